Source: an optimization exercise on an open RTL-to-GDS flow (aim: small area, a short achievable clock period and few clock cycles per item). Production flows keep margins and buffers that such runs may drop.
Where RTL was checked, it was by simulation tests only, not by an equivalence proof against the original.
Order is by start time. A run may have started before the one above it ended, and the first run may already hold edits.
Not every run is shown, and edits may drop behaviour that the tests do not exercise.
Only the layout flow was run in runs 1, 2, 9 and 12; the RTL was not checked for function there.

<file path="design/flow/run.sh">
#!/bin/bash
# synth_recipe.tcl (not shown) runs the flow's synth.tcl, then flattens the netlist and writes it again
# the make line also repeats each setting of config.mk as NAME=value (left out here)
make -C /OpenROAD-flow-scripts/flow DESIGN_CONFIG=/design/flow/config.mk WORK_HOME=/design/flow/orfs CLKGATE_MAP_FILE= SYNTH_SCRIPT=/design/flow/synth_recipe.tcl finish
</file>
<file path="design/flow/config.mk">
export PLATFORM = sky130hd
export DESIGN_NAME = servo_ramp_trigger_controller_unit
export DESIGN_NICKNAME = servo_ramp_trigger_controller_unit
export VERILOG_FILES = /design/flow/design.v
export SDC_FILE = /design/flow/constraint.sdc
export NUM_CORES = 4
export LEC_CHECK = 0
export CAP_MARGIN = 20
export CORE_MARGIN = 2
export CORE_UTILIZATION = 40
export SLEW_MARGIN = 20
</file>
<file path="design/flow/constraint.sdc">
create_clock -name core_clock -period 9.5 [get_ports {clock}]
set_input_delay 1.9000 -clock core_clock [delete_from_list [all_inputs] [get_ports {clock}]]
set_output_delay 1.9000 -clock core_clock [all_outputs]
set_load 0.01 [all_outputs]
</file>
<file path="design/flow/design.v">
`default_nettype none
package srtc_pkg;
   localparam int unsigned POS_W   = 16;
   localparam int unsigned DELTA_W = 15;
   localparam int unsigned US_W    = 11;
   localparam int unsigned PULSE_W = 12;
   localparam int unsigned PROD_W  = 27;
   localparam int unsigned CODE_W  = 3;
   localparam logic [7:0] CSR_BISTABLE_MODE      = 8'd0;
   localparam logic [7:0] CSR_TRIGGER_ACTIVE_LOW = 8'd1;
   localparam logic [7:0] CSR_MIN_PULSE_US       = 8'd2;
   localparam logic [7:0] CSR_PULSE_SPAN_US      = 8'd3;
   localparam logic [US_W-1:0] MIN_PULSE_RESET  = 11'd1000;
   localparam logic [US_W-1:0] PULSE_SPAN_RESET = 11'd1000;
   localparam logic [CODE_W-1:0] RAMP_CODE_IDLE  = 3'd0;
   localparam logic [CODE_W-1:0] RAMP_CODE_ATOB  = 3'd1;
   localparam logic [CODE_W-1:0] RAMP_CODE_ATTOP = 3'd2;
   localparam logic [CODE_W-1:0] RAMP_CODE_BTOA  = 3'd3;
   localparam logic [CODE_W-1:0] RAMP_CODE_WAIT  = 3'd4;
endpackage
`default_nettype wire
`default_nettype none
module srtc_useq (
   input  wire  clock,
   input  wire  reset,
   input  wire  req_valid,
   input  wire  rsp_ready,
   output logic adv,
   output logic in_fire,
   output logic v1,
   output logic v2,
   output logic v3,
   output logic rsp_valid
);
   assign adv     = !rsp_valid || rsp_ready;
   assign in_fire = req_valid && adv && !reset;
   always_ff @(posedge clock) begin
      if (reset) begin
         v1        <= 1'b0;
         v2        <= 1'b0;
         v3        <= 1'b0;
         rsp_valid <= 1'b0;
      end else if (adv) begin
         v1        <= in_fire;
         v2        <= v1;
         v3        <= v2;
         rsp_valid <= v3;
      end
   end
endmodule
`default_nettype wire
`default_nettype none
import srtc_pkg::*;
module srtc_ramp (
   input  wire                             clock,
   input  wire                             reset,
   input  wire                             en,
   input  wire                             bistable_mode,
   input  wire                             act,
   input  wire [srtc_pkg::DELTA_W-1:0]     delta,
   output logic [srtc_pkg::CODE_W-1:0]     state_code,
   output logic [srtc_pkg::POS_W-1:0]      phase
);
   logic [CODE_W-1:0]  state_ff;
   logic [CODE_W-1:0]  state_in;
   logic [POS_W-1:0]   phasor_ff;
   logic [POS_W-1:0]   phasor_in;
   logic               rising_ff;
   logic               rising_in;
   logic               dir;
   logic [POS_W:0]     up_sum;
   logic [POS_W:0]     down_sum;
   logic [POS_W-1:0]   adv_phase;
   logic               hit;
   always_comb begin
      dir = rising_ff;
      if (bistable_mode) begin
         if (state_ff == RAMP_CODE_ATOB && !act) begin
            dir = 1'b0;
         end else if (state_ff == RAMP_CODE_BTOA && act) begin
            dir = 1'b1;
         end
      end
   end
   assign up_sum   = {1'b0, phasor_ff} + {2'b00, delta};
   assign down_sum = {1'b0, phasor_ff} - {2'b00, delta};
   always_comb begin
      if (dir) begin
         hit       = up_sum[POS_W];
         adv_phase = up_sum[POS_W] ? {POS_W{1'b1}} : up_sum[POS_W-1:0];
      end else begin
         hit       = down_sum[POS_W];
         adv_phase = down_sum[POS_W] ? {POS_W{1'b0}} : down_sum[POS_W-1:0];
      end
   end
   always_comb begin
      state_in  = state_ff;
      phasor_in = phasor_ff;
      rising_in = rising_ff;
      if (bistable_mode) begin
         case (state_ff)
            RAMP_CODE_IDLE: begin
               if (act) begin
                  state_in  = RAMP_CODE_ATOB;
                  rising_in = 1'b1;
               end
            end
            RAMP_CODE_ATOB: begin
               if (!act) begin
                  state_in  = RAMP_CODE_BTOA;
                  rising_in = 1'b0;
               end
               phasor_in = adv_phase;
               if (hit) begin
                  state_in = RAMP_CODE_ATTOP;
               end
            end
            RAMP_CODE_ATTOP: begin
               if (!act) begin
                  state_in  = RAMP_CODE_BTOA;
                  rising_in = 1'b0;
               end
            end
            RAMP_CODE_BTOA: begin
               if (act) begin
                  state_in  = RAMP_CODE_ATOB;
                  rising_in = 1'b1;
               end
               phasor_in = adv_phase;
               if (hit) begin
                  state_in = RAMP_CODE_IDLE;
               end
            end
            default: state_in = RAMP_CODE_IDLE;
         endcase
      end else begin
         case (state_ff)
            RAMP_CODE_IDLE: begin
               if (act) begin
                  state_in  = RAMP_CODE_ATOB;
                  rising_in = 1'b1;
               end
            end
            RAMP_CODE_ATOB: begin
               phasor_in = adv_phase;
               if (hit) begin
                  state_in  = RAMP_CODE_BTOA;
                  rising_in = 1'b0;
               end
            end
            RAMP_CODE_ATTOP: begin
               state_in  = RAMP_CODE_BTOA;
               rising_in = 1'b0;
            end
            RAMP_CODE_BTOA: begin
               phasor_in = adv_phase;
               if (hit) begin
                  state_in = RAMP_CODE_WAIT;
               end
            end
            RAMP_CODE_WAIT: begin
               if (!act) begin
                  state_in = RAMP_CODE_IDLE;
               end
            end
            default: state_in = RAMP_CODE_IDLE;
         endcase
      end
   end
   always_ff @(posedge clock) begin
      if (reset) begin
         state_ff  <= RAMP_CODE_IDLE;
         phasor_ff <= '0;
         rising_ff <= 1'b1;
      end else if (en) begin
         state_ff  <= state_in;
         phasor_ff <= phasor_in;
         rising_ff <= rising_in;
      end
   end
   assign state_code = state_ff;
   assign phase      = phasor_ff;
endmodule
`default_nettype wire
`default_nettype none
import srtc_pkg::*;
module srtc_dpath (
   input  wire                           clock,
   input  wire                           adv,
   input  wire                           trigger_active_low,
   input  wire [srtc_pkg::US_W-1:0]      min_pulse_us,
   input  wire [srtc_pkg::US_W-1:0]      pulse_span_us,
   input  wire [srtc_pkg::POS_W-1:0]     pos_a,
   input  wire [srtc_pkg::POS_W-1:0]     pos_b,
   input  wire [srtc_pkg::POS_W-1:0]     travel_time,
   input  wire                           trigger_pin,
   input  wire [srtc_pkg::CODE_W-1:0]    state_code,
   input  wire [srtc_pkg::POS_W-1:0]     phase,
   output logic                          act,
   output logic [srtc_pkg::DELTA_W-1:0]  delta,
   output logic [srtc_pkg::PULSE_W-1:0]  rsp_pulse_us,
   output logic [srtc_pkg::CODE_W-1:0]   rsp_ramp_state,
   output logic [srtc_pkg::POS_W-1:0]    rsp_phase
);
   logic [POS_W-1:0]   a1_ff;
   logic [POS_W-1:0]   dmag1_ff;
   logic               dneg1_ff;
   logic [7:0]         tt1_ff;
   logic               pin1_ff;
   logic [PROD_W-1:0]  rp2_ff;
   logic [PROD_W-1:0]  op2_ff;
   logic               neg2_ff;
   logic [PROD_W-1:0]  p3_ff;
   logic [PULSE_W-1:0] mo3_ff;
   logic               neg3_ff;
   logic [POS_W-1:0]   phase3_ff;
   logic [CODE_W-1:0]  state3_ff;
   logic [POS_W:0]     diff;
   logic [3:0]         seg;
   logic [3:0]         frac;
   logic [DELTA_W-1:0] base;
   logic [9:0]         slope;
   logic [US_W-1:0]    rq;
   logic [POS_W:0]     rng_rem;
   logic [US_W-1:0]    oq;
   logic [POS_W:0]     off_rem;
   logic [PROD_W-1:0]  res_prod;
   logic [US_W-1:0]    pq;
   logic [POS_W:0]     res_rem;
   logic [PULSE_W-1:0] res_q;
   logic               res_cin;
   function automatic logic [srtc_pkg::DELTA_W-1:0] step_base(input logic [3:0] idx);
      case (idx)
         4'd0:  step_base = 15'd131;
         4'd1:  step_base = 15'd164;
         4'd2:  step_base = 15'd218;
         4'd3:  step_base = 15'd262;
         4'd4:  step_base = 15'd328;
         4'd5:  step_base = 15'd437;
         4'd6:  step_base = 15'd524;
         4'd7:  step_base = 15'd655;
         4'd8:  step_base = 15'd749;
         4'd9:  step_base = 15'd874;
         4'd10: step_base = 15'd1049;
         4'd11: step_base = 15'd1311;
         4'd12: step_base = 15'd1748;
         4'd13: step_base = 15'd2621;
         4'd14: step_base = 15'd5243;
         default: step_base = 15'd13107;
      endcase
   endfunction
   function automatic logic [9:0] step_slope(input logic [3:0] idx);
      case (idx)
         4'd0:  step_slope = 10'd2;
         4'd1:  step_slope = 10'd3;
         4'd2:  step_slope = 10'd2;
         4'd3:  step_slope = 10'd4;
         4'd4:  step_slope = 10'd6;
         4'd5:  step_slope = 10'd5;
         4'd6:  step_slope = 10'd8;
         4'd7:  step_slope = 10'd5;
         4'd8:  step_slope = 10'd7;
         4'd9:  step_slope = 10'd10;
         4'd10: step_slope = 10'd16;
         4'd11: step_slope = 10'd27;
         4'd12: step_slope = 10'd54;
         4'd13: step_slope = 10'd163;
         4'd14: step_slope = 10'd491;
         default: step_slope = 10'd819;
      endcase
   endfunction
   assign diff = {1'b0, pos_b} - {1'b0, pos_a};
   always_ff @(posedge clock) begin
      if (adv) begin
         a1_ff    <= pos_a;
         dmag1_ff <= diff[POS_W] ? (pos_a - pos_b) : diff[POS_W-1:0];
         dneg1_ff <= diff[POS_W];
         tt1_ff   <= travel_time[15:8];
         pin1_ff  <= trigger_pin;
      end
   end
   assign act   = pin1_ff ^ trigger_active_low;
   assign seg   = tt1_ff[7:4];
   assign frac  = tt1_ff[3:0];
   assign base  = step_base(seg);
   assign slope = step_slope(seg);
   assign delta = base + DELTA_W'(slope * frac);
   always_ff @(posedge clock) begin
      if (adv) begin
         rp2_ff  <= PROD_W'(dmag1_ff) * PROD_W'(pulse_span_us);
         op2_ff  <= PROD_W'(a1_ff) * PROD_W'(pulse_span_us);
         neg2_ff <= dneg1_ff;
      end
   end
   assign rq      = rp2_ff[PROD_W-1:POS_W];
   assign rng_rem = {1'b0, rp2_ff[POS_W-1:0]} + {6'b0, rq} + 17'd1;
   assign oq      = op2_ff[PROD_W-1:POS_W];
   assign off_rem = {1'b0, op2_ff[POS_W-1:0]} + {6'b0, oq} + 17'd1;
   assign res_prod = PROD_W'(phase) * PROD_W'(rq) + (rng_rem[POS_W] ? PROD_W'(phase) : PROD_W'(0));
   always_ff @(posedge clock) begin
      if (adv) begin
         p3_ff     <= res_prod;
         mo3_ff    <= {1'b0, min_pulse_us} + {1'b0, oq} + {11'b0, off_rem[POS_W]};
         neg3_ff   <= neg2_ff;
         phase3_ff <= phase;
         state3_ff <= state_code;
      end
   end
   assign pq      = p3_ff[PROD_W-1:POS_W];
   assign res_rem = {1'b0, p3_ff[POS_W-1:0]} + {6'b0, pq} + 17'd1;
   assign res_q   = {1'b0, pq} ^ {PULSE_W{neg3_ff}};
   assign res_cin = res_rem[POS_W] ^ neg3_ff;
   always_ff @(posedge clock) begin
      if (adv) begin
         rsp_pulse_us   <= mo3_ff + res_q + {11'b0, res_cin};
         rsp_ramp_state <= state3_ff;
         rsp_phase      <= phase3_ff;
      end
   end
endmodule
`default_nettype wire
`default_nettype none
import srtc_pkg::*;
module servo_ramp_trigger_controller_unit (
   input  wire         clock,
   input  wire         reset,
   input  wire         req_tvalid,
   output logic        req_tready,
   input  wire  [55:0] req_tdata,
   output logic        rsp_tvalid,
   input  wire         rsp_tready,
   output logic [31:0] rsp_tdata,
   input  wire         csr_valid,
   output logic        csr_ready,
   input  wire  [7:0]  csr_index,
   input  wire  [10:0] csr_data
);
   logic               bistable_mode_ff;
   logic               trigger_active_low_ff;
   logic [US_W-1:0]    min_pulse_us_ff;
   logic [US_W-1:0]    pulse_span_us_ff;
   logic               adv;
   logic               in_fire;
   logic               v1;
   logic               v2;
   logic               v3;
   logic               act;
   logic [DELTA_W-1:0] delta;
   logic [CODE_W-1:0]  state_code;
   logic [POS_W-1:0]   phase;
   logic [PULSE_W-1:0] rsp_pulse_us;
   logic [CODE_W-1:0]  rsp_ramp_state;
   logic [POS_W-1:0]   rsp_phase;
   assign csr_ready = !reset;
   always_ff @(posedge clock) begin
      if (reset) begin
         bistable_mode_ff      <= 1'b1;
         trigger_active_low_ff <= 1'b1;
         min_pulse_us_ff       <= MIN_PULSE_RESET;
         pulse_span_us_ff      <= PULSE_SPAN_RESET;
      end else if (csr_valid) begin
         case (csr_index)
            CSR_BISTABLE_MODE:      bistable_mode_ff      <= csr_data[0];
            CSR_TRIGGER_ACTIVE_LOW: trigger_active_low_ff <= csr_data[0];
            CSR_MIN_PULSE_US:       min_pulse_us_ff       <= csr_data;
            CSR_PULSE_SPAN_US:      pulse_span_us_ff      <= csr_data;
            default: begin
            end
         endcase
      end
   end
   srtc_useq u_useq (
      .clock     (clock),
      .reset     (reset),
      .req_valid (req_tvalid),
      .rsp_ready (rsp_tready),
      .adv       (adv),
      .in_fire   (in_fire),
      .v1        (v1),
      .v2        (v2),
      .v3        (v3),
      .rsp_valid (rsp_tvalid)
   );
   assign req_tready = adv && !reset;
   srtc_ramp u_ramp (
      .clock         (clock),
      .reset         (reset),
      .en            (adv && v1),
      .bistable_mode (bistable_mode_ff),
      .act           (act),
      .delta         (delta),
      .state_code    (state_code),
      .phase         (phase)
   );
   srtc_dpath u_dpath (
      .clock              (clock),
      .adv                (adv),
      .trigger_active_low (trigger_active_low_ff),
      .min_pulse_us       (min_pulse_us_ff),
      .pulse_span_us      (pulse_span_us_ff),
      .pos_a              (req_tdata[15:0]),
      .pos_b              (req_tdata[31:16]),
      .travel_time        (req_tdata[47:32]),
      .trigger_pin        (req_tdata[48]),
      .state_code         (state_code),
      .phase              (phase),
      .act                (act),
      .delta              (delta),
      .rsp_pulse_us       (rsp_pulse_us),
      .rsp_ramp_state     (rsp_ramp_state),
      .rsp_phase          (rsp_phase)
   );
   assign rsp_tdata = {1'b0, rsp_phase, rsp_ramp_state, rsp_pulse_us};
endmodule
`default_nettype wire
</file>
==> results of run 1 <==
registers in the layout, summed over array words and instances, names as in the netlist, 3 cells and up:
signal / count
min_pulse_us_ff: 11
pulse_span_us_ff: 11
u_dpath.a1_ff: 16
u_dpath.base: 14
u_dpath.dmag1_ff: 16
u_dpath.mo3_ff: 12
u_dpath.op2_ff: 27
u_dpath.p3_ff: 27
u_dpath.phase3_ff: 16
u_dpath.rp2_ff: 27
u_dpath.rsp_phase: 16
u_dpath.rsp_pulse_us: 12
u_dpath.rsp_ramp_state: 3
u_dpath.slope: 9
u_dpath.state3_ff: 3
u_dpath.tt1_ff: 8
u_ramp.phasor_ff: 16
u_ramp.state_ff: 3
stage by stage:
stage | std cells | area, sq um | util (%) | setup WS, ps | hold slack [ps]
finish | 4444 | 35000 | 44.4 | 1960 | 399
global route | 4444 | 35000 | 44.4 | 1570 | 406
CTS | 4444 | 35000 | 44.4 | 1960 | 401
detailed placement | 4380 | 33800 | 42.8 | 1990 | 405
global placement | 4380 | 33800 | 42.8 | 2030 | 401
floorplan | 3336 | 31800 | - | 2230 | 400
placed cells by master, fill, tap and decap left out, types with 11 or more instances in the layout:
master and count:
buf_4 27, a21boi_0 13, xor2_1 39, a31oi_1 11, nand2b_1 27, o21ai_0 92
or3_1 12, and2_1 238, nor3_1 30, inv_1 539, nand3_1 20, or2_2 12
mux2i_1 44, and3_1 15, fa_1 416, a21o_1 40, clkbuf_16 36, edfxtp_1 187
o21bai_1 22, a21oi_1 136, nand2_1 452, dfxtp_1 70, ha_1 347, clkdlybuf4s50_1 98
xnor2_1 95, nor2b_1 23, o21a_1 31, nor2_1 135, o211ai_1 15
layout make-up:
cell class,count,area (sq um)
flip-flops and latches,258,7040
inverters,540,2030
clock inverters,22,270
clock buffers,42,953
repair buffers,125,1180
well taps,1050,1310
fillers,7693,43900
multi-input cells,2407,22200
metal layers:
layer	vias to the layer above	wire length [um]	part of all wire [%]	global-route usage [%]
met2	457	33800	46	30.1
li1	10801	-	-	-
met1	11211	34300	47	25.5
met3	108	3290	4.5	2.50
met5	-	0	0	0
met4	0	1950	2.7	5.58
worst min-delay path by stage:
stage | from | end | slack [ps]
6_report | u_dpath.dneg1_ff | u_dpath.neg2_ff | 400
3_5_place_dp | u_dpath.neg2_ff | u_dpath.neg3_ff | 400
3_3_place_gp | u_dpath.phase3_ff[1] | u_dpath.rsp_phase[1] | 400
2_1_floorplan | u_dpath.dneg1_ff | u_dpath.neg2_ff | 400
5_1_grt | u_dpath.dneg1_ff | u_dpath.neg2_ff | 410
4_1_cts | u_dpath.dneg1_ff | u_dpath.neg2_ff | 400
kinds of logic (layout without fill, tap and decap cells):
logic type                 Yosys count  count (layout)
and+or+nand+nor                    992             992
adders and majority gates          763             763
buffers and inverters              671             729
AOI/OAI and AO/OA                  471             471
DFF                                258             258
xor gates and xnor gates           134             134
muxes                               46              46
other                                1               1
==> results.txt, run 1 <==
Number of antenna diodes = 0
Max-Cap Viols = 0
Number of library cell types mapped by synthesis = 91
Row cnt = 103
Worst-Skew Late Latency = 560 ps
Synthesized instance count = 3336
Max Fclk = 133 MHz
Top post-synthesis cells by area = fa_1 (26%), edfxtp_1 (18%), ha_1 (14%)
Final count of hold timing violations = 0
# nets final = 4210
Multiplexer share of the synthesized area = 1.49%
Gr ovfl total = 0
Fin. max-slew vios = 0
Post-DP HPWL = 56300 um
Compound-Gate Fraction of Synth Area = 9.96%
Yosys warnings = 4
Commonest cells post-synth = inv_1 (540), nand2_1 (452), fa_1 (416)
R2R Setup Slk = 1960 ps
DR vias = 22577
Die W = 286 um
Main combinational cell family by area after synthesis = adder cells
Routability cong. = 0.841
Hold WC Path Type = register to register
Clock Skew = 28.1 ps
Seq/Total Area, Yosys = 22.1%
Period utilization = 79.4%
DRT antenna net count = 0
Xor/xnor share of the synthesized area = 3.69%
Stages on worst setup path = 28
Simple-Gate Fraction of Synth Area = 14.8%
Commonest register cell after synthesis = edfxtp_1
Slew headroom = 37.0%
First drt pass iteration count = 5
Cts-stage hold buffer count = 0
Crit start category = register
Hold path depth = 0
Final setup viols = 0
Status = no timing/DRC/antenna violations
Cell depth of the worst flop-to-flop path = 28
Placeable Area = 78900 sq um
Vias in the first global route = 23427
CTS tree = done
Buf/Inv on CP = 4
Global-route wire length before repair = 122000 um
Fin crit period = 7540 ps
Crit Reg-Reg Endpoint = u_dpath.p3_ff[23]
CP Capture Type = register
Mapped Area = 31800 sq um
Drt initial violations = 1037
Pin count of the biggest net entering global routing = 67
Arrival time worst endpoint = 7840 ps
Worst-margin pin slew = 944 ps
Critical path fanouts, max = 17
Delay-heaviest family, CP = compound AO/OA/AOI/OAI gates
Max clock buf depth = 3
Most frequent cell after synthesis = inv_1
CP required = 9800 ps
Initial antenna violation count = 1
TritonCTS buffer count = 35
Share of layout cells above drive strength 1 = 3.92%
Routed WL per cell = 16.5 um
DRC = 0
RSZ-0062 raised after global routing = no
Die area = 81700 sq um
Adder-cell share of the synthesized area = 39.9%
Detailed Route WL = 73300 um
Crit path kind = register to register
Post-synth EDFFs = 187
Clock Sinks = 258
CTS root buffer = clkbuf_16
Asr flop ratio synth = 0%
Initial core utilization = 40.3%
Die H = 286 um
Crit. Startpoint = u_dpath.rp2_ff[17]
Synth Area per Inst = 9.53 sq um
Critical path's most frequent cell = o21a_1
Reg clk slew, reported paths = 60 ps
CP max stage delay = 840 ps
Top-area cell type share of the netlist area = 26.2%
Ports = 115
Post-CTS Repair Setup Buffers = 0
CP endpoint = u_dpath.p3_ff[23]
Post-synth top area cell = fa_1
Max stage delay cell, worst path = edfxtp_1
Synthesis-to-layout area growth = 10.1%
Port Buffers = 98
H-tree Lvls = 2
Resized cells post-CTS = 0
Drt via density = 5.08
Synthesis-stage register bit count = 258
TNS Setup = 0 ps
Total global-route track usage = 18.5%
Reg2reg start = u_dpath.rp2_ff[17]
Power of run 1 is not shown: the default activity estimate is doubtful for this run.
==> inputs of run 2 (changes only) <==
--- a/design/flow/config.mk
+++ b/design/flow/config.mk
@@ -8,4 +8,5 @@
 export CAP_MARGIN = 20
 export CORE_MARGIN = 2
 export CORE_UTILIZATION = 40
+export SETUP_SLACK_MARGIN = 5
 export SLEW_MARGIN = 20
==> run 2 against run 1 <==
Setup slack gained 1300 ps. Die area did not move. Non-clock buffer count grew 83. Highest routed layer unchanged.
==> results.txt, run 2 <==
Status = no timing/DRC/antenna violations
Synth Area per Inst = 9.53 sq um
Final count of hold timing violations = 0
H-tree Lvls = 2
Filler instances = 7425
Synthesized instance count = 3336
Die W = 286 um
Reg clk slew, reported paths = 60 ps
Cell depth of the worst flop-to-flop path = 28
DRC = 0
Routability cong. = 0.832
Row cnt = 103
TNS Setup = 0 ps
Top-area cell type share of the netlist area = 26.2%
Critical path's most frequent cell = o21a_1
Finished Cell Area = 36900 sq um
Number of antenna diodes = 0
TritonCTS buffer count = 34
Drt via density = 5.10
Post-synth top area cell = fa_1
Max stage delay cell, worst path = fa_1
Clock Skew = 19.5 ps
Total global-route track usage = 18.9%
Final setup viols = 0
Seq/Total Area, Yosys = 22.1%
Commonest non-fill, non-tap cell in the layout = inv_1
Top post-synthesis cells by area = fa_1 (26%), edfxtp_1 (18%), ha_1 (14%)
Yosys warnings = 4
Number of library cell types mapped by synthesis = 91
Synthesis-stage register bit count = 258
Crit start category = register
Most frequent cells in the layout = inv_1 (529), nand2_1 (440), fa_1 (408), ha_1 (320), and2_1 (233)
CP Capture Type = register
Hold path depth = 0
Post-synth EDFFs = 187
Fin. max-slew vios = 0
DR vias = 23068
Placed cell area = 34200 sq um
CTS root buffer = clkbuf_16
First drt pass iteration count = 5
CTS tree = done
Crit path kind = register to register
Die area = 81700 sq um
CP max stage delay = 490 ps
Detailed Route WL = 76100 um
# nets final = 4294
DRT antenna net count = 0
Gr ovfl total = 0
DP Worst Slack = 2190 ps
Vias in the first global route = 23542
Worst-margin pin slew = 1080 ps
Clock Sinks = 258
Asr flop ratio synth = 0%
Initial antenna violation count = 1
Hold WC Path Type = register to register
Pin count of the biggest net entering global routing = 143
Mapped Area = 31800 sq um
Initial core utilization = 40.3%
Die H = 286 um
Most frequent cell after synthesis = inv_1
Post-DP HPWL = 55700 um
Biggest regs = u_dpath.op2_ff x27, u_dpath.p3_ff x27, u_dpath.rp2_ff x27
Fin crit period = 6280 ps
Global-route wire length before repair = 124000 um
CP required = 9800 ps
Synthesis-to-layout area growth = 16.1%
Share of layout cells above drive strength 1 = 11.5%
Period utilization = 66.1%
Max Fclk = 159 MHz
Ports = 115
Commonest register cell after synthesis = edfxtp_1
Worst-Skew Late Latency = 560 ps
Final Util = 46.8%
Critical path fanouts, max = 6
Max clock buf depth = 3
Max-Cap Viols = 0
Port Buffers = 98
Slew headroom = 28.2%
RSZ-0062 raised after global routing = yes
Routed WL per cell = 16.8 um
Arrival time worst endpoint = 6590 ps
Drt initial violations = 1196
Placeable Area = 78900 sq um
Commonest cells post-synth = inv_1 (540), nand2_1 (452), fa_1 (416)
PnR worst setup slack = 3220 ps
[run 2: cell counts after synthesis]
No cell type changed its count.
[run 2: metrics by stage]
| step | std cells | hold WS [ps] |
|---|---|---|
| 3_3_place_gp | 4375 | 401 |
| 3_5_place_dp | 4375 | 405 |
| 5_1_grt | 4527 | 423 |
| 4_1_cts | 4504 | 419 |
| 2_1_floorplan | 3336 | 400 |
| 6_report | 4527 | 417 |
[run 2: logic make-up after synthesis]
kind of cell             after synthesis  synth area share (%)
AND/OR/NAND/NOR                      992                  14.8
adder cells (fa/ha/maj)              763                  39.9
buffers and inverters                671                  8.03
AO/OA/AOI/OAI                        471                  9.96
flip-flops                           258                  22.1
XOR/XNOR                             134                  3.69
multiplexers                          46                  1.49
other                                  1                0.0118
[run 2: final timing paths]
kind	startpoint	slack (ps)	endpoint
setup / recovery	u_dpath.rp2_ff[17]	3220	u_dpath.p3_ff[23]
setup reg to reg	u_dpath.rp2_ff[17]	3220	u_dpath.p3_ff[23]
hold / removal	u_dpath.phase3_ff[4]	420	u_dpath.rsp_phase[4]
hold reg to reg	u_dpath.phase3_ff[4]	420	u_dpath.rsp_phase[4]
[run 2: timing repair]
| action | 4_1_cts | 5_1_grt |
|---|---|---|
| gates resized for setup | 116 | 81 |
| cloned | 4 | 0 |
| pin swaps | 68 | 58 |
| hold buffers | 0 | 0 |
| endpoints found under the setup margin | 104 | 129 |
| setup buffers | 63 | 23 |
[run 2: metal layers]
layer	GRT usage, %	wire (um)	up-vias
li1	-	-	10983
met4	4.57	1670	0
met1	26.6	35900	11472
met5	0	0	-
met2	30.8	35100	520
met3	2.40	3480	93
[run 2: cell type report]
cell class	count	area (sq um)	share of cell area, %
flip-flops and latches	258	7040	19.1
clock buffers	37	883	2.39
well taps	1050	1310	3.56
multi-input cells	2409	23300	63.1
repair buffers	208	2010	5.44
inverters	540	2030	5.51
clock inverters	25	317	0.858
[run 2: worst max-delay path, delay by kind of cell (launching register included)]
kind | cells | cell delay (ps)
AND/OR/NAND/NOR | 3 | 380
adder cells (fa/ha/maj) | 6 | 2460
XOR/XNOR | 1 | 120
AO/OA/AOI/OAI | 14 | 2480
buffers and inverters | 4 | 200
flip-flops | 1 | 400
Power of run 2 is not shown: the default activity estimate is doubtful for this run.
==> inputs of run 3 (changes only) <==
--- a/design/flow/design.v
+++ b/design/flow/design.v
@@ -29,7 +29,6 @@
    output logic in_fire,
    output logic v1,
    output logic v2,
-   output logic v3,
    output logic rsp_valid
 );
    assign adv     = !rsp_valid || rsp_ready;
@@ -38,13 +37,11 @@
       if (reset) begin
          v1        <= 1'b0;
          v2        <= 1'b0;
-         v3        <= 1'b0;
          rsp_valid <= 1'b0;
       end else if (adv) begin
          v1        <= in_fire;
          v2        <= v1;
-         v3        <= v2;
-         rsp_valid <= v3;
+         rsp_valid <= v2;
       end
    end
 endmodule
@@ -68,8 +65,7 @@
    logic               rising_ff;
    logic               rising_in;
    logic               dir;
-   logic [POS_W:0]     up_sum;
-   logic [POS_W:0]     down_sum;
+   logic [POS_W:0]     sum;
    logic [POS_W-1:0]   adv_phase;
    logic               hit;
    always_comb begin
@@ -82,15 +78,13 @@
          end
       end
    end
-   assign up_sum   = {1'b0, phasor_ff} + {2'b00, delta};
-   assign down_sum = {1'b0, phasor_ff} - {2'b00, delta};
+   assign sum = {1'b0, phasor_ff} + ({2'b00, delta} ^ {(POS_W+1){!dir}}) + {16'b0, !dir};
    always_comb begin
-      if (dir) begin
-         hit       = up_sum[POS_W];
-         adv_phase = up_sum[POS_W] ? {POS_W{1'b1}} : up_sum[POS_W-1:0];
+      hit = sum[POS_W];
+      if (hit) begin
+         adv_phase = {POS_W{dir}};
       end else begin
-         hit       = down_sum[POS_W];
-         adv_phase = down_sum[POS_W] ? {POS_W{1'b0}} : down_sum[POS_W-1:0];
+         adv_phase = sum[POS_W-1:0];
       end
    end
    always_comb begin
@@ -205,7 +199,7 @@
    logic [POS_W-1:0]   a1_ff;
    logic [POS_W-1:0]   dmag1_ff;
    logic               dneg1_ff;
-   logic [7:0]         tt1_ff;
+   logic [DELTA_W-1:0] delta1_ff;
    logic               pin1_ff;
    logic [PROD_W-1:0]  rp2_ff;
    logic [PROD_W-1:0]  op2_ff;
@@ -220,13 +214,17 @@
    logic [3:0]         frac;
    logic [DELTA_W-1:0] base;
    logic [9:0]         slope;
+   logic               rng_carry;
+   logic               off_carry;
+   logic               res_carry;
+   logic [PULSE_W-1:0] sum0;
+   logic [PULSE_W-1:0] sum1;
+   logic [PROD_W-1:0]  rng_prod;
+   logic [PROD_W-1:0]  off_prod;
    logic [US_W-1:0]    rq;
-   logic [POS_W:0]     rng_rem;
    logic [US_W-1:0]    oq;
-   logic [POS_W:0]     off_rem;
    logic [PROD_W-1:0]  res_prod;
    logic [US_W-1:0]    pq;
-   logic [POS_W:0]     res_rem;
    logic [PULSE_W-1:0] res_q;
    logic               res_cin;
    function automatic logic [srtc_pkg::DELTA_W-1:0] step_base(input logic [3:0] idx);
@@ -269,54 +267,1366 @@
          default: step_slope = 10'd819;
       endcase
    endfunction
-   assign diff = {1'b0, pos_b} - {1'b0, pos_a};
+   function automatic logic div_carry(input logic [srtc_pkg::PROD_W-1:0] x);
+      div_carry = (&x[15:11]) & (x[10:0] >= ~x[26:16]);
+   endfunction
+   assign diff  = {1'b0, pos_b} - {1'b0, pos_a};
+   assign seg   = travel_time[15:12];
+   assign frac  = travel_time[11:8];
+   assign base  = step_base(seg);
+   assign slope = step_slope(seg);
    always_ff @(posedge clock) begin
       if (adv) begin
          a1_ff    <= pos_a;
          dmag1_ff <= diff[POS_W] ? (pos_a - pos_b) : diff[POS_W-1:0];
          dneg1_ff <= diff[POS_W];
-         tt1_ff   <= travel_time[15:8];
+         delta1_ff <= base + DELTA_W'(slope * frac);
          pin1_ff  <= trigger_pin;
       end
    end
    assign act   = pin1_ff ^ trigger_active_low;
-   assign seg   = tt1_ff[7:4];
-   assign frac  = tt1_ff[3:0];
-   assign base  = step_base(seg);
-   assign slope = step_slope(seg);
-   assign delta = base + DELTA_W'(slope * frac);
+   assign delta = delta1_ff;
+   srtc_mul u_mul_rng (
+      .x  (dmag1_ff),
+      .y  (pulse_span_us),
+      .yc (1'b0),
+      .p  (rng_prod)
+   );
+   srtc_mul u_mul_off (
+      .x  (a1_ff),
+      .y  (pulse_span_us),
+      .yc (1'b0),
+      .p  (off_prod)
+   );
    always_ff @(posedge clock) begin
       if (adv) begin
-         rp2_ff  <= PROD_W'(dmag1_ff) * PROD_W'(pulse_span_us);
-         op2_ff  <= PROD_W'(a1_ff) * PROD_W'(pulse_span_us);
+         rp2_ff  <= rng_prod;
+         op2_ff  <= off_prod;
          neg2_ff <= dneg1_ff;
       end
    end
-   assign rq      = rp2_ff[PROD_W-1:POS_W];
-   assign rng_rem = {1'b0, rp2_ff[POS_W-1:0]} + {6'b0, rq} + 17'd1;
-   assign oq      = op2_ff[PROD_W-1:POS_W];
-   assign off_rem = {1'b0, op2_ff[POS_W-1:0]} + {6'b0, oq} + 17'd1;
-   assign res_prod = PROD_W'(phase) * PROD_W'(rq) + (rng_rem[POS_W] ? PROD_W'(phase) : PROD_W'(0));
+   assign rq        = rp2_ff[PROD_W-1:POS_W];
+   assign rng_carry = div_carry(rp2_ff);
+   assign oq        = op2_ff[PROD_W-1:POS_W];
+   assign off_carry = div_carry(op2_ff);
+   srtc_mul_late u_mul_res (
+      .x  (phase),
+      .y  (rq),
+      .yc (rng_carry),
+      .p  (res_prod)
+   );
    always_ff @(posedge clock) begin
       if (adv) begin
          p3_ff     <= res_prod;
-         mo3_ff    <= {1'b0, min_pulse_us} + {1'b0, oq} + {11'b0, off_rem[POS_W]};
+         mo3_ff    <= {1'b0, min_pulse_us} + {1'b0, oq} + {11'b0, off_carry};
          neg3_ff   <= neg2_ff;
          phase3_ff <= phase;
          state3_ff <= state_code;
       end
    end
-   assign pq      = p3_ff[PROD_W-1:POS_W];
-   assign res_rem = {1'b0, p3_ff[POS_W-1:0]} + {6'b0, pq} + 17'd1;
-   assign res_q   = {1'b0, pq} ^ {PULSE_W{neg3_ff}};
-   assign res_cin = res_rem[POS_W] ^ neg3_ff;
-   always_ff @(posedge clock) begin
-      if (adv) begin
-         rsp_pulse_us   <= mo3_ff + res_q + {11'b0, res_cin};
-         rsp_ramp_state <= state3_ff;
-         rsp_phase      <= phase3_ff;
-      end
-   end
+   assign pq        = p3_ff[PROD_W-1:POS_W];
+   assign res_carry = div_carry(p3_ff);
+   assign res_q     = {1'b0, pq} ^ {PULSE_W{neg3_ff}};
+   assign res_cin   = res_carry ^ neg3_ff;
+   assign sum0      = mo3_ff + res_q;
+   assign sum1      = mo3_ff + res_q + 12'd1;
+   assign rsp_pulse_us   = res_cin ? sum1 : sum0;
+   assign rsp_ramp_state = state3_ff;
+   assign rsp_phase      = phase3_ff;
+endmodule
+`default_nettype wire
+`default_nettype none
+module srtc_mul (
+   input  wire [15:0] x,
+   input  wire [10:0] y,
+   input  wire        yc,
+   output wire [26:0] p
+);
+   wire bp1_1;
+   wire bn1_2;
+   wire bp2_3;
+   wire bn2_4;
+   wire bng_5;
+   assign bp1_1 = ~y[1] & (y[0] ^ yc);
+   assign bn1_2 = y[1] & (y[0] ^ yc);
+   assign bp2_3 = ~y[1] & y[0] & yc;
+   assign bn2_4 = y[1] & ~y[0] & ~yc;
+   assign bng_5 = y[1] & ~(y[0] & yc);
+   wire pp6;
+   assign pp6 = (bp1_1 & x[0]) | (bn1_2 & ~x[0]) | bn2_4;
+   wire pp7;
+   assign pp7 = (bp1_1 & x[1]) | (bn1_2 & ~x[1]) | (bp2_3 & x[0]) | (bn2_4 & ~x[0]);
+   wire pp8;
+   assign pp8 = (bp1_1 & x[2]) | (bn1_2 & ~x[2]) | (bp2_3 & x[1]) | (bn2_4 & ~x[1]);
+   wire pp9;
+   assign pp9 = (bp1_1 & x[3]) | (bn1_2 & ~x[3]) | (bp2_3 & x[2]) | (bn2_4 & ~x[2]);
+   wire pp10;
+   assign pp10 = (bp1_1 & x[4]) | (bn1_2 & ~x[4]) | (bp2_3 & x[3]) | (bn2_4 & ~x[3]);
+   wire pp11;
+   assign pp11 = (bp1_1 & x[5]) | (bn1_2 & ~x[5]) | (bp2_3 & x[4]) | (bn2_4 & ~x[4]);
+   wire pp12;
+   assign pp12 = (bp1_1 & x[6]) | (bn1_2 & ~x[6]) | (bp2_3 & x[5]) | (bn2_4 & ~x[5]);
+   wire pp13;
+   assign pp13 = (bp1_1 & x[7]) | (bn1_2 & ~x[7]) | (bp2_3 & x[6]) | (bn2_4 & ~x[6]);
+   wire pp14;
+   assign pp14 = (bp1_1 & x[8]) | (bn1_2 & ~x[8]) | (bp2_3 & x[7]) | (bn2_4 & ~x[7]);
+   wire pp15;
+   assign pp15 = (bp1_1 & x[9]) | (bn1_2 & ~x[9]) | (bp2_3 & x[8]) | (bn2_4 & ~x[8]);
+   wire pp16;
+   assign pp16 = (bp1_1 & x[10]) | (bn1_2 & ~x[10]) | (bp2_3 & x[9]) | (bn2_4 & ~x[9]);
+   wire pp17;
+   assign pp17 = (bp1_1 & x[11]) | (bn1_2 & ~x[11]) | (bp2_3 & x[10]) | (bn2_4 & ~x[10]);
+   wire pp18;
+   assign pp18 = (bp1_1 & x[12]) | (bn1_2 & ~x[12]) | (bp2_3 & x[11]) | (bn2_4 & ~x[11]);
+   wire pp19;
+   assign pp19 = (bp1_1 & x[13]) | (bn1_2 & ~x[13]) | (bp2_3 & x[12]) | (bn2_4 & ~x[12]);
+   wire pp20;
+   assign pp20 = (bp1_1 & x[14]) | (bn1_2 & ~x[14]) | (bp2_3 & x[13]) | (bn2_4 & ~x[13]);
+   wire pp21;
+   assign pp21 = (bp1_1 & x[15]) | (bn1_2 & ~x[15]) | (bp2_3 & x[14]) | (bn2_4 & ~x[14]);
+   wire pp22;
+   assign pp22 = bn1_2 | (bp2_3 & x[15]) | (bn2_4 & ~x[15]);
+   wire nn23;
+   assign nn23 = ~bng_5;
+   wire bp1_24;
+   wire bn1_25;
+   wire bp2_26;
+   wire bn2_27;
+   wire bng_28;
+   assign bp1_24 = ~y[3] & (y[2] ^ y[1]);
+   assign bn1_25 = y[3] & (y[2] ^ y[1]);
+   assign bp2_26 = ~y[3] & y[2] & y[1];
+   assign bn2_27 = y[3] & ~y[2] & ~y[1];
+   assign bng_28 = y[3] & ~(y[2] & y[1]);
+   wire pp29;
+   assign pp29 = (bp1_24 & x[0]) | (bn1_25 & ~x[0]) | bn2_27;
+   wire pp30;
+   assign pp30 = (bp1_24 & x[1]) | (bn1_25 & ~x[1]) | (bp2_26 & x[0]) | (bn2_27 & ~x[0]);
+   wire pp31;
+   assign pp31 = (bp1_24 & x[2]) | (bn1_25 & ~x[2]) | (bp2_26 & x[1]) | (bn2_27 & ~x[1]);
+   wire pp32;
+   assign pp32 = (bp1_24 & x[3]) | (bn1_25 & ~x[3]) | (bp2_26 & x[2]) | (bn2_27 & ~x[2]);
+   wire pp33;
+   assign pp33 = (bp1_24 & x[4]) | (bn1_25 & ~x[4]) | (bp2_26 & x[3]) | (bn2_27 & ~x[3]);
+   wire pp34;
+   assign pp34 = (bp1_24 & x[5]) | (bn1_25 & ~x[5]) | (bp2_26 & x[4]) | (bn2_27 & ~x[4]);
+   wire pp35;
+   assign pp35 = (bp1_24 & x[6]) | (bn1_25 & ~x[6]) | (bp2_26 & x[5]) | (bn2_27 & ~x[5]);
+   wire pp36;
+   assign pp36 = (bp1_24 & x[7]) | (bn1_25 & ~x[7]) | (bp2_26 & x[6]) | (bn2_27 & ~x[6]);
+   wire pp37;
+   assign pp37 = (bp1_24 & x[8]) | (bn1_25 & ~x[8]) | (bp2_26 & x[7]) | (bn2_27 & ~x[7]);
+   wire pp38;
+   assign pp38 = (bp1_24 & x[9]) | (bn1_25 & ~x[9]) | (bp2_26 & x[8]) | (bn2_27 & ~x[8]);
+   wire pp39;
+   assign pp39 = (bp1_24 & x[10]) | (bn1_25 & ~x[10]) | (bp2_26 & x[9]) | (bn2_27 & ~x[9]);
+   wire pp40;
+   assign pp40 = (bp1_24 & x[11]) | (bn1_25 & ~x[11]) | (bp2_26 & x[10]) | (bn2_27 & ~x[10]);
+   wire pp41;
+   assign pp41 = (bp1_24 & x[12]) | (bn1_25 & ~x[12]) | (bp2_26 & x[11]) | (bn2_27 & ~x[11]);
+   wire pp42;
+   assign pp42 = (bp1_24 & x[13]) | (bn1_25 & ~x[13]) | (bp2_26 & x[12]) | (bn2_27 & ~x[12]);
+   wire pp43;
+   assign pp43 = (bp1_24 & x[14]) | (bn1_25 & ~x[14]) | (bp2_26 & x[13]) | (bn2_27 & ~x[13]);
+   wire pp44;
+   assign pp44 = (bp1_24 & x[15]) | (bn1_25 & ~x[15]) | (bp2_26 & x[14]) | (bn2_27 & ~x[14]);
+   wire pp45;
+   assign pp45 = bn1_25 | (bp2_26 & x[15]) | (bn2_27 & ~x[15]);
+   wire nn46;
+   assign nn46 = ~bng_28;
+   wire bp1_47;
+   wire bn1_48;
+   wire bp2_49;
+   wire bn2_50;
+   wire bng_51;
+   assign bp1_47 = ~y[5] & (y[4] ^ y[3]);
+   assign bn1_48 = y[5] & (y[4] ^ y[3]);
+   assign bp2_49 = ~y[5] & y[4] & y[3];
+   assign bn2_50 = y[5] & ~y[4] & ~y[3];
+   assign bng_51 = y[5] & ~(y[4] & y[3]);
+   wire pp52;
+   assign pp52 = (bp1_47 & x[0]) | (bn1_48 & ~x[0]) | bn2_50;
+   wire pp53;
+   assign pp53 = (bp1_47 & x[1]) | (bn1_48 & ~x[1]) | (bp2_49 & x[0]) | (bn2_50 & ~x[0]);
+   wire pp54;
+   assign pp54 = (bp1_47 & x[2]) | (bn1_48 & ~x[2]) | (bp2_49 & x[1]) | (bn2_50 & ~x[1]);
+   wire pp55;
+   assign pp55 = (bp1_47 & x[3]) | (bn1_48 & ~x[3]) | (bp2_49 & x[2]) | (bn2_50 & ~x[2]);
+   wire pp56;
+   assign pp56 = (bp1_47 & x[4]) | (bn1_48 & ~x[4]) | (bp2_49 & x[3]) | (bn2_50 & ~x[3]);
+   wire pp57;
+   assign pp57 = (bp1_47 & x[5]) | (bn1_48 & ~x[5]) | (bp2_49 & x[4]) | (bn2_50 & ~x[4]);
+   wire pp58;
+   assign pp58 = (bp1_47 & x[6]) | (bn1_48 & ~x[6]) | (bp2_49 & x[5]) | (bn2_50 & ~x[5]);
+   wire pp59;
+   assign pp59 = (bp1_47 & x[7]) | (bn1_48 & ~x[7]) | (bp2_49 & x[6]) | (bn2_50 & ~x[6]);
+   wire pp60;
+   assign pp60 = (bp1_47 & x[8]) | (bn1_48 & ~x[8]) | (bp2_49 & x[7]) | (bn2_50 & ~x[7]);
+   wire pp61;
+   assign pp61 = (bp1_47 & x[9]) | (bn1_48 & ~x[9]) | (bp2_49 & x[8]) | (bn2_50 & ~x[8]);
+   wire pp62;
+   assign pp62 = (bp1_47 & x[10]) | (bn1_48 & ~x[10]) | (bp2_49 & x[9]) | (bn2_50 & ~x[9]);
+   wire pp63;
+   assign pp63 = (bp1_47 & x[11]) | (bn1_48 & ~x[11]) | (bp2_49 & x[10]) | (bn2_50 & ~x[10]);
+   wire pp64;
+   assign pp64 = (bp1_47 & x[12]) | (bn1_48 & ~x[12]) | (bp2_49 & x[11]) | (bn2_50 & ~x[11]);
+   wire pp65;
+   assign pp65 = (bp1_47 & x[13]) | (bn1_48 & ~x[13]) | (bp2_49 & x[12]) | (bn2_50 & ~x[12]);
+   wire pp66;
+   assign pp66 = (bp1_47 & x[14]) | (bn1_48 & ~x[14]) | (bp2_49 & x[13]) | (bn2_50 & ~x[13]);
+   wire pp67;
+   assign pp67 = (bp1_47 & x[15]) | (bn1_48 & ~x[15]) | (bp2_49 & x[14]) | (bn2_50 & ~x[14]);
+   wire pp68;
+   assign pp68 = bn1_48 | (bp2_49 & x[15]) | (bn2_50 & ~x[15]);
+   wire nn69;
+   assign nn69 = ~bng_51;
+   wire bp1_70;
+   wire bn1_71;
+   wire bp2_72;
+   wire bn2_73;
+   wire bng_74;
+   assign bp1_70 = ~y[7] & (y[6] ^ y[5]);
+   assign bn1_71 = y[7] & (y[6] ^ y[5]);
+   assign bp2_72 = ~y[7] & y[6] & y[5];
+   assign bn2_73 = y[7] & ~y[6] & ~y[5];
+   assign bng_74 = y[7] & ~(y[6] & y[5]);
+   wire pp75;
+   assign pp75 = (bp1_70 & x[0]) | (bn1_71 & ~x[0]) | bn2_73;
+   wire pp76;
+   assign pp76 = (bp1_70 & x[1]) | (bn1_71 & ~x[1]) | (bp2_72 & x[0]) | (bn2_73 & ~x[0]);
+   wire pp77;
+   assign pp77 = (bp1_70 & x[2]) | (bn1_71 & ~x[2]) | (bp2_72 & x[1]) | (bn2_73 & ~x[1]);
+   wire pp78;
+   assign pp78 = (bp1_70 & x[3]) | (bn1_71 & ~x[3]) | (bp2_72 & x[2]) | (bn2_73 & ~x[2]);
+   wire pp79;
+   assign pp79 = (bp1_70 & x[4]) | (bn1_71 & ~x[4]) | (bp2_72 & x[3]) | (bn2_73 & ~x[3]);
+   wire pp80;
+   assign pp80 = (bp1_70 & x[5]) | (bn1_71 & ~x[5]) | (bp2_72 & x[4]) | (bn2_73 & ~x[4]);
+   wire pp81;
+   assign pp81 = (bp1_70 & x[6]) | (bn1_71 & ~x[6]) | (bp2_72 & x[5]) | (bn2_73 & ~x[5]);
+   wire pp82;
+   assign pp82 = (bp1_70 & x[7]) | (bn1_71 & ~x[7]) | (bp2_72 & x[6]) | (bn2_73 & ~x[6]);
+   wire pp83;
+   assign pp83 = (bp1_70 & x[8]) | (bn1_71 & ~x[8]) | (bp2_72 & x[7]) | (bn2_73 & ~x[7]);
+   wire pp84;
+   assign pp84 = (bp1_70 & x[9]) | (bn1_71 & ~x[9]) | (bp2_72 & x[8]) | (bn2_73 & ~x[8]);
+   wire pp85;
+   assign pp85 = (bp1_70 & x[10]) | (bn1_71 & ~x[10]) | (bp2_72 & x[9]) | (bn2_73 & ~x[9]);
+   wire pp86;
+   assign pp86 = (bp1_70 & x[11]) | (bn1_71 & ~x[11]) | (bp2_72 & x[10]) | (bn2_73 & ~x[10]);
+   wire pp87;
+   assign pp87 = (bp1_70 & x[12]) | (bn1_71 & ~x[12]) | (bp2_72 & x[11]) | (bn2_73 & ~x[11]);
+   wire pp88;
+   assign pp88 = (bp1_70 & x[13]) | (bn1_71 & ~x[13]) | (bp2_72 & x[12]) | (bn2_73 & ~x[12]);
+   wire pp89;
+   assign pp89 = (bp1_70 & x[14]) | (bn1_71 & ~x[14]) | (bp2_72 & x[13]) | (bn2_73 & ~x[13]);
+   wire pp90;
+   assign pp90 = (bp1_70 & x[15]) | (bn1_71 & ~x[15]) | (bp2_72 & x[14]) | (bn2_73 & ~x[14]);
+   wire pp91;
+   assign pp91 = bn1_71 | (bp2_72 & x[15]) | (bn2_73 & ~x[15]);
+   wire nn92;
+   assign nn92 = ~bng_74;
+   wire bp1_93;
+   wire bn1_94;
+   wire bp2_95;
+   wire bn2_96;
+   wire bng_97;
+   assign bp1_93 = ~y[9] & (y[8] ^ y[7]);
+   assign bn1_94 = y[9] & (y[8] ^ y[7]);
+   assign bp2_95 = ~y[9] & y[8] & y[7];
+   assign bn2_96 = y[9] & ~y[8] & ~y[7];
+   assign bng_97 = y[9] & ~(y[8] & y[7]);
+   wire pp98;
+   assign pp98 = (bp1_93 & x[0]) | (bn1_94 & ~x[0]) | bn2_96;
+   wire pp99;
+   assign pp99 = (bp1_93 & x[1]) | (bn1_94 & ~x[1]) | (bp2_95 & x[0]) | (bn2_96 & ~x[0]);
+   wire pp100;
+   assign pp100 = (bp1_93 & x[2]) | (bn1_94 & ~x[2]) | (bp2_95 & x[1]) | (bn2_96 & ~x[1]);
+   wire pp101;
+   assign pp101 = (bp1_93 & x[3]) | (bn1_94 & ~x[3]) | (bp2_95 & x[2]) | (bn2_96 & ~x[2]);
+   wire pp102;
+   assign pp102 = (bp1_93 & x[4]) | (bn1_94 & ~x[4]) | (bp2_95 & x[3]) | (bn2_96 & ~x[3]);
+   wire pp103;
+   assign pp103 = (bp1_93 & x[5]) | (bn1_94 & ~x[5]) | (bp2_95 & x[4]) | (bn2_96 & ~x[4]);
+   wire pp104;
+   assign pp104 = (bp1_93 & x[6]) | (bn1_94 & ~x[6]) | (bp2_95 & x[5]) | (bn2_96 & ~x[5]);
+   wire pp105;
+   assign pp105 = (bp1_93 & x[7]) | (bn1_94 & ~x[7]) | (bp2_95 & x[6]) | (bn2_96 & ~x[6]);
+   wire pp106;
+   assign pp106 = (bp1_93 & x[8]) | (bn1_94 & ~x[8]) | (bp2_95 & x[7]) | (bn2_96 & ~x[7]);
+   wire pp107;
+   assign pp107 = (bp1_93 & x[9]) | (bn1_94 & ~x[9]) | (bp2_95 & x[8]) | (bn2_96 & ~x[8]);
+   wire pp108;
+   assign pp108 = (bp1_93 & x[10]) | (bn1_94 & ~x[10]) | (bp2_95 & x[9]) | (bn2_96 & ~x[9]);
+   wire pp109;
+   assign pp109 = (bp1_93 & x[11]) | (bn1_94 & ~x[11]) | (bp2_95 & x[10]) | (bn2_96 & ~x[10]);
+   wire pp110;
+   assign pp110 = (bp1_93 & x[12]) | (bn1_94 & ~x[12]) | (bp2_95 & x[11]) | (bn2_96 & ~x[11]);
+   wire pp111;
+   assign pp111 = (bp1_93 & x[13]) | (bn1_94 & ~x[13]) | (bp2_95 & x[12]) | (bn2_96 & ~x[12]);
+   wire pp112;
+   assign pp112 = (bp1_93 & x[14]) | (bn1_94 & ~x[14]) | (bp2_95 & x[13]) | (bn2_96 & ~x[13]);
+   wire pp113;
+   assign pp113 = (bp1_93 & x[15]) | (bn1_94 & ~x[15]) | (bp2_95 & x[14]) | (bn2_96 & ~x[14]);
+   wire pp114;
+   assign pp114 = bn1_94 | (bp2_95 & x[15]) | (bn2_96 & ~x[15]);
+   wire nn115;
+   assign nn115 = ~bng_97;
+   wire bp1_116;
+   wire bn1_117;
+   wire bp2_118;
+   wire bn2_119;
+   wire bng_120;
+   assign bp1_116 = ~1'b0 & (y[10] ^ y[9]);
+   assign bn1_117 = 1'b0 & (y[10] ^ y[9]);
+   assign bp2_118 = ~1'b0 & y[10] & y[9];
+   assign bn2_119 = 1'b0 & ~y[10] & ~y[9];
+   assign bng_120 = 1'b0 & ~(y[10] & y[9]);
+   wire pp121;
+   assign pp121 = (bp1_116 & x[0]);
+   wire pp122;
+   assign pp122 = (bp1_116 & x[1]) | (bp2_118 & x[0]);
+   wire pp123;
+   assign pp123 = (bp1_116 & x[2]) | (bp2_118 & x[1]);
+   wire pp124;
+   assign pp124 = (bp1_116 & x[3]) | (bp2_118 & x[2]);
+   wire pp125;
+   assign pp125 = (bp1_116 & x[4]) | (bp2_118 & x[3]);
+   wire pp126;
+   assign pp126 = (bp1_116 & x[5]) | (bp2_118 & x[4]);
+   wire pp127;
+   assign pp127 = (bp1_116 & x[6]) | (bp2_118 & x[5]);
+   wire pp128;
+   assign pp128 = (bp1_116 & x[7]) | (bp2_118 & x[6]);
+   wire pp129;
+   assign pp129 = (bp1_116 & x[8]) | (bp2_118 & x[7]);
+   wire pp130;
+   assign pp130 = (bp1_116 & x[9]) | (bp2_118 & x[8]);
+   wire pp131;
+   assign pp131 = (bp1_116 & x[10]) | (bp2_118 & x[9]);
+   wire pp132;
+   assign pp132 = (bp1_116 & x[11]) | (bp2_118 & x[10]);
+   wire pp133;
+   assign pp133 = (bp1_116 & x[12]) | (bp2_118 & x[11]);
+   wire pp134;
+   assign pp134 = (bp1_116 & x[13]) | (bp2_118 & x[12]);
+   wire pp135;
+   assign pp135 = (bp1_116 & x[14]) | (bp2_118 & x[13]);
+   wire pp136;
+   assign pp136 = (bp1_116 & x[15]) | (bp2_118 & x[14]);
+   wire pp137;
+   assign pp137 = (bp2_118 & x[15]);
+   wire hs138;
+   wire hc139;
+   assign hs138 = 1'b1 ^ nn23;
+   assign hc139 = 1'b1 & nn23;
+   wire hs140;
+   wire hc141;
+   assign hs140 = 1'b1 ^ pp45;
+   assign hc141 = 1'b1 & pp45;
+   wire hs142;
+   wire hc143;
+   assign hs142 = pp12 ^ pp33;
+   assign hc143 = pp12 & pp33;
+   wire hs144;
+   wire hc145;
+   assign hs144 = pp13 ^ pp34;
+   assign hc145 = pp13 & pp34;
+   wire fs146;
+   wire fc147;
+   assign fs146 = pp14 ^ pp35 ^ pp56;
+   assign fc147 = (pp14 & pp35) | (pp14 & pp56) | (pp35 & pp56);
+   wire hs148;
+   wire hc149;
+   assign hs148 = pp77 ^ pp98;
+   assign hc149 = pp77 & pp98;
+   wire fs150;
+   wire fc151;
+   assign fs150 = pp15 ^ pp36 ^ pp57;
+   assign fc151 = (pp15 & pp36) | (pp15 & pp57) | (pp36 & pp57);
+   wire hs152;
+   wire hc153;
+   assign hs152 = pp78 ^ pp99;
+   assign hc153 = pp78 & pp99;
+   wire fs154;
+   wire fc155;
+   assign fs154 = pp16 ^ pp37 ^ pp58;
+   assign fc155 = (pp16 & pp37) | (pp16 & pp58) | (pp37 & pp58);
+   wire fs156;
+   wire fc157;
+   assign fs156 = pp79 ^ pp100 ^ pp121;
+   assign fc157 = (pp79 & pp100) | (pp79 & pp121) | (pp100 & pp121);
+   wire fs158;
+   wire fc159;
+   assign fs158 = pp17 ^ pp38 ^ pp59;
+   assign fc159 = (pp17 & pp38) | (pp17 & pp59) | (pp38 & pp59);
+   wire fs160;
+   wire fc161;
+   assign fs160 = pp80 ^ pp101 ^ pp122;
+   assign fc161 = (pp80 & pp101) | (pp80 & pp122) | (pp101 & pp122);
+   wire fs162;
+   wire fc163;
+   assign fs162 = pp18 ^ pp39 ^ pp60;
+   assign fc163 = (pp18 & pp39) | (pp18 & pp60) | (pp39 & pp60);
+   wire fs164;
+   wire fc165;
+   assign fs164 = pp81 ^ pp102 ^ pp123;
+   assign fc165 = (pp81 & pp102) | (pp81 & pp123) | (pp102 & pp123);
+   wire fs166;
+   wire fc167;
+   assign fs166 = pp19 ^ pp40 ^ pp61;
+   assign fc167 = (pp19 & pp40) | (pp19 & pp61) | (pp40 & pp61);
+   wire fs168;
+   wire fc169;
+   assign fs168 = pp82 ^ pp103 ^ pp124;
+   assign fc169 = (pp82 & pp103) | (pp82 & pp124) | (pp103 & pp124);
+   wire fs170;
+   wire fc171;
+   assign fs170 = pp20 ^ pp41 ^ pp62;
+   assign fc171 = (pp20 & pp41) | (pp20 & pp62) | (pp41 & pp62);
+   wire fs172;
+   wire fc173;
+   assign fs172 = pp83 ^ pp104 ^ pp125;
+   assign fc173 = (pp83 & pp104) | (pp83 & pp125) | (pp104 & pp125);
+   wire fs174;
+   wire fc175;
+   assign fs174 = pp21 ^ pp42 ^ pp63;
+   assign fc175 = (pp21 & pp42) | (pp21 & pp63) | (pp42 & pp63);
+   wire fs176;
+   wire fc177;
+   assign fs176 = pp84 ^ pp105 ^ pp126;
+   assign fc177 = (pp84 & pp105) | (pp84 & pp126) | (pp105 & pp126);
+   wire fs178;
+   wire fc179;
+   assign fs178 = pp22 ^ pp43 ^ pp64;
+   assign fc179 = (pp22 & pp43) | (pp22 & pp64) | (pp43 & pp64);
+   wire fs180;
+   wire fc181;
+   assign fs180 = pp85 ^ pp106 ^ pp127;
+   assign fc181 = (pp85 & pp106) | (pp85 & pp127) | (pp106 & pp127);
+   wire fs182;
+   wire fc183;
+   assign fs182 = pp44 ^ pp65 ^ pp86;
+   assign fc183 = (pp44 & pp65) | (pp44 & pp86) | (pp65 & pp86);
+   wire fs184;
+   wire fc185;
+   assign fs184 = pp107 ^ pp128 ^ hs138;
+   assign fc185 = (pp107 & pp128) | (pp107 & hs138) | (pp128 & hs138);
+   wire fs186;
+   wire fc187;
+   assign fs186 = pp66 ^ pp87 ^ pp108;
+   assign fc187 = (pp66 & pp87) | (pp66 & pp108) | (pp87 & pp108);
+   wire fs188;
+   wire fc189;
+   assign fs188 = pp129 ^ hc139 ^ hs140;
+   assign fc189 = (pp129 & hc139) | (pp129 & hs140) | (hc139 & hs140);
+   wire fs190;
+   wire fc191;
+   assign fs190 = nn46 ^ pp67 ^ pp88;
+   assign fc191 = (nn46 & pp67) | (nn46 & pp88) | (pp67 & pp88);
+   wire fs192;
+   wire fc193;
+   assign fs192 = pp109 ^ pp130 ^ hc141;
+   assign fc193 = (pp109 & pp130) | (pp109 & hc141) | (pp130 & hc141);
+   wire fs194;
+   wire fc195;
+   assign fs194 = 1'b1 ^ pp68 ^ pp89;
+   assign fc195 = (1'b1 & pp68) | (1'b1 & pp89) | (pp68 & pp89);
+   wire hs196;
+   wire hc197;
+   assign hs196 = pp110 ^ pp131;
+   assign hc197 = pp110 & pp131;
+   wire fs198;
+   wire fc199;
+   assign fs198 = nn69 ^ pp90 ^ pp111;
+   assign fc199 = (nn69 & pp90) | (nn69 & pp111) | (pp90 & pp111);
+   wire hs200;
+   wire hc201;
+   assign hs200 = 1'b1 ^ pp91;
+   assign hc201 = 1'b1 & pp91;
+   wire hs202;
+   wire hc203;
+   assign hs202 = pp10 ^ pp31;
+   assign hc203 = pp10 & pp31;
+   wire hs204;
+   wire hc205;
+   assign hs204 = pp11 ^ pp32;
+   assign hc205 = pp11 & pp32;
+   wire fs206;
+   wire fc207;
+   assign fs206 = pp54 ^ pp75 ^ bng_74;
+   assign fc207 = (pp54 & pp75) | (pp54 & bng_74) | (pp75 & bng_74);
+   wire fs208;
+   wire fc209;
+   assign fs208 = pp55 ^ pp76 ^ hc143;
+   assign fc209 = (pp55 & pp76) | (pp55 & hc143) | (pp76 & hc143);
+   wire fs210;
+   wire fc211;
+   assign fs210 = bng_97 ^ hc145 ^ hs148;
+   assign fc211 = (bng_97 & hc145) | (bng_97 & hs148) | (hc145 & hs148);
+   wire fs212;
+   wire fc213;
+   assign fs212 = hc149 ^ hs152 ^ fc147;
+   assign fc213 = (hc149 & hs152) | (hc149 & fc147) | (hs152 & fc147);
+   wire fs214;
+   wire fc215;
+   assign fs214 = hc153 ^ fc151 ^ fs154;
+   assign fc215 = (hc153 & fc151) | (hc153 & fs154) | (fc151 & fs154);
+   wire fs216;
+   wire fc217;
+   assign fs216 = fc155 ^ fc157 ^ fs158;
+   assign fc217 = (fc155 & fc157) | (fc155 & fs158) | (fc157 & fs158);
+   wire fs218;
+   wire fc219;
+   assign fs218 = fc159 ^ fc161 ^ fs162;
+   assign fc219 = (fc159 & fc161) | (fc159 & fs162) | (fc161 & fs162);
+   wire fs220;
+   wire fc221;
+   assign fs220 = fc163 ^ fc165 ^ fs166;
+   assign fc221 = (fc163 & fc165) | (fc163 & fs166) | (fc165 & fs166);
+   wire fs222;
+   wire fc223;
+   assign fs222 = fc167 ^ fc169 ^ fs170;
+   assign fc223 = (fc167 & fc169) | (fc167 & fs170) | (fc169 & fs170);
+   wire fs224;
+   wire fc225;
+   assign fs224 = fc171 ^ fc173 ^ fs174;
+   assign fc225 = (fc171 & fc173) | (fc171 & fs174) | (fc173 & fs174);
+   wire fs226;
+   wire fc227;
+   assign fs226 = fc175 ^ fc177 ^ fs178;
+   assign fc227 = (fc175 & fc177) | (fc175 & fs178) | (fc177 & fs178);
+   wire fs228;
+   wire fc229;
+   assign fs228 = fc179 ^ fc181 ^ fs182;
+   assign fc229 = (fc179 & fc181) | (fc179 & fs182) | (fc181 & fs182);
+   wire fs230;
+   wire fc231;
+   assign fs230 = fc183 ^ fs186 ^ fc185;
+   assign fc231 = (fc183 & fs186) | (fc183 & fc185) | (fs186 & fc185);
+   wire fs232;
+   wire fc233;
+   assign fs232 = fc187 ^ fs190 ^ fc189;
+   assign fc233 = (fc187 & fs190) | (fc187 & fc189) | (fs190 & fc189);
+   wire fs234;
+   wire fc235;
+   assign fs234 = hs196 ^ fc191 ^ fs194;
+   assign fc235 = (hs196 & fc191) | (hs196 & fs194) | (fc191 & fs194);
+   wire fs236;
+   wire fc237;
+   assign fs236 = pp132 ^ hc197 ^ fc195;
+   assign fc237 = (pp132 & hc197) | (pp132 & fc195) | (hc197 & fc195);
+   wire fs238;
+   wire fc239;
+   assign fs238 = pp112 ^ pp133 ^ hs200;
+   assign fc239 = (pp112 & pp133) | (pp112 & hs200) | (pp133 & hs200);
+   wire fs240;
+   wire fc241;
+   assign fs240 = nn92 ^ pp113 ^ pp134;
+   assign fc241 = (nn92 & pp113) | (nn92 & pp134) | (pp113 & pp134);
+   wire hs242;
+   wire hc243;
+   assign hs242 = 1'b1 ^ pp114;
+   assign hc243 = 1'b1 & pp114;
+   wire hs244;
+   wire hc245;
+   assign hs244 = pp8 ^ pp29;
+   assign hc245 = pp8 & pp29;
+   wire hs246;
+   wire hc247;
+   assign hs246 = pp9 ^ pp30;
+   assign hc247 = pp9 & pp30;
+   wire fs248;
+   wire fc249;
+   assign fs248 = pp52 ^ bng_51 ^ hs202;
+   assign fc249 = (pp52 & bng_51) | (pp52 & hs202) | (bng_51 & hs202);
+   wire fs250;
+   wire fc251;
+   assign fs250 = pp53 ^ hc203 ^ hs204;
+   assign fc251 = (pp53 & hc203) | (pp53 & hs204) | (hc203 & hs204);
+   wire fs252;
+   wire fc253;
+   assign fs252 = hc205 ^ hs142 ^ fs206;
+   assign fc253 = (hc205 & hs142) | (hc205 & fs206) | (hs142 & fs206);
+   wire fs254;
+   wire fc255;
+   assign fs254 = hs144 ^ fc207 ^ fs208;
+   assign fc255 = (hs144 & fc207) | (hs144 & fs208) | (fc207 & fs208);
+   wire fs256;
+   wire fc257;
+   assign fs256 = fs146 ^ fc209 ^ fs210;
+   assign fc257 = (fs146 & fc209) | (fs146 & fs210) | (fc209 & fs210);
+   wire fs258;
+   wire fc259;
+   assign fs258 = fs150 ^ fc211 ^ fs212;
+   assign fc259 = (fs150 & fc211) | (fs150 & fs212) | (fc211 & fs212);
+   wire fs260;
+   wire fc261;
+   assign fs260 = fs156 ^ fc213 ^ fs214;
+   assign fc261 = (fs156 & fc213) | (fs156 & fs214) | (fc213 & fs214);
+   wire fs262;
+   wire fc263;
+   assign fs262 = fs160 ^ fc215 ^ fs216;
+   assign fc263 = (fs160 & fc215) | (fs160 & fs216) | (fc215 & fs216);
+   wire fs264;
+   wire fc265;
+   assign fs264 = fs164 ^ fc217 ^ fs218;
+   assign fc265 = (fs164 & fc217) | (fs164 & fs218) | (fc217 & fs218);
+   wire fs266;
+   wire fc267;
+   assign fs266 = fs168 ^ fc219 ^ fs220;
+   assign fc267 = (fs168 & fc219) | (fs168 & fs220) | (fc219 & fs220);
+   wire fs268;
+   wire fc269;
+   assign fs268 = fs172 ^ fc221 ^ fs222;
+   assign fc269 = (fs172 & fc221) | (fs172 & fs222) | (fc221 & fs222);
+   wire fs270;
+   wire fc271;
+   assign fs270 = fs176 ^ fc223 ^ fs224;
+   assign fc271 = (fs176 & fc223) | (fs176 & fs224) | (fc223 & fs224);
+   wire fs272;
+   wire fc273;
+   assign fs272 = fs180 ^ fc225 ^ fs226;
+   assign fc273 = (fs180 & fc225) | (fs180 & fs226) | (fc225 & fs226);
+   wire fs274;
+   wire fc275;
+   assign fs274 = fs184 ^ fc227 ^ fs228;
+   assign fc275 = (fs184 & fc227) | (fs184 & fs228) | (fc227 & fs228);
+   wire fs276;
+   wire fc277;
+   assign fs276 = fs188 ^ fc229 ^ fs230;
+   assign fc277 = (fs188 & fc229) | (fs188 & fs230) | (fc229 & fs230);
+   wire fs278;
+   wire fc279;
+   assign fs278 = fs192 ^ fc231 ^ fs232;
+   assign fc279 = (fs192 & fc231) | (fs192 & fs232) | (fc231 & fs232);
+   wire fs280;
+   wire fc281;
+   assign fs280 = fc193 ^ fs234 ^ fc233;
+   assign fc281 = (fc193 & fs234) | (fc193 & fc233) | (fs234 & fc233);
+   wire fs282;
+   wire fc283;
+   assign fs282 = fs198 ^ fc235 ^ fs236;
+   assign fc283 = (fs198 & fc235) | (fs198 & fs236) | (fc235 & fs236);
+   wire fs284;
+   wire fc285;
+   assign fs284 = fc199 ^ fs238 ^ fc237;
+   assign fc285 = (fc199 & fs238) | (fc199 & fc237) | (fs238 & fc237);
+   wire fs286;
+   wire fc287;
+   assign fs286 = hc201 ^ fs240 ^ fc239;
+   assign fc287 = (hc201 & fs240) | (hc201 & fc239) | (fs240 & fc239);
+   wire fs288;
+   wire fc289;
+   assign fs288 = pp135 ^ hs242 ^ fc241;
+   assign fc289 = (pp135 & hs242) | (pp135 & fc241) | (hs242 & fc241);
+   wire fs290;
+   wire fc291;
+   assign fs290 = nn115 ^ pp136 ^ hc243;
+   assign fc291 = (nn115 & pp136) | (nn115 & hc243) | (pp136 & hc243);
+   wire hs292;
+   wire hc293;
+   assign hs292 = 1'b1 ^ pp137;
+   assign hc293 = 1'b1 & pp137;
+   wire [26:0] ra = {fc291, fc289, fc287, fc285, fc283, fc281, fc279, fc277, fc275, fc273, fc271, fc269, fc267, fc265, fc263, fc261, fc259, fc257, fc255, fc253, fc251, fc249, hc247, hc245, hs244, pp7, pp6};
+   wire [26:0] rb = {hs292, fs290, fs288, fs286, fs284, fs282, fs280, fs278, fs276, fs274, fs272, fs270, fs268, fs266, fs264, fs262, fs260, fs258, fs256, fs254, fs252, fs250, fs248, hs246, bng_28, 1'b0, bng_5};
+   assign p = ra + rb;
+endmodule
+module srtc_mul_late (
+   input  wire [15:0] x,
+   input  wire [10:0] y,
+   input  wire        yc,
+   output wire [26:0] p
+);
+   wire pc1;
+   assign pc1 = x[0] & yc;
+   wire pc2;
+   assign pc2 = x[1] & yc;
+   wire pc3;
+   assign pc3 = x[2] & yc;
+   wire pc4;
+   assign pc4 = x[3] & yc;
+   wire pc5;
+   assign pc5 = x[4] & yc;
+   wire pc6;
+   assign pc6 = x[5] & yc;
+   wire pc7;
+   assign pc7 = x[6] & yc;
+   wire pc8;
+   assign pc8 = x[7] & yc;
+   wire pc9;
+   assign pc9 = x[8] & yc;
+   wire pc10;
+   assign pc10 = x[9] & yc;
+   wire pc11;
+   assign pc11 = x[10] & yc;
+   wire pc12;
+   assign pc12 = x[11] & yc;
+   wire pc13;
+   assign pc13 = x[12] & yc;
+   wire pc14;
+   assign pc14 = x[13] & yc;
+   wire pc15;
+   assign pc15 = x[14] & yc;
+   wire pc16;
+   assign pc16 = x[15] & yc;
+   wire bp1_17;
+   wire bn1_18;
+   wire bp2_19;
+   wire bn2_20;
+   wire bng_21;
+   assign bp1_17 = ~y[1] & (y[0] ^ 1'b0);
+   assign bn1_18 = y[1] & (y[0] ^ 1'b0);
+   assign bp2_19 = ~y[1] & y[0] & 1'b0;
+   assign bn2_20 = y[1] & ~y[0] & ~1'b0;
+   assign bng_21 = y[1] & ~(y[0] & 1'b0);
+   wire pp22;
+   assign pp22 = (bp1_17 & x[0]) | (bn1_18 & ~x[0]) | bn2_20;
+   wire pp23;
+   assign pp23 = (bp1_17 & x[1]) | (bn1_18 & ~x[1]) | (bp2_19 & x[0]) | (bn2_20 & ~x[0]);
+   wire pp24;
+   assign pp24 = (bp1_17 & x[2]) | (bn1_18 & ~x[2]) | (bp2_19 & x[1]) | (bn2_20 & ~x[1]);
+   wire pp25;
+   assign pp25 = (bp1_17 & x[3]) | (bn1_18 & ~x[3]) | (bp2_19 & x[2]) | (bn2_20 & ~x[2]);
+   wire pp26;
+   assign pp26 = (bp1_17 & x[4]) | (bn1_18 & ~x[4]) | (bp2_19 & x[3]) | (bn2_20 & ~x[3]);
+   wire pp27;
+   assign pp27 = (bp1_17 & x[5]) | (bn1_18 & ~x[5]) | (bp2_19 & x[4]) | (bn2_20 & ~x[4]);
+   wire pp28;
+   assign pp28 = (bp1_17 & x[6]) | (bn1_18 & ~x[6]) | (bp2_19 & x[5]) | (bn2_20 & ~x[5]);
+   wire pp29;
+   assign pp29 = (bp1_17 & x[7]) | (bn1_18 & ~x[7]) | (bp2_19 & x[6]) | (bn2_20 & ~x[6]);
+   wire pp30;
+   assign pp30 = (bp1_17 & x[8]) | (bn1_18 & ~x[8]) | (bp2_19 & x[7]) | (bn2_20 & ~x[7]);
+   wire pp31;
+   assign pp31 = (bp1_17 & x[9]) | (bn1_18 & ~x[9]) | (bp2_19 & x[8]) | (bn2_20 & ~x[8]);
+   wire pp32;
+   assign pp32 = (bp1_17 & x[10]) | (bn1_18 & ~x[10]) | (bp2_19 & x[9]) | (bn2_20 & ~x[9]);
+   wire pp33;
+   assign pp33 = (bp1_17 & x[11]) | (bn1_18 & ~x[11]) | (bp2_19 & x[10]) | (bn2_20 & ~x[10]);
+   wire pp34;
+   assign pp34 = (bp1_17 & x[12]) | (bn1_18 & ~x[12]) | (bp2_19 & x[11]) | (bn2_20 & ~x[11]);
+   wire pp35;
+   assign pp35 = (bp1_17 & x[13]) | (bn1_18 & ~x[13]) | (bp2_19 & x[12]) | (bn2_20 & ~x[12]);
+   wire pp36;
+   assign pp36 = (bp1_17 & x[14]) | (bn1_18 & ~x[14]) | (bp2_19 & x[13]) | (bn2_20 & ~x[13]);
+   wire pp37;
+   assign pp37 = (bp1_17 & x[15]) | (bn1_18 & ~x[15]) | (bp2_19 & x[14]) | (bn2_20 & ~x[14]);
+   wire pp38;
+   assign pp38 = bn1_18 | (bp2_19 & x[15]) | (bn2_20 & ~x[15]);
+   wire nn39;
+   assign nn39 = ~bng_21;
+   wire bp1_40;
+   wire bn1_41;
+   wire bp2_42;
+   wire bn2_43;
+   wire bng_44;
+   assign bp1_40 = ~y[3] & (y[2] ^ y[1]);
+   assign bn1_41 = y[3] & (y[2] ^ y[1]);
+   assign bp2_42 = ~y[3] & y[2] & y[1];
+   assign bn2_43 = y[3] & ~y[2] & ~y[1];
+   assign bng_44 = y[3] & ~(y[2] & y[1]);
+   wire pp45;
+   assign pp45 = (bp1_40 & x[0]) | (bn1_41 & ~x[0]) | bn2_43;
+   wire pp46;
+   assign pp46 = (bp1_40 & x[1]) | (bn1_41 & ~x[1]) | (bp2_42 & x[0]) | (bn2_43 & ~x[0]);
+   wire pp47;
+   assign pp47 = (bp1_40 & x[2]) | (bn1_41 & ~x[2]) | (bp2_42 & x[1]) | (bn2_43 & ~x[1]);
+   wire pp48;
+   assign pp48 = (bp1_40 & x[3]) | (bn1_41 & ~x[3]) | (bp2_42 & x[2]) | (bn2_43 & ~x[2]);
+   wire pp49;
+   assign pp49 = (bp1_40 & x[4]) | (bn1_41 & ~x[4]) | (bp2_42 & x[3]) | (bn2_43 & ~x[3]);
+   wire pp50;
+   assign pp50 = (bp1_40 & x[5]) | (bn1_41 & ~x[5]) | (bp2_42 & x[4]) | (bn2_43 & ~x[4]);
+   wire pp51;
+   assign pp51 = (bp1_40 & x[6]) | (bn1_41 & ~x[6]) | (bp2_42 & x[5]) | (bn2_43 & ~x[5]);
+   wire pp52;
+   assign pp52 = (bp1_40 & x[7]) | (bn1_41 & ~x[7]) | (bp2_42 & x[6]) | (bn2_43 & ~x[6]);
+   wire pp53;
+   assign pp53 = (bp1_40 & x[8]) | (bn1_41 & ~x[8]) | (bp2_42 & x[7]) | (bn2_43 & ~x[7]);
+   wire pp54;
+   assign pp54 = (bp1_40 & x[9]) | (bn1_41 & ~x[9]) | (bp2_42 & x[8]) | (bn2_43 & ~x[8]);
+   wire pp55;
+   assign pp55 = (bp1_40 & x[10]) | (bn1_41 & ~x[10]) | (bp2_42 & x[9]) | (bn2_43 & ~x[9]);
+   wire pp56;
+   assign pp56 = (bp1_40 & x[11]) | (bn1_41 & ~x[11]) | (bp2_42 & x[10]) | (bn2_43 & ~x[10]);
+   wire pp57;
+   assign pp57 = (bp1_40 & x[12]) | (bn1_41 & ~x[12]) | (bp2_42 & x[11]) | (bn2_43 & ~x[11]);
+   wire pp58;
+   assign pp58 = (bp1_40 & x[13]) | (bn1_41 & ~x[13]) | (bp2_42 & x[12]) | (bn2_43 & ~x[12]);
+   wire pp59;
+   assign pp59 = (bp1_40 & x[14]) | (bn1_41 & ~x[14]) | (bp2_42 & x[13]) | (bn2_43 & ~x[13]);
+   wire pp60;
+   assign pp60 = (bp1_40 & x[15]) | (bn1_41 & ~x[15]) | (bp2_42 & x[14]) | (bn2_43 & ~x[14]);
+   wire pp61;
+   assign pp61 = bn1_41 | (bp2_42 & x[15]) | (bn2_43 & ~x[15]);
+   wire nn62;
+   assign nn62 = ~bng_44;
+   wire bp1_63;
+   wire bn1_64;
+   wire bp2_65;
+   wire bn2_66;
+   wire bng_67;
+   assign bp1_63 = ~y[5] & (y[4] ^ y[3]);
+   assign bn1_64 = y[5] & (y[4] ^ y[3]);
+   assign bp2_65 = ~y[5] & y[4] & y[3];
+   assign bn2_66 = y[5] & ~y[4] & ~y[3];
+   assign bng_67 = y[5] & ~(y[4] & y[3]);
+   wire pp68;
+   assign pp68 = (bp1_63 & x[0]) | (bn1_64 & ~x[0]) | bn2_66;
+   wire pp69;
+   assign pp69 = (bp1_63 & x[1]) | (bn1_64 & ~x[1]) | (bp2_65 & x[0]) | (bn2_66 & ~x[0]);
+   wire pp70;
+   assign pp70 = (bp1_63 & x[2]) | (bn1_64 & ~x[2]) | (bp2_65 & x[1]) | (bn2_66 & ~x[1]);
+   wire pp71;
+   assign pp71 = (bp1_63 & x[3]) | (bn1_64 & ~x[3]) | (bp2_65 & x[2]) | (bn2_66 & ~x[2]);
+   wire pp72;
+   assign pp72 = (bp1_63 & x[4]) | (bn1_64 & ~x[4]) | (bp2_65 & x[3]) | (bn2_66 & ~x[3]);
+   wire pp73;
+   assign pp73 = (bp1_63 & x[5]) | (bn1_64 & ~x[5]) | (bp2_65 & x[4]) | (bn2_66 & ~x[4]);
+   wire pp74;
+   assign pp74 = (bp1_63 & x[6]) | (bn1_64 & ~x[6]) | (bp2_65 & x[5]) | (bn2_66 & ~x[5]);
+   wire pp75;
+   assign pp75 = (bp1_63 & x[7]) | (bn1_64 & ~x[7]) | (bp2_65 & x[6]) | (bn2_66 & ~x[6]);
+   wire pp76;
+   assign pp76 = (bp1_63 & x[8]) | (bn1_64 & ~x[8]) | (bp2_65 & x[7]) | (bn2_66 & ~x[7]);
+   wire pp77;
+   assign pp77 = (bp1_63 & x[9]) | (bn1_64 & ~x[9]) | (bp2_65 & x[8]) | (bn2_66 & ~x[8]);
+   wire pp78;
+   assign pp78 = (bp1_63 & x[10]) | (bn1_64 & ~x[10]) | (bp2_65 & x[9]) | (bn2_66 & ~x[9]);
+   wire pp79;
+   assign pp79 = (bp1_63 & x[11]) | (bn1_64 & ~x[11]) | (bp2_65 & x[10]) | (bn2_66 & ~x[10]);
+   wire pp80;
+   assign pp80 = (bp1_63 & x[12]) | (bn1_64 & ~x[12]) | (bp2_65 & x[11]) | (bn2_66 & ~x[11]);
+   wire pp81;
+   assign pp81 = (bp1_63 & x[13]) | (bn1_64 & ~x[13]) | (bp2_65 & x[12]) | (bn2_66 & ~x[12]);
+   wire pp82;
+   assign pp82 = (bp1_63 & x[14]) | (bn1_64 & ~x[14]) | (bp2_65 & x[13]) | (bn2_66 & ~x[13]);
+   wire pp83;
+   assign pp83 = (bp1_63 & x[15]) | (bn1_64 & ~x[15]) | (bp2_65 & x[14]) | (bn2_66 & ~x[14]);
+   wire pp84;
+   assign pp84 = bn1_64 | (bp2_65 & x[15]) | (bn2_66 & ~x[15]);
+   wire nn85;
+   assign nn85 = ~bng_67;
+   wire bp1_86;
+   wire bn1_87;
+   wire bp2_88;
+   wire bn2_89;
+   wire bng_90;
+   assign bp1_86 = ~y[7] & (y[6] ^ y[5]);
+   assign bn1_87 = y[7] & (y[6] ^ y[5]);
+   assign bp2_88 = ~y[7] & y[6] & y[5];
+   assign bn2_89 = y[7] & ~y[6] & ~y[5];
+   assign bng_90 = y[7] & ~(y[6] & y[5]);
+   wire pp91;
+   assign pp91 = (bp1_86 & x[0]) | (bn1_87 & ~x[0]) | bn2_89;
+   wire pp92;
+   assign pp92 = (bp1_86 & x[1]) | (bn1_87 & ~x[1]) | (bp2_88 & x[0]) | (bn2_89 & ~x[0]);
+   wire pp93;
+   assign pp93 = (bp1_86 & x[2]) | (bn1_87 & ~x[2]) | (bp2_88 & x[1]) | (bn2_89 & ~x[1]);
+   wire pp94;
+   assign pp94 = (bp1_86 & x[3]) | (bn1_87 & ~x[3]) | (bp2_88 & x[2]) | (bn2_89 & ~x[2]);
+   wire pp95;
+   assign pp95 = (bp1_86 & x[4]) | (bn1_87 & ~x[4]) | (bp2_88 & x[3]) | (bn2_89 & ~x[3]);
+   wire pp96;
+   assign pp96 = (bp1_86 & x[5]) | (bn1_87 & ~x[5]) | (bp2_88 & x[4]) | (bn2_89 & ~x[4]);
+   wire pp97;
+   assign pp97 = (bp1_86 & x[6]) | (bn1_87 & ~x[6]) | (bp2_88 & x[5]) | (bn2_89 & ~x[5]);
+   wire pp98;
+   assign pp98 = (bp1_86 & x[7]) | (bn1_87 & ~x[7]) | (bp2_88 & x[6]) | (bn2_89 & ~x[6]);
+   wire pp99;
+   assign pp99 = (bp1_86 & x[8]) | (bn1_87 & ~x[8]) | (bp2_88 & x[7]) | (bn2_89 & ~x[7]);
+   wire pp100;
+   assign pp100 = (bp1_86 & x[9]) | (bn1_87 & ~x[9]) | (bp2_88 & x[8]) | (bn2_89 & ~x[8]);
+   wire pp101;
+   assign pp101 = (bp1_86 & x[10]) | (bn1_87 & ~x[10]) | (bp2_88 & x[9]) | (bn2_89 & ~x[9]);
+   wire pp102;
+   assign pp102 = (bp1_86 & x[11]) | (bn1_87 & ~x[11]) | (bp2_88 & x[10]) | (bn2_89 & ~x[10]);
+   wire pp103;
+   assign pp103 = (bp1_86 & x[12]) | (bn1_87 & ~x[12]) | (bp2_88 & x[11]) | (bn2_89 & ~x[11]);
+   wire pp104;
+   assign pp104 = (bp1_86 & x[13]) | (bn1_87 & ~x[13]) | (bp2_88 & x[12]) | (bn2_89 & ~x[12]);
+   wire pp105;
+   assign pp105 = (bp1_86 & x[14]) | (bn1_87 & ~x[14]) | (bp2_88 & x[13]) | (bn2_89 & ~x[13]);
+   wire pp106;
+   assign pp106 = (bp1_86 & x[15]) | (bn1_87 & ~x[15]) | (bp2_88 & x[14]) | (bn2_89 & ~x[14]);
+   wire pp107;
+   assign pp107 = bn1_87 | (bp2_88 & x[15]) | (bn2_89 & ~x[15]);
+   wire nn108;
+   assign nn108 = ~bng_90;
+   wire bp1_109;
+   wire bn1_110;
+   wire bp2_111;
+   wire bn2_112;
+   wire bng_113;
+   assign bp1_109 = ~y[9] & (y[8] ^ y[7]);
+   assign bn1_110 = y[9] & (y[8] ^ y[7]);
+   assign bp2_111 = ~y[9] & y[8] & y[7];
+   assign bn2_112 = y[9] & ~y[8] & ~y[7];
+   assign bng_113 = y[9] & ~(y[8] & y[7]);
+   wire pp114;
+   assign pp114 = (bp1_109 & x[0]) | (bn1_110 & ~x[0]) | bn2_112;
+   wire pp115;
+   assign pp115 = (bp1_109 & x[1]) | (bn1_110 & ~x[1]) | (bp2_111 & x[0]) | (bn2_112 & ~x[0]);
+   wire pp116;
+   assign pp116 = (bp1_109 & x[2]) | (bn1_110 & ~x[2]) | (bp2_111 & x[1]) | (bn2_112 & ~x[1]);
+   wire pp117;
+   assign pp117 = (bp1_109 & x[3]) | (bn1_110 & ~x[3]) | (bp2_111 & x[2]) | (bn2_112 & ~x[2]);
+   wire pp118;
+   assign pp118 = (bp1_109 & x[4]) | (bn1_110 & ~x[4]) | (bp2_111 & x[3]) | (bn2_112 & ~x[3]);
+   wire pp119;
+   assign pp119 = (bp1_109 & x[5]) | (bn1_110 & ~x[5]) | (bp2_111 & x[4]) | (bn2_112 & ~x[4]);
+   wire pp120;
+   assign pp120 = (bp1_109 & x[6]) | (bn1_110 & ~x[6]) | (bp2_111 & x[5]) | (bn2_112 & ~x[5]);
+   wire pp121;
+   assign pp121 = (bp1_109 & x[7]) | (bn1_110 & ~x[7]) | (bp2_111 & x[6]) | (bn2_112 & ~x[6]);
+   wire pp122;
+   assign pp122 = (bp1_109 & x[8]) | (bn1_110 & ~x[8]) | (bp2_111 & x[7]) | (bn2_112 & ~x[7]);
+   wire pp123;
+   assign pp123 = (bp1_109 & x[9]) | (bn1_110 & ~x[9]) | (bp2_111 & x[8]) | (bn2_112 & ~x[8]);
+   wire pp124;
+   assign pp124 = (bp1_109 & x[10]) | (bn1_110 & ~x[10]) | (bp2_111 & x[9]) | (bn2_112 & ~x[9]);
+   wire pp125;
+   assign pp125 = (bp1_109 & x[11]) | (bn1_110 & ~x[11]) | (bp2_111 & x[10]) | (bn2_112 & ~x[10]);
+   wire pp126;
+   assign pp126 = (bp1_109 & x[12]) | (bn1_110 & ~x[12]) | (bp2_111 & x[11]) | (bn2_112 & ~x[11]);
+   wire pp127;
+   assign pp127 = (bp1_109 & x[13]) | (bn1_110 & ~x[13]) | (bp2_111 & x[12]) | (bn2_112 & ~x[12]);
+   wire pp128;
+   assign pp128 = (bp1_109 & x[14]) | (bn1_110 & ~x[14]) | (bp2_111 & x[13]) | (bn2_112 & ~x[13]);
+   wire pp129;
+   assign pp129 = (bp1_109 & x[15]) | (bn1_110 & ~x[15]) | (bp2_111 & x[14]) | (bn2_112 & ~x[14]);
+   wire pp130;
+   assign pp130 = bn1_110 | (bp2_111 & x[15]) | (bn2_112 & ~x[15]);
+   wire nn131;
+   assign nn131 = ~bng_113;
+   wire bp1_132;
+   wire bn1_133;
+   wire bp2_134;
+   wire bn2_135;
+   wire bng_136;
+   assign bp1_132 = ~1'b0 & (y[10] ^ y[9]);
+   assign bn1_133 = 1'b0 & (y[10] ^ y[9]);
+   assign bp2_134 = ~1'b0 & y[10] & y[9];
+   assign bn2_135 = 1'b0 & ~y[10] & ~y[9];
+   assign bng_136 = 1'b0 & ~(y[10] & y[9]);
+   wire pp137;
+   assign pp137 = (bp1_132 & x[0]);
+   wire pp138;
+   assign pp138 = (bp1_132 & x[1]) | (bp2_134 & x[0]);
+   wire pp139;
+   assign pp139 = (bp1_132 & x[2]) | (bp2_134 & x[1]);
+   wire pp140;
+   assign pp140 = (bp1_132 & x[3]) | (bp2_134 & x[2]);
+   wire pp141;
+   assign pp141 = (bp1_132 & x[4]) | (bp2_134 & x[3]);
+   wire pp142;
+   assign pp142 = (bp1_132 & x[5]) | (bp2_134 & x[4]);
+   wire pp143;
+   assign pp143 = (bp1_132 & x[6]) | (bp2_134 & x[5]);
+   wire pp144;
+   assign pp144 = (bp1_132 & x[7]) | (bp2_134 & x[6]);
+   wire pp145;
+   assign pp145 = (bp1_132 & x[8]) | (bp2_134 & x[7]);
+   wire pp146;
+   assign pp146 = (bp1_132 & x[9]) | (bp2_134 & x[8]);
+   wire pp147;
+   assign pp147 = (bp1_132 & x[10]) | (bp2_134 & x[9]);
+   wire pp148;
+   assign pp148 = (bp1_132 & x[11]) | (bp2_134 & x[10]);
+   wire pp149;
+   assign pp149 = (bp1_132 & x[12]) | (bp2_134 & x[11]);
+   wire pp150;
+   assign pp150 = (bp1_132 & x[13]) | (bp2_134 & x[12]);
+   wire pp151;
+   assign pp151 = (bp1_132 & x[14]) | (bp2_134 & x[13]);
+   wire pp152;
+   assign pp152 = (bp1_132 & x[15]) | (bp2_134 & x[14]);
+   wire pp153;
+   assign pp153 = (bp2_134 & x[15]);
+   wire hs154;
+   wire hc155;
+   assign hs154 = pp30 ^ pp51;
+   assign hc155 = pp30 & pp51;
+   wire hs156;
+   wire hc157;
+   assign hs156 = pp31 ^ pp52;
+   assign hc157 = pp31 & pp52;
+   wire fs158;
+   wire fc159;
+   assign fs158 = pp32 ^ pp53 ^ pp74;
+   assign fc159 = (pp32 & pp53) | (pp32 & pp74) | (pp53 & pp74);
+   wire fs160;
+   wire fc161;
+   assign fs160 = pp33 ^ pp54 ^ pp75;
+   assign fc161 = (pp33 & pp54) | (pp33 & pp75) | (pp54 & pp75);
+   wire fs162;
+   wire fc163;
+   assign fs162 = pp34 ^ pp55 ^ pp76;
+   assign fc163 = (pp34 & pp55) | (pp34 & pp76) | (pp55 & pp76);
+   wire fs164;
+   wire fc165;
+   assign fs164 = pp35 ^ pp56 ^ pp77;
+   assign fc165 = (pp35 & pp56) | (pp35 & pp77) | (pp56 & pp77);
+   wire fs166;
+   wire fc167;
+   assign fs166 = pp36 ^ pp57 ^ pp78;
+   assign fc167 = (pp36 & pp57) | (pp36 & pp78) | (pp57 & pp78);
+   wire fs168;
+   wire fc169;
+   assign fs168 = pp37 ^ pp58 ^ pp79;
+   assign fc169 = (pp37 & pp58) | (pp37 & pp79) | (pp58 & pp79);
+   wire hs170;
+   wire hc171;
+   assign hs170 = pp38 ^ pp59;
+   assign hc171 = pp38 & pp59;
+   wire fs172;
+   wire fc173;
+   assign fs172 = 1'b1 ^ nn39 ^ pp60;
+   assign fc173 = (1'b1 & nn39) | (1'b1 & pp60) | (nn39 & pp60);
+   wire hs174;
+   wire hc175;
+   assign hs174 = 1'b1 ^ pp61;
+   assign hc175 = 1'b1 & pp61;
+   wire hs176;
+   wire hc177;
+   assign hs176 = pp26 ^ pp47;
+   assign hc177 = pp26 & pp47;
+   wire hs178;
+   wire hc179;
+   assign hs178 = pp27 ^ pp48;
+   assign hc179 = pp27 & pp48;
+   wire fs180;
+   wire fc181;
+   assign fs180 = pp28 ^ pp49 ^ pp70;
+   assign fc181 = (pp28 & pp49) | (pp28 & pp70) | (pp49 & pp70);
+   wire hs182;
+   wire hc183;
+   assign hs182 = pp91 ^ bng_90;
+   assign hc183 = pp91 & bng_90;
+   wire fs184;
+   wire fc185;
+   assign fs184 = pp29 ^ pp50 ^ pp71;
+   assign fc185 = (pp29 & pp50) | (pp29 & pp71) | (pp50 & pp71);
+   wire hs186;
+   wire hc187;
+   assign hs186 = pp92 ^ pc8;
+   assign hc187 = pp92 & pc8;
+   wire fs188;
+   wire fc189;
+   assign fs188 = pp72 ^ pp93 ^ pp114;
+   assign fc189 = (pp72 & pp93) | (pp72 & pp114) | (pp93 & pp114);
+   wire fs190;
+   wire fc191;
+   assign fs190 = bng_113 ^ hs154 ^ pc9;
+   assign fc191 = (bng_113 & hs154) | (bng_113 & pc9) | (hs154 & pc9);
+   wire fs192;
+   wire fc193;
+   assign fs192 = pp73 ^ pp94 ^ pp115;
+   assign fc193 = (pp73 & pp94) | (pp73 & pp115) | (pp94 & pp115);
+   wire fs194;
+   wire fc195;
+   assign fs194 = hc155 ^ hs156 ^ pc10;
+   assign fc195 = (hc155 & hs156) | (hc155 & pc10) | (hs156 & pc10);
+   wire fs196;
+   wire fc197;
+   assign fs196 = pp95 ^ pp116 ^ pp137;
+   assign fc197 = (pp95 & pp116) | (pp95 & pp137) | (pp116 & pp137);
+   wire fs198;
+   wire fc199;
+   assign fs198 = hc157 ^ fs158 ^ pc11;
+   assign fc199 = (hc157 & fs158) | (hc157 & pc11) | (fs158 & pc11);
+   wire fs200;
+   wire fc201;
+   assign fs200 = pp96 ^ pp117 ^ pp138;
+   assign fc201 = (pp96 & pp117) | (pp96 & pp138) | (pp117 & pp138);
+   wire fs202;
+   wire fc203;
+   assign fs202 = fc159 ^ fs160 ^ pc12;
+   assign fc203 = (fc159 & fs160) | (fc159 & pc12) | (fs160 & pc12);
+   wire fs204;
+   wire fc205;
+   assign fs204 = pp97 ^ pp118 ^ pp139;
+   assign fc205 = (pp97 & pp118) | (pp97 & pp139) | (pp118 & pp139);
+   wire fs206;
+   wire fc207;
+   assign fs206 = fc161 ^ fs162 ^ pc13;
+   assign fc207 = (fc161 & fs162) | (fc161 & pc13) | (fs162 & pc13);
+   wire fs208;
+   wire fc209;
+   assign fs208 = pp98 ^ pp119 ^ pp140;
+   assign fc209 = (pp98 & pp119) | (pp98 & pp140) | (pp119 & pp140);
+   wire fs210;
+   wire fc211;
+   assign fs210 = fc163 ^ fs164 ^ pc14;
+   assign fc211 = (fc163 & fs164) | (fc163 & pc14) | (fs164 & pc14);
+   wire fs212;
+   wire fc213;
+   assign fs212 = pp99 ^ pp120 ^ pp141;
+   assign fc213 = (pp99 & pp120) | (pp99 & pp141) | (pp120 & pp141);
+   wire fs214;
+   wire fc215;
+   assign fs214 = fc165 ^ fs166 ^ pc15;
+   assign fc215 = (fc165 & fs166) | (fc165 & pc15) | (fs166 & pc15);
+   wire fs216;
+   wire fc217;
+   assign fs216 = pp100 ^ pp121 ^ pp142;
+   assign fc217 = (pp100 & pp121) | (pp100 & pp142) | (pp121 & pp142);
+   wire fs218;
+   wire fc219;
+   assign fs218 = fc167 ^ fs168 ^ pc16;
+   assign fc219 = (fc167 & fs168) | (fc167 & pc16) | (fs168 & pc16);
+   wire fs220;
+   wire fc221;
+   assign fs220 = pp80 ^ pp101 ^ pp122;
+   assign fc221 = (pp80 & pp101) | (pp80 & pp122) | (pp101 & pp122);
+   wire fs222;
+   wire fc223;
+   assign fs222 = pp143 ^ hs170 ^ fc169;
+   assign fc223 = (pp143 & hs170) | (pp143 & fc169) | (hs170 & fc169);
+   wire fs224;
+   wire fc225;
+   assign fs224 = pp81 ^ pp102 ^ pp123;
+   assign fc225 = (pp81 & pp102) | (pp81 & pp123) | (pp102 & pp123);
+   wire fs226;
+   wire fc227;
+   assign fs226 = pp144 ^ hc171 ^ fs172;
+   assign fc227 = (pp144 & hc171) | (pp144 & fs172) | (hc171 & fs172);
+   wire fs228;
+   wire fc229;
+   assign fs228 = pp82 ^ pp103 ^ pp124;
+   assign fc229 = (pp82 & pp103) | (pp82 & pp124) | (pp103 & pp124);
+   wire fs230;
+   wire fc231;
+   assign fs230 = pp145 ^ hs174 ^ fc173;
+   assign fc231 = (pp145 & hs174) | (pp145 & fc173) | (hs174 & fc173);
+   wire fs232;
+   wire fc233;
+   assign fs232 = nn62 ^ pp83 ^ pp104;
+   assign fc233 = (nn62 & pp83) | (nn62 & pp104) | (pp83 & pp104);
+   wire fs234;
+   wire fc235;
+   assign fs234 = pp125 ^ pp146 ^ hc175;
+   assign fc235 = (pp125 & pp146) | (pp125 & hc175) | (pp146 & hc175);
+   wire fs236;
+   wire fc237;
+   assign fs236 = 1'b1 ^ pp84 ^ pp105;
+   assign fc237 = (1'b1 & pp84) | (1'b1 & pp105) | (pp84 & pp105);
+   wire hs238;
+   wire hc239;
+   assign hs238 = pp126 ^ pp147;
+   assign hc239 = pp126 & pp147;
+   wire fs240;
+   wire fc241;
+   assign fs240 = nn85 ^ pp106 ^ pp127;
+   assign fc241 = (nn85 & pp106) | (nn85 & pp127) | (pp106 & pp127);
+   wire hs242;
+   wire hc243;
+   assign hs242 = 1'b1 ^ pp107;
+   assign hc243 = 1'b1 & pp107;
+   wire hs244;
+   wire hc245;
+   assign hs244 = pp24 ^ pp45;
+   assign hc245 = pp24 & pp45;
+   wire hs246;
+   wire hc247;
+   assign hs246 = pp25 ^ pp46;
+   assign hc247 = pp25 & pp46;
+   wire fs248;
+   wire fc249;
+   assign fs248 = pp68 ^ bng_67 ^ hs176;
+   assign fc249 = (pp68 & bng_67) | (pp68 & hs176) | (bng_67 & hs176);
+   wire fs250;
+   wire fc251;
+   assign fs250 = pp69 ^ hc177 ^ hs178;
+   assign fc251 = (pp69 & hc177) | (pp69 & hs178) | (hc177 & hs178);
+   wire fs252;
+   wire fc253;
+   assign fs252 = hc179 ^ hs182 ^ fs180;
+   assign fc253 = (hc179 & hs182) | (hc179 & fs180) | (hs182 & fs180);
+   wire fs254;
+   wire fc255;
+   assign fs254 = hc183 ^ fc181 ^ fs184;
+   assign fc255 = (hc183 & fc181) | (hc183 & fs184) | (fc181 & fs184);
+   wire fs256;
+   wire fc257;
+   assign fs256 = fc185 ^ fs188 ^ hc187;
+   assign fc257 = (fc185 & fs188) | (fc185 & hc187) | (fs188 & hc187);
+   wire fs258;
+   wire fc259;
+   assign fs258 = fc189 ^ fs192 ^ fc191;
+   assign fc259 = (fc189 & fs192) | (fc189 & fc191) | (fs192 & fc191);
+   wire fs260;
+   wire fc261;
+   assign fs260 = fc193 ^ fs196 ^ fc195;
+   assign fc261 = (fc193 & fs196) | (fc193 & fc195) | (fs196 & fc195);
+   wire fs262;
+   wire fc263;
+   assign fs262 = fc197 ^ fs200 ^ fc199;
+   assign fc263 = (fc197 & fs200) | (fc197 & fc199) | (fs200 & fc199);
+   wire fs264;
+   wire fc265;
+   assign fs264 = fc201 ^ fs204 ^ fc203;
+   assign fc265 = (fc201 & fs204) | (fc201 & fc203) | (fs204 & fc203);
+   wire fs266;
+   wire fc267;
+   assign fs266 = fc205 ^ fs208 ^ fc207;
+   assign fc267 = (fc205 & fs208) | (fc205 & fc207) | (fs208 & fc207);
+   wire fs268;
+   wire fc269;
+   assign fs268 = fc209 ^ fs212 ^ fc211;
+   assign fc269 = (fc209 & fs212) | (fc209 & fc211) | (fs212 & fc211);
+   wire fs270;
+   wire fc271;
+   assign fs270 = fc213 ^ fs216 ^ fc215;
+   assign fc271 = (fc213 & fs216) | (fc213 & fc215) | (fs216 & fc215);
+   wire fs272;
+   wire fc273;
+   assign fs272 = fc217 ^ fs220 ^ fs222;
+   assign fc273 = (fc217 & fs220) | (fc217 & fs222) | (fs220 & fs222);
+   wire fs274;
+   wire fc275;
+   assign fs274 = fc221 ^ fs224 ^ fc223;
+   assign fc275 = (fc221 & fs224) | (fc221 & fc223) | (fs224 & fc223);
+   wire fs276;
+   wire fc277;
+   assign fs276 = fc225 ^ fs228 ^ fc227;
+   assign fc277 = (fc225 & fs228) | (fc225 & fc227) | (fs228 & fc227);
+   wire fs278;
+   wire fc279;
+   assign fs278 = fc229 ^ fs232 ^ fs234;
+   assign fc279 = (fc229 & fs232) | (fc229 & fs234) | (fs232 & fs234);
+   wire fs280;
+   wire fc281;
+   assign fs280 = hs238 ^ fc233 ^ fs236;
+   assign fc281 = (hs238 & fc233) | (hs238 & fs236) | (fc233 & fs236);
+   wire fs282;
+   wire fc283;
+   assign fs282 = pp148 ^ hc239 ^ fc237;
+   assign fc283 = (pp148 & hc239) | (pp148 & fc237) | (hc239 & fc237);
+   wire fs284;
+   wire fc285;
+   assign fs284 = pp128 ^ pp149 ^ hs242;
+   assign fc285 = (pp128 & pp149) | (pp128 & hs242) | (pp149 & hs242);
+   wire fs286;
+   wire fc287;
+   assign fs286 = nn108 ^ pp129 ^ pp150;
+   assign fc287 = (nn108 & pp129) | (nn108 & pp150) | (pp129 & pp150);
+   wire hs288;
+   wire hc289;
+   assign hs288 = 1'b1 ^ pp130;
+   assign hc289 = 1'b1 & pp130;
+   wire hs290;
+   wire hc291;
+   assign hs290 = pp22 ^ bng_21;
+   assign hc291 = pp22 & bng_21;
+   wire hs292;
+   wire hc293;
+   assign hs292 = pp23 ^ pc2;
+   assign hc293 = pp23 & pc2;
+   wire fs294;
+   wire fc295;
+   assign fs294 = bng_44 ^ hs244 ^ pc3;
+   assign fc295 = (bng_44 & hs244) | (bng_44 & pc3) | (hs244 & pc3);
+   wire fs296;
+   wire fc297;
+   assign fs296 = hc245 ^ hs246 ^ pc4;
+   assign fc297 = (hc245 & hs246) | (hc245 & pc4) | (hs246 & pc4);
+   wire fs298;
+   wire fc299;
+   assign fs298 = hc247 ^ pc5 ^ fs248;
+   assign fc299 = (hc247 & pc5) | (hc247 & fs248) | (pc5 & fs248);
+   wire fs300;
+   wire fc301;
+   assign fs300 = pc6 ^ fc249 ^ fs250;
+   assign fc301 = (pc6 & fc249) | (pc6 & fs250) | (fc249 & fs250);
+   wire fs302;
+   wire fc303;
+   assign fs302 = pc7 ^ fc251 ^ fs252;
+   assign fc303 = (pc7 & fc251) | (pc7 & fs252) | (fc251 & fs252);
+   wire fs304;
+   wire fc305;
+   assign fs304 = fc253 ^ fs254 ^ hs186;
+   assign fc305 = (fc253 & fs254) | (fc253 & hs186) | (fs254 & hs186);
+   wire fs306;
+   wire fc307;
+   assign fs306 = fc255 ^ fs190 ^ fs256;
+   assign fc307 = (fc255 & fs190) | (fc255 & fs256) | (fs190 & fs256);
+   wire fs308;
+   wire fc309;
+   assign fs308 = fs194 ^ fc257 ^ fs258;
+   assign fc309 = (fs194 & fc257) | (fs194 & fs258) | (fc257 & fs258);
+   wire fs310;
+   wire fc311;
+   assign fs310 = fs198 ^ fc259 ^ fs260;
+   assign fc311 = (fs198 & fc259) | (fs198 & fs260) | (fc259 & fs260);
+   wire fs312;
+   wire fc313;
+   assign fs312 = fs202 ^ fc261 ^ fs262;
+   assign fc313 = (fs202 & fc261) | (fs202 & fs262) | (fc261 & fs262);
+   wire fs314;
+   wire fc315;
+   assign fs314 = fs206 ^ fc263 ^ fs264;
+   assign fc315 = (fs206 & fc263) | (fs206 & fs264) | (fc263 & fs264);
+   wire fs316;
+   wire fc317;
+   assign fs316 = fs210 ^ fc265 ^ fs266;
+   assign fc317 = (fs210 & fc265) | (fs210 & fs266) | (fc265 & fs266);
+   wire fs318;
+   wire fc319;
+   assign fs318 = fs214 ^ fc267 ^ fs268;
+   assign fc319 = (fs214 & fc267) | (fs214 & fs268) | (fc267 & fs268);
+   wire fs320;
+   wire fc321;
+   assign fs320 = fs218 ^ fc269 ^ fs270;
+   assign fc321 = (fs218 & fc269) | (fs218 & fs270) | (fc269 & fs270);
+   wire fs322;
+   wire fc323;
+   assign fs322 = fc219 ^ fs272 ^ fc271;
+   assign fc323 = (fc219 & fs272) | (fc219 & fc271) | (fs272 & fc271);
+   wire fs324;
+   wire fc325;
+   assign fs324 = fs226 ^ fc273 ^ fs274;
+   assign fc325 = (fs226 & fc273) | (fs226 & fs274) | (fc273 & fs274);
+   wire fs326;
+   wire fc327;
+   assign fs326 = fs230 ^ fc275 ^ fs276;
+   assign fc327 = (fs230 & fc275) | (fs230 & fs276) | (fc275 & fs276);
+   wire fs328;
+   wire fc329;
+   assign fs328 = fc231 ^ fs278 ^ fc277;
+   assign fc329 = (fc231 & fs278) | (fc231 & fc277) | (fs278 & fc277);
+   wire fs330;
+   wire fc331;
+   assign fs330 = fc235 ^ fs280 ^ fc279;
+   assign fc331 = (fc235 & fs280) | (fc235 & fc279) | (fs280 & fc279);
+   wire fs332;
+   wire fc333;
+   assign fs332 = fs240 ^ fc281 ^ fs282;
+   assign fc333 = (fs240 & fc281) | (fs240 & fs282) | (fc281 & fs282);
+   wire fs334;
+   wire fc335;
+   assign fs334 = fc241 ^ fs284 ^ fc283;
+   assign fc335 = (fc241 & fs284) | (fc241 & fc283) | (fs284 & fc283);
+   wire fs336;
+   wire fc337;
+   assign fs336 = hc243 ^ fs286 ^ fc285;
+   assign fc337 = (hc243 & fs286) | (hc243 & fc285) | (fs286 & fc285);
+   wire fs338;
+   wire fc339;
+   assign fs338 = pp151 ^ hs288 ^ fc287;
+   assign fc339 = (pp151 & hs288) | (pp151 & fc287) | (hs288 & fc287);
+   wire fs340;
+   wire fc341;
+   assign fs340 = nn131 ^ pp152 ^ hc289;
+   assign fc341 = (nn131 & pp152) | (nn131 & hc289) | (pp152 & hc289);
+   wire hs342;
+   wire hc343;
+   assign hs342 = 1'b1 ^ pp153;
+   assign hc343 = 1'b1 & pp153;
+   wire [26:0] ra = {fc341, fc339, fc337, fc335, fc333, fc331, fc329, fc327, fc325, fc323, fc321, fc319, fc317, fc315, fc313, fc311, fc309, fc307, fc305, fc303, fc301, fc299, fc297, fc295, hc293, hc291, hs290};
+   wire [26:0] rb = {hs342, fs340, fs338, fs336, fs334, fs332, fs330, fs328, fs326, fs324, fs322, fs320, fs318, fs316, fs314, fs312, fs310, fs308, fs306, fs304, fs302, fs300, fs298, fs296, fs294, hs292, pc1};
+   assign p = ra + rb;
 endmodule
 `default_nettype wire
 `default_nettype none
@@ -343,7 +1653,6 @@
    logic               in_fire;
    logic               v1;
    logic               v2;
-   logic               v3;
    logic               act;
    logic [DELTA_W-1:0] delta;
    logic [CODE_W-1:0]  state_code;
@@ -378,7 +1687,6 @@
       .in_fire   (in_fire),
       .v1        (v1),
       .v2        (v2),
-      .v3        (v3),
       .rsp_valid (rsp_tvalid)
    );
    assign req_tready = adv && !reset;
==> run 3 against run 2 <==
First-iteration DRC count up 100%. Area after synthesis down 7.3%. Global-route usage up 4.4 points. Still clean. Largest cell class unchanged. Register-to-register slack better by 690 ps. Synthesized cell count up 2.5%. Non-clock buffer count up 182. Die area down 7.2%. Clock skew down 3.5 ps. Sequential share of layout area down 3.2 points. Clock-buffer cell count down 5.
==> results.txt, run 3 <==
Cell depth of the worst flop-to-flop path = 28
Final setup viols = 0
Max clock buf depth = 3
CP Capture Type = register
Vias in the first global route = 25359
Biggest regs = u_dpath.op2_ff x27, u_dpath.p3_ff x27, u_dpath.rp2_ff x27
Drt via density = 5.72
Global-route wire length before repair = 141000 um
Commonest non-fill, non-tap cell in the layout = inv_1
Fin crit period = 5870 ps
Max-Cap Viols = 0
Initial antenna violation count = 3
Synthesized instance count = 3421
Most frequent cell after synthesis = inv_1
DRT antenna net count = 0
RSZ-0062 raised after global routing = yes
R2R Setup Slk = 3910 ps
Most frequent cells in the layout = inv_1 (399), a21oi_1 (226), fa_1 (212), nor2_1 (206)
First drt pass iteration count = 6
Row cnt = 99
Status = no timing/DRC/antenna violations
Post-synth top area cell = edfxtp_1
DRC = 0
TNS Setup = 0 ps
Mapped Area = 29500 sq um
Ports = 115
Critical path fanouts, max = 5
Synth Area per Inst = 8.61 sq um
Crit start category = primary input
Top-area cell type share of the netlist area = 16.6%
Pin count of the biggest net entering global routing = 80
Detailed Route WL = 91200 um
CP required = 9800 ps
Clock Sinks = 210
Post-DP HPWL = 59400 um
Crit path kind = primary input to register
Commonest register cell after synthesis = edfxtp_1
Total global-route track usage = 23.3%
Post-synth EDFFs = 163
CTS root buffer = clkbuf_16
Initial core utilization = 40.4%
Cts-stage hold buffer count = 0
CTS tree = done
Hold WC Path Type = register to register
Arrival time worst endpoint = 6180 ps
Period utilization = 61.8%
Multi-input gate area = 23300 sq um
Synthesis-stage register bit count = 210
Seq. cell area = 5870 sq um
Port Buffers = 98
Reg clk slew, reported paths = 60 ps
Worst-margin pin slew = 1090 ps
Share of layout cells above drive strength 1 = 21.4%
Fin. max-slew vios = 0
Commonest cells post-synth = inv_1 (433), a21oi_1 (275), ha_1 (263)
Routability cong. = 0.902
Drt initial violations = 2427
DR vias = 26032
Hold path depth = 0
Max Fclk = 170 MHz
# nets final = 4145
Die W = 275 um
TritonCTS buffer count = 26
Worst-Skew Late Latency = 570 ps
Die H = 275 um
Seq/Total Area, Yosys = 19.8%
Number of library cell types mapped by synthesis = 86
Filler instances = 6669
Asr flop ratio synth = 0%
Die area = 75800 sq um
Slew headroom = 27.2%
Final count of hold timing violations = 0
Placeable Area = 73000 sq um
Routed WL per cell = 20.0 um
Yosys warnings = 4
H-tree Lvls = 1
Top post-synthesis cells by area = edfxtp_1 (17%), fa_1 (15%), ha_1 (11%)
Clock Skew = 16.0 ps
Synthesis-to-layout area growth = 25.0%
Gr ovfl total = 0
## run 3: cell types whose count changed after synthesis, sizes merged, moves of 44 or more
cell    previous run  this run
nand2            453       210
and2             239        24
fa               416       227
a21oi            137       277
xor2              39       171
inv              540       433
clkbuf           118       218
a221oi             8       103
ha               347       263
nor2             135       219
xnor2             95       151
a22oi              2        55
o21ai            102       146
## run 3: repair_timing
action	in CTS	in global routing
resized for setup	365	205
pin swaps	163	138
setup buffers	157	85
endpoints found under the hold margin	0	0
cloned	16	4
endpoints found under the setup margin	114	89
## run 3: kinds of logic (layout without fill, tap and decap cells)
group / after synthesis / count (layout) / share of synthesized area, %
AOI/OAI and AO/OA: 973 / 973 / 23.0
other: 1 / 2 / 0.0127
buffers and inverters: 707 / 876 / 9.08
adders and majority gates: 494 / 494 / 26.7
xor gates and xnor gates: 322 / 323 / 9.57
and+or+nand+nor: 684 / 688 / 10.8
muxes: 30 / 30 / 1.04
DFF: 210 / 210 / 19.8
## run 3: through the flow
stage | instances | area [sq um] | setup WS, ps | util (%) | hold slack, ps
after floorplan | 3421 | 30200 | 3140 | - | 400
after global placement | 4244 | 31500 | 1560 | 43.1 | 402
after detailed placement | 4244 | 31500 | 1540 | 43.1 | 427
after CTS | 4465 | 35200 | 3610 | 48.3 | 445
after global routing | 4554 | 36800 | 3390 | 50.5 | 446
final | 4555 | 36800 | 3630 | 50.5 | 432
## run 3: cell type report
class	instances	share of cell area, %
timing repair inverter	3	0.0544
inverter	435	4.64
multi-input combinational	2509	63.2
clock buffer	32	1.94
tap	959	3.26
antenna	1	0.00679
sequential	210	15.9
timing repair buffer	390	10.5
clock inverter	16	0.499
## run 3: worst max-delay path, cell delays in order
cell and delay (ps):
buf_12 90, clkinvlp_4 130, ha_4 290, nand2_2 70
nand3_2 80, o21ai_2 80, nand2_1 90, fa_1 490
fa_1 530, inv_1 50, ha_1 260, a21o_1 190
a21oi_2 160, o21ai_2 80, a21oi_2 160, nor2b_2 70
o21a_1 170, nor2_2 90, xnor2_1 120, ha_1 290
a21boi_2 170, a41o_1 240, o41ai_4 260, xnor2_1 110
## run 3: final timing paths
| path | startpoint | end |
|---|---|---|
| worst max-delay path | req_tdata[44] | u_dpath.delta1_ff[12] |
| worst min-delay path | u_dpath.neg2_ff | u_dpath.neg3_ff |
| worst max register to register | u_dpath.rp2_ff[17] | u_dpath.p3_ff[16] |
| worst min register to register | u_dpath.neg2_ff | u_dpath.neg3_ff |
## run 3: routing by layer
metal	global-route usage, %	part of all wire [%]	wire [um]
met1	30.9	42	38400
met2	39.7	48	43800
met3	2.69	6.8	6170
met4	7.37	3.1	2810
met5	0	0.048	44
Testbench counts for the RTL of run 3, summed over its fixed seeds: cycles 8,096, items 8,000.
Power of run 3 is left out: the tool's default activity adds up to more than one toggle a clock period on the data nets, which glitch-free logic cannot reach.
==> inputs of run 4 (changes only) <==
--- a/design/flow/config.mk
+++ b/design/flow/config.mk
@@ -10,3 +10,4 @@
 export CORE_UTILIZATION = 40
 export SETUP_SLACK_MARGIN = 5
 export SLEW_MARGIN = 20
+export SYNTH_HIERARCHICAL = 1
==> run 4 against run 3 <==
Clock-buffer cell count fell by 4. Setup slack better by 540 ps. Design area increased by 6.3%. Core utilization grew 1.2 points. Clock skew increased by 3.7 ps. Area after synthesis grew 3.6%. Final cell count increased by 4.3%. Critical endpoint is now rsp_tdata[11].
==> results.txt, run 4 <==
Final count of hold timing violations = 0
Worst-margin pin slew = 1140 ps
Reg clk slew, reported paths = 80 ps
Initial antenna violation count = 1
Max clock buf depth = 3
Share of layout cells above drive strength 1 = 26.0%
TNS Setup = 0 ps
Total global-route track usage = 23.7%
Die W = 280 um
CP Capture Type = output pin
CTS root buffer = clkbuf_16
Max-Cap Viols = 0
Gr ovfl total = 0
Post-DP HPWL = 64800 um
Yosys warnings = 10
Row cnt = 101
Synthesis-to-layout area growth = 28.3%
Hold path depth = 2
Die area = 78500 sq um
Final setup viols = 0
Port Buffers = 98
Pin count of the biggest net entering global routing = 58
Max Fclk = 187 MHz
Drt initial violations = 2409
Clock Sinks = 210
Ports = 115
R2R Setup Slk = 4250 ps
Fin. max-slew vios = 0
Routability cong. = 0.907
Crit start category = register
Die H = 280 um
Vias in the first global route = 26353
H-tree Lvls = 1
Arrival time worst endpoint = 3440 ps
Most frequent cells in the layout = inv_1 (389), buf_4 (261), fa_1 (218), nor2_1 (192), nand2_1 (191)
Period utilization = 56.2%
Initial core utilization = 40.3%
Worst hold slack = 466 ps
Cell depth of the worst flop-to-flop path = 24
Seq. cell area = 5870 sq um
DRC = 0
Clock Skew = 19.7 ps
Critical path fanouts, max = 7
CP required = 7600 ps
Global-route wire length before repair = 149000 um
DRT antenna net count = 0
Cts-stage hold buffer count = 0
Synthesized instance count = 3542
Routed WL per cell = 20.7 um
Synth Area per Inst = 8.62 sq um
RSZ-0062 raised after global routing = yes
CTS tree = done
Commonest non-fill, non-tap cell in the layout = inv_1
Biggest regs = u_dpath.op2_ff x27, u_dpath.p3_ff x27, u_dpath.rp2_ff x27
Fin crit period = 5340 ps
Detailed Route WL = 98100 um
Crit path kind = register to output pin
Multi-input gate area = 25000 sq um
Placeable Area = 75700 sq um
Status = no timing/DRC/antenna violations
Drt via density = 5.82
DR vias = 27654
Worst-Skew Late Latency = 580 ps
Number of antenna diodes = 0
Mapped Area = 30500 sq um
# nets final = 4327
Slew headroom = 24.0%
Filler instances = 6715
TritonCTS buffer count = 27
First drt pass iteration count = 5
Hold WC Path Type = register to register
run 4: final cells by class:
cell class | instances | area share, %
multi-input combinational | 2614 | 63.8
sequential | 210 | 15.0
timing repair buffer | 449 | 11.2
inverter | 445 | 4.43
tap | 978 | 3.12
clock buffer | 28 | 1.74
clock inverter | 22 | 0.604
timing repair inverter | 4 | 0.0863
run 4: through the flow:
stage	area (sq um)	cells	util [%]	setup WS, ps
floorplan	31500	3551	-	3840
global placement	32500	4369	42.9	2590
detailed placement	32500	4369	42.9	2550
CTS	37100	4643	49.1	4140
global route	39200	4750	51.7	3970
finish	39200	4750	51.7	4160
run 4: timing repair:
action / 4_1_cts / 5_1_grt
resized for setup: 483 / 265
setup buffers: 207 / 106
pin swaps: 157 / 142
gates cloned: 17 / 1
setup endpoints to repair: 95 / 80
run 4: final timing paths:
kind	start	to
hold reg to reg	u_useq.v2	u_useq.rsp_valid
setup / recovery	u_dpath.neg3_ff	rsp_tdata[11]
hold / removal	u_useq.v2	u_useq.rsp_valid
setup reg to reg	u_dpath.rp2_ff[17]	u_dpath.p3_ff[25]
run 4: worst max-delay path, cell delays in order (launching register included):
cell and delay [ps]:
edfxtp_1 380, buf_6 160, xor2_2 140, ha_2 210
inv_2 40, fa_2 360, nand2b_4 180, a21oi_4 200
or4_4 160, o311ai_4 100, nor2_2 160, nand4b_1 150
buf_4 190, nor4_4 140, xnor2_1 140, buf_2 160
run 4: layer usage:
layer	part of all wire (%)	routed length, um	global-route usage, %	vias up
li1	-	-	-	12856
met1	42	41100	31.0	13591
met2	48	47300	40.6	1018
met3	6.8	6720	4.11	187
met4	3.1	3010	5.47	2
met5	0.013	13	0	-
Power of run 4 is left out for the same reason.
==> inputs of run 5 (changes only) <==
==> design/flow/design.v (replaced) <==
`default_nettype none
package srtc_pkg;
   localparam int unsigned POS_W   = 16;
   localparam int unsigned DELTA_W = 15;
   localparam int unsigned US_W    = 11;
   localparam int unsigned PULSE_W = 12;
   localparam int unsigned PROD_W  = 27;
   localparam int unsigned CODE_W  = 3;
   localparam logic [7:0] CSR_BISTABLE_MODE      = 8'd0;
   localparam logic [7:0] CSR_TRIGGER_ACTIVE_LOW = 8'd1;
   localparam logic [7:0] CSR_MIN_PULSE_US       = 8'd2;
   localparam logic [7:0] CSR_PULSE_SPAN_US      = 8'd3;
   localparam logic [US_W-1:0] MIN_PULSE_RESET  = 11'd1000;
   localparam logic [US_W-1:0] PULSE_SPAN_RESET = 11'd1000;
   localparam logic [CODE_W-1:0] RAMP_CODE_IDLE  = 3'd0;
   localparam logic [CODE_W-1:0] RAMP_CODE_ATOB  = 3'd1;
   localparam logic [CODE_W-1:0] RAMP_CODE_ATTOP = 3'd2;
   localparam logic [CODE_W-1:0] RAMP_CODE_BTOA  = 3'd3;
   localparam logic [CODE_W-1:0] RAMP_CODE_WAIT  = 3'd4;
endpackage
`default_nettype wire
`default_nettype none
module srtc_useq (
   input  wire  clock,
   input  wire  reset,
   input  wire  req_valid,
   input  wire  rsp_ready,
   output logic adv,
   output logic in_fire,
   output logic v1,
   output logic rsp_valid
);
   logic v2;
   logic v3;
   assign adv     = !rsp_valid || rsp_ready;
   assign in_fire = req_valid && adv && !reset;
   always_ff @(posedge clock) begin
      if (reset) begin
         v1        <= 1'b0;
         v2        <= 1'b0;
         v3        <= 1'b0;
         rsp_valid <= 1'b0;
      end else if (adv) begin
         v1        <= in_fire;
         v2        <= v1;
         v3        <= v2;
         rsp_valid <= v3;
      end
   end
endmodule
`default_nettype wire
`default_nettype none
import srtc_pkg::*;
module srtc_ramp (
   input  wire                             clock,
   input  wire                             reset,
   input  wire                             en,
   input  wire                             bistable_mode,
   input  wire                             act,
   input  wire [7:0]                       step_sel,
   output logic [srtc_pkg::CODE_W-1:0]     state_code,
   output logic [srtc_pkg::POS_W-1:0]      phase
);
   logic [CODE_W-1:0]  state_ff;
   logic [CODE_W-1:0]  state_in;
   logic [POS_W-1:0]   phasor_ff;
   logic [POS_W-1:0]   phasor_in;
   logic               rising_ff;
   logic               rising_in;
   logic               dir;
   logic [DELTA_W-1:0] base;
   logic [9:0]         slope;
   logic [13:0]        sf;
   logic [POS_W-1:0]   from;
   logic [POS_W:0]     sum;
   logic [POS_W-1:0]   adv_phase;
   logic               hit;
   always_comb begin
      dir = rising_ff;
      if (bistable_mode) begin
         if (state_ff == RAMP_CODE_ATOB && !act) begin
            dir = 1'b0;
         end else if (state_ff == RAMP_CODE_BTOA && act) begin
            dir = 1'b1;
         end
      end
   end
   function automatic logic [srtc_pkg::DELTA_W-1:0] step_base(input logic [3:0] idx);
      case (idx)
         4'd0:  step_base = 15'd131;
         4'd1:  step_base = 15'd164;
         4'd2:  step_base = 15'd218;
         4'd3:  step_base = 15'd262;
         4'd4:  step_base = 15'd328;
         4'd5:  step_base = 15'd437;
         4'd6:  step_base = 15'd524;
         4'd7:  step_base = 15'd655;
         4'd8:  step_base = 15'd749;
         4'd9:  step_base = 15'd874;
         4'd10: step_base = 15'd1049;
         4'd11: step_base = 15'd1311;
         4'd12: step_base = 15'd1748;
         4'd13: step_base = 15'd2621;
         4'd14: step_base = 15'd5243;
         default: step_base = 15'd13107;
      endcase
   endfunction
   function automatic logic [9:0] step_slope(input logic [3:0] idx);
      case (idx)
         4'd0:  step_slope = 10'd2;
         4'd1:  step_slope = 10'd3;
         4'd2:  step_slope = 10'd2;
         4'd3:  step_slope = 10'd4;
         4'd4:  step_slope = 10'd6;
         4'd5:  step_slope = 10'd5;
         4'd6:  step_slope = 10'd8;
         4'd7:  step_slope = 10'd5;
         4'd8:  step_slope = 10'd7;
         4'd9:  step_slope = 10'd10;
         4'd10: step_slope = 10'd16;
         4'd11: step_slope = 10'd27;
         4'd12: step_slope = 10'd54;
         4'd13: step_slope = 10'd163;
         4'd14: step_slope = 10'd491;
         default: step_slope = 10'd819;
      endcase
   endfunction
   assign base  = step_base(step_sel[7:4]);
   assign slope = step_slope(step_sel[7:4]);
   assign sf   = slope * step_sel[3:0];
   assign from = phasor_ff ^ {POS_W{!dir}};
   assign sum  = {1'b0, from} + {2'b00, base} + {3'b000, sf};
   always_comb begin
      hit = sum[POS_W];
      if (hit) begin
         adv_phase = {POS_W{dir}};
      end else begin
         adv_phase = sum[POS_W-1:0] ^ {POS_W{!dir}};
      end
   end
   always_comb begin
      state_in  = state_ff;
      phasor_in = phasor_ff;
      rising_in = rising_ff;
      if (bistable_mode) begin
         case (state_ff)
            RAMP_CODE_IDLE: begin
               if (act) begin
                  state_in  = RAMP_CODE_ATOB;
                  rising_in = 1'b1;
               end
            end
            RAMP_CODE_ATOB: begin
               if (!act) begin
                  state_in  = RAMP_CODE_BTOA;
                  rising_in = 1'b0;
               end
               phasor_in = adv_phase;
               if (hit) begin
                  state_in = RAMP_CODE_ATTOP;
               end
            end
            RAMP_CODE_ATTOP: begin
               if (!act) begin
                  state_in  = RAMP_CODE_BTOA;
                  rising_in = 1'b0;
               end
            end
            RAMP_CODE_BTOA: begin
               if (act) begin
                  state_in  = RAMP_CODE_ATOB;
                  rising_in = 1'b1;
               end
               phasor_in = adv_phase;
               if (hit) begin
                  state_in = RAMP_CODE_IDLE;
               end
            end
            default: state_in = RAMP_CODE_IDLE;
         endcase
      end else begin
         case (state_ff)
            RAMP_CODE_IDLE: begin
               if (act) begin
                  state_in  = RAMP_CODE_ATOB;
                  rising_in = 1'b1;
               end
            end
            RAMP_CODE_ATOB: begin
               phasor_in = adv_phase;
               if (hit) begin
                  state_in  = RAMP_CODE_BTOA;
                  rising_in = 1'b0;
               end
            end
            RAMP_CODE_ATTOP: begin
               state_in  = RAMP_CODE_BTOA;
               rising_in = 1'b0;
            end
            RAMP_CODE_BTOA: begin
               phasor_in = adv_phase;
               if (hit) begin
                  state_in = RAMP_CODE_WAIT;
               end
            end
            RAMP_CODE_WAIT: begin
               if (!act) begin
                  state_in = RAMP_CODE_IDLE;
               end
            end
            default: state_in = RAMP_CODE_IDLE;
         endcase
      end
   end
   always_ff @(posedge clock) begin
      if (reset) begin
         state_ff  <= RAMP_CODE_IDLE;
         phasor_ff <= '0;
         rising_ff <= 1'b1;
      end else if (en) begin
         state_ff  <= state_in;
         phasor_ff <= phasor_in;
         rising_ff <= rising_in;
      end
   end
   assign state_code = state_ff;
   assign phase      = phasor_ff;
endmodule
`default_nettype wire
`default_nettype none
import srtc_pkg::*;
module srtc_dpath (
   input  wire                           clock,
   input  wire                           adv,
   input  wire                           trigger_active_low,
   input  wire [srtc_pkg::US_W-1:0]      min_pulse_us,
   input  wire [srtc_pkg::US_W-1:0]      pulse_span_us,
   input  wire [srtc_pkg::POS_W-1:0]     pos_a,
   input  wire [srtc_pkg::POS_W-1:0]     pos_b,
   input  wire [srtc_pkg::POS_W-1:0]     travel_time,
   input  wire                           trigger_pin,
   input  wire [srtc_pkg::CODE_W-1:0]    state_code,
   input  wire [srtc_pkg::POS_W-1:0]     phase,
   output logic                          act,
   output logic [7:0]                    step_sel,
   output logic [srtc_pkg::PULSE_W-1:0]  rsp_pulse_us,
   output logic [srtc_pkg::CODE_W-1:0]   rsp_ramp_state,
   output logic [srtc_pkg::POS_W-1:0]    rsp_phase
);
   logic [POS_W-1:0]   a1_ff;
   logic [POS_W-1:0]   dmag1_ff;
   logic               dneg1_ff;
   logic [7:0]         tt1_ff;
   logic               pin1_ff;
   logic [PROD_W-1:0]  rp2_ff;
   logic [PROD_W-1:0]  op2_ff;
   logic               neg2_ff;
   logic [PROD_W-1:0]  p3_ff;
   logic               rc3_ff;
   logic [PULSE_W-1:0] mox3_ff;
   logic               neg3_ff;
   logic [POS_W-1:0]   phase3_ff;
   logic [CODE_W-1:0]  state3_ff;
   logic [POS_W:0]     diff;
   logic [29:0]        span_sel;
   logic [29:0]        rq_sel;
   logic [PROD_W-1:0]  rng_prod;
   logic [PROD_W-1:0]  off_prod;
   logic [US_W-1:0]    oq;
   logic [PULSE_W-1:0] mo;
   logic [PROD_W-1:0]  res_prod;
   logic [PROD_W-1:0]  res_full;
   logic [PULSE_W-1:0] sum0;
   logic [PULSE_W-1:0] sum1;
   function automatic logic div_carry(input logic [srtc_pkg::PROD_W-1:0] x);
      div_carry = (&x[15:11]) & (x[10:0] >= ~x[26:16]);
   endfunction
   assign diff  = {1'b0, pos_b} - {1'b0, pos_a};
   always_ff @(posedge clock) begin
      if (adv) begin
         a1_ff    <= pos_a;
         dmag1_ff <= diff[POS_W] ? (pos_a - pos_b) : diff[POS_W-1:0];
         dneg1_ff <= diff[POS_W];
         tt1_ff   <= travel_time[15:8];
         pin1_ff  <= trigger_pin;
      end
   end
   assign act      = pin1_ff ^ trigger_active_low;
   assign step_sel = tt1_ff;
   srtc_booth_sel u_span_sel (
      .y   (pulse_span_us),
      .sel (span_sel)
   );
   srtc_mul u_mul_rng (
      .x   (dmag1_ff),
      .sel (span_sel),
      .p   (rng_prod)
   );
   srtc_mul u_mul_off (
      .x   (a1_ff),
      .sel (span_sel),
      .p   (off_prod)
   );
   always_ff @(posedge clock) begin
      if (adv) begin
         rp2_ff  <= rng_prod;
         op2_ff  <= off_prod;
         neg2_ff <= dneg1_ff;
      end
   end
   assign oq = op2_ff[PROD_W-1:POS_W];
   assign mo = {1'b0, min_pulse_us} + {1'b0, oq} + {11'b0, div_carry(op2_ff)};
   srtc_booth_sel u_rq_sel (
      .y   (rp2_ff[PROD_W-1:POS_W]),
      .sel (rq_sel)
   );
   srtc_mul u_mul_res (
      .x   (phase),
      .sel (rq_sel),
      .p   (res_prod)
   );
   always_ff @(posedge clock) begin
      if (adv) begin
         p3_ff     <= res_prod;
         rc3_ff    <= div_carry(rp2_ff);
         mox3_ff   <= mo ^ {PULSE_W{neg2_ff}};
         neg3_ff   <= neg2_ff;
         phase3_ff <= phase;
         state3_ff <= state_code;
      end
   end
   assign res_full = p3_ff + (rc3_ff ? PROD_W'(phase3_ff) : PROD_W'(0));
   assign sum0 = mox3_ff + {1'b0, res_full[PROD_W-1:POS_W]};
   assign sum1 = mox3_ff + {1'b0, res_full[PROD_W-1:POS_W]} + 12'd1;
   always_ff @(posedge clock) begin
      if (adv) begin
         rsp_pulse_us   <= (div_carry(res_full) ? sum1 : sum0) ^ {PULSE_W{neg3_ff}};
         rsp_ramp_state <= state3_ff;
         rsp_phase      <= phase3_ff;
      end
   end
endmodule
`default_nettype wire
`default_nettype none
module srtc_booth_sel (
   input  wire [10:0] y,
   output wire [29:0] sel
);
   wire [12:0] z = {1'b0, y, 1'b0};
   genvar j;
   for (j = 0; j < 6; j = j + 1) begin : g_digit
      assign sel[5 * j]     = ~z[2 * j + 2] & (z[2 * j + 1] ^ z[2 * j]);
      assign sel[5 * j + 1] = z[2 * j + 2] & (z[2 * j + 1] ^ z[2 * j]);
      assign sel[5 * j + 2] = ~z[2 * j + 2] & z[2 * j + 1] & z[2 * j];
      assign sel[5 * j + 3] = z[2 * j + 2] & ~z[2 * j + 1] & ~z[2 * j];
      assign sel[5 * j + 4] = z[2 * j + 2] & ~(z[2 * j + 1] & z[2 * j]);
   end
endmodule
module srtc_mul (
   input  wire [15:0] x,
   input  wire [29:0] sel,
   output wire [26:0] p
);
   wire pp1;
   assign pp1 = (sel[0] & x[0]) | (sel[1] & ~x[0]) | sel[3];
   wire pp2;
   assign pp2 = (sel[0] & x[1]) | (sel[1] & ~x[1]) | (sel[2] & x[0]) | (sel[3] & ~x[0]);
   wire pp3;
   assign pp3 = (sel[0] & x[2]) | (sel[1] & ~x[2]) | (sel[2] & x[1]) | (sel[3] & ~x[1]);
   wire pp4;
   assign pp4 = (sel[0] & x[3]) | (sel[1] & ~x[3]) | (sel[2] & x[2]) | (sel[3] & ~x[2]);
   wire pp5;
   assign pp5 = (sel[0] & x[4]) | (sel[1] & ~x[4]) | (sel[2] & x[3]) | (sel[3] & ~x[3]);
   wire pp6;
   assign pp6 = (sel[0] & x[5]) | (sel[1] & ~x[5]) | (sel[2] & x[4]) | (sel[3] & ~x[4]);
   wire pp7;
   assign pp7 = (sel[0] & x[6]) | (sel[1] & ~x[6]) | (sel[2] & x[5]) | (sel[3] & ~x[5]);
   wire pp8;
   assign pp8 = (sel[0] & x[7]) | (sel[1] & ~x[7]) | (sel[2] & x[6]) | (sel[3] & ~x[6]);
   wire pp9;
   assign pp9 = (sel[0] & x[8]) | (sel[1] & ~x[8]) | (sel[2] & x[7]) | (sel[3] & ~x[7]);
   wire pp10;
   assign pp10 = (sel[0] & x[9]) | (sel[1] & ~x[9]) | (sel[2] & x[8]) | (sel[3] & ~x[8]);
   wire pp11;
   assign pp11 = (sel[0] & x[10]) | (sel[1] & ~x[10]) | (sel[2] & x[9]) | (sel[3] & ~x[9]);
   wire pp12;
   assign pp12 = (sel[0] & x[11]) | (sel[1] & ~x[11]) | (sel[2] & x[10]) | (sel[3] & ~x[10]);
   wire pp13;
   assign pp13 = (sel[0] & x[12]) | (sel[1] & ~x[12]) | (sel[2] & x[11]) | (sel[3] & ~x[11]);
   wire pp14;
   assign pp14 = (sel[0] & x[13]) | (sel[1] & ~x[13]) | (sel[2] & x[12]) | (sel[3] & ~x[12]);
   wire pp15;
   assign pp15 = (sel[0] & x[14]) | (sel[1] & ~x[14]) | (sel[2] & x[13]) | (sel[3] & ~x[13]);
   wire pp16;
   assign pp16 = (sel[0] & x[15]) | (sel[1] & ~x[15]) | (sel[2] & x[14]) | (sel[3] & ~x[14]);
   wire pp17;
   assign pp17 = sel[1] | (sel[2] & x[15]) | (sel[3] & ~x[15]);
   wire nn18;
   assign nn18 = ~sel[4];
   wire pp19;
   assign pp19 = (sel[5] & x[0]) | (sel[6] & ~x[0]) | sel[8];
   wire pp20;
   assign pp20 = (sel[5] & x[1]) | (sel[6] & ~x[1]) | (sel[7] & x[0]) | (sel[8] & ~x[0]);
   wire pp21;
   assign pp21 = (sel[5] & x[2]) | (sel[6] & ~x[2]) | (sel[7] & x[1]) | (sel[8] & ~x[1]);
   wire pp22;
   assign pp22 = (sel[5] & x[3]) | (sel[6] & ~x[3]) | (sel[7] & x[2]) | (sel[8] & ~x[2]);
   wire pp23;
   assign pp23 = (sel[5] & x[4]) | (sel[6] & ~x[4]) | (sel[7] & x[3]) | (sel[8] & ~x[3]);
   wire pp24;
   assign pp24 = (sel[5] & x[5]) | (sel[6] & ~x[5]) | (sel[7] & x[4]) | (sel[8] & ~x[4]);
   wire pp25;
   assign pp25 = (sel[5] & x[6]) | (sel[6] & ~x[6]) | (sel[7] & x[5]) | (sel[8] & ~x[5]);
   wire pp26;
   assign pp26 = (sel[5] & x[7]) | (sel[6] & ~x[7]) | (sel[7] & x[6]) | (sel[8] & ~x[6]);
   wire pp27;
   assign pp27 = (sel[5] & x[8]) | (sel[6] & ~x[8]) | (sel[7] & x[7]) | (sel[8] & ~x[7]);
   wire pp28;
   assign pp28 = (sel[5] & x[9]) | (sel[6] & ~x[9]) | (sel[7] & x[8]) | (sel[8] & ~x[8]);
   wire pp29;
   assign pp29 = (sel[5] & x[10]) | (sel[6] & ~x[10]) | (sel[7] & x[9]) | (sel[8] & ~x[9]);
   wire pp30;
   assign pp30 = (sel[5] & x[11]) | (sel[6] & ~x[11]) | (sel[7] & x[10]) | (sel[8] & ~x[10]);
   wire pp31;
   assign pp31 = (sel[5] & x[12]) | (sel[6] & ~x[12]) | (sel[7] & x[11]) | (sel[8] & ~x[11]);
   wire pp32;
   assign pp32 = (sel[5] & x[13]) | (sel[6] & ~x[13]) | (sel[7] & x[12]) | (sel[8] & ~x[12]);
   wire pp33;
   assign pp33 = (sel[5] & x[14]) | (sel[6] & ~x[14]) | (sel[7] & x[13]) | (sel[8] & ~x[13]);
   wire pp34;
   assign pp34 = (sel[5] & x[15]) | (sel[6] & ~x[15]) | (sel[7] & x[14]) | (sel[8] & ~x[14]);
   wire pp35;
   assign pp35 = sel[6] | (sel[7] & x[15]) | (sel[8] & ~x[15]);
   wire nn36;
   assign nn36 = ~sel[9];
   wire pp37;
   assign pp37 = (sel[10] & x[0]) | (sel[11] & ~x[0]) | sel[13];
   wire pp38;
   assign pp38 = (sel[10] & x[1]) | (sel[11] & ~x[1]) | (sel[12] & x[0]) | (sel[13] & ~x[0]);
   wire pp39;
   assign pp39 = (sel[10] & x[2]) | (sel[11] & ~x[2]) | (sel[12] & x[1]) | (sel[13] & ~x[1]);
   wire pp40;
   assign pp40 = (sel[10] & x[3]) | (sel[11] & ~x[3]) | (sel[12] & x[2]) | (sel[13] & ~x[2]);
   wire pp41;
   assign pp41 = (sel[10] & x[4]) | (sel[11] & ~x[4]) | (sel[12] & x[3]) | (sel[13] & ~x[3]);
   wire pp42;
   assign pp42 = (sel[10] & x[5]) | (sel[11] & ~x[5]) | (sel[12] & x[4]) | (sel[13] & ~x[4]);
   wire pp43;
   assign pp43 = (sel[10] & x[6]) | (sel[11] & ~x[6]) | (sel[12] & x[5]) | (sel[13] & ~x[5]);
   wire pp44;
   assign pp44 = (sel[10] & x[7]) | (sel[11] & ~x[7]) | (sel[12] & x[6]) | (sel[13] & ~x[6]);
   wire pp45;
   assign pp45 = (sel[10] & x[8]) | (sel[11] & ~x[8]) | (sel[12] & x[7]) | (sel[13] & ~x[7]);
   wire pp46;
   assign pp46 = (sel[10] & x[9]) | (sel[11] & ~x[9]) | (sel[12] & x[8]) | (sel[13] & ~x[8]);
   wire pp47;
   assign pp47 = (sel[10] & x[10]) | (sel[11] & ~x[10]) | (sel[12] & x[9]) | (sel[13] & ~x[9]);
   wire pp48;
   assign pp48 = (sel[10] & x[11]) | (sel[11] & ~x[11]) | (sel[12] & x[10]) | (sel[13] & ~x[10]);
   wire pp49;
   assign pp49 = (sel[10] & x[12]) | (sel[11] & ~x[12]) | (sel[12] & x[11]) | (sel[13] & ~x[11]);
   wire pp50;
   assign pp50 = (sel[10] & x[13]) | (sel[11] & ~x[13]) | (sel[12] & x[12]) | (sel[13] & ~x[12]);
   wire pp51;
   assign pp51 = (sel[10] & x[14]) | (sel[11] & ~x[14]) | (sel[12] & x[13]) | (sel[13] & ~x[13]);
   wire pp52;
   assign pp52 = (sel[10] & x[15]) | (sel[11] & ~x[15]) | (sel[12] & x[14]) | (sel[13] & ~x[14]);
   wire pp53;
   assign pp53 = sel[11] | (sel[12] & x[15]) | (sel[13] & ~x[15]);
   wire nn54;
   assign nn54 = ~sel[14];
   wire pp55;
   assign pp55 = (sel[15] & x[0]) | (sel[16] & ~x[0]) | sel[18];
   wire pp56;
   assign pp56 = (sel[15] & x[1]) | (sel[16] & ~x[1]) | (sel[17] & x[0]) | (sel[18] & ~x[0]);
   wire pp57;
   assign pp57 = (sel[15] & x[2]) | (sel[16] & ~x[2]) | (sel[17] & x[1]) | (sel[18] & ~x[1]);
   wire pp58;
   assign pp58 = (sel[15] & x[3]) | (sel[16] & ~x[3]) | (sel[17] & x[2]) | (sel[18] & ~x[2]);
   wire pp59;
   assign pp59 = (sel[15] & x[4]) | (sel[16] & ~x[4]) | (sel[17] & x[3]) | (sel[18] & ~x[3]);
   wire pp60;
   assign pp60 = (sel[15] & x[5]) | (sel[16] & ~x[5]) | (sel[17] & x[4]) | (sel[18] & ~x[4]);
   wire pp61;
   assign pp61 = (sel[15] & x[6]) | (sel[16] & ~x[6]) | (sel[17] & x[5]) | (sel[18] & ~x[5]);
   wire pp62;
   assign pp62 = (sel[15] & x[7]) | (sel[16] & ~x[7]) | (sel[17] & x[6]) | (sel[18] & ~x[6]);
   wire pp63;
   assign pp63 = (sel[15] & x[8]) | (sel[16] & ~x[8]) | (sel[17] & x[7]) | (sel[18] & ~x[7]);
   wire pp64;
   assign pp64 = (sel[15] & x[9]) | (sel[16] & ~x[9]) | (sel[17] & x[8]) | (sel[18] & ~x[8]);
   wire pp65;
   assign pp65 = (sel[15] & x[10]) | (sel[16] & ~x[10]) | (sel[17] & x[9]) | (sel[18] & ~x[9]);
   wire pp66;
   assign pp66 = (sel[15] & x[11]) | (sel[16] & ~x[11]) | (sel[17] & x[10]) | (sel[18] & ~x[10]);
   wire pp67;
   assign pp67 = (sel[15] & x[12]) | (sel[16] & ~x[12]) | (sel[17] & x[11]) | (sel[18] & ~x[11]);
   wire pp68;
   assign pp68 = (sel[15] & x[13]) | (sel[16] & ~x[13]) | (sel[17] & x[12]) | (sel[18] & ~x[12]);
   wire pp69;
   assign pp69 = (sel[15] & x[14]) | (sel[16] & ~x[14]) | (sel[17] & x[13]) | (sel[18] & ~x[13]);
   wire pp70;
   assign pp70 = (sel[15] & x[15]) | (sel[16] & ~x[15]) | (sel[17] & x[14]) | (sel[18] & ~x[14]);
   wire pp71;
   assign pp71 = sel[16] | (sel[17] & x[15]) | (sel[18] & ~x[15]);
   wire nn72;
   assign nn72 = ~sel[19];
   wire pp73;
   assign pp73 = (sel[20] & x[0]) | (sel[21] & ~x[0]) | sel[23];
   wire pp74;
   assign pp74 = (sel[20] & x[1]) | (sel[21] & ~x[1]) | (sel[22] & x[0]) | (sel[23] & ~x[0]);
   wire pp75;
   assign pp75 = (sel[20] & x[2]) | (sel[21] & ~x[2]) | (sel[22] & x[1]) | (sel[23] & ~x[1]);
   wire pp76;
   assign pp76 = (sel[20] & x[3]) | (sel[21] & ~x[3]) | (sel[22] & x[2]) | (sel[23] & ~x[2]);
   wire pp77;
   assign pp77 = (sel[20] & x[4]) | (sel[21] & ~x[4]) | (sel[22] & x[3]) | (sel[23] & ~x[3]);
   wire pp78;
   assign pp78 = (sel[20] & x[5]) | (sel[21] & ~x[5]) | (sel[22] & x[4]) | (sel[23] & ~x[4]);
   wire pp79;
   assign pp79 = (sel[20] & x[6]) | (sel[21] & ~x[6]) | (sel[22] & x[5]) | (sel[23] & ~x[5]);
   wire pp80;
   assign pp80 = (sel[20] & x[7]) | (sel[21] & ~x[7]) | (sel[22] & x[6]) | (sel[23] & ~x[6]);
   wire pp81;
   assign pp81 = (sel[20] & x[8]) | (sel[21] & ~x[8]) | (sel[22] & x[7]) | (sel[23] & ~x[7]);
   wire pp82;
   assign pp82 = (sel[20] & x[9]) | (sel[21] & ~x[9]) | (sel[22] & x[8]) | (sel[23] & ~x[8]);
   wire pp83;
   assign pp83 = (sel[20] & x[10]) | (sel[21] & ~x[10]) | (sel[22] & x[9]) | (sel[23] & ~x[9]);
   wire pp84;
   assign pp84 = (sel[20] & x[11]) | (sel[21] & ~x[11]) | (sel[22] & x[10]) | (sel[23] & ~x[10]);
   wire pp85;
   assign pp85 = (sel[20] & x[12]) | (sel[21] & ~x[12]) | (sel[22] & x[11]) | (sel[23] & ~x[11]);
   wire pp86;
   assign pp86 = (sel[20] & x[13]) | (sel[21] & ~x[13]) | (sel[22] & x[12]) | (sel[23] & ~x[12]);
   wire pp87;
   assign pp87 = (sel[20] & x[14]) | (sel[21] & ~x[14]) | (sel[22] & x[13]) | (sel[23] & ~x[13]);
   wire pp88;
   assign pp88 = (sel[20] & x[15]) | (sel[21] & ~x[15]) | (sel[22] & x[14]) | (sel[23] & ~x[14]);
   wire pp89;
   assign pp89 = sel[21] | (sel[22] & x[15]) | (sel[23] & ~x[15]);
   wire nn90;
   assign nn90 = ~sel[24];
   wire pp91;
   assign pp91 = (sel[25] & x[0]);
   wire pp92;
   assign pp92 = (sel[25] & x[1]) | (sel[27] & x[0]);
   wire pp93;
   assign pp93 = (sel[25] & x[2]) | (sel[27] & x[1]);
   wire pp94;
   assign pp94 = (sel[25] & x[3]) | (sel[27] & x[2]);
   wire pp95;
   assign pp95 = (sel[25] & x[4]) | (sel[27] & x[3]);
   wire pp96;
   assign pp96 = (sel[25] & x[5]) | (sel[27] & x[4]);
   wire pp97;
   assign pp97 = (sel[25] & x[6]) | (sel[27] & x[5]);
   wire pp98;
   assign pp98 = (sel[25] & x[7]) | (sel[27] & x[6]);
   wire pp99;
   assign pp99 = (sel[25] & x[8]) | (sel[27] & x[7]);
   wire pp100;
   assign pp100 = (sel[25] & x[9]) | (sel[27] & x[8]);
   wire pp101;
   assign pp101 = (sel[25] & x[10]) | (sel[27] & x[9]);
   wire pp102;
   assign pp102 = (sel[25] & x[11]) | (sel[27] & x[10]);
   wire pp103;
   assign pp103 = (sel[25] & x[12]) | (sel[27] & x[11]);
   wire pp104;
   assign pp104 = (sel[25] & x[13]) | (sel[27] & x[12]);
   wire pp105;
   assign pp105 = (sel[25] & x[14]) | (sel[27] & x[13]);
   wire pp106;
   assign pp106 = (sel[25] & x[15]) | (sel[27] & x[14]);
   wire pp107;
   assign pp107 = (sel[27] & x[15]);
   wire hs108;
   wire hc109;
   assign hs108 = 1'b1 ^ nn18;
   assign hc109 = 1'b1 & nn18;
   wire hs110;
   wire hc111;
   assign hs110 = 1'b1 ^ pp35;
   assign hc111 = 1'b1 & pp35;
   wire hs112;
   wire hc113;
   assign hs112 = pp7 ^ pp23;
   assign hc113 = pp7 & pp23;
   wire hs114;
   wire hc115;
   assign hs114 = pp8 ^ pp24;
   assign hc115 = pp8 & pp24;
   wire fs116;
   wire fc117;
   assign fs116 = pp9 ^ pp25 ^ pp41;
   assign fc117 = (pp9 & pp25) | (pp9 & pp41) | (pp25 & pp41);
   wire hs118;
   wire hc119;
   assign hs118 = pp57 ^ pp73;
   assign hc119 = pp57 & pp73;
   wire fs120;
   wire fc121;
   assign fs120 = pp10 ^ pp26 ^ pp42;
   assign fc121 = (pp10 & pp26) | (pp10 & pp42) | (pp26 & pp42);
   wire hs122;
   wire hc123;
   assign hs122 = pp58 ^ pp74;
   assign hc123 = pp58 & pp74;
   wire fs124;
   wire fc125;
   assign fs124 = pp11 ^ pp27 ^ pp43;
   assign fc125 = (pp11 & pp27) | (pp11 & pp43) | (pp27 & pp43);
   wire fs126;
   wire fc127;
   assign fs126 = pp59 ^ pp75 ^ pp91;
   assign fc127 = (pp59 & pp75) | (pp59 & pp91) | (pp75 & pp91);
   wire fs128;
   wire fc129;
   assign fs128 = pp12 ^ pp28 ^ pp44;
   assign fc129 = (pp12 & pp28) | (pp12 & pp44) | (pp28 & pp44);
   wire fs130;
   wire fc131;
   assign fs130 = pp60 ^ pp76 ^ pp92;
   assign fc131 = (pp60 & pp76) | (pp60 & pp92) | (pp76 & pp92);
   wire fs132;
   wire fc133;
   assign fs132 = pp13 ^ pp29 ^ pp45;
   assign fc133 = (pp13 & pp29) | (pp13 & pp45) | (pp29 & pp45);
   wire fs134;
   wire fc135;
   assign fs134 = pp61 ^ pp77 ^ pp93;
   assign fc135 = (pp61 & pp77) | (pp61 & pp93) | (pp77 & pp93);
   wire fs136;
   wire fc137;
   assign fs136 = pp14 ^ pp30 ^ pp46;
   assign fc137 = (pp14 & pp30) | (pp14 & pp46) | (pp30 & pp46);
   wire fs138;
   wire fc139;
   assign fs138 = pp62 ^ pp78 ^ pp94;
   assign fc139 = (pp62 & pp78) | (pp62 & pp94) | (pp78 & pp94);
   wire fs140;
   wire fc141;
   assign fs140 = pp15 ^ pp31 ^ pp47;
   assign fc141 = (pp15 & pp31) | (pp15 & pp47) | (pp31 & pp47);
   wire fs142;
   wire fc143;
   assign fs142 = pp63 ^ pp79 ^ pp95;
   assign fc143 = (pp63 & pp79) | (pp63 & pp95) | (pp79 & pp95);
   wire fs144;
   wire fc145;
   assign fs144 = pp16 ^ pp32 ^ pp48;
   assign fc145 = (pp16 & pp32) | (pp16 & pp48) | (pp32 & pp48);
   wire fs146;
   wire fc147;
   assign fs146 = pp64 ^ pp80 ^ pp96;
   assign fc147 = (pp64 & pp80) | (pp64 & pp96) | (pp80 & pp96);
   wire fs148;
   wire fc149;
   assign fs148 = pp17 ^ pp33 ^ pp49;
   assign fc149 = (pp17 & pp33) | (pp17 & pp49) | (pp33 & pp49);
   wire fs150;
   wire fc151;
   assign fs150 = pp65 ^ pp81 ^ pp97;
   assign fc151 = (pp65 & pp81) | (pp65 & pp97) | (pp81 & pp97);
   wire fs152;
   wire fc153;
   assign fs152 = pp34 ^ pp50 ^ pp66;
   assign fc153 = (pp34 & pp50) | (pp34 & pp66) | (pp50 & pp66);
   wire fs154;
   wire fc155;
   assign fs154 = pp82 ^ pp98 ^ hs108;
   assign fc155 = (pp82 & pp98) | (pp82 & hs108) | (pp98 & hs108);
   wire fs156;
   wire fc157;
   assign fs156 = pp51 ^ pp67 ^ pp83;
   assign fc157 = (pp51 & pp67) | (pp51 & pp83) | (pp67 & pp83);
   wire fs158;
   wire fc159;
   assign fs158 = pp99 ^ hc109 ^ hs110;
   assign fc159 = (pp99 & hc109) | (pp99 & hs110) | (hc109 & hs110);
   wire fs160;
   wire fc161;
   assign fs160 = nn36 ^ pp52 ^ pp68;
   assign fc161 = (nn36 & pp52) | (nn36 & pp68) | (pp52 & pp68);
   wire fs162;
   wire fc163;
   assign fs162 = pp84 ^ pp100 ^ hc111;
   assign fc163 = (pp84 & pp100) | (pp84 & hc111) | (pp100 & hc111);
   wire fs164;
   wire fc165;
   assign fs164 = 1'b1 ^ pp53 ^ pp69;
   assign fc165 = (1'b1 & pp53) | (1'b1 & pp69) | (pp53 & pp69);
   wire hs166;
   wire hc167;
   assign hs166 = pp85 ^ pp101;
   assign hc167 = pp85 & pp101;
   wire fs168;
   wire fc169;
   assign fs168 = nn54 ^ pp70 ^ pp86;
   assign fc169 = (nn54 & pp70) | (nn54 & pp86) | (pp70 & pp86);
   wire hs170;
   wire hc171;
   assign hs170 = 1'b1 ^ pp71;
   assign hc171 = 1'b1 & pp71;
   wire hs172;
   wire hc173;
   assign hs172 = pp5 ^ pp21;
   assign hc173 = pp5 & pp21;
   wire hs174;
   wire hc175;
   assign hs174 = pp6 ^ pp22;
   assign hc175 = pp6 & pp22;
   wire fs176;
   wire fc177;
   assign fs176 = pp39 ^ pp55 ^ sel[19];
   assign fc177 = (pp39 & pp55) | (pp39 & sel[19]) | (pp55 & sel[19]);
   wire fs178;
   wire fc179;
   assign fs178 = pp40 ^ pp56 ^ hc113;
   assign fc179 = (pp40 & pp56) | (pp40 & hc113) | (pp56 & hc113);
   wire fs180;
   wire fc181;
   assign fs180 = sel[24] ^ hc115 ^ hs118;
   assign fc181 = (sel[24] & hc115) | (sel[24] & hs118) | (hc115 & hs118);
   wire fs182;
   wire fc183;
   assign fs182 = hc119 ^ hs122 ^ fc117;
   assign fc183 = (hc119 & hs122) | (hc119 & fc117) | (hs122 & fc117);
   wire fs184;
   wire fc185;
   assign fs184 = hc123 ^ fc121 ^ fs124;
   assign fc185 = (hc123 & fc121) | (hc123 & fs124) | (fc121 & fs124);
   wire fs186;
   wire fc187;
   assign fs186 = fc125 ^ fc127 ^ fs128;
   assign fc187 = (fc125 & fc127) | (fc125 & fs128) | (fc127 & fs128);
   wire fs188;
   wire fc189;
   assign fs188 = fc129 ^ fc131 ^ fs132;
   assign fc189 = (fc129 & fc131) | (fc129 & fs132) | (fc131 & fs132);
   wire fs190;
   wire fc191;
   assign fs190 = fc133 ^ fc135 ^ fs136;
   assign fc191 = (fc133 & fc135) | (fc133 & fs136) | (fc135 & fs136);
   wire fs192;
   wire fc193;
   assign fs192 = fc137 ^ fc139 ^ fs140;
   assign fc193 = (fc137 & fc139) | (fc137 & fs140) | (fc139 & fs140);
   wire fs194;
   wire fc195;
   assign fs194 = fc141 ^ fc143 ^ fs144;
   assign fc195 = (fc141 & fc143) | (fc141 & fs144) | (fc143 & fs144);
   wire fs196;
   wire fc197;
   assign fs196 = fc145 ^ fc147 ^ fs148;
   assign fc197 = (fc145 & fc147) | (fc145 & fs148) | (fc147 & fs148);
   wire fs198;
   wire fc199;
   assign fs198 = fc149 ^ fc151 ^ fs152;
   assign fc199 = (fc149 & fc151) | (fc149 & fs152) | (fc151 & fs152);
   wire fs200;
   wire fc201;
   assign fs200 = fc153 ^ fs156 ^ fc155;
   assign fc201 = (fc153 & fs156) | (fc153 & fc155) | (fs156 & fc155);
   wire fs202;
   wire fc203;
   assign fs202 = fc157 ^ fs160 ^ fc159;
   assign fc203 = (fc157 & fs160) | (fc157 & fc159) | (fs160 & fc159);
   wire fs204;
   wire fc205;
   assign fs204 = hs166 ^ fc161 ^ fs164;
   assign fc205 = (hs166 & fc161) | (hs166 & fs164) | (fc161 & fs164);
   wire fs206;
   wire fc207;
   assign fs206 = pp102 ^ hc167 ^ fc165;
   assign fc207 = (pp102 & hc167) | (pp102 & fc165) | (hc167 & fc165);
   wire fs208;
   wire fc209;
   assign fs208 = pp87 ^ pp103 ^ hs170;
   assign fc209 = (pp87 & pp103) | (pp87 & hs170) | (pp103 & hs170);
   wire fs210;
   wire fc211;
   assign fs210 = nn72 ^ pp88 ^ pp104;
   assign fc211 = (nn72 & pp88) | (nn72 & pp104) | (pp88 & pp104);
   wire hs212;
   wire hc213;
   assign hs212 = 1'b1 ^ pp89;
   assign hc213 = 1'b1 & pp89;
   wire hs214;
   wire hc215;
   assign hs214 = pp3 ^ pp19;
   assign hc215 = pp3 & pp19;
   wire hs216;
   wire hc217;
   assign hs216 = pp4 ^ pp20;
   assign hc217 = pp4 & pp20;
   wire fs218;
   wire fc219;
   assign fs218 = pp37 ^ sel[14] ^ hs172;
   assign fc219 = (pp37 & sel[14]) | (pp37 & hs172) | (sel[14] & hs172);
   wire fs220;
   wire fc221;
   assign fs220 = pp38 ^ hc173 ^ hs174;
   assign fc221 = (pp38 & hc173) | (pp38 & hs174) | (hc173 & hs174);
   wire fs222;
   wire fc223;
   assign fs222 = hc175 ^ hs112 ^ fs176;
   assign fc223 = (hc175 & hs112) | (hc175 & fs176) | (hs112 & fs176);
   wire fs224;
   wire fc225;
   assign fs224 = hs114 ^ fc177 ^ fs178;
   assign fc225 = (hs114 & fc177) | (hs114 & fs178) | (fc177 & fs178);
   wire fs226;
   wire fc227;
   assign fs226 = fs116 ^ fc179 ^ fs180;
   assign fc227 = (fs116 & fc179) | (fs116 & fs180) | (fc179 & fs180);
   wire fs228;
   wire fc229;
   assign fs228 = fs120 ^ fc181 ^ fs182;
   assign fc229 = (fs120 & fc181) | (fs120 & fs182) | (fc181 & fs182);
   wire fs230;
   wire fc231;
   assign fs230 = fs126 ^ fc183 ^ fs184;
   assign fc231 = (fs126 & fc183) | (fs126 & fs184) | (fc183 & fs184);
   wire fs232;
   wire fc233;
   assign fs232 = fs130 ^ fc185 ^ fs186;
   assign fc233 = (fs130 & fc185) | (fs130 & fs186) | (fc185 & fs186);
   wire fs234;
   wire fc235;
   assign fs234 = fs134 ^ fc187 ^ fs188;
   assign fc235 = (fs134 & fc187) | (fs134 & fs188) | (fc187 & fs188);
   wire fs236;
   wire fc237;
   assign fs236 = fs138 ^ fc189 ^ fs190;
   assign fc237 = (fs138 & fc189) | (fs138 & fs190) | (fc189 & fs190);
   wire fs238;
   wire fc239;
   assign fs238 = fs142 ^ fc191 ^ fs192;
   assign fc239 = (fs142 & fc191) | (fs142 & fs192) | (fc191 & fs192);
   wire fs240;
   wire fc241;
   assign fs240 = fs146 ^ fc193 ^ fs194;
   assign fc241 = (fs146 & fc193) | (fs146 & fs194) | (fc193 & fs194);
   wire fs242;
   wire fc243;
   assign fs242 = fs150 ^ fc195 ^ fs196;
   assign fc243 = (fs150 & fc195) | (fs150 & fs196) | (fc195 & fs196);
   wire fs244;
   wire fc245;
   assign fs244 = fs154 ^ fc197 ^ fs198;
   assign fc245 = (fs154 & fc197) | (fs154 & fs198) | (fc197 & fs198);
   wire fs246;
   wire fc247;
   assign fs246 = fs158 ^ fc199 ^ fs200;
   assign fc247 = (fs158 & fc199) | (fs158 & fs200) | (fc199 & fs200);
   wire fs248;
   wire fc249;
   assign fs248 = fs162 ^ fc201 ^ fs202;
   assign fc249 = (fs162 & fc201) | (fs162 & fs202) | (fc201 & fs202);
   wire fs250;
   wire fc251;
   assign fs250 = fc163 ^ fs204 ^ fc203;
   assign fc251 = (fc163 & fs204) | (fc163 & fc203) | (fs204 & fc203);
   wire fs252;
   wire fc253;
   assign fs252 = fs168 ^ fc205 ^ fs206;
   assign fc253 = (fs168 & fc205) | (fs168 & fs206) | (fc205 & fs206);
   wire fs254;
   wire fc255;
   assign fs254 = fc169 ^ fs208 ^ fc207;
   assign fc255 = (fc169 & fs208) | (fc169 & fc207) | (fs208 & fc207);
   wire fs256;
   wire fc257;
   assign fs256 = hc171 ^ fs210 ^ fc209;
   assign fc257 = (hc171 & fs210) | (hc171 & fc209) | (fs210 & fc209);
   wire fs258;
   wire fc259;
   assign fs258 = pp105 ^ hs212 ^ fc211;
   assign fc259 = (pp105 & hs212) | (pp105 & fc211) | (hs212 & fc211);
   wire fs260;
   wire fc261;
   assign fs260 = nn90 ^ pp106 ^ hc213;
   assign fc261 = (nn90 & pp106) | (nn90 & hc213) | (pp106 & hc213);
   wire hs262;
   wire hc263;
   assign hs262 = 1'b1 ^ pp107;
   assign hc263 = 1'b1 & pp107;
   wire [26:0] ra = {fc261, fc259, fc257, fc255, fc253, fc251, fc249, fc247, fc245, fc243, fc241, fc239, fc237, fc235, fc233, fc231, fc229, fc227, fc225, fc223, fc221, fc219, hc217, hc215, hs214, pp2, pp1};
   wire [26:0] rb = {hs262, fs260, fs258, fs256, fs254, fs252, fs250, fs248, fs246, fs244, fs242, fs240, fs238, fs236, fs234, fs232, fs230, fs228, fs226, fs224, fs222, fs220, fs218, hs216, sel[9], 1'b0, sel[4]};
   assign p = ra + rb;
endmodule
`default_nettype wire
`default_nettype none
import srtc_pkg::*;
module servo_ramp_trigger_controller_unit (
   input  wire         clock,
   input  wire         reset,
   input  wire         req_tvalid,
   output logic        req_tready,
   input  wire  [55:0] req_tdata,
   output logic        rsp_tvalid,
   input  wire         rsp_tready,
   output logic [31:0] rsp_tdata,
   input  wire         csr_valid,
   output logic        csr_ready,
   input  wire  [7:0]  csr_index,
   input  wire  [10:0] csr_data
);
   logic               bistable_mode_ff;
   logic               trigger_active_low_ff;
   logic [US_W-1:0]    min_pulse_us_ff;
   logic [US_W-1:0]    pulse_span_us_ff;
   logic               adv;
   logic               in_fire;
   logic               v1;
   logic               act;
   logic [7:0]         step_sel;
   logic [CODE_W-1:0]  state_code;
   logic [POS_W-1:0]   phase;
   logic [PULSE_W-1:0] rsp_pulse_us;
   logic [CODE_W-1:0]  rsp_ramp_state;
   logic [POS_W-1:0]   rsp_phase;
   assign csr_ready = !reset;
   always_ff @(posedge clock) begin
      if (reset) begin
         bistable_mode_ff      <= 1'b1;
         trigger_active_low_ff <= 1'b1;
         min_pulse_us_ff       <= MIN_PULSE_RESET;
         pulse_span_us_ff      <= PULSE_SPAN_RESET;
      end else if (csr_valid) begin
         case (csr_index)
            CSR_BISTABLE_MODE:      bistable_mode_ff      <= csr_data[0];
            CSR_TRIGGER_ACTIVE_LOW: trigger_active_low_ff <= csr_data[0];
            CSR_MIN_PULSE_US:       min_pulse_us_ff       <= csr_data;
            CSR_PULSE_SPAN_US:      pulse_span_us_ff      <= csr_data;
            default: begin
            end
         endcase
      end
   end
   srtc_useq u_useq (
      .clock     (clock),
      .reset     (reset),
      .req_valid (req_tvalid),
      .rsp_ready (rsp_tready),
      .adv       (adv),
      .in_fire   (in_fire),
      .v1        (v1),
      .rsp_valid (rsp_tvalid)
   );
   assign req_tready = adv && !reset;
   srtc_ramp u_ramp (
      .clock         (clock),
      .reset         (reset),
      .en            (adv && v1),
      .bistable_mode (bistable_mode_ff),
      .act           (act),
      .step_sel      (step_sel),
      .state_code    (state_code),
      .phase         (phase)
   );
   srtc_dpath u_dpath (
      .clock              (clock),
      .adv                (adv),
      .trigger_active_low (trigger_active_low_ff),
      .min_pulse_us       (min_pulse_us_ff),
      .pulse_span_us      (pulse_span_us_ff),
      .pos_a              (req_tdata[15:0]),
      .pos_b              (req_tdata[31:16]),
      .travel_time        (req_tdata[47:32]),
      .trigger_pin        (req_tdata[48]),
      .state_code         (state_code),
      .phase              (phase),
      .act                (act),
      .step_sel           (step_sel),
      .rsp_pulse_us       (rsp_pulse_us),
      .rsp_ramp_state     (rsp_ramp_state),
      .rsp_phase          (rsp_phase)
   );
   assign rsp_tdata = {1'b0, rsp_phase, rsp_ramp_state, rsp_pulse_us};
endmodule
`default_nettype wire
--- a/design/flow/config.mk
+++ b/design/flow/config.mk
@@ -5,6 +5,7 @@
 export SDC_FILE = /design/flow/constraint.sdc
 export NUM_CORES = 4
 export LEC_CHECK = 0
+export ABC_AREA = 1
 export CAP_MARGIN = 20
 export CORE_MARGIN = 2
 export CORE_UTILIZATION = 40
==> run 5 against run 4 <==
Largest cell class unchanged. Critical path depth increased by 7. Clock-buffer cell count increased by 10. Fmax increased by 18%. Setup slack improved by 820 ps. Still clean. Design area increased by 7.3%. Non-clock buffer count decreased by 93. Global-route usage decreased by 0.40 points. Critical path type is now register to register. Die area increased by 9.9%. Routed wire length increased by 8.9%.
==> results.txt, run 5 <==
Vias in the first global route = 29081
RSZ-0062 raised after global routing = yes
DP Worst Slack = 3810 ps
Arrival time worst endpoint = 4950 ps
TritonCTS buffer count = 30
R2R Setup Slk = 4980 ps
CTS root buffer = clkbuf_16
CP Capture Type = register
Worst-Skew Late Latency = 600 ps
Total global-route track usage = 23.3%
Cell depth of the worst flop-to-flop path = 22
Port Buffers = 98
Routability cong. = 0.941
H-tree Lvls = 1
Max Fclk = 221 MHz
Drt initial violations = 2913
Final Util = 50.4%
Commonest non-fill, non-tap cell in the layout = nand2_1
Final setup viols = 0
Die W = 294 um
DR vias = 32070
Crit start category = register
Placeable Area = 83400 sq um
Gr ovfl total = 0
Synthesis-to-layout area growth = 25.1%
Initial antenna violation count = 1
Drt via density = 5.36
Synthesized instance count = 4689
Global-route wire length before repair = 161000 um
Hold WC Path Type = register to register
Clock Skew = 19.5 ps
Mapped Area = 33600 sq um
TNS Setup = 0 ps
Critical path fanouts, max = 7
Die H = 294 um
Max-Cap Viols = 0
Routed WL per cell = 17.9 um
PnR worst setup slack = 4980 ps
DRC = 0
CP required = 9920 ps
Worst Hold End = u_dpath.rsp_ramp_state[0]
Post-DP HPWL = 76400 um
First drt pass iteration count = 8
Fin. max-slew vios = 0
Reg clk slew, reported paths = 60 ps
Share of layout cells above drive strength 1 = 23.1%
Pin count of the biggest net entering global routing = 62
Worst-margin pin slew = 1120 ps
Biggest regs = u_dpath.op2_ff x27, u_dpath.p3_ff x27, u_dpath.rp2_ff x27
CTS tree = done
Row cnt = 106
Crit Reg-Reg Endpoint = u_dpath.rp2_ff[18]
Ports = 115
Status = no timing/DRC/antenna violations
Initial core utilization = 40.3%
Number of antenna diodes = 0
Cts-stage hold buffer count = 0
Period utilization = 47.6%
Filler instances = 7930
DRT antenna net count = 0
Max clock buf depth = 3
Fin crit period = 4520 ps
Yosys warnings = 10
Slew headroom = 25.1%
Crit path kind = register to register
Reg2reg start = pulse_span_us_ff[4]
Worst hold start = u_dpath.state3_ff[0]
Final count of hold timing violations = 0
Detailed Route WL = 107000 um
Most frequent cells in the layout = nand2_1 (957), inv_1 (787), nor2_1 (256), fa_1 (217), o21ai_0 (202)
Hold path depth = 0
Clock Sinks = 236
# nets final = 5447
Synth Area per Inst = 7.16 sq um
Die area = 86300 sq um
## run 5: cell type report
cell class / instances / area (sq um) / area share [%]
Timing Repair Buffer: 356 / 3350 / 7.98
Clock inverter: 18 / 194 / 0.462
Tap cell: 1080 / 1350 / 3.22
Inverter: 921 / 3660 / 8.71
Multi-Input combinational cell: 3328 / 25900 / 61.6
Sequential cell: 236 / 6650 / 15.8
Timing Repair inverter: 7 / 46.3 / 0.110
Clock buffer: 38 / 875 / 2.08
## run 5: through the flow
stage	std cells	hold WS [ps]	area [sq um]
2_1_floorplan	4689	400	33600
3_3_place_gp	5682	403	35100
3_5_place_dp	5682	405	35100
4_1_cts	5826	418	37800
5_1_grt	5984	418	42000
6_report	5984	418	42000
## run 5: metal layers
layer | global-route usage (%) | share of wire, %
met1 | 32.1 | 43
met2 | 38.1 | 46
met3 | 3.19 | 7.7
met4 | 6.62 | 3.7
met5 | 0 | 0.012
## run 5: what timing repair did
item                       CTS  global route
gates cloned                10             6
pin swaps                   28           281
gates resized for setup    248           757
setup buffers               78           152
setup endpoints to repair   91            86
## run 5: how the worst max path moves through the flow
stage | from | end | slack (ps) | depth (start not counted)
global route | u_ramp.state_ff[1] | u_ramp.state_ff[1] | 4810 | 24
floorplan | rsp_tready | req_tready | 4640 | 4
CTS | pulse_span_us_ff[3] | u_dpath.rp2_ff[16] | 4990 | 21
global placement | reset | csr_ready | 3790 | 3
detailed placement | reset | csr_ready | 3810 | 3
finish | pulse_span_us_ff[4] | u_dpath.rp2_ff[18] | 4980 | 22
## run 5: critical path, cell delays in order (launching register included)
cell and delay (ps):
dfxtp_4 370, ha_4 270, nand2_2 50, inv_2 80
buf_4 120, clkinvlp_4 190, buf_6 190, o21ai_2 120
a221oi_2 60, fa_1 600, inv_2 70, fa_1 480
inv_1 50, fa_1 480, inv_1 60, ha_4 320
nand2_4 90, nor2_4 150, inv_2 80, nor2_4 120
nand4_1 80, nand3_1 110, xor2_1 190
Testbench counts for the RTL of run 5, summed over its fixed seeds: cycles 8,128, items 8,000.
Power of run 5 is left out for the same reason.
==> inputs of run 6 (changes only) <==
--- a/design/flow/config.mk
+++ b/design/flow/config.mk
@@ -9,6 +9,6 @@
 export CAP_MARGIN = 20
 export CORE_MARGIN = 2
 export CORE_UTILIZATION = 40
-export SETUP_SLACK_MARGIN = 5
+export SETUP_SLACK_MARGIN = 4
 export SLEW_MARGIN = 20
 export SYNTH_HIERARCHICAL = 1
==> run 6 against run 5 <==
Synthesized cell count stayed put. Sequential cell count stayed put. Core utilization decreased by 6.9 points. Non-clock buffer count is 229 lower. Clock-buffer cell count is 4 lower. Critical endpoint is now req_tready.
==> results.txt, run 6 <==
Biggest regs = u_dpath.op2_ff x27, u_dpath.p3_ff x27, u_dpath.rp2_ff x27
Max clock buf depth = 3
Synthesized instance count = 4689
Synth Area per Inst = 7.16 sq um
Pin count of the biggest net entering global routing = 61
DR vias = 30297
CTS root buffer = clkbuf_16
Status = no timing/DRC/antenna violations
Met1 wire length = 44000 um
Die H = 294 um
Cts-stage hold buffer count = 0
DRT antenna net count = 0
Max-Cap Viols = 0
Clock Skew = 16.8 ps
Top sig layer = met5
Arrival time worst endpoint = 3480 ps
Mapped Area = 33600 sq um
First drt pass iteration count = 6
Global-route wire length before repair = 156000 um
Period utilization = 56.6%
Gr ovfl total = 0
Share of layout cells above drive strength 1 = 5.85%
Crit start category = primary input
Worst-Skew Late Latency = 610 ps
Port Buffers = 98
Slew headroom = 27.1%
Wire length on met3 = 6820 um
Crit path kind = primary input to output pin
Placeable Area = 83400 sq um
Reg clk slew, reported paths = 60 ps
Row cnt = 106
Finished Layout Cells = 5747
Hold WC Path Type = register to register
Inst Count DP = 5684
Post-DP HPWL = 76400 um
Fin crit period = 5380 ps
Worst-margin pin slew = 1090 ps
Most frequent cells in the layout = nand2_1 (1074), inv_1 (874), nor2_1 (331), o21ai_0 (294), ha_1 (251)
TritonCTS buffer count = 31
RSZ-0062 raised after global routing = yes
Critical path fanouts, max = 11
# nets final = 5208
Final setup viols = 0
H-tree Lvls = 1
TNS Setup = 0 ps
Vias in the first global route = 28391
DRC = 0
Clock Sinks = 236
Initial core utilization = 40.3%
Initial antenna violation count = 3
Drt via density = 5.27
CP required = 7600 ps
Drt initial violations = 2989
Detailed Route WL = 98100 um
Synthesis-to-layout area growth = 7.86%
Total global-route track usage = 22.5%
Max Fclk = 186 MHz
Die W = 294 um
Commonest non-fill, non-tap cell in the layout = nand2_1
Final Util = 43.4%
Filler instances = 8576
Routability cong. = 0.966
Die area = 86300 sq um
Routed WL per cell = 17.1 um
CP Capture Type = output pin
Ports = 115
Fin. max-slew vios = 0
CTS tree = done
Yosys warnings = 10
Final count of hold timing violations = 0
Detail Route met2 WL = 44700 um
-- run 6: per-stage QoR --
| stage | worst slack [ps] | hold slack (ps) | area (sq um) |
|---|---|---|---|
| final | 4120 | 412 | 36200 |
| after global routing | 3980 | 430 | 36200 |
| after CTS | 4050 | 407 | 36200 |
| after detailed placement | 3780 | 405 | 35100 |
| after global placement | 3780 | 403 | 35100 |
| after floorplan | 4020 | 400 | 33600 |
-- run 6: cell type report --
| type | instances | area, sq um | share of cell area [%] |
|---|---|---|---|
| Antenna cell | 2 | 5.00 | 0.0138 |
| Clock buffer | 34 | 797 | 2.20 |
| Clock inverter | 23 | 195 | 0.539 |
| Inverter | 921 | 3520 | 9.72 |
| Multi-Input combinational cell | 3324 | 22600 | 62.3 |
| Sequential cell | 236 | 6610 | 18.2 |
| Tap cell | 1080 | 1350 | 3.73 |
| Timing Repair Buffer | 127 | 1200 | 3.31 |
-- run 6: routing by layer --
| layer | GRT usage, % | vias to the layer above |
|---|---|---|
| met4 | 5.79 | 2 |
| li1 | - | 15045 |
| met3 | 3.11 | 153 |
| met1 | 31.2 | 14038 |
| met2 | 36.8 | 1059 |
| met5 | 0 | - |
-- run 6: path summary, 6_finish.rpt --
path         cells after the start                   endpoint  slack [ps]                  from
max                              6                 req_tready        4120            rsp_tready
min                              0  u_dpath.rsp_ramp_state[1]         410  u_dpath.state3_ff[1]
max reg2reg                     21         u_dpath.op2_ff[26]        4240   pulse_span_us_ff[5]
min reg2reg                      0  u_dpath.rsp_ramp_state[1]         410  u_dpath.state3_ff[1]
-- run 6: what timing repair did --
action,in CTS,in global routing
pin swaps,1,1
endpoints found under the setup margin,4,51
setup buffers,1,0
resized for setup,5,12
cloned,3,0
-- run 6: worst max-delay path, cell delays in order --
cell	delay [ps]
clkdlybuf4s50_1	540
clkinvlp_4	160
nand2_8	190
inv_1	60
nor2_1	80
clkdlybuf4s50_1	540
Power of run 6 is left out for the same reason.
==> inputs of run 7 (changes only) <==
--- a/design/flow/config.mk
+++ b/design/flow/config.mk
@@ -8,7 +8,7 @@
 export ABC_AREA = 1
 export CAP_MARGIN = 20
 export CORE_MARGIN = 2
-export CORE_UTILIZATION = 40
+export CORE_UTILIZATION = 60
 export SETUP_SLACK_MARGIN = 4
 export SLEW_MARGIN = 20
 export SYNTH_HIERARCHICAL = 1
==> run 7 against run 6 <==
Still clean on timing, DRC and antenna. Area after synthesis did not move. Register-to-register slack worse by 190 ps. Non-clock buffer count fell by 4. Die area down 33%. Largest cell class unchanged. Highest routed layer unchanged.
==> results.txt, run 7 <==
Status = no timing/DRC/antenna violations
Number of antenna diodes = 0
RSZ-0062 raised after global routing = no
Critical path fanouts, max = 32
Die H = 241 um
Final setup viols = 0
Final count of hold timing violations = 0
CP required = 9830 ps
Fin crit period = 5450 ps
Vias in the first global route = 28416
Synthesized instance count = 4689
Crit path kind = register to register
DR vias = 30537
First drt pass iteration count = 6
TritonCTS buffer count = 29
Drt via density = 5.65
Routability cong. = 0.962
Arrival time worst endpoint = 5780 ps
Share of layout cells above drive strength 1 = 5.84%
Ports = 115
Routed WL per cell = 17.6 um
Detailed Route WL = 95400 um
CTS tree = done
Worst hold slack = 419 ps
Die area = 57900 sq um
DRT antenna net count = 0
Row cnt = 86
Max Fclk = 184 MHz
Global-route wire length before repair = 152000 um
Reg clk slew, reported paths = 60 ps
Die W = 241 um
Slew headroom = 25.5%
CTS root buffer = clkbuf_16
Biggest regs = u_dpath.op2_ff x27, u_dpath.p3_ff x27, u_dpath.rp2_ff x27
Max-Cap Viols = 0
Post-DP HPWL = 74000 um
Crit start category = register
H-tree Lvls = 1
Fin. max-slew vios = 0
Max clock buf depth = 3
DRC = 0
Filler instances = 5066
Total global-route track usage = 33.1%
Synthesis-to-layout area growth = 6.74%
Clock Skew = 33.0 ps
Port Buffers = 98
Gr ovfl total = 0
Worst-Skew Late Latency = 600 ps
Pin count of the biggest net entering global routing = 70
Drt initial violations = 2621
Initial core utilization = 60.8%
Placeable Area = 55200 sq um
Hold WC Path Type = register to register
Yosys warnings = 10
Clock Sinks = 236
Period utilization = 57.3%
Mapped Area = 33600 sq um
Worst-margin pin slew = 1120 ps
Final Util = 64.9%
Synth Area per Inst = 7.16 sq um
# nets final = 5203
Most frequent cells in the layout = nand2_1 (1074), inv_1 (872), nor2_1 (330), o21ai_0 (295), ha_1 (251)
Commonest non-fill, non-tap cell in the layout = nand2_1
TNS Setup = 0 ps
Initial antenna violation count = 7
CP Capture Type = register
-- run 7: path summary, 6_finish.rpt --
check                            start                         to  slack, ps  cells past startpoint
setup reg to reg   pulse_span_us_ff[1]         u_dpath.rp2_ff[26]       4050                     19
hold reg to reg   u_dpath.state3_ff[0]  u_dpath.rsp_ramp_state[0]        420                      0
hold / removal    u_dpath.state3_ff[0]  u_dpath.rsp_ramp_state[0]        420                      0
setup / recovery   pulse_span_us_ff[1]         u_dpath.rp2_ff[26]       4050                     19
-- run 7: routing by layer --
layer	track usage (%)	up-vias	wire length [um]	part of all wire, %
met2	55.5	1304	44300	46
met3	4.83	227	7160	7.5
li1	-	15035	-	-
met4	11.4	14	3760	3.9
met5	0	-	132	0.14
met1	43.7	13957	40000	42
-- run 7: timing repair --
action                                  in CTS  in global routing
endpoints found under the setup margin       7                 33
hold endpoints to repair                     0                  0
setup buffers                                1                  1
pin swaps                                    2                  0
cloned                                       3                  1
hold buffers                                 0                  0
gates resized for setup                      2                 12
-- run 7: cell type report --
cell class,count,area (sq um),area share (%)
Timing Repair inverter,1,5.00,0.0140
Sequential cell,236,6610,18.4
Clock inverter,22,328,0.914
Multi-Input combinational cell,3324,22500,62.9
Timing Repair Buffer,123,1170,3.26
Inverter,921,3520,9.81
Clock buffer,31,743,2.07
Tap cell,748,936,2.61
-- run 7: stage by stage --
step,area (sq um),setup WS (ps),instances
after floorplan,33600,4020,4689
after global placement,34700,3910,5346
after detailed placement,34700,3870,5346
after CTS,35800,4030,5403
after global routing,35900,3970,5406
final,35900,4050,5406
-- run 7: worst max-delay path, stage by stage, from the launching register on --
cell	delay, ps
dfxtp_2	660
ha_1	240
inv_1	70
nor2_4	760
a221oi_1	270
fa_1	570
inv_1	50
fa_1	490
inv_1	50
fa_1	530
inv_1	60
ha_1	360
a21oi_1	310
nand2_1	230
nand2_1	110
nand2_1	70
a21oi_1	170
nand2_1	70
nand2_1	60
nand2_1	50
Power of run 7 is left out for the same reason.
==> inputs of run 8 (changes only) <==
==> design/flow/flow/run.sh (new file) <==
#!/bin/bash
# The standard layout with one netlist clean-up between synthesis and
# floorplan: flow/polarity.py removes inverters between full adders by
# choosing each full adder's polarity (registers and all other cells stay as
# the standard synthesis made them). Each tool's output goes to its own log.
set -u
cp standard.sh standard_sh_copy.txt
bash standard.sh synth > std_synth.log 2>&1 || exit 1
R=orfs/results/${FLOW_PLATFORM}/servo_ramp_trigger_controller_unit/base
cp $R/1_2_yosys.v yosys_netlist_before_polarity.v
if python3 flow/polarity.py $R/1_2_yosys.v polarity_out.v > polarity.log 2>&1; then
   cp polarity_out.v $R/1_2_yosys.v
   touch $R/1_2_yosys.v
fi
bash standard.sh finish > std_finish.log 2>&1 || exit 1
==> design/flow/flow/polarity.py (new file) <==
#!/usr/bin/env python3
"""Netlist clean-up after synthesis: removes inverters that sit between
full-adder cells by choosing, per full adder, whether it works on true or
complemented signals. A full adder is self-dual (inverting all three inputs
inverts both outputs), so flipping one moves the inversions from its inputs
to its outputs. Only combinational wiring changes; every other cell and
every register stays as synthesis made it.

usage: polarity.py IN.v OUT.v
"""
import re
import sys
import random

INV = 'sky130_fd_sc_hd__inv_1'


def parse(text):
    m = re.search(r'\bmodule\s+(\S+)\s*\((.*?)\);', text, re.S)
    head_end = m.end()
    end = text.rindex('endmodule')
    body = text[head_end:end]
    items = []  # ('cell', typ, name, [(pin, net)]) or ('text', str)
    pos = 0
    cell_re = re.compile(r'\s*(sky130_fd_sc_hd__\w+)\s+(\S+)\s*\((.*?)\);', re.S)
    stmt_re = re.compile(r'\s*(.*?;)', re.S)
    while pos < len(body):
        if body[pos:].strip() == '':
            break
        cm = cell_re.match(body, pos)
        if cm:
            pins = [(p, n.strip()) for p, n in
                    re.findall(r'\.(\w+)\s*\(\s*((?:[^()]|\([^()]*\))*?)\s*\)', cm.group(3))]
            items.append(['cell', cm.group(1), cm.group(2), pins])
            pos = cm.end()
            continue
        sm = stmt_re.match(body, pos)
        items.append(['text', sm.group(1)])
        pos = sm.end()
    return text[:head_end], items, text[end:]


OUT_PINS = {'X', 'Y', 'Q', 'Q_N', 'SUM', 'COUT', 'HI', 'LO'}


def main():
    src, dst = sys.argv[1], sys.argv[2]
    text = open(src).read()
    head, items, tail = parse(text)
    # nets named in plain statements (assigns, declarations of ports) are fixed
    fixed_use = set()
    ports = set()
    for it in items:
        if it[0] == 'text':
            s = it[1]
            if s.startswith('assign'):
                for tok in re.findall(r'(\\\S+\s*(?:\[\d+\])?|[A-Za-z_][\w$.]*(?:\s*\[\d+\])?)', s[6:]):
                    fixed_use.add(re.sub(r'\s+', ' ', tok.strip()))
            elif s.startswith('output') or s.startswith('input'):
                for tok in re.findall(r'(\\\S+|[A-Za-z_][\w$.]*)\s*;', s):
                    ports.add(tok)
    def norm(n):
        return re.sub(r'\s+', ' ', n)
    def is_port(n):
        base = n.split('[')[0].strip()
        return base in ports
    cells = [it for it in items if it[0] == 'cell']
    driver = {}
    loads = {}
    for ci, c in enumerate(cells):
        for p, n in c[3]:
            n = norm(n)
            if p in OUT_PINS:
                driver[n] = ci
            else:
                loads.setdefault(n, []).append((ci, p))
    # removable inverters: output used only by cell inputs (no port, no assign)
    removable = {}
    for ci, c in enumerate(cells):
        if c[1] != INV:
            continue
        pins = dict((p, norm(n)) for p, n in c[3])
        a, y = pins['A'], pins['Y']
        if y in fixed_use or is_port(y) or a in fixed_use or is_port(a):
            continue
        if not loads.get(y):
            continue
        removable[ci] = (a, y)
    inv_out = {y: (ci, a) for ci, (a, y) in removable.items()}

    def root(n):
        par = 0
        seen = 0
        while n in inv_out and seen < 100:
            n = inv_out[n][1]
            par ^= 1
            seen += 1
        return n, par

    fa = [ci for ci, c in enumerate(cells) if c[1].startswith('sky130_fd_sc_hd__fa_')]
    is_fa = set(fa)
    # edges: for each root net, list of (sink cell, pin, parity)
    sinks = {}
    for ci, c in enumerate(cells):
        if ci in removable:
            continue
        for p, n in c[3]:
            if p in OUT_PINS:
                continue
            r, par = root(norm(n))
            sinks.setdefault(r, []).append((ci, p, par))
    flip = {f: 0 for f in fa}

    def net_cost(r):
        d = driver.get(r)
        fd = flip.get(d, 0) if d is not None else 0
        need = set()
        for ci, p, par in sinks.get(r, []):
            want = par ^ (flip.get(ci, 0))
            need.add(want ^ fd)
        extra = 0
        # ports / assigns read the net as is
        if r in fixed_use or is_port(r):
            need.add(fd)
        return 1 if 1 in need else 0

    def nets_of(f):
        c = cells[f]
        s = set()
        for p, n in c[3]:
            if p in OUT_PINS:
                s.add(norm(n))
            else:
                s.add(root(norm(n))[0])
        return s

    fa_nets = {f: nets_of(f) for f in fa}
    before = sum(net_cost(r) for r in set(sinks) | set(driver))
    improved = True
    rounds = 0
    while improved and rounds < 50:
        improved = False
        rounds += 1
        for f in fa:
            ns = fa_nets[f]
            c0 = sum(net_cost(r) for r in ns)
            flip[f] ^= 1
            c1 = sum(net_cost(r) for r in ns)
            if c1 < c0:
                improved = True
            else:
                flip[f] ^= 1
    after = sum(net_cost(r) for r in set(sinks) | set(driver))
    # rebuild
    new_cells = []
    inv_name = {}
    new_wires = []
    k = 0

    def inverted(r):
        nonlocal k
        if r not in inv_name:
            k += 1
            w = f'_pol_n{k}_'
            inv_name[r] = w
            new_wires.append(w)
            new_cells.append(['cell', INV, f'_pol_i{k}_', [('A', r), ('Y', w)]])
        return inv_name[r]

    out_items = []
    for it in items:
        if it[0] != 'cell':
            out_items.append(it)
            continue
    rebuilt = []
    for ci, c in enumerate(cells):
        if ci in removable:
            continue
        pins = []
        for p, n in c[3]:
            if p in OUT_PINS:
                pins.append((p, n))
                continue
            r, par = root(norm(n))
            d = driver.get(r)
            fd = flip.get(d, 0) if d is not None else 0
            want = par ^ flip.get(ci, 0)
            if want ^ fd:
                pins.append((p, inverted(r)))
            else:
                pins.append((p, r))
        rebuilt.append(['cell', c[1], c[2], pins])
    # nets read by ports/assigns whose driver flipped
    fix_assigns = []
    for r, d in driver.items():
        if flip.get(d, 0) and (r in fixed_use or is_port(r)):
            raise SystemExit(f'flipped driver feeds a port/assign: {r}')
    lines = [head]
    for w in new_wires:
        lines.append(f'  wire {w};')
    for it in items:
        if it[0] == 'text':
            lines.append('  ' + it[1])
    for c in rebuilt + new_cells:
        pins = ',\n'.join(f'    .{p}({n} )' if n.startswith('\\') else f'    .{p}({n})'
                           for p, n in c[3])
        lines.append(f'  {c[1]} {c[2]} (\n{pins}\n  );')
    lines.append(tail)
    open(dst, 'w').write('\n'.join(lines))
    nflip = sum(flip.values())
    sys.stderr.write(f'polarity: {len(fa)} full adders, {nflip} flipped, '
                     f'inverters removed {len(removable)}, added {len(new_cells)}\n')


if __name__ == '__main__':
    main()
==> design/flow/standard.sh (new file) <==
#!/bin/bash
# synth_recipe.tcl (not shown) runs the flow's synth.tcl, then flattens the netlist and writes it again
# the make line also repeats each setting of config.mk as NAME=value (left out here)
make -C /OpenROAD-flow-scripts/flow DESIGN_CONFIG=/design/flow/config.mk WORK_HOME=/design/flow/orfs CLKGATE_MAP_FILE= SYNTH_SCRIPT=/design/flow/synth_recipe.tcl "${@:-finish}"
--- a/design/flow/config.mk
+++ b/design/flow/config.mk
@@ -8,7 +8,7 @@
 export ABC_AREA = 1
 export CAP_MARGIN = 20
 export CORE_MARGIN = 2
-export CORE_UTILIZATION = 60
+export CORE_UTILIZATION = 40
 export SETUP_SLACK_MARGIN = 4
 export SLEW_MARGIN = 20
 export SYNTH_HIERARCHICAL = 1
removed: design/flow/run.sh
==> run 8 against run 7 <==
Still clean on timing, DRC and antenna. Area after synthesis down 3.1%. Setup slack better by 150 ps. Non-clock buffer count up 7. First-iteration DRC count up 1.2%. Critical path type is now primary input to output pin. Highest routed layer unchanged.
==> results.txt, run 8 <==
# nets final = 4940
Port Buffers = 98
Hold path depth = 0
CP required = 7600 ps
Most frequent cells in the layout = nand2_1 (1073), inv_1 (600), nor2_1 (332), o21ai_0 (295), ha_1 (251)
Max Fclk = 189 MHz
Yosys warnings = 10
Worst hold start = u_dpath.state3_ff[2]
Detailed Route WL = 99000 um
Initial antenna violation count = 2
Slew headroom = 25.4%
TritonCTS buffer count = 34
Max-Cap Viols = 0
Row cnt = 104
Arrival time worst endpoint = 3400 ps
Drt initial violations = 2653
Routed WL per cell = 18.1 um
Final setup viols = 0
DR vias = 29434
R2R Setup Slk = 4260 ps
Ports = 115
Fin. max-slew vios = 0
Period utilization = 55.7%
RSZ-0062 raised after global routing = no
Crit path kind = primary input to output pin
Crit Reg-Reg Endpoint = u_dpath.rp2_ff[20]
Mapped Area = 32600 sq um
Hold WC Path Type = register to register
Post-DP HPWL = 75200 um
Routability cong. = 0.917
Inst Count DP = 5386
Synthesis-to-layout area growth = 8.67%
Clock Sinks = 236
Global-route wire length before repair = 156000 um
First drt pass iteration count = 6
Commonest non-fill, non-tap cell in the layout = nand2_1
Drt via density = 5.39
Worst Hold End = u_dpath.rsp_ramp_state[2]
Total global-route track usage = 23.7%
CTS root buffer = clkbuf_16
Die area = 83700 sq um
Gr ovfl total = 0
Status = no timing/DRC/antenna violations
DRC = 0
Crit start category = primary input
Finished Layout Cells = 5459
CP Capture Type = output pin
Reg2reg start = pulse_span_us_ff[3]
Clock Skew = 40.9 ps
Fin crit period = 5300 ps
Pin count of the biggest net entering global routing = 75
Max clock buf depth = 3
Synth Area per Inst = 7.38 sq um
Synthesized instance count = 4413
Biggest regs = u_dpath.op2_ff x27, u_dpath.p3_ff x27, u_dpath.rp2_ff x27
Final count of hold timing violations = 0
H-tree Lvls = 2
Cell depth of the worst flop-to-flop path = 17
Share of layout cells above drive strength 1 = 6.41%
Number of antenna diodes = 0
Final Util = 43.9%
Die W = 289 um
Reg clk slew, reported paths = 50 ps
Initial core utilization = 40.4%
Worst-Skew Late Latency = 570 ps
DRT antenna net count = 0
Placeable Area = 80500 sq um
TNS Setup = 0 ps
Die H = 289 um
Worst-margin pin slew = 1120 ps
Critical path fanouts, max = 3
CTS tree = done
Vias in the first global route = 27907
## run 8: area by class of cell
class                      count  area [sq um]
clock buffer                  40           895
clock inverter                22           273
fill                        8212         45200
inverter                     645          2480
multi-input combinational   3325         22600
sequential                   236          6610
tap                         1060          1330
timing repair buffer         130          1220
timing repair inverter         1          5.00
## run 8: critical path: stages
cell and delay (ps):
clkdlybuf4s50_1 550, clkinvlp_4 170, nand2_8 100, inv_1 50, nor2_1 80, clkdlybuf4s50_1 550
## run 8: timing repair
| item | CTS | global route |
|---|---|---|
| setup buffers | 1 | 5 |
| setup endpoints to repair | 3 | 51 |
| resized for setup | 4 | 9 |
| pin swaps | 2 | 0 |
| hold buffers | 0 | 0 |
| gates cloned | 4 | 1 |
## run 8: layer usage
metal	global-route usage [%]	share of wire, %	up-vias
li1	-	-	14487
met1	31.8	43	13609
met2	37.7	45	1124
met3	4.52	8.0	212
met4	8.93	3.8	2
met5	0	0.013	-
## run 8: worst max path at each step
stage,startpoint,end,slack [ps],cells after the start
5_1_grt,pulse_span_us_ff[3],u_dpath.rp2_ff[20],4020,16
4_1_cts,pulse_span_us_ff[1],u_dpath.rp2_ff[20],4020,18
3_3_place_gp,rsp_tready,req_tready,3610,6
2_1_floorplan,rsp_tready,req_tready,4020,4
3_5_place_dp,rsp_tready,req_tready,3580,6
6_report,rsp_tready,req_tready,4200,6
## run 8: stage by stage
stage	cell area (sq um)	hold slack, ps	setup WS [ps]
after detailed placement	34100	411	3580
final	35400	398	4200
after global placement	34100	405	3610
after CTS	35300	400	4020
after floorplan	32600	400	4020
after global routing	35400	414	4020
Power of run 8 is left out for the same reason.
==> inputs of run 9 (changes only) <==
--- a/design/flow/design.v
+++ b/design/flow/design.v
@@ -27,11 +27,12 @@
    input  wire  rsp_ready,
    output logic adv,
    output logic in_fire,
-   output logic v1,
+   output logic v2,
    output logic rsp_valid
 );
-   logic v2;
+   logic v1;
    logic v3;
+   logic v4;
    assign adv     = !rsp_valid || rsp_ready;
    assign in_fire = req_valid && adv && !reset;
    always_ff @(posedge clock) begin
@@ -39,12 +40,14 @@
          v1        <= 1'b0;
          v2        <= 1'b0;
          v3        <= 1'b0;
+         v4        <= 1'b0;
          rsp_valid <= 1'b0;
       end else if (adv) begin
          v1        <= in_fire;
          v2        <= v1;
          v3        <= v2;
-         rsp_valid <= v3;
+         v4        <= v3;
+         rsp_valid <= v4;
       end
    end
 endmodule
@@ -57,7 +60,7 @@
    input  wire                             en,
    input  wire                             bistable_mode,
    input  wire                             act,
-   input  wire [7:0]                       step_sel,
+   input  wire [srtc_pkg::DELTA_W-1:0]     delta,
    output logic [srtc_pkg::CODE_W-1:0]     state_code,
    output logic [srtc_pkg::POS_W-1:0]      phase
 );
@@ -68,10 +71,6 @@
    logic               rising_ff;
    logic               rising_in;
    logic               dir;
-   logic [DELTA_W-1:0] base;
-   logic [9:0]         slope;
-   logic [13:0]        sf;
-   logic [POS_W-1:0]   from;
    logic [POS_W:0]     sum;
    logic [POS_W-1:0]   adv_phase;
    logic               hit;
@@ -85,57 +84,13 @@
          end
       end
    end
-   function automatic logic [srtc_pkg::DELTA_W-1:0] step_base(input logic [3:0] idx);
-      case (idx)
-         4'd0:  step_base = 15'd131;
-         4'd1:  step_base = 15'd164;
-         4'd2:  step_base = 15'd218;
-         4'd3:  step_base = 15'd262;
-         4'd4:  step_base = 15'd328;
-         4'd5:  step_base = 15'd437;
-         4'd6:  step_base = 15'd524;
-         4'd7:  step_base = 15'd655;
-         4'd8:  step_base = 15'd749;
-         4'd9:  step_base = 15'd874;
-         4'd10: step_base = 15'd1049;
-         4'd11: step_base = 15'd1311;
-         4'd12: step_base = 15'd1748;
-         4'd13: step_base = 15'd2621;
-         4'd14: step_base = 15'd5243;
-         default: step_base = 15'd13107;
-      endcase
-   endfunction
-   function automatic logic [9:0] step_slope(input logic [3:0] idx);
-      case (idx)
-         4'd0:  step_slope = 10'd2;
-         4'd1:  step_slope = 10'd3;
-         4'd2:  step_slope = 10'd2;
-         4'd3:  step_slope = 10'd4;
-         4'd4:  step_slope = 10'd6;
-         4'd5:  step_slope = 10'd5;
-         4'd6:  step_slope = 10'd8;
-         4'd7:  step_slope = 10'd5;
-         4'd8:  step_slope = 10'd7;
-         4'd9:  step_slope = 10'd10;
-         4'd10: step_slope = 10'd16;
-         4'd11: step_slope = 10'd27;
-         4'd12: step_slope = 10'd54;
-         4'd13: step_slope = 10'd163;
-         4'd14: step_slope = 10'd491;
-         default: step_slope = 10'd819;
-      endcase
-   endfunction
-   assign base  = step_base(step_sel[7:4]);
-   assign slope = step_slope(step_sel[7:4]);
-   assign sf   = slope * step_sel[3:0];
-   assign from = phasor_ff ^ {POS_W{!dir}};
-   assign sum  = {1'b0, from} + {2'b00, base} + {3'b000, sf};
+   assign sum = {1'b0, phasor_ff} + ({2'b00, delta} ^ {(POS_W+1){!dir}}) + {16'b0, !dir};
    always_comb begin
       hit = sum[POS_W];
       if (hit) begin
          adv_phase = {POS_W{dir}};
       end else begin
-         adv_phase = sum[POS_W-1:0] ^ {POS_W{!dir}};
+         adv_phase = sum[POS_W-1:0];
       end
    end
    always_comb begin
@@ -242,7 +197,7 @@
    input  wire [srtc_pkg::CODE_W-1:0]    state_code,
    input  wire [srtc_pkg::POS_W-1:0]     phase,
    output logic                          act,
-   output logic [7:0]                    step_sel,
+   output logic [srtc_pkg::DELTA_W-1:0]  delta,
    output logic [srtc_pkg::PULSE_W-1:0]  rsp_pulse_us,
    output logic [srtc_pkg::CODE_W-1:0]   rsp_ramp_state,
    output logic [srtc_pkg::POS_W-1:0]    rsp_phase
@@ -252,30 +207,86 @@
    logic               dneg1_ff;
    logic [7:0]         tt1_ff;
    logic               pin1_ff;
-   logic [PROD_W-1:0]  rp2_ff;
-   logic [PROD_W-1:0]  op2_ff;
+   logic [PROD_W-1:0]  rpa2_ff;
+   logic [PROD_W-1:0]  rpb2_ff;
+   logic [PROD_W-1:0]  opa2_ff;
+   logic [PROD_W-1:0]  opb2_ff;
    logic               neg2_ff;
-   logic [PROD_W-1:0]  p3_ff;
+   logic [DELTA_W-1:0] delta2_ff;
+   logic               pin2_ff;
+   logic [US_W-1:0]    rq3_ff;
    logic               rc3_ff;
-   logic [PULSE_W-1:0] mox3_ff;
+   logic [US_W-1:0]    oq3_ff;
+   logic               oc3_ff;
    logic               neg3_ff;
-   logic [POS_W-1:0]   phase3_ff;
-   logic [CODE_W-1:0]  state3_ff;
+   logic [PROD_W-1:0]  pa4_ff;
+   logic [PROD_W-1:0]  pb4_ff;
+   logic [PULSE_W-1:0] mox4_ff;
+   logic               neg4_ff;
+   logic [POS_W-1:0]   phase4_ff;
+   logic [CODE_W-1:0]  state4_ff;
    logic [POS_W:0]     diff;
+   logic [DELTA_W-1:0] base;
+   logic [9:0]         slope;
+   logic [13:0]        sf;
    logic [29:0]        span_sel;
-   logic [29:0]        rq_sel;
+   logic [PROD_W-1:0]  rpa;
+   logic [PROD_W-1:0]  rpb;
+   logic [PROD_W-1:0]  opa;
+   logic [PROD_W-1:0]  opb;
    logic [PROD_W-1:0]  rng_prod;
    logic [PROD_W-1:0]  off_prod;
-   logic [US_W-1:0]    oq;
    logic [PULSE_W-1:0] mo;
+   logic [29:0]        rng_sel;
+   logic [PROD_W-1:0]  pa;
+   logic [PROD_W-1:0]  pb;
    logic [PROD_W-1:0]  res_prod;
-   logic [PROD_W-1:0]  res_full;
    logic [PULSE_W-1:0] sum0;
    logic [PULSE_W-1:0] sum1;
+   function automatic logic [srtc_pkg::DELTA_W-1:0] step_base(input logic [3:0] idx);
+      case (idx)
+         4'd0:  step_base = 15'd131;
+         4'd1:  step_base = 15'd164;
+         4'd2:  step_base = 15'd218;
+         4'd3:  step_base = 15'd262;
+         4'd4:  step_base = 15'd328;
+         4'd5:  step_base = 15'd437;
+         4'd6:  step_base = 15'd524;
+         4'd7:  step_base = 15'd655;
+         4'd8:  step_base = 15'd749;
+         4'd9:  step_base = 15'd874;
+         4'd10: step_base = 15'd1049;
+         4'd11: step_base = 15'd1311;
+         4'd12: step_base = 15'd1748;
+         4'd13: step_base = 15'd2621;
+         4'd14: step_base = 15'd5243;
+         default: step_base = 15'd13107;
+      endcase
+   endfunction
+   function automatic logic [9:0] step_slope(input logic [3:0] idx);
+      case (idx)
+         4'd0:  step_slope = 10'd2;
+         4'd1:  step_slope = 10'd3;
+         4'd2:  step_slope = 10'd2;
+         4'd3:  step_slope = 10'd4;
+         4'd4:  step_slope = 10'd6;
+         4'd5:  step_slope = 10'd5;
+         4'd6:  step_slope = 10'd8;
+         4'd7:  step_slope = 10'd5;
+         4'd8:  step_slope = 10'd7;
+         4'd9:  step_slope = 10'd10;
+         4'd10: step_slope = 10'd16;
+         4'd11: step_slope = 10'd27;
+         4'd12: step_slope = 10'd54;
+         4'd13: step_slope = 10'd163;
+         4'd14: step_slope = 10'd491;
+         default: step_slope = 10'd819;
+      endcase
+   endfunction
    function automatic logic div_carry(input logic [srtc_pkg::PROD_W-1:0] x);
       div_carry = (&x[15:11]) & (x[10:0] >= ~x[26:16]);
    endfunction
-   assign diff  = {1'b0, pos_b} - {1'b0, pos_a};
+   assign diff = {1'b0, pos_b} - {1'b0, pos_a};
    always_ff @(posedge clock) begin
       if (adv) begin
          a1_ff    <= pos_a;
@@ -285,58 +296,79 @@
          pin1_ff  <= trigger_pin;
       end
    end
-   assign act      = pin1_ff ^ trigger_active_low;
-   assign step_sel = tt1_ff;
+   assign base  = step_base(tt1_ff[7:4]);
+   assign slope = step_slope(tt1_ff[7:4]);
+   assign sf    = slope * tt1_ff[3:0];
    srtc_booth_sel u_span_sel (
       .y   (pulse_span_us),
       .sel (span_sel)
    );
-   srtc_mul u_mul_rng (
+   srtc_mul_cs u_mul_rng (
       .x   (dmag1_ff),
       .sel (span_sel),
-      .p   (rng_prod)
+      .ra  (rpa),
+      .rb  (rpb)
    );
-   srtc_mul u_mul_off (
+   srtc_mul_cs u_mul_off (
       .x   (a1_ff),
       .sel (span_sel),
-      .p   (off_prod)
+      .ra  (opa),
+      .rb  (opb)
    );
    always_ff @(posedge clock) begin
       if (adv) begin
-         rp2_ff  <= rng_prod;
-         op2_ff  <= off_prod;
-         neg2_ff <= dneg1_ff;
+         rpa2_ff   <= rpa;
+         rpb2_ff   <= rpb;
+         opa2_ff   <= opa;
+         opb2_ff   <= opb;
+         neg2_ff   <= dneg1_ff;
+         delta2_ff <= base + {1'b0, sf};
+         pin2_ff   <= pin1_ff;
+      end
+   end
+   assign act      = pin2_ff ^ trigger_active_low;
+   assign delta    = delta2_ff;
+   assign rng_prod = rpa2_ff + rpb2_ff;
+   assign off_prod = opa2_ff + opb2_ff;
+   always_ff @(posedge clock) begin
+      if (adv) begin
+         rq3_ff  <= rng_prod[PROD_W-1:POS_W];
+         rc3_ff  <= div_carry(rng_prod);
+         oq3_ff  <= off_prod[PROD_W-1:POS_W];
+         oc3_ff  <= div_carry(off_prod);
+         neg3_ff <= neg2_ff;
       end
    end
-   assign oq = op2_ff[PROD_W-1:POS_W];
-   assign mo = {1'b0, min_pulse_us} + {1'b0, oq} + {11'b0, div_carry(op2_ff)};
-   srtc_booth_sel u_rq_sel (
-      .y   (rp2_ff[PROD_W-1:POS_W]),
-      .sel (rq_sel)
+   assign mo = {1'b0, min_pulse_us} + {1'b0, oq3_ff} + {11'b0, oc3_ff};
+   srtc_booth_sel_c u_rng_sel (
+      .y   (rq3_ff),
+      .yc  (rc3_ff),
+      .sel (rng_sel)
    );
-   srtc_mul u_mul_res (
+   srtc_mul_cs u_mul_res (
       .x   (phase),
-      .sel (rq_sel),
-      .p   (res_prod)
+      .sel (rng_sel),
+      .ra  (pa),
+      .rb  (pb)
    );
    always_ff @(posedge clock) begin
       if (adv) begin
-         p3_ff     <= res_prod;
-         rc3_ff    <= div_carry(rp2_ff);
-         mox3_ff   <= mo ^ {PULSE_W{neg2_ff}};
-         neg3_ff   <= neg2_ff;
-         phase3_ff <= phase;
-         state3_ff <= state_code;
+         pa4_ff    <= pa;
+         pb4_ff    <= pb;
+         mox4_ff   <= mo ^ {PULSE_W{neg3_ff}};
+         neg4_ff   <= neg3_ff;
+         phase4_ff <= phase;
+         state4_ff <= state_code;
       end
    end
-   assign res_full = p3_ff + (rc3_ff ? PROD_W'(phase3_ff) : PROD_W'(0));
-   assign sum0 = mox3_ff + {1'b0, res_full[PROD_W-1:POS_W]};
-   assign sum1 = mox3_ff + {1'b0, res_full[PROD_W-1:POS_W]} + 12'd1;
+   assign res_prod = pa4_ff + pb4_ff;
+   assign sum0 = mox4_ff + {1'b0, res_prod[PROD_W-1:POS_W]};
+   assign sum1 = mox4_ff + {1'b0, res_prod[PROD_W-1:POS_W]} + 12'd1;
    always_ff @(posedge clock) begin
       if (adv) begin
-         rsp_pulse_us   <= (div_carry(res_full) ? sum1 : sum0) ^ {PULSE_W{neg3_ff}};
-         rsp_ramp_state <= state3_ff;
-         rsp_phase      <= phase3_ff;
+         rsp_pulse_us   <= (div_carry(res_prod) ? sum1 : sum0) ^ {PULSE_W{neg4_ff}};
+         rsp_ramp_state <= state4_ff;
+         rsp_phase      <= phase4_ff;
       end
    end
 endmodule
@@ -356,10 +388,26 @@
       assign sel[5 * j + 4] = z[2 * j + 2] & ~(z[2 * j + 1] & z[2 * j]);
    end
 endmodule
-module srtc_mul (
+module srtc_booth_sel_c (
+   input  wire [10:0] y,
+   input  wire        yc,
+   output wire [29:0] sel
+);
+   wire [12:0] z = {1'b0, y, yc};
+   genvar j;
+   for (j = 0; j < 6; j = j + 1) begin : g_digit
+      assign sel[5 * j]     = ~z[2 * j + 2] & (z[2 * j + 1] ^ z[2 * j]);
+      assign sel[5 * j + 1] = z[2 * j + 2] & (z[2 * j + 1] ^ z[2 * j]);
+      assign sel[5 * j + 2] = ~z[2 * j + 2] & z[2 * j + 1] & z[2 * j];
+      assign sel[5 * j + 3] = z[2 * j + 2] & ~z[2 * j + 1] & ~z[2 * j];
+      assign sel[5 * j + 4] = z[2 * j + 2] & ~(z[2 * j + 1] & z[2 * j]);
+   end
+endmodule
+module srtc_mul_cs (
    input  wire [15:0] x,
    input  wire [29:0] sel,
-   output wire [26:0] p
+   output wire [26:0] ra,
+   output wire [26:0] rb
 );
    wire pp1;
    assign pp1 = (sel[0] & x[0]) | (sel[1] & ~x[0]) | sel[3];
@@ -887,9 +935,8 @@
    wire hc263;
    assign hs262 = 1'b1 ^ pp107;
    assign hc263 = 1'b1 & pp107;
-   wire [26:0] ra = {fc261, fc259, fc257, fc255, fc253, fc251, fc249, fc247, fc245, fc243, fc241, fc239, fc237, fc235, fc233, fc231, fc229, fc227, fc225, fc223, fc221, fc219, hc217, hc215, hs214, pp2, pp1};
-   wire [26:0] rb = {hs262, fs260, fs258, fs256, fs254, fs252, fs250, fs248, fs246, fs244, fs242, fs240, fs238, fs236, fs234, fs232, fs230, fs228, fs226, fs224, fs222, fs220, fs218, hs216, sel[9], 1'b0, sel[4]};
-   assign p = ra + rb;
+   assign ra = {fc261, fc259, fc257, fc255, fc253, fc251, fc249, fc247, fc245, fc243, fc241, fc239, fc237, fc235, fc233, fc231, fc229, fc227, fc225, fc223, fc221, fc219, hc217, hc215, hs214, pp2, pp1};
+   assign rb = {hs262, fs260, fs258, fs256, fs254, fs252, fs250, fs248, fs246, fs244, fs242, fs240, fs238, fs236, fs234, fs232, fs230, fs228, fs226, fs224, fs222, fs220, fs218, hs216, sel[9], 1'b0, sel[4]};
 endmodule
 `default_nettype wire
 `default_nettype none
@@ -914,9 +961,9 @@
    logic [US_W-1:0]    pulse_span_us_ff;
    logic               adv;
    logic               in_fire;
-   logic               v1;
+   logic               v2;
    logic               act;
-   logic [7:0]         step_sel;
+   logic [DELTA_W-1:0] delta;
    logic [CODE_W-1:0]  state_code;
    logic [POS_W-1:0]   phase;
    logic [PULSE_W-1:0] rsp_pulse_us;
@@ -947,17 +994,17 @@
       .rsp_ready (rsp_tready),
       .adv       (adv),
       .in_fire   (in_fire),
-      .v1        (v1),
+      .v2        (v2),
       .rsp_valid (rsp_tvalid)
    );
    assign req_tready = adv && !reset;
    srtc_ramp u_ramp (
       .clock         (clock),
       .reset         (reset),
-      .en            (adv && v1),
+      .en            (adv && v2),
       .bistable_mode (bistable_mode_ff),
       .act           (act),
-      .step_sel      (step_sel),
+      .delta         (delta),
       .state_code    (state_code),
       .phase         (phase)
    );
@@ -974,7 +1021,7 @@
       .state_code         (state_code),
       .phase              (phase),
       .act                (act),
-      .step_sel           (step_sel),
+      .delta              (delta),
       .rsp_pulse_us       (rsp_pulse_us),
       .rsp_ramp_state     (rsp_ramp_state),
       .rsp_phase          (rsp_phase)
--- a/design/flow/config.mk
+++ b/design/flow/config.mk
@@ -9,6 +9,6 @@
 export CAP_MARGIN = 20
 export CORE_MARGIN = 2
 export CORE_UTILIZATION = 40
-export SETUP_SLACK_MARGIN = 4
+export SETUP_SLACK_MARGIN = 5
 export SLEW_MARGIN = 20
 export SYNTH_HIERARCHICAL = 1
==> run 9 against run 8 <==
Hold slack improved by 19 ps. Via count rose by 7.4%. Global-route usage fell by 1.9 points. Highest routed layer is now met4. Critical endpoint unchanged.
==> results.txt, run 9 <==
Status = no timing/DRC/antenna violations
Initial antenna violation count = 0
Final setup viols = 0
Total global-route track usage = 21.8%
Reg clk slew, reported paths = 60 ps
Max clock buf depth = 3
TNS Setup = 0 ps
Die area = 97700 sq um
Gr ovfl total = 0
Clock Skew = 21.2 ps
Top Usage Layer GRT = met2
Yosys warnings = 10
Port Buffers = 98
CTS root buffer = clkbuf_16
DRT antenna net count = 0
PnR worst setup slack = 5030 ps
Initial core utilization = 40.2%
Die H = 313 um
Routed WL per cell = 17.0 um
Placeable Area = 94700 sq um
Final count of hold timing violations = 0
Finished Layout Cells = 6290
RSZ-0062 raised after global routing = no
Met2 usage = 34.7%
Clock Sinks = 381
Vias in the first global route = 30477
Mapped Area = 38100 sq um
Worst-Skew Late Latency = 620 ps
Die W = 313 um
R2R Setup Slk = 5310 ps
# nets final = 5542
Drt via density = 5.03
DRC = 0
Fin crit period = 4470 ps
Row cnt = 113
DR vias = 31625
Synthesized instance count = 5134
TritonCTS buffer count = 47
First drt pass iteration count = 6
Number of antenna diodes = 0
Detailed Route WL = 107000 um
Hold WC Path Type = register to register
Worst-margin pin slew = 1140 ps
Max Fclk = 224 MHz
Period utilization = 47.1%
Crit start category = primary input
Critical path fanouts, max = 5
Synthesis-to-layout area growth = 5.77%
Arrival time worst endpoint = 2570 ps
CP Capture Type = output pin
Ports = 115
Slew headroom = 23.8%
Inst Count DP = 6193
Pin count of the biggest net entering global routing = 150
Max-Cap Viols = 0
Fin. max-slew vios = 0
Routability cong. = 0.919
CTS tree = done
Share of layout cells above drive strength 1 = 5.31%
Crit path kind = primary input to output pin
DP Worst Slack = 3510 ps
Most frequent cells in the layout = nand2_1 (1962), inv_1 (524), nor2_1 (457), edfxtp_1 (309), ha_1 (250)
CP required = 7600 ps
Drt initial violations = 3094
Met3 Resource Use GR = 3.32%
Met1 GRT Util = 30.0%
Commonest non-fill, non-tap cell in the layout = nand2_1
Post-DP HPWL = 78900 um
Filler instances = 9606
Synth Area per Inst = 7.42 sq um
H-tree Lvls = 2
Global-route wire length before repair = 170000 um
==> run 9: cell count changes in the layout (fill, tap and decap cells not counted), sizes merged, moves of 44 or more <==
cell    delta
nor2     +103
inv       -44
edfxtp   +121
o211ai    -54
nand2    +846
a221oi   -107
o21ai    -113
==> run 9: worst paths after layout <==
check	start	endpoint	depth (start not counted)
setup / recovery	rsp_tready	req_tready	6
hold / removal	u_dpath.phase4_ff[9]	u_dpath.rsp_phase[9]	0
setup reg to reg	u_dpath.pa4_ff[0]	u_dpath.rsp_pulse_us[10]	22
hold reg to reg	u_dpath.phase4_ff[9]	u_dpath.rsp_phase[9]	0
==> run 9: final cells by class <==
class	count	area (sq um)	area share, %
Clock inverter	28	400	0.994
Tap cell	1265	1580	3.93
Timing Repair inverter	1	11.3	0.0279
Timing Repair Buffer	137	1330	3.31
Sequential cell	381	10700	26.6
Clock buffer	60	1320	3.27
Inverter	586	2240	5.56
Multi-Input combinational cell	3832	22700	56.3
==> run 9: metal layers <==
metal  share of wire (%)  vias to the layer above  routed length (um)
li1                    -                    15667                   -
met5                   0                        -                   0
met4                 3.9                        0                4120
met1                  44                    14495               47100
met3                 7.7                      228                8210
met2                  44                     1235               47400
==> run 9: stage by stage <==
stage	area [sq um]	utilization, %	hold WS, ps
final	40300	42.5	417
after global routing	40300	42.5	425
after CTS	40200	42.5	419
after detailed placement	38400	40.5	405
after global placement	38400	40.5	400
after floorplan	38100	-	400
==> run 9: repair_timing <==
action / 4_1_cts / 5_1_grt
setup buffers: 3 / 1
cloned: 4 / 1
endpoints found under the setup margin: 79 / 13
resized for setup: 25 / 8
hold buffers: 0 / 0
pin swaps: 1 / 0
==> run 9: worst max-delay path, cell delays in order <==
cell	delay (ps)
buf_4	150
inv_12	60
nand2_8	50
inv_4	100
nor2_2	40
dlygate4sd2_1	270
Power of run 9 is not shown: the default activity estimate is doubtful for this run.
==> inputs of run 10 (changes only) <==
==> design/flow/design.v: back to that of run 5 <==
--- a/design/flow/config.mk
+++ b/design/flow/config.mk
@@ -9,6 +9,6 @@
 export CAP_MARGIN = 20
 export CORE_MARGIN = 2
 export CORE_UTILIZATION = 40
-export SETUP_SLACK_MARGIN = 5
+export SETUP_SLACK_MARGIN = 4.5
 export SLEW_MARGIN = 20
 export SYNTH_HIERARCHICAL = 1
==> run 10 against run 9 <==
Non-clock buffer count rose by 26. Final cell count fell by 13%. Core utilization rose by 2.0 points. Routed wire length fell by 5.6%. Critical path depth rose by 9. Global-route usage rose by 1.8 points. Synthesized cell count fell by 14%. Sequential share of layout area fell by 8.1 points. Highest routed layer unchanged.
==> results.txt, run 10 <==
Status = no timing/DRC/antenna violations
Multi-input gate area = 22800 sq um
DRC = 0
Initial antenna violation count = 2
Routed WL per cell = 18.3 um
CP required = 9860 ps
Reg clk slew, reported paths = 60 ps
Hold WC Path Type = register to register
Drt via density = 5.40
Fin. max-slew vios = 0
Final Util = 44.5%
DP Worst Slack = 3590 ps
Post-DP HPWL = 74900 um
Drt initial violations = 2924
CTS tree = done
Fin crit period = 4820 ps
TritonCTS buffer count = 31
Pin count of the biggest net entering global routing = 77
Commonest non-fill, non-tap cell in the layout = nand2_1
Worst-margin pin slew = 1150 ps
Die area = 83700 sq um
Biggest regs = u_dpath.op2_ff x27, u_dpath.p3_ff x27, u_dpath.rp2_ff x27
CP max stage delay = 590 ps
Synthesis-to-layout area growth = 10.2%
Max Fclk = 208 MHz
Port Buffers = 98
CP Capture Type = register
Critical path's most frequent cell = fa_1
Detailed Route WL = 101000 um
PnR worst setup slack = 4680 ps
CTS root buffer = clkbuf_16
CP Cell Sequence = ha_1, inv_1, nor2_4, a211oi_1, fa_1, inv_1, fa_1, fa_1, ha_1, nand2_1, nor2_1, and2_1, nand4_1, nand4_1, nand2_1
Clock Skew = 21.1 ps
First drt pass iteration count = 8
Most frequent cells in the layout = nand2_1 (1068), inv_1 (591), nor2_1 (330), o21ai_0 (294), ha_1 (247)
TNS Setup = 0 ps
Crit start category = register
RSZ-0062 raised after global routing = yes
Total global-route track usage = 23.6%
Seq. cell area = 6620 sq um
Ports = 115
Gr ovfl total = 0
Mapped Area = 32600 sq um
Synthesized instance count = 4413
Max stage delay cell, worst path = fa_1
Clock Sinks = 236
Die H = 289 um
Initial core utilization = 40.4%
R2R Setup Slk = 4680 ps
Max-Cap Viols = 0
Placeable Area = 80500 sq um
Final count of hold timing violations = 0
Global-route wire length before repair = 157000 um
Final setup viols = 0
Filler instances = 8220
# nets final = 4981
Period utilization = 50.7%
Worst-Skew Late Latency = 630 ps
Share of layout cells above drive strength 1 = 8.27%
Critical path fanouts, max = 16
DRT antenna net count = 0
Arrival time worst endpoint = 5180 ps
Synth Area per Inst = 7.38 sq um
Crit path kind = register to register
Slew headroom = 23.2%
Vias in the first global route = 28007
Routability cong. = 0.942
H-tree Lvls = 1
DR vias = 29720
Yosys warnings = 10
Die W = 289 um
Row cnt = 104
Max clock buf depth = 3
## run 10: cell count changes in the layout (fill, tap and decap cells not counted), sizes merged, moves of 34 or more
cell    change
nand2     -845
edfxtp    -121
o21ai     +113
a221oi    +107
nor2       -98
o211ai     +54
inv        +41
o22ai      +38
nand3      +36
a211oi     +34
## run 10: routing by layer
metal / vias up / track usage, % / wire [um]
met5: - / 0.114 / 0
met4: 0 / 8.32 / 4090
met3: 230 / 3.76 / 7910
met2: 1237 / 38.0 / 45300
met1: 13682 / 32.1 / 43600
li1: 14571 / - / -
## run 10: critical path: cells and delay by family, from the launching register on
kind / cells / cell delay (ps)
and+or+nand+nor: 7 / 1360
DFF: 1 / 400
buffers and inverters: 2 / 190
AOI/OAI and AO/OA: 1 / 230
adders and majority gates: 5 / 2360
## run 10: cell type report
cell class	instances	area share, %
Clock buffer	32	2.17
Inverter	645	7.03
Multi-Input combinational cell	3331	63.6
Sequential cell	236	18.5
Tap cell	1060	3.70
Clock inverter	26	0.726
Timing Repair inverter	6	0.115
Antenna cell	1	0.00698
Timing Repair Buffer	163	4.21
## run 10: per-stage QoR
stage                     std cells  instance area (sq um)  hold WS (ps)
after global routing           5499                  35900           431
after global placement         5382                  34000           406
after CTS                      5452                  35300           418
after detailed placement       5382                  34000           411
after floorplan                4413                  32600           400
final                          5500                  35900           421
## run 10: final timing paths
| check | start | endpoint | depth (start not counted) |
|---|---|---|---|
| max | pulse_span_us_ff[3] | u_dpath.rp2_ff[20] | 15 |
| min | u_dpath.state3_ff[2] | u_dpath.rsp_ramp_state[2] | 0 |
| max reg2reg | pulse_span_us_ff[3] | u_dpath.rp2_ff[20] | 15 |
| min reg2reg | u_dpath.state3_ff[2] | u_dpath.rsp_ramp_state[2] | 0 |
## run 10: repair_timing
item                                    in CTS  in global routing
setup buffers                                4                 39
endpoints found under the hold margin        0                  0
gates cloned                                 8                  8
endpoints found under the setup margin      73                 73
pin swaps                                    2                  9
resized for setup                           30                 63
hold buffers                                 0                  0
Testbench counts for the RTL of run 10, summed over its fixed seeds: cycles 8,128, items 8,000.
Power of run 10 is not shown: default switching activity piles up to over one toggle a cycle in this logic, so the estimate is an artifact.
==> inputs of run 11 (changes only) <==
--- a/design/flow/design.v
+++ b/design/flow/design.v
@@ -27,11 +27,12 @@
    input  wire  rsp_ready,
    output logic adv,
    output logic in_fire,
-   output logic v1,
+   output logic v2,
    output logic rsp_valid
 );
-   logic v2;
+   logic v1;
    logic v3;
+   logic v4;
    assign adv     = !rsp_valid || rsp_ready;
    assign in_fire = req_valid && adv && !reset;
    always_ff @(posedge clock) begin
@@ -39,12 +40,14 @@
          v1        <= 1'b0;
          v2        <= 1'b0;
          v3        <= 1'b0;
+         v4        <= 1'b0;
          rsp_valid <= 1'b0;
       end else if (adv) begin
          v1        <= in_fire;
          v2        <= v1;
          v3        <= v2;
-         rsp_valid <= v3;
+         v4        <= v3;
+         rsp_valid <= v4;
       end
    end
 endmodule
@@ -57,7 +60,7 @@
    input  wire                             en,
    input  wire                             bistable_mode,
    input  wire                             act,
-   input  wire [7:0]                       step_sel,
+   input  wire [srtc_pkg::DELTA_W-1:0]     delta,
    output logic [srtc_pkg::CODE_W-1:0]     state_code,
    output logic [srtc_pkg::POS_W-1:0]      phase
 );
@@ -68,10 +71,6 @@
    logic               rising_ff;
    logic               rising_in;
    logic               dir;
-   logic [DELTA_W-1:0] base;
-   logic [9:0]         slope;
-   logic [13:0]        sf;
-   logic [POS_W-1:0]   from;
    logic [POS_W:0]     sum;
    logic [POS_W-1:0]   adv_phase;
    logic               hit;
@@ -85,57 +84,13 @@
          end
       end
    end
-   function automatic logic [srtc_pkg::DELTA_W-1:0] step_base(input logic [3:0] idx);
-      case (idx)
-         4'd0:  step_base = 15'd131;
-         4'd1:  step_base = 15'd164;
-         4'd2:  step_base = 15'd218;
-         4'd3:  step_base = 15'd262;
-         4'd4:  step_base = 15'd328;
-         4'd5:  step_base = 15'd437;
-         4'd6:  step_base = 15'd524;
-         4'd7:  step_base = 15'd655;
-         4'd8:  step_base = 15'd749;
-         4'd9:  step_base = 15'd874;
-         4'd10: step_base = 15'd1049;
-         4'd11: step_base = 15'd1311;
-         4'd12: step_base = 15'd1748;
-         4'd13: step_base = 15'd2621;
-         4'd14: step_base = 15'd5243;
-         default: step_base = 15'd13107;
-      endcase
-   endfunction
-   function automatic logic [9:0] step_slope(input logic [3:0] idx);
-      case (idx)
-         4'd0:  step_slope = 10'd2;
-         4'd1:  step_slope = 10'd3;
-         4'd2:  step_slope = 10'd2;
-         4'd3:  step_slope = 10'd4;
-         4'd4:  step_slope = 10'd6;
-         4'd5:  step_slope = 10'd5;
-         4'd6:  step_slope = 10'd8;
-         4'd7:  step_slope = 10'd5;
-         4'd8:  step_slope = 10'd7;
-         4'd9:  step_slope = 10'd10;
-         4'd10: step_slope = 10'd16;
-         4'd11: step_slope = 10'd27;
-         4'd12: step_slope = 10'd54;
-         4'd13: step_slope = 10'd163;
-         4'd14: step_slope = 10'd491;
-         default: step_slope = 10'd819;
-      endcase
-   endfunction
-   assign base  = step_base(step_sel[7:4]);
-   assign slope = step_slope(step_sel[7:4]);
-   assign sf   = slope * step_sel[3:0];
-   assign from = phasor_ff ^ {POS_W{!dir}};
-   assign sum  = {1'b0, from} + {2'b00, base} + {3'b000, sf};
+   assign sum = {1'b0, phasor_ff} + ({2'b00, delta} ^ {(POS_W+1){!dir}}) + {16'b0, !dir};
    always_comb begin
       hit = sum[POS_W];
       if (hit) begin
          adv_phase = {POS_W{dir}};
       end else begin
-         adv_phase = sum[POS_W-1:0] ^ {POS_W{!dir}};
+         adv_phase = sum[POS_W-1:0];
       end
    end
    always_comb begin
@@ -242,40 +197,110 @@
    input  wire [srtc_pkg::CODE_W-1:0]    state_code,
    input  wire [srtc_pkg::POS_W-1:0]     phase,
    output logic                          act,
-   output logic [7:0]                    step_sel,
+   output logic [srtc_pkg::DELTA_W-1:0]  delta,
    output logic [srtc_pkg::PULSE_W-1:0]  rsp_pulse_us,
    output logic [srtc_pkg::CODE_W-1:0]   rsp_ramp_state,
    output logic [srtc_pkg::POS_W-1:0]    rsp_phase
 );
+   localparam int unsigned LOW_W  = 8;
+   localparam int unsigned HIGH_W = PROD_W - LOW_W;
    logic [POS_W-1:0]   a1_ff;
    logic [POS_W-1:0]   dmag1_ff;
    logic               dneg1_ff;
    logic [7:0]         tt1_ff;
    logic               pin1_ff;
-   logic [PROD_W-1:0]  rp2_ff;
-   logic [PROD_W-1:0]  op2_ff;
+   logic [LOW_W-1:0]   rpl2_ff;
+   logic               rpc2_ff;
+   logic [HIGH_W-1:0]  rpa2_ff;
+   logic [HIGH_W-1:0]  rpb2_ff;
+   logic [LOW_W-1:0]   opl2_ff;
+   logic               opc2_ff;
+   logic [HIGH_W-1:0]  opa2_ff;
+   logic [HIGH_W-1:0]  opb2_ff;
    logic               neg2_ff;
-   logic [PROD_W-1:0]  p3_ff;
+   logic [DELTA_W-1:0] delta2_ff;
+   logic               pin2_ff;
+   logic [US_W-1:0]    rq3_ff;
    logic               rc3_ff;
-   logic [PULSE_W-1:0] mox3_ff;
+   logic [US_W-1:0]    oq3_ff;
+   logic               oc3_ff;
    logic               neg3_ff;
-   logic [POS_W-1:0]   phase3_ff;
-   logic [CODE_W-1:0]  state3_ff;
+   logic [LOW_W-1:0]   pl4_ff;
+   logic               pc4_ff;
+   logic [HIGH_W-1:0]  pa4_ff;
+   logic [HIGH_W-1:0]  pb4_ff;
+   logic [PULSE_W-1:0] mox4_ff;
+   logic               neg4_ff;
+   logic [POS_W-1:0]   phase4_ff;
+   logic [CODE_W-1:0]  state4_ff;
    logic [POS_W:0]     diff;
+   logic [DELTA_W-1:0] base;
+   logic [9:0]         slope;
+   logic [13:0]        sf;
    logic [29:0]        span_sel;
-   logic [29:0]        rq_sel;
+   logic [LOW_W-1:0]   rpl;
+   logic               rpc;
+   logic [HIGH_W-1:0]  rpa;
+   logic [HIGH_W-1:0]  rpb;
+   logic [LOW_W-1:0]   opl;
+   logic               opc;
+   logic [HIGH_W-1:0]  opa;
+   logic [HIGH_W-1:0]  opb;
    logic [PROD_W-1:0]  rng_prod;
    logic [PROD_W-1:0]  off_prod;
-   logic [US_W-1:0]    oq;
    logic [PULSE_W-1:0] mo;
+   logic [29:0]        rng_sel;
+   logic [LOW_W-1:0]   pl;
+   logic               pc;
+   logic [HIGH_W-1:0]  pa;
+   logic [HIGH_W-1:0]  pb;
    logic [PROD_W-1:0]  res_prod;
-   logic [PROD_W-1:0]  res_full;
    logic [PULSE_W-1:0] sum0;
    logic [PULSE_W-1:0] sum1;
+   function automatic logic [srtc_pkg::DELTA_W-1:0] step_base(input logic [3:0] idx);
+      case (idx)
+         4'd0:  step_base = 15'd131;
+         4'd1:  step_base = 15'd164;
+         4'd2:  step_base = 15'd218;
+         4'd3:  step_base = 15'd262;
+         4'd4:  step_base = 15'd328;
+         4'd5:  step_base = 15'd437;
+         4'd6:  step_base = 15'd524;
+         4'd7:  step_base = 15'd655;
+         4'd8:  step_base = 15'd749;
+         4'd9:  step_base = 15'd874;
+         4'd10: step_base = 15'd1049;
+         4'd11: step_base = 15'd1311;
+         4'd12: step_base = 15'd1748;
+         4'd13: step_base = 15'd2621;
+         4'd14: step_base = 15'd5243;
+         default: step_base = 15'd13107;
+      endcase
+   endfunction
+   function automatic logic [9:0] step_slope(input logic [3:0] idx);
+      case (idx)
+         4'd0:  step_slope = 10'd2;
+         4'd1:  step_slope = 10'd3;
+         4'd2:  step_slope = 10'd2;
+         4'd3:  step_slope = 10'd4;
+         4'd4:  step_slope = 10'd6;
+         4'd5:  step_slope = 10'd5;
+         4'd6:  step_slope = 10'd8;
+         4'd7:  step_slope = 10'd5;
+         4'd8:  step_slope = 10'd7;
+         4'd9:  step_slope = 10'd10;
+         4'd10: step_slope = 10'd16;
+         4'd11: step_slope = 10'd27;
+         4'd12: step_slope = 10'd54;
+         4'd13: step_slope = 10'd163;
+         4'd14: step_slope = 10'd491;
+         default: step_slope = 10'd819;
+      endcase
+   endfunction
    function automatic logic div_carry(input logic [srtc_pkg::PROD_W-1:0] x);
       div_carry = (&x[15:11]) & (x[10:0] >= ~x[26:16]);
    endfunction
-   assign diff  = {1'b0, pos_b} - {1'b0, pos_a};
+   assign diff = {1'b0, pos_b} - {1'b0, pos_a};
    always_ff @(posedge clock) begin
       if (adv) begin
          a1_ff    <= pos_a;
@@ -285,58 +310,91 @@
          pin1_ff  <= trigger_pin;
       end
    end
-   assign act      = pin1_ff ^ trigger_active_low;
-   assign step_sel = tt1_ff;
+   assign base  = step_base(tt1_ff[7:4]);
+   assign slope = step_slope(tt1_ff[7:4]);
+   assign sf    = slope * tt1_ff[3:0];
    srtc_booth_sel u_span_sel (
       .y   (pulse_span_us),
       .sel (span_sel)
    );
-   srtc_mul u_mul_rng (
+   srtc_mul_cs u_mul_rng (
       .x   (dmag1_ff),
       .sel (span_sel),
-      .p   (rng_prod)
+      .lo  (rpl),
+      .ci  (rpc),
+      .ra  (rpa),
+      .rb  (rpb)
    );
-   srtc_mul u_mul_off (
+   srtc_mul_cs u_mul_off (
       .x   (a1_ff),
       .sel (span_sel),
-      .p   (off_prod)
+      .lo  (opl),
+      .ci  (opc),
+      .ra  (opa),
+      .rb  (opb)
    );
    always_ff @(posedge clock) begin
       if (adv) begin
-         rp2_ff  <= rng_prod;
-         op2_ff  <= off_prod;
-         neg2_ff <= dneg1_ff;
+         rpl2_ff   <= rpl;
+         rpc2_ff   <= rpc;
+         rpa2_ff   <= rpa;
+         rpb2_ff   <= rpb;
+         opl2_ff   <= opl;
+         opc2_ff   <= opc;
+         opa2_ff   <= opa;
+         opb2_ff   <= opb;
+         neg2_ff   <= dneg1_ff;
+         delta2_ff <= base + {1'b0, sf};
+         pin2_ff   <= pin1_ff;
+      end
+   end
+   assign act      = pin2_ff ^ trigger_active_low;
+   assign delta    = delta2_ff;
+   assign rng_prod = {rpa2_ff + rpb2_ff + HIGH_W'(rpc2_ff), rpl2_ff};
+   assign off_prod = {opa2_ff + opb2_ff + HIGH_W'(opc2_ff), opl2_ff};
+   always_ff @(posedge clock) begin
+      if (adv) begin
+         rq3_ff  <= rng_prod[PROD_W-1:POS_W];
+         rc3_ff  <= div_carry(rng_prod);
+         oq3_ff  <= off_prod[PROD_W-1:POS_W];
+         oc3_ff  <= div_carry(off_prod);
+         neg3_ff <= neg2_ff;
       end
    end
-   assign oq = op2_ff[PROD_W-1:POS_W];
-   assign mo = {1'b0, min_pulse_us} + {1'b0, oq} + {11'b0, div_carry(op2_ff)};
-   srtc_booth_sel u_rq_sel (
-      .y   (rp2_ff[PROD_W-1:POS_W]),
-      .sel (rq_sel)
+   assign mo = {1'b0, min_pulse_us} + {1'b0, oq3_ff} + {11'b0, oc3_ff};
+   srtc_booth_sel_c u_rng_sel (
+      .y   (rq3_ff),
+      .yc  (rc3_ff),
+      .sel (rng_sel)
    );
-   srtc_mul u_mul_res (
+   srtc_mul_cs u_mul_res (
       .x   (phase),
-      .sel (rq_sel),
-      .p   (res_prod)
+      .sel (rng_sel),
+      .lo  (pl),
+      .ci  (pc),
+      .ra  (pa),
+      .rb  (pb)
    );
    always_ff @(posedge clock) begin
       if (adv) begin
-         p3_ff     <= res_prod;
-         rc3_ff    <= div_carry(rp2_ff);
-         mox3_ff   <= mo ^ {PULSE_W{neg2_ff}};
-         neg3_ff   <= neg2_ff;
-         phase3_ff <= phase;
-         state3_ff <= state_code;
+         pl4_ff    <= pl;
+         pc4_ff    <= pc;
+         pa4_ff    <= pa;
+         pb4_ff    <= pb;
+         mox4_ff   <= mo ^ {PULSE_W{neg3_ff}};
+         neg4_ff   <= neg3_ff;
+         phase4_ff <= phase;
+         state4_ff <= state_code;
       end
    end
-   assign res_full = p3_ff + (rc3_ff ? PROD_W'(phase3_ff) : PROD_W'(0));
-   assign sum0 = mox3_ff + {1'b0, res_full[PROD_W-1:POS_W]};
-   assign sum1 = mox3_ff + {1'b0, res_full[PROD_W-1:POS_W]} + 12'd1;
+   assign res_prod = {pa4_ff + pb4_ff + HIGH_W'(pc4_ff), pl4_ff};
+   assign sum0 = mox4_ff + {1'b0, res_prod[PROD_W-1:POS_W]};
+   assign sum1 = mox4_ff + {1'b0, res_prod[PROD_W-1:POS_W]} + 12'd1;
    always_ff @(posedge clock) begin
       if (adv) begin
-         rsp_pulse_us   <= (div_carry(res_full) ? sum1 : sum0) ^ {PULSE_W{neg3_ff}};
-         rsp_ramp_state <= state3_ff;
-         rsp_phase      <= phase3_ff;
+         rsp_pulse_us   <= (div_carry(res_prod) ? sum1 : sum0) ^ {PULSE_W{neg4_ff}};
+         rsp_ramp_state <= state4_ff;
+         rsp_phase      <= phase4_ff;
       end
    end
 endmodule
@@ -356,10 +414,28 @@
       assign sel[5 * j + 4] = z[2 * j + 2] & ~(z[2 * j + 1] & z[2 * j]);
    end
 endmodule
-module srtc_mul (
+module srtc_booth_sel_c (
+   input  wire [10:0] y,
+   input  wire        yc,
+   output wire [29:0] sel
+);
+   wire [12:0] z = {1'b0, y, yc};
+   genvar j;
+   for (j = 0; j < 6; j = j + 1) begin : g_digit
+      assign sel[5 * j]     = ~z[2 * j + 2] & (z[2 * j + 1] ^ z[2 * j]);
+      assign sel[5 * j + 1] = z[2 * j + 2] & (z[2 * j + 1] ^ z[2 * j]);
+      assign sel[5 * j + 2] = ~z[2 * j + 2] & z[2 * j + 1] & z[2 * j];
+      assign sel[5 * j + 3] = z[2 * j + 2] & ~z[2 * j + 1] & ~z[2 * j];
+      assign sel[5 * j + 4] = z[2 * j + 2] & ~(z[2 * j + 1] & z[2 * j]);
+   end
+endmodule
+module srtc_mul_cs (
    input  wire [15:0] x,
    input  wire [29:0] sel,
-   output wire [26:0] p
+   output wire [7:0] lo,
+   output wire        ci,
+   output wire [18:0] ra,
+   output wire [18:0] rb
 );
    wire pp1;
    assign pp1 = (sel[0] & x[0]) | (sel[1] & ~x[0]) | sel[3];
@@ -887,9 +963,11 @@
    wire hc263;
    assign hs262 = 1'b1 ^ pp107;
    assign hc263 = 1'b1 & pp107;
-   wire [26:0] ra = {fc261, fc259, fc257, fc255, fc253, fc251, fc249, fc247, fc245, fc243, fc241, fc239, fc237, fc235, fc233, fc231, fc229, fc227, fc225, fc223, fc221, fc219, hc217, hc215, hs214, pp2, pp1};
-   wire [26:0] rb = {hs262, fs260, fs258, fs256, fs254, fs252, fs250, fs248, fs246, fs244, fs242, fs240, fs238, fs236, fs234, fs232, fs230, fs228, fs226, fs224, fs222, fs220, fs218, hs216, sel[9], 1'b0, sel[4]};
-   assign p = ra + rb;
+   wire [26:0] fa = {fc261, fc259, fc257, fc255, fc253, fc251, fc249, fc247, fc245, fc243, fc241, fc239, fc237, fc235, fc233, fc231, fc229, fc227, fc225, fc223, fc221, fc219, hc217, hc215, hs214, pp2, pp1};
+   wire [26:0] fb = {hs262, fs260, fs258, fs256, fs254, fs252, fs250, fs248, fs246, fs244, fs242, fs240, fs238, fs236, fs234, fs232, fs230, fs228, fs226, fs224, fs222, fs220, fs218, hs216, sel[9], 1'b0, sel[4]};
+   assign {ci, lo} = {1'b0, fa[7:0]} + {1'b0, fb[7:0]};
+   assign ra = fa[26:8];
+   assign rb = fb[26:8];
 endmodule
 `default_nettype wire
 `default_nettype none
@@ -914,9 +992,9 @@
    logic [US_W-1:0]    pulse_span_us_ff;
    logic               adv;
    logic               in_fire;
-   logic               v1;
+   logic               v2;
    logic               act;
-   logic [7:0]         step_sel;
+   logic [DELTA_W-1:0] delta;
    logic [CODE_W-1:0]  state_code;
    logic [POS_W-1:0]   phase;
    logic [PULSE_W-1:0] rsp_pulse_us;
@@ -947,17 +1025,17 @@
       .rsp_ready (rsp_tready),
       .adv       (adv),
       .in_fire   (in_fire),
-      .v1        (v1),
+      .v2        (v2),
       .rsp_valid (rsp_tvalid)
    );
    assign req_tready = adv && !reset;
    srtc_ramp u_ramp (
       .clock         (clock),
       .reset         (reset),
-      .en            (adv && v1),
+      .en            (adv && v2),
       .bistable_mode (bistable_mode_ff),
       .act           (act),
-      .step_sel      (step_sel),
+      .delta         (delta),
       .state_code    (state_code),
       .phase         (phase)
    );
@@ -974,7 +1052,7 @@
       .state_code         (state_code),
       .phase              (phase),
       .act                (act),
-      .step_sel           (step_sel),
+      .delta              (delta),
       .rsp_pulse_us       (rsp_pulse_us),
       .rsp_ramp_state     (rsp_ramp_state),
       .rsp_phase          (rsp_phase)
--- a/design/flow/config.mk
+++ b/design/flow/config.mk
@@ -9,6 +9,6 @@
 export CAP_MARGIN = 20
 export CORE_MARGIN = 2
 export CORE_UTILIZATION = 40
-export SETUP_SLACK_MARGIN = 4.5
+export SETUP_SLACK_MARGIN = 5
 export SLEW_MARGIN = 20
 export SYNTH_HIERARCHICAL = 1
==> run 11 against run 10 <==
Setup slack better by 350 ps. Register-to-register slack better by 560 ps. Via count is 9.2% lower.
==> results.txt, run 11 <==
Status = no timing/DRC/antenna violations
Global-route wire length before repair = 144000 um
Final count of hold timing violations = 0
Worst Hold End = u_dpath.rsp_phase[12]
# nets final = 4438
Max Fclk = 224 MHz
Max-Cap Viols = 0
Critical path fanouts, max = 5
Top sig layer = met4
Port Buffers = 98
Routability cong. = 0.916
Post-DP HPWL = 67300 um
Period utilization = 47.1%
H-tree Lvls = 2
Placed cell area = 34700 sq um
Mapped Area = 33900 sq um
Pin count of the biggest net entering global routing = 70
Drt initial violations = 2662
Arrival time worst endpoint = 2570 ps
Wire length on met3 = 6390 um
Ports = 115
Worst hold start = u_dpath.phase4_ff[12]
Detail Route met2 WL = 41400 um
Initial core utilization = 40.5%
Final setup viols = 0
Die H = 295 um
Clock Sinks = 360
Initial antenna violation count = 0
DRT antenna net count = 0
Crit path kind = primary input to output pin
Cell depth of the worst flop-to-flop path = 13
Die W = 295 um
Share of layout cells above drive strength 1 = 5.89%
Synth Area per Inst = 8.46 sq um
TNS Setup = 0 ps
Reg2reg start = u_dpath.rq3_ff[3]
CP Capture Type = output pin
DR vias = 26992
First drt pass iteration count = 6
Row cnt = 106
Gr ovfl total = 0
Yosys warnings = 10
Hold path depth = 0
Fin crit period = 4470 ps
CTS tree = done
Synthesized instance count = 4000
Clock Skew = 24.7 ps
Crit Reg-Reg Endpoint = u_dpath.pl4_ff[7]
Drt via density = 5.34
TritonCTS buffer count = 45
CTS root buffer = clkbuf_16
Placeable Area = 83700 sq um
Crit start category = primary input
Worst hold slack = 418 ps
Finished Cell Area = 36400 sq um
Number of antenna diodes = 0
Cts-stage hold buffer count = 0
R2R Setup Slk = 5240 ps
Met1 wire length = 40500 um
Worst-Skew Late Latency = 590 ps
Die area = 87000 sq um
Detailed Route WL = 90400 um
Slew headroom = 26.7%
Routed WL per cell = 17.9 um
Synthesis-to-layout area growth = 7.59%
Max clock buf depth = 3
DRC = 0
Worst-margin pin slew = 1100 ps
RSZ-0062 raised after global routing = yes
CP required = 7600 ps
Fin. max-slew vios = 0
Commonest non-fill, non-tap cell in the layout = nand2_1
Hold WC Path Type = register to register
Most frequent cells in the layout = nand2_1 (820), inv_1 (477), o21ai_0 (305), edfxtp_1 (288), ha_1 (248)
Vias in the first global route = 25740
Total global-route track usage = 20.9%
Reg clk slew, reported paths = 60 ps
Final Util = 43.5%
[run 11: repair_timing]
action / in CTS / in global routing
cloned: 3 / 1
resized for setup: 24 / 11
setup buffers: 1 / 6
endpoints found under the setup margin: 9 / 9
pin swaps: 1 / 9
[run 11: worst max-delay path by stage]
stage                                  from                       end  slack [ps]  depth (start not counted)
after floorplan                  rsp_tready                req_tready        4080                          4
after global placement           rsp_tready                req_tready        3510                          6
after detailed placement         rsp_tready                req_tready        3480                          6
after CTS                        rsp_tready                req_tready        4880                          6
after global routing      u_dpath.pb4_ff[0]  u_dpath.rsp_pulse_us[11]        4980                         21
final                            rsp_tready                req_tready        5030                          6
[run 11: worst max-delay path, stage by stage]
cell and delay, ps:
buf_4 150, inv_12 60, nand2_8 40, inv_4 100
nor2_2 40, dlygate4sd2_1 270
[run 11: area by class of cell]
class / count / area [sq um]
Multi-Input combinational cell: 2829 / 20100
Timing Repair Buffer: 139 / 1320
Tap cell: 1134 / 1420
Clock inverter: 25 / 285
Fill cell: 8218 / 47300
Sequential cell: 360 / 10100
Clock buffer: 59 / 1250
Inverter: 507 / 1940
[run 11: stage by stage]
| step | std cells | setup WS, ps |
|---|---|---|
| finish | 5053 | 5030 |
| global route | 5053 | 4980 |
| CTS | 5046 | 4880 |
| detailed placement | 4958 | 3480 |
| global placement | 4958 | 3510 |
| floorplan | 4000 | 4080 |
[run 11: per-layer routing]
metal | global-route usage (%) | vias up
li1 | - | 13204
met1 | 28.8 | 12637
met2 | 34.1 | 1024
met3 | 3.51 | 127
met4 | 5.31 | 0
met5 | 0 | -
Testbench counts for the RTL of run 11, summed over its fixed seeds: cycles 8,160, items 8,000.
Power of run 11 is not shown: the default activity estimate is doubtful for this run.
==> inputs of run 12 (changes only) <==
--- a/design/flow/design.v
+++ b/design/flow/design.v
@@ -202,7 +202,7 @@
    output logic [srtc_pkg::CODE_W-1:0]   rsp_ramp_state,
    output logic [srtc_pkg::POS_W-1:0]    rsp_phase
 );
-   localparam int unsigned LOW_W  = 8;
+   localparam int unsigned LOW_W  = 16;
    localparam int unsigned HIGH_W = PROD_W - LOW_W;
    logic [POS_W-1:0]   a1_ff;
    logic [POS_W-1:0]   dmag1_ff;
@@ -432,10 +432,10 @@
 module srtc_mul_cs (
    input  wire [15:0] x,
    input  wire [29:0] sel,
-   output wire [7:0] lo,
+   output wire [15:0] lo,
    output wire        ci,
-   output wire [18:0] ra,
-   output wire [18:0] rb
+   output wire [10:0] ra,
+   output wire [10:0] rb
 );
    wire pp1;
    assign pp1 = (sel[0] & x[0]) | (sel[1] & ~x[0]) | sel[3];
@@ -965,9 +965,9 @@
    assign hc263 = 1'b1 & pp107;
    wire [26:0] fa = {fc261, fc259, fc257, fc255, fc253, fc251, fc249, fc247, fc245, fc243, fc241, fc239, fc237, fc235, fc233, fc231, fc229, fc227, fc225, fc223, fc221, fc219, hc217, hc215, hs214, pp2, pp1};
    wire [26:0] fb = {hs262, fs260, fs258, fs256, fs254, fs252, fs250, fs248, fs246, fs244, fs242, fs240, fs238, fs236, fs234, fs232, fs230, fs228, fs226, fs224, fs222, fs220, fs218, hs216, sel[9], 1'b0, sel[4]};
-   assign {ci, lo} = {1'b0, fa[7:0]} + {1'b0, fb[7:0]};
-   assign ra = fa[26:8];
-   assign rb = fb[26:8];
+   assign {ci, lo} = {1'b0, fa[15:0]} + {1'b0, fb[15:0]};
+   assign ra = fa[26:16];
+   assign rb = fb[26:16];
 endmodule
 `default_nettype wire
 `default_nettype none
==> run 12 against run 11 <==
Final cell count grew 1.0%. First-iteration DRC count down 18%. Die area shrank 2.5%. Routed wire length shrank 1.7%. Area after synthesis fell by 2.5%. Global-route usage shrank 0.23 points. Core utilization grew 1.6 points.
==> results.txt, run 12 <==
CTS tree = done
Fin. max-slew vios = 0
Post-DP HPWL = 65700 um
Synthesis-to-layout area growth = 11.8%
Crit path kind = primary input to output pin
Max clock buf depth = 3
Initial core utilization = 40.3%
Met1 GRT Util = 29.1%
Mapped Area = 33000 sq um
H-tree Lvls = 2
Reg clk slew, reported paths = 60 ps
RSZ-0062 raised after global routing = yes
Met3 Resource Use GR = 2.57%
Routed WL per cell = 17.4 um
TNS Setup = 0 ps
Share of layout cells above drive strength 1 = 9.61%
Die W = 291 um
DR vias = 27415
Initial antenna violation count = 0
DRT antenna net count = 0
Crit start category = primary input
Number of antenna diodes = 0
Gr ovfl total = 0
Cell depth of the worst flop-to-flop path = 16
CP required = 7600 ps
DP Worst Slack = 3830 ps
Drt via density = 5.37
Final setup viols = 0
Final Util = 45.1%
Routability cong. = 0.925
Filler instances = 8016
Crit Reg-Reg Endpoint = u_dpath.rpc2_ff
DRC = 0
Row cnt = 105
# nets final = 4559
Reg2reg start = pulse_span_us_ff[1]
Met2 usage = 33.3%
First drt pass iteration count = 7
Slew headroom = 27.3%
Hold WC Path Type = register to register
Synthesized instance count = 4005
Arrival time worst endpoint = 2600 ps
Fin crit period = 4500 ps
CP endpoint = req_tready
R2R Setup Slk = 5140 ps
Final count of hold timing violations = 0
Period utilization = 47.3%
Die H = 291 um
Critical path fanouts, max = 3
TritonCTS buffer count = 41
Max-Cap Viols = 0
Total global-route track usage = 20.7%
Placeable Area = 81800 sq um
Vias in the first global route = 25758
Top Usage Layer GRT = met2
Clock Skew = 27.7 ps
Worst-margin pin slew = 1090 ps
Die area = 84800 sq um
Clock Sinks = 336
Max Fclk = 222 MHz
Synth Area per Inst = 8.24 sq um
Status = no timing/DRC/antenna violations
PnR worst setup slack = 5000 ps
CP Capture Type = output pin
CTS root buffer = clkbuf_16
Yosys warnings = 10
Ports = 115
Worst-Skew Late Latency = 580 ps
Crit. Startpoint = reset
Commonest non-fill, non-tap cell in the layout = nand2_1
Most frequent cells in the layout = nand2_1 (866), inv_1 (483), o21ai_0 (267), edfxtp_1 (264), ha_1 (238)
Port Buffers = 98
Drt initial violations = 2175
Pin count of the biggest net entering global routing = 82
Detailed Route WL = 88900 um
Global-route wire length before repair = 142000 um
## run 12: repair_timing
item,4_1_cts,5_1_grt
gates cloned,5,1
setup buffers,14,62
endpoints found under the setup margin,107,29
hold buffers,0,0
pin swaps,0,10
resized for setup,57,105
## run 12: worst max-delay path, cell delays in order
cell and delay (ps):
clkdlybuf4s15_2 230, buf_12 170, nor2_4 70, clkdlybuf4s15_2 230
## run 12: final cells by class
cell class              instances  area (sq um)  share of cell area, %
inverters                     519          2030                   5.51
well taps                    1070          1340                   3.63
repair inverters                2          10.0                 0.0271
flip-flops and latches        336          9400                   25.5
repair buffers                214          2030                   5.51
clock inverters                26           241                  0.655
clock buffers                  50          1120                   3.04
multi-input cells            2889         20700                   56.1
## run 12: per-stage QoR
stage          instance area, sq um  cells  hold WS (ps)
4_1_cts                       36000   5043           411
3_5_place_dp                  34300   4948           405
3_3_place_gp                  34300   4948           401
2_1_floorplan                 33000   4005           400
5_1_grt                       36900   5106           422
6_report                      36900   5106           400
## run 12: layer usage
metal / wire length, um / part of all wire [%]
met1: 39900 / 45
met2: 40100 / 45
met3: 6200 / 7.0
met4: 2680 / 3.0
met5: 0 / 0
## run 12: how the worst min path moves through the flow
| stage | depth (start not counted) | to | startpoint | slack (ps) |
|---|---|---|---|---|
| after floorplan | 0 | u_dpath.neg2_ff | u_dpath.dneg1_ff | 400 |
| after global placement | 0 | u_dpath.rsp_phase[13] | u_dpath.phase4_ff[13] | 400 |
| after detailed placement | 0 | u_dpath.rsp_ramp_state[2] | u_dpath.state4_ff[2] | 400 |
| after CTS | 0 | u_dpath.rsp_phase[0] | u_dpath.phase4_ff[0] | 410 |
| after global routing | 0 | u_dpath.rsp_phase[0] | u_dpath.phase4_ff[0] | 420 |
| final | 0 | u_dpath.rsp_phase[0] | u_dpath.phase4_ff[0] | 400 |
Power of run 12 is not shown: the default activity estimate is doubtful for this run.
==> inputs of run 13 (changes only) <==
--- a/design/flow/design.v
+++ b/design/flow/design.v
@@ -202,7 +202,7 @@
    output logic [srtc_pkg::CODE_W-1:0]   rsp_ramp_state,
    output logic [srtc_pkg::POS_W-1:0]    rsp_phase
 );
-   localparam int unsigned LOW_W  = 16;
+   localparam int unsigned LOW_W  = 8;
    localparam int unsigned HIGH_W = PROD_W - LOW_W;
    logic [POS_W-1:0]   a1_ff;
    logic [POS_W-1:0]   dmag1_ff;
@@ -432,10 +432,10 @@
 module srtc_mul_cs (
    input  wire [15:0] x,
    input  wire [29:0] sel,
-   output wire [15:0] lo,
+   output wire [7:0] lo,
    output wire        ci,
-   output wire [10:0] ra,
-   output wire [10:0] rb
+   output wire [18:0] ra,
+   output wire [18:0] rb
 );
    wire pp1;
    assign pp1 = (sel[0] & x[0]) | (sel[1] & ~x[0]) | sel[3];
@@ -965,9 +965,9 @@
    assign hc263 = 1'b1 & pp107;
    wire [26:0] fa = {fc261, fc259, fc257, fc255, fc253, fc251, fc249, fc247, fc245, fc243, fc241, fc239, fc237, fc235, fc233, fc231, fc229, fc227, fc225, fc223, fc221, fc219, hc217, hc215, hs214, pp2, pp1};
    wire [26:0] fb = {hs262, fs260, fs258, fs256, fs254, fs252, fs250, fs248, fs246, fs244, fs242, fs240, fs238, fs236, fs234, fs232, fs230, fs228, fs226, fs224, fs222, fs220, fs218, hs216, sel[9], 1'b0, sel[4]};
-   assign {ci, lo} = {1'b0, fa[15:0]} + {1'b0, fb[15:0]};
-   assign ra = fa[26:16];
-   assign rb = fb[26:16];
+   assign {ci, lo} = {1'b0, fa[7:0]} + {1'b0, fb[7:0]};
+   assign ra = fa[26:8];
+   assign rb = fb[26:8];
 endmodule
 `default_nettype wire
 `default_nettype none
==> design/flow/flow/run.sh (replaced) <==
#!/bin/bash
# The standard layout with two changes: the port buffers are plain
# sky130_fd_sc_hd__buf_1 cells (every port still gets one), and one netlist
# clean-up runs between synthesis and floorplan: flow/polarity.py removes
# inverters between full adders by choosing each full adder's polarity
# (registers and all other cells stay as the standard synthesis made them).
# Each tool's output goes to its own log.
set -u
cp standard.sh standard_sh_copy.txt
bash standard.sh synth > std_synth.log 2>&1 || exit 1
R=orfs/results/${FLOW_PLATFORM}/servo_ramp_trigger_controller_unit/base
cp $R/1_2_yosys.v yosys_netlist_before_polarity.v
if python3 flow/polarity.py $R/1_2_yosys.v polarity_out.v > polarity.log 2>&1; then
   cp polarity_out.v $R/1_2_yosys.v
   touch $R/1_2_yosys.v
fi
export BUFFER_PORTS_ARGS="-buffer_cell sky130_fd_sc_hd__buf_1"
bash standard.sh "BUFFER_PORTS_ARGS=-buffer_cell sky130_fd_sc_hd__buf_1" finish > std_finish.log 2>&1 || exit 1
--- a/design/flow/config.mk
+++ b/design/flow/config.mk
@@ -9,6 +9,7 @@
 export CAP_MARGIN = 20
 export CORE_MARGIN = 2
 export CORE_UTILIZATION = 40
+export CTS_BUF_LIST = sky130_fd_sc_hd__clkbuf_4 sky130_fd_sc_hd__clkbuf_8
 export SETUP_SLACK_MARGIN = 5
 export SLEW_MARGIN = 20
 export SYNTH_HIERARCHICAL = 1
==> run 13 against run 12 <==
Final cell count shrank 0.45%. Area after synthesis grew 2.6%. Clock skew grew 16 ps. First-iteration DRC count grew 12%. Critical path depth is the same. Hold slack gained 12 ps. Global-route usage grew 0.43 points. Fmax shrank 0.45%. Design area shrank 3.3%. Register-to-register slack gained 120 ps. Critical endpoint is now csr_ready. Largest cell class unchanged.
==> results.txt, run 13 <==
Status = no timing/DRC/antenna violations
Critical path fanouts, max = 25
Synth Area per Inst = 8.46 sq um
Fin. max-slew vios = 0
Crit path kind = primary input to output pin
Slew headroom = 20.5%
Synthesis-to-layout area growth = 5.36%
Worst hold slack = 412 ps
Crit Reg-Reg Endpoint = u_dpath.pl4_ff[7]
TritonCTS buffer count = 67
Hold WC Path Type = register to register
Reg2reg start = u_dpath.rq3_ff[3]
Die W = 295 um
Crit start category = primary input
Ports = 115
Clock Sinks = 360
Reg clk slew, reported paths = 70 ps
Share of layout cells above drive strength 1 = 6.84%
Arrival time worst endpoint = 2620 ps
Period utilization = 47.5%
CP Capture Type = output pin
Detailed Route WL = 91000 um
Synthesized instance count = 4000
Worst-margin pin slew = 1190 ps
Routed WL per cell = 17.9 um
DRT antenna net count = 0
DR vias = 26896
Vias in the first global route = 25820
Die area = 87000 sq um
# nets final = 4452
Cell depth of the worst flop-to-flop path = 13
Initial core utilization = 40.5%
Worst Hold End = u_dpath.rsp_ramp_state[2]
CP required = 7600 ps
Port Buffers = 98
RSZ-0062 raised after global routing = yes
Commonest non-fill, non-tap cell in the layout = nand2_1
First drt pass iteration count = 6
Pin count of the biggest net entering global routing = 69
Most frequent cells in the layout = nand2_1 (818), inv_1 (477), o21ai_0 (305), edfxtp_1 (288), ha_1 (247)
Drt via density = 5.29
Yosys warnings = 10
Total global-route track usage = 21.1%
Cts-stage hold buffer count = 0
Mapped Area = 33900 sq um
Max-Cap Viols = 0
Gr ovfl total = 0
Max clock buf depth = 3
Worst hold start = u_dpath.state4_ff[2]
Routability cong. = 0.910
Placeable Area = 83700 sq um
Post-DP HPWL = 67700 um
Final Util = 42.6%
Final setup viols = 0
Initial antenna violation count = 1
Drt initial violations = 2433
DRC = 0
H-tree Lvls = 3
Clock Skew = 43.4 ps
Global-route wire length before repair = 145000 um
TNS Setup = 0 ps
Final count of hold timing violations = 0
Die H = 295 um
Hold path depth = 0
CTS tree = done
Fin crit period = 4520 ps
Max Fclk = 221 MHz
R2R Setup Slk = 5260 ps
Row cnt = 106
CTS root buffer = clkbuf_8
Worst-Skew Late Latency = 680 ps
==> run 13: cell types whose count changed in the layout (fill, tap and decap cells not counted), sizes merged, moves of 14 or more <==
cell / delta
o21ai: +30
nand3: -14
clkdlybuf4s50: -94
xor2: -16
clkbuf: +46
a221oi: +16
nand2: -56
edfxtp: +24
clkinvlp: -16
o211ai: +19
buf: +14
o2111ai: -21
==> run 13: how the worst max path moves through the flow <==
stage | startpoint | endpoint | slack, ps | cells after the start
5_1_grt | reset | csr_ready | 4960 | 4
3_3_place_gp | rsp_tready | req_tready | 4230 | 6
4_1_cts | reset | csr_ready | 4980 | 4
6_report | reset | csr_ready | 4980 | 4
2_1_floorplan | rsp_tready | req_tready | 4080 | 4
3_5_place_dp | rsp_tready | req_tready | 4190 | 6
==> run 13: what timing repair did <==
action | 4_1_cts | 5_1_grt
setup buffers | 1 | 3
gates resized for setup | 7 | 19
endpoints found under the setup margin | 8 | 16
pin swaps | 1 | 4
cloned | 3 | 0
==> run 13: critical path, cell delays in order <==
cell	delay [ps]
buf_1	120
buf_12	190
clkinv_8	160
buf_1	170
==> run 13: layout make-up <==
type / count / area (sq um)
diodes: 1 / 2.50
clock buffers: 96 / 1210
multi-input cells: 2829 / 20100
repair buffers: 131 / 632
well taps: 1134 / 1420
flip-flops and latches: 360 / 10100
clock inverters: 25 / 251
inverters: 507 / 1940
fillers: 8327 / 48000
==> run 13: metrics by stage <==
| stage | std cells | setup slack (ps) | instance area, sq um |
|---|---|---|---|
| finish | 5083 | 4980 | 35700 |
| global route | 5083 | 4960 | 35700 |
| CTS | 5078 | 4980 | 35600 |
| detailed placement | 4953 | 4190 | 34000 |
| global placement | 4953 | 4230 | 34000 |
| floorplan | 4000 | 4080 | 33900 |
==> run 13: per-layer routing <==
metal | share of wire, % | wire length [um] | vias to the layer above | global-route usage, %
li1 | - | - | 13243 | -
met1 | 45 | 41200 | 12554 | 28.9
met2 | 45 | 41200 | 932 | 33.7
met3 | 6.5 | 5900 | 165 | 3.76
met4 | 2.9 | 2600 | 2 | 6.96
met5 | 0.049 | 45 | - | 0.388
Testbench counts for the RTL of run 13, summed over its fixed seeds: cycles 8,160, items 8,000.
Power of run 13 is not shown: the default activity estimate is doubtful for this run.
==> inputs of run 14 (changes only) <==
--- a/design/flow/config.mk
+++ b/design/flow/config.mk
@@ -10,6 +10,8 @@
 export CORE_MARGIN = 2
 export CORE_UTILIZATION = 40
 export CTS_BUF_LIST = sky130_fd_sc_hd__clkbuf_4 sky130_fd_sc_hd__clkbuf_8
+export CTS_CLUSTER_DIAMETER = 50
+export CTS_CLUSTER_SIZE = 22
 export SETUP_SLACK_MARGIN = 5
 export SLEW_MARGIN = 20
 export SYNTH_HIERARCHICAL = 1
==> run 14 against run 13 <==
Routed wire length fell by 1.0%. Core utilization fell by 0.21 points. Design area fell by 0.50%.
==> results.txt, run 14 <==
Status = no timing/DRC/antenna violations
Fin crit period = 4460 ps
Synthesis-to-layout area growth = 4.83%
Share of layout cells above drive strength 1 = 6.40%
Max-Cap Viols = 0
Post-DP HPWL = 67700 um
CTS root buffer = clkbuf_8
Initial antenna violation count = 1
H-tree Lvls = 2
Port Buffers = 98
CP required = 7600 ps
Drt initial violations = 2349
Vias in the first global route = 25638
Crit start category = primary input
Period utilization = 46.9%
Hold WC Path Type = register to register
Synth Area per Inst = 8.46 sq um
Row cnt = 106
TritonCTS buffer count = 51
Die W = 295 um
Filler instances = 8315
Detailed Route WL = 90100 um
Final Util = 42.4%
Mapped Area = 33900 sq um
Routed WL per cell = 17.8 um
Worst-Skew Late Latency = 730 ps
Routability cong. = 0.910
Fin. max-slew vios = 0
Stages on worst setup path = 4
Die area = 87000 sq um
Most frequent cells in the layout = nand2_1 (818), inv_1 (477), o21ai_0 (305), edfxtp_1 (288), ha_1 (247)
Hold path depth = 0
Ports = 115
Reg clk slew, reported paths = 80 ps
Gr ovfl total = 0
Multi-input gate area = 20100 sq um
DRC = 0
Yosys warnings = 10
Drt via density = 5.31
Slew headroom = 21.8%
CP Capture Type = output pin
TNS Setup = 0 ps
Critical path's most frequent cell = buf_1
CP max stage delay = 180 ps
Max clock buf depth = 3
Final setup viols = 0
# nets final = 4437
Synthesized instance count = 4000
Global-route wire length before repair = 143000 um
Clock Sinks = 360
Commonest non-fill, non-tap cell in the layout = nand2_1
CTS tree = done
Clock Skew = 71.6 ps
Final count of hold timing violations = 0
Buf/Inv on CP = 4
First drt pass iteration count = 6
Initial core utilization = 40.5%
Cell depth of the worst flop-to-flop path = 11
RSZ-0062 raised after global routing = yes
Pin count of the biggest net entering global routing = 69
DRT antenna net count = 0
Max Fclk = 224 MHz
Delay-heaviest family, CP = buffers and inverters
Max stage delay cell, worst path = buf_1
Arrival time worst endpoint = 2560 ps
Placeable Area = 83700 sq um
Worst-margin pin slew = 1170 ps
Seq. cell area = 10100 sq um
CP Cell Sequence = buf_1, buf_12, inv_12, buf_1
Critical path fanouts, max = 25
Crit path kind = primary input to output pin
Die H = 295 um
Total global-route track usage = 20.8%
DR vias = 26876
-- run 14: changes by cell type in the layout (fill, tap and decap cells not counted), moves of 3 or more --
cell        previous run  this run
clkbuf_8              78        51
clkbuf_4              19         2
inv_8                  0        12
clkinv_8               1         8
clkinv_2               7         2
inv_16                 0         5
clkinv_1              11         7
inv_12                 1         5
bufinv_16              4         1
clkinvlp_4             5         2
inv_6                  4         7
-- run 14: final timing paths --
kind	end	slack (ps)	startpoint
setup reg to reg	u_dpath.pl4_ff[7]	5250	u_dpath.rq3_ff[5]
hold reg to reg	u_dpath.rsp_ramp_state[2]	420	u_dpath.state4_ff[2]
hold / removal	u_dpath.rsp_ramp_state[2]	420	u_dpath.state4_ff[2]
setup / recovery	csr_ready	5040	reset
-- run 14: metal layers --
layer	GRT usage (%)	wire length [um]	part of all wire, %	vias to the layer above
met5	0	0	0	-
met2	33.7	41200	46	953
met1	28.6	40400	45	12571
met4	6.15	2510	2.8	0
li1	-	-	-	13202
met3	3.39	5970	6.6	150
-- run 14: what timing repair did --
action	CTS	global route
setup buffers	2	3
pin swaps	3	8
hold buffers	0	0
cloned	3	0
endpoints found under the setup margin	10	14
resized for setup	10	19
-- run 14: stage by stage --
| step | area [sq um] | setup WS (ps) | instances | hold WS (ps) |
|---|---|---|---|---|
| after floorplan | 33900 | 4080 | 4000 | 400 |
| after global placement | 34000 | 4230 | 4953 | 401 |
| after detailed placement | 34000 | 4190 | 4953 | 405 |
| after CTS | 35400 | 4980 | 5053 | 428 |
| after global routing | 35500 | 4990 | 5058 | 423 |
| final | 35500 | 5040 | 5058 | 425 |
-- run 14: final cells by class --
type / count / share of cell area [%]
inverter: 507 / 5.46
antenna: 1 / 0.00705
multi-input combinational: 2829 / 56.7
tap: 1134 / 4.00
sequential: 360 / 28.4
clock inverter: 43 / 1.57
timing repair buffer: 132 / 1.80
clock buffer: 52 / 2.00
Power of run 14 is not shown: the default activity estimate is doubtful for this run.
==> inputs of run 15 (changes only) <==
--- a/design/flow/config.mk
+++ b/design/flow/config.mk
@@ -9,9 +9,9 @@
 export CAP_MARGIN = 20
 export CORE_MARGIN = 2
 export CORE_UTILIZATION = 40
-export CTS_BUF_LIST = sky130_fd_sc_hd__clkbuf_4 sky130_fd_sc_hd__clkbuf_8
-export CTS_CLUSTER_DIAMETER = 50
-export CTS_CLUSTER_SIZE = 22
+export CTS_BUF_LIST = sky130_fd_sc_hd__clkbuf_8 sky130_fd_sc_hd__clkbuf_16
+export CTS_CLUSTER_DIAMETER = 80
+export CTS_CLUSTER_SIZE = 36
 export SETUP_SLACK_MARGIN = 5
 export SLEW_MARGIN = 20
 export SYNTH_HIERARCHICAL = 1
==> run 15 against run 14 <==
Still clean on timing, DRC and antenna. Clock-buffer cell count is 25 lower. Critical path type unchanged. Fmax shrank 0.11%. Largest cell class unchanged. Hold slack better by 2.4 ps. Highest routed layer is now met5.
==> results.txt, run 15 <==
Synthesis-to-layout area growth = 4.24%
Share of layout cells above drive strength 1 = 5.21%
H-tree Lvls = 1
Routability cong. = 0.910
Fin crit period = 4460 ps
Max Fclk = 224 MHz
Post-DP HPWL = 67700 um
CP required = 7600 ps
CTS root buffer = clkbuf_16
Worst-margin pin slew = 1160 ps
Status = no timing/DRC/antenna violations
Ports = 115
CP Capture Type = output pin
Drt initial violations = 2432
Clock Skew = 49.1 ps
Synthesized instance count = 4000
Row cnt = 106
Final count of hold timing violations = 0
Crit Reg-Reg Endpoint = u_dpath.pl4_ff[7]
Period utilization = 47.0%
Die W = 295 um
DRC = 0
Crit path kind = primary input to output pin
Finished Cell Area = 35300 sq um
# nets final = 4412
Initial antenna violation count = 0
Crit start category = primary input
Reg clk slew, reported paths = 100 ps
Total global-route track usage = 20.6%
Gr ovfl total = 0
Reg2reg start = u_dpath.rq3_ff[5]
Global-route wire length before repair = 143000 um
Port Buffers = 98
Fin. max-slew vios = 0
Yosys warnings = 10
Placed cell area = 34000 sq um
Clock Sinks = 360
TritonCTS buffer count = 27
R2R Setup Slk = 5280 ps
Arrival time worst endpoint = 2560 ps
Detailed Route WL = 89800 um
CTS tree = done
Synth Area per Inst = 8.46 sq um
Cell depth of the worst flop-to-flop path = 11
Critical path fanouts, max = 25
RSZ-0062 raised after global routing = no
Vias in the first global route = 25440
Most frequent cells in the layout = nand2_1 (818), inv_1 (478), o21ai_0 (305), edfxtp_1 (288), ha_1 (247)
Final setup viols = 0
Die H = 295 um
Commonest non-fill, non-tap cell in the layout = nand2_1
Placeable Area = 83700 sq um
Max-Cap Viols = 0
CP endpoint = csr_ready
Drt via density = 5.32
DRT antenna net count = 0
Crit. Startpoint = reset
Mapped Area = 33900 sq um
Hold WC Path Type = register to register
Routed WL per cell = 17.9 um
Slew headroom = 22.5%
TNS Setup = 0 ps
Worst-Skew Late Latency = 620 ps
Number of antenna diodes = 0
First drt pass iteration count = 6
Die area = 87000 sq um
Max clock buf depth = 3
Initial core utilization = 40.5%
DR vias = 26658
Pin count of the biggest net entering global routing = 69
## run 15: how the worst min path moves through the flow
| stage | start | cells after the start | end | slack, ps |
|---|---|---|---|---|
| floorplan | u_dpath.dneg1_ff | 0 | u_dpath.neg2_ff | 400 |
| global placement | u_dpath.state4_ff[2] | 0 | u_dpath.rsp_ramp_state[2] | 400 |
| detailed placement | u_dpath.phase4_ff[15] | 0 | u_dpath.rsp_phase[15] | 400 |
| CTS | u_dpath.phase4_ff[15] | 0 | u_dpath.rsp_phase[15] | 430 |
| global route | u_dpath.phase4_ff[9] | 0 | u_dpath.rsp_phase[9] | 430 |
| finish | u_dpath.phase4_ff[9] | 0 | u_dpath.rsp_phase[9] | 430 |
## run 15: cell type report
| class | instances | area [sq um] |
|---|---|---|
| clock buffers | 27 | 676 |
| clock inverters | 23 | 408 |
| fillers | 8332 | 48400 |
| inverters | 507 | 1940 |
| multi-input cells | 2829 | 20100 |
| flip-flops and latches | 360 | 10100 |
| well taps | 1134 | 1420 |
| repair buffers | 131 | 632 |
## run 15: repair_timing
action	4_1_cts	5_1_grt
hold endpoints to repair	0	0
gates resized for setup	8	19
pin swaps	3	5
cloned	3	0
setup buffers	2	2
endpoints found under the setup margin	8	16
hold buffers	0	0
## run 15: per-stage QoR
| stage | worst slack, ps | utilization (%) | std cells | hold WS, ps |
|---|---|---|---|---|
| after global routing | 5000 | 42.2 | 5011 | 434 |
| after CTS | 4980 | 42.1 | 5008 | 430 |
| final | 5040 | 42.2 | 5011 | 427 |
| after detailed placement | 4190 | 40.7 | 4953 | 405 |
| after global placement | 4230 | 40.7 | 4953 | 401 |
| after floorplan | 4080 | - | 4000 | 400 |
## run 15: worst max-delay path: stages
cell	delay, ps
buf_1	100
buf_12	160
inv_12	160
buf_1	180
## run 15: routing by layer
| layer | vias up | routed length [um] | GRT usage, % |
|---|---|---|---|
| met5 | - | 41 | 0.388 |
| met4 | 2 | 2430 | 5.49 |
| met3 | 141 | 5690 | 2.78 |
| met2 | 905 | 41000 | 33.7 |
| met1 | 12478 | 40600 | 28.7 |
| li1 | 13132 | - | - |
Power of run 15 is not shown: the default activity estimate is doubtful for this run.
==> inputs of run 16 (changes only) <==
--- a/design/flow/config.mk
+++ b/design/flow/config.mk
@@ -12,6 +12,7 @@
 export CTS_BUF_LIST = sky130_fd_sc_hd__clkbuf_8 sky130_fd_sc_hd__clkbuf_16
 export CTS_CLUSTER_DIAMETER = 80
 export CTS_CLUSTER_SIZE = 36
+export PLACE_DENSITY = 0.72
 export SETUP_SLACK_MARGIN = 5
 export SLEW_MARGIN = 20
 export SYNTH_HIERARCHICAL = 1
==> run 16 against run 15 <==
Via count grew 2.1%. Clock-buffer cell count grew 4. Synthesized cell count is the same. Sequential share of layout area is essentially flat. Setup slack gained 22 ps. Non-clock buffer count shrank 5. Highest routed layer is now met4.
==> results.txt, run 16 <==
Status = no timing/DRC/antenna violations
DR vias = 27215
Finished Cell Area = 35300 sq um
Synth Area per Inst = 8.46 sq um
Final count of hold timing violations = 0
Fin. max-slew vios = 0
Yosys warnings = 10
Clock Sinks = 360
Port Buffers = 98
Fin crit period = 4440 ps
CP max stage delay = 190 ps
Vias in the first global route = 25103
Placeable Area = 83700 sq um
Max-Cap Viols = 0
Cell depth of the worst flop-to-flop path = 8
Worst hold start = u_dpath.state4_ff[2]
Share of layout cells above drive strength 1 = 5.24%
PnR worst setup slack = 5060 ps
CP required = 7600 ps
Routed WL per cell = 17.2 um
Die area = 87000 sq um
R2R Setup Slk = 5240 ps
Reg clk slew, reported paths = 100 ps
Placed cell area = 34000 sq um
Max stage delay cell, worst path = buf_2
Buf/Inv on CP = 4
TNS Setup = 0 ps
Hold WC Path Type = register to register
Reg2reg start = pulse_span_us_ff[7]
Slew headroom = 22.3%
Max Fclk = 225 MHz
Delay-heaviest family, CP = buffers and inverters
First drt pass iteration count = 6
Final setup viols = 0
Ports = 115
DRT antenna net count = 0
Met1 GRT Util = 27.6%
CTS root buffer = clkbuf_16
Initial core utilization = 40.5%
DRC = 0
Gr ovfl total = 0
Final Util = 42.2%
Initial antenna violation count = 0
Crit Reg-Reg Endpoint = u_dpath.rpb2_ff[10]
CP Cell Sequence = buf_1, buf_12, inv_8, buf_2
Critical path fanouts, max = 25
CP Capture Type = output pin
Drt via density = 5.43
Row cnt = 106
Crit path kind = primary input to output pin
Synthesized instance count = 4000
RSZ-0062 raised after global routing = yes
Arrival time worst endpoint = 2540 ps
Worst-margin pin slew = 1160 ps
Top Usage Layer GRT = met2
Most frequent cells in the layout = nand2_1 (819), inv_1 (477), o21ai_0 (305), edfxtp_1 (288), ha_1 (248)
CTS tree = done
Filler instances = 8246
Post-DP HPWL = 65200 um
H-tree Lvls = 1
Max clock buf depth = 3
Worst-Skew Late Latency = 630 ps
Mapped Area = 33900 sq um
Period utilization = 46.7%
Met3 Resource Use GR = 2.69%
Drt initial violations = 2556
Routability cong. = 0.935
Pin count of the biggest net entering global routing = 81
Die H = 295 um
DP Worst Slack = 4260 ps
Global-route wire length before repair = 137000 um
Synthesis-to-layout area growth = 4.40%
Worst Hold End = u_dpath.rsp_ramp_state[2]
TritonCTS buffer count = 28
Hold path depth = 0
Clock Skew = 53.8 ps
Detailed Route WL = 86100 um
Crit start category = primary input
Total global-route track usage = 19.5%
Commonest non-fill, non-tap cell in the layout = nand2_1
Met2 usage = 30.9%
Die W = 295 um
# nets final = 4408
Number of antenna diodes = 0
-- run 16: worst max path at each step --
stage	endpoint	from	cells after the start
3_3_place_gp	req_tready	rsp_tready	6
5_1_grt	u_dpath.rsp_pulse_us[11]	u_dpath.pb4_ff[0]	21
4_1_cts	req_tready	rsp_tready	6
3_5_place_dp	req_tready	rsp_tready	6
2_1_floorplan	req_tready	rsp_tready	4
6_report	csr_ready	reset	4
-- run 16: routing by layer --
metal | up-vias | share of wire (%)
met3 | 165 | 8.3
met2 | 1233 | 44
li1 | 13141 | -
met4 | 0 | 3.2
met5 | - | 0
met1 | 12676 | 44
-- run 16: through the flow --
stage / hold WS, ps / std cells
after floorplan: 400 / 4000
after global placement: 401 / 4951
after detailed placement: 405 / 4951
after CTS: 419 / 5006
after global routing: 434 / 5008
final: 411 / 5008
-- run 16: final cells by class --
type                            count  area [sq um]  share of cell area [%]
Multi-Input combinational cell   2829         20100                    56.9
Sequential cell                   360         10100                    28.5
Inverter                          507          1940                    5.48
Tap cell                         1134          1420                    4.01
Clock buffer                       31           776                    2.19
Timing Repair Buffer              126           597                    1.69
Clock inverter                     21           418                    1.18
-- run 16: what timing repair did --
action,4_1_cts,5_1_grt
pin swaps,1,4
endpoints found under the setup margin,7,13
hold buffers,0,0
gates resized for setup,9,15
cloned,3,0
setup buffers,0,2
Power of run 16 is not shown: the default activity estimate is doubtful for this run.

## port drivers added, routing unchanged
Ports are ideal in the flow. The routed layouts listed here were re-timed in OpenROAD. Step 1: set_driving_cell puts a clkbuf_16 on clock and a buf_2 on each other input, an assumption about the parent block. Step 2 adds t to the input delays and takes it off the output delays; t is the mean of the earliest and latest rising clock arrival at the registers after step 1. Input paths then give back, and output paths get back, about the clock's delay inside the block. Three values: no drivers, after step 1, after step 2; two values: the first two.
| run | shift t [ns] | setup slack, ns | clock arrival spread, ns | worst slew at a driven data input, ns |
|---|---|---|---|---|
| run 1 | 0.603 | 1.959 / 1.959 / 1.959 | 0.033 / 0.033 | 0.05 |
| run 2 | 0.615 | 3.216 / 3.216 / 3.216 | 0.023 / 0.023 | 0.06 |
| run 3 | 0.619 | 3.628 / 3.621 / 3.003 | 0.017 / 0.017 | 0.09 |
| run 4 | 0.632 | 4.163 / 4.097 / 3.568 | 0.020 / 0.020 | 0.06 |
| run 5 | 0.659 | 4.978 / 4.978 / 4.804 | 0.024 / 0.023 | 0.13 |
| run 6 | 0.667 | 4.121 / 4.095 / 4.095 | 0.021 / 0.021 | 0.13 |
| run 7 | 0.651 | 4.054 / 4.054 / 4.054 | 0.035 / 0.035 | 0.10 |
| run 8 | 0.617 | 4.205 / 4.181 / 4.181 | 0.042 / 0.041 | 0.12 |
| run 9 | 0.673 | 5.030 / 5.008 / 4.722 | 0.026 / 0.027 | 0.04 |
| run 10 | 0.680 | 4.682 / 4.682 / 4.682 | 0.022 / 0.021 | 0.14 |
| run 11 | 0.645 | 5.030 / 5.008 / 4.699 | 0.030 / 0.030 | 0.05 |
| run 12 | 0.632 | 5.005 / 4.979 / 4.861 | 0.028 / 0.028 | 0.12 |
| run 13 | 0.719 | 4.984 / 4.959 / 4.959 | 0.044 / 0.044 | 0.04 |
| run 14 | 0.753 | 5.044 / 5.021 / 5.021 | 0.080 / 0.080 | 0.04 |
| run 15 | 0.659 | 5.039 / 5.016 / 5.016 | 0.051 / 0.050 | 0.04 |
| run 16 | 0.672 | 5.060 / 5.039 / 4.895 | 0.054 / 0.054 | 0.10 |
After both steps every run listed still meets setup and hold. The setup slack of run 3, which loses most, moves by -0.007 ns with the drivers and by -0.625 ns with both steps.
